Background: an optimization exercise with open tools, aiming at small area and a short achievable clock period. Do not read the settings as production practice.
RTL that was checked went through simulation tests only; none was proved equivalent to the original.
Order is by start time. A run may have started before the one above it ended, and the first run may already hold edits.
Some runs may be left out. An edit can pass the tests and still lose a function that they never use.
Only the layout flow was run in runs 2 to 9; the RTL was not checked for function there.
No activity file was given, so power comes from the tool's default toggle rates.

<file path="flow/config.mk">
export PLATFORM = sky130hd
export DESIGN_NAME = lcd_ahb_regs
export DESIGN_NICKNAME = lcd_ahb_regs
export VERILOG_FILES = /design/flow/design.v
export SDC_FILE = /design/flow/constraint.sdc
export NUM_CORES = 4
export LEC_CHECK = 0
export CAP_MARGIN = 20
export CORE_MARGIN = 2
export CORE_UTILIZATION = 40
export SLEW_MARGIN = 20
</file>
<file path="flow/constraint.sdc">
create_clock -name core_clock -period 5.0 [get_ports {HCLK}]
set_input_delay 1.0000 -clock core_clock [delete_from_list [all_inputs] [get_ports {HCLK}]]
set_output_delay 1.0000 -clock core_clock [all_outputs]
set_load 0.01 [all_outputs]
</file>
<file path="flow/design.v">
package lcd_regs_pkg;
	localparam logic [1:0] IDLE   = 2'b00;
	localparam logic [1:0] BUSY   = 2'b01;
	localparam logic [1:0] NONSEQ = 2'b10;
	localparam logic [1:0] SEQ    = 2'b11;
	localparam logic [1:0] OKAY  = 2'b00;
	localparam logic [1:0] ERROR = 2'b01;
	localparam logic [1:0] RETRY = 2'b10;
	localparam logic [1:0] SPLIT = 2'b11;
	localparam logic [1:0] CTRL_ST  = 2'b00;
	localparam logic [1:0] WR_OP_ST = 2'b01;
	localparam logic [1:0] RD_OP_ST = 2'b10;
	localparam int DATA_W     = 32;
	localparam int OFFS_W     = 24;
	localparam int WORD_IDX_W = 3;
	localparam int BANK_WORDS = 1 << WORD_IDX_W;
	localparam int MAX_BANKS = 4;
	localparam logic [MAX_BANKS*OFFS_W-1:0] BANK_BASE = {
		24'hE11400,
		24'hE11000,
		24'hE10C00,
		24'hE10000
	};
endpackage
module ahb_slave_fsm #(
	parameter int NUM_BANKS = 2
) (
	input  logic                            HCLK,
	input  logic                            HRESET,
	input  logic                            HSEL,
	input  logic [31:0]                     HADDR,
	input  logic                            HWRITE,
	input  logic [1:0]                      HTRANS,
	input  logic [31:0]                     HWDATA,
	output logic [31:0]                     HRDATA,
	output logic                            HREADY,
	output logic [1:0]                      HRESP,
	output logic                            req_wr,
	output logic                            req_rd,
	output logic [lcd_regs_pkg::OFFS_W-1:0] req_offset,
	output logic [31:0]                     req_wdata,
	input  logic [NUM_BANKS-1:0]            bank_hit,
	input  logic [NUM_BANKS*32-1:0]         bank_rdata
);
	localparam int OFFS_W = lcd_regs_pkg::OFFS_W;
	logic [1:0]        state_q;
	logic [1:0]        state_d;
	logic [OFFS_W-1:0] offset_q;
	logic              accept;
	assign accept = HSEL && (HTRANS == lcd_regs_pkg::NONSEQ);
	always_comb begin
		if (accept) begin
			state_d = HWRITE ? lcd_regs_pkg::WR_OP_ST : lcd_regs_pkg::RD_OP_ST;
		end else begin
			state_d = lcd_regs_pkg::CTRL_ST;
		end
	end
	always_ff @(posedge HCLK or posedge HRESET) begin
		if (HRESET) begin
			state_q <= lcd_regs_pkg::CTRL_ST;
		end else begin
			state_q <= state_d;
		end
	end
	always_ff @(posedge HCLK) begin
		if (accept) begin
			offset_q <= HADDR[OFFS_W-1:0];
		end
	end
	assign req_wr     = (state_q == lcd_regs_pkg::WR_OP_ST);
	assign req_rd     = (state_q == lcd_regs_pkg::RD_OP_ST);
	assign req_offset = offset_q;
	assign req_wdata  = HWDATA;
	always_comb begin
		HRDATA = '0;
		if (state_q == lcd_regs_pkg::RD_OP_ST) begin
			for (int i = 0; i < NUM_BANKS; i++) begin
				if (bank_hit[i]) begin
					HRDATA = HRDATA | bank_rdata[i*32 +: 32];
				end
			end
		end
	end
	assign HREADY = (state_q != lcd_regs_pkg::CTRL_ST) || accept;
	assign HRESP  = lcd_regs_pkg::OKAY;
endmodule
module reg_bank #(
	parameter int BANK_IDX = 0
) (
	input  logic                            HCLK,
	input  logic                            HRESET,
	input  logic                            req_wr,
	input  logic                            req_rd,
	input  logic [lcd_regs_pkg::OFFS_W-1:0] req_offset,
	input  logic [31:0]                     req_wdata,
	output logic                            hit,
	output logic [31:0]                     rdata,
	output logic [lcd_regs_pkg::BANK_WORDS*32-1:0] regs
);
	localparam int OFFS_W     = lcd_regs_pkg::OFFS_W;
	localparam int WORD_IDX_W = lcd_regs_pkg::WORD_IDX_W;
	localparam int BYTE_W = $clog2(lcd_regs_pkg::DATA_W / 8);
	localparam int LO     = BYTE_W + WORD_IDX_W;
	localparam logic [OFFS_W-1:0] BASE = lcd_regs_pkg::BANK_BASE[BANK_IDX*OFFS_W +: OFFS_W];
	logic                  base_match;
	logic [WORD_IDX_W-1:0] word_idx;
	assign base_match = (req_offset[OFFS_W-1:LO] == BASE[OFFS_W-1:LO]);
	assign word_idx   = req_offset[LO-1:BYTE_W];
	assign hit = base_match && (req_wr || req_rd);
	always_ff @(posedge HCLK or posedge HRESET) begin
		if (HRESET) begin
			regs <= '0;
		end else if (req_wr && hit) begin
			regs[word_idx*32 +: 32] <= req_wdata;
		end
	end
	always_comb begin
		if (req_rd && hit) begin
			rdata = regs[word_idx*32 +: 32];
		end else begin
			rdata = '0;
		end
	end
endmodule
module lcd_ahb_regs #(
	parameter int NUM_BANKS = 2
) (
	input  logic                     HCLK,
	input  logic                     HRESET,
	input  logic                     HSEL,
	input  logic [31:0]              HADDR,
	input  logic                     HWRITE,
	input  logic [1:0]               HTRANS,
	input  logic [31:0]              HWDATA,
	output logic [31:0]              HRDATA,
	output logic                     HREADY,
	output logic [1:0]               HRESP,
	output logic [NUM_BANKS*256-1:0] regs
);
	logic                            req_wr;
	logic                            req_rd;
	logic [lcd_regs_pkg::OFFS_W-1:0] req_offset;
	logic [31:0]                     req_wdata;
	logic [NUM_BANKS-1:0]            bank_hit;
	logic [NUM_BANKS*32-1:0]         bank_rdata;
	ahb_slave_fsm #(
		.NUM_BANKS (NUM_BANKS)
	) ahb_slave_fsm_i (
		.HCLK       (HCLK),
		.HRESET     (HRESET),
		.HSEL       (HSEL),
		.HADDR      (HADDR),
		.HWRITE     (HWRITE),
		.HTRANS     (HTRANS),
		.HWDATA     (HWDATA),
		.HRDATA     (HRDATA),
		.HREADY     (HREADY),
		.HRESP      (HRESP),
		.req_wr     (req_wr),
		.req_rd     (req_rd),
		.req_offset (req_offset),
		.req_wdata  (req_wdata),
		.bank_hit   (bank_hit),
		.bank_rdata (bank_rdata)
	);
	for (genvar i = 0; i < NUM_BANKS; i++) begin : g_bank
		reg_bank #(
			.BANK_IDX (i)
		) reg_bank_i (
			.HCLK       (HCLK),
			.HRESET     (HRESET),
			.req_wr     (req_wr),
			.req_rd     (req_rd),
			.req_offset (req_offset),
			.req_wdata  (req_wdata),
			.hit        (bank_hit[i]),
			.rdata      (bank_rdata[i*32 +: 32]),
			.regs       (regs[i*256 +: 256])
		);
	end
endmodule
</file>
<file path="flow/run.sh">
#!/bin/bash
# synth_recipe.tcl (not shown) runs the flow's synth.tcl, then flattens the netlist and writes it again
# the make line also repeats each setting of config.mk as NAME=value (left out here)
make -C /OpenROAD-flow-scripts/flow DESIGN_CONFIG=/design/flow/config.mk WORK_HOME=/design/flow/orfs CLKGATE_MAP_FILE= SYNTH_SCRIPT=/design/flow/synth_recipe.tcl finish
</file>
==> results.yml, run 1 <==
cts:
  tritoncts: "done"
  htreeDepth: 2
  ctsResizeCount: 0
  post_cts_buffers: 0
  cts_buffers: 56
  cts.clk_slew.worst_paths_ns: 0.06
  clock_sinks: 536
  cts-root-buf: "clkbuf_16"
  cts_buffer_depth: 3
  hold_buffers: 0
  worstSkewPairLatency_ns: 0.62
critical_path:
  critPathRequiredTime_ns: 4.00
  critPathArrivalTime_ns: 3.48
  reg2reg_slack_ns: 1.27
  slowest_delay_ns: 0.58
  critPathBufInv: 2
  critical_path.slowest_cell: "nand2_2"
  startpoint_type: "flop"
  worstSetupPathType: "flop to output port"
  r2r_start: "ahb_slave_fsm_i.offset_q[2]$_DFFE_PP_"
  critPathLaunch: "ahb_slave_fsm_i.offset_q[18]$_DFFE_PP_"
  crit_chain: "nor3_2, nand2_2, buf_4, nor3_1, o21a_1, clkdlybuf4s50_1"
  path_max_fanout: 22
  setup.worst_path.end_class: "output port"
  cpLargestDelayFamily: "simple AND/OR/NAND/NOR gates"
logic_synthesis:
  synth_top_flop_cell: "dfrtp_1"
  synth-seq-cells: 536
  syn_inst: 1747
  synth.cell_area_um2: 25500
  synth_compound_gate_area_share_pct: 21.6
  synth_comb_area_leader: "compound AO/OA/AOI/OAI gates"
  synthSimpleGateAreaFrac_pct: 6.04
  ys_seq_area_share_pct: 53.0
  synth_edf_count: 22
  synth_cell_types: 43
  yosysMostFrequentCell: "dfrtp_1"
  synth.avg_cell_area_um2: 14.6
  synthAdderAreaFrac_pct: 0.491
  synth_xor_area_share_pct: 0
  synthArstFlopShare_pct: 95.9
  netlist_top_cells_count: "dfrtp_1 (514), a22o_1 (256), o2bb2ai_1 (131), mux4_2 (128), o2bb2ai_2 (125)"
  synthMuxAreaShare_pct: 13.8
  yosys.area.top_type: "dfrtp_1"
  synthTopCellsByArea: "dfrtp_1 (50%), mux4_2 (11%), a22o_1 (8.8%)"
  ys_warn_count: 3
  synth_top_area_share_pct: 50.5
global_route:
  grt_pass1_vias: 20700
  grt_usage_pct: 34.0
  grt_overflow_total: 0
  antenna_found_initial: 5
  grt_pass1_wl_mm: 161
  grt_max_degree: 99
floorplanning:
  initial_core_util_pct: 40.4
  dieArea_um2: 65800
  die_h_um: 256
  io_pins: 617
  die_x_um: 256
  core_um2: 63100
  num_rows: 92
detailed_routing:
  postRouteAntennaNets: 0
  wl_mm: 114
  wl_met1_mm: 45.3
  route.met3.wl_mm: 11.5
  top_layer: "met5"
  first_pass_iters: 5
  vias: 20400
  vias_per_cell: 6.43
  wl_met2_mm: 52.6
  drc: 0
  drtIter0Drc: 2097
  wire_per_inst_um: 35.9
placement:
  gp_congestion: 0.875
  io_buffers: 604
  dp_hpwl_mm: 75.1
layout:
  syn_to_final_growth_pct: 33.3
  utilization_pct: 53.9
  final_nets: 2363
  multi_input_area_um2: 10800
  drive_above_1_share_pct: 19.3
  nFillCells: 5325
  layout.area.seq_um2: 13500
sta:
  max_freq_mhz: 223
  fin_crit_sh_pct: 89.6
  skew_ns: 0.0386
  finalHoldViolCount: 0
  final_max_slew_viol_count: 0
  rsz0062_at_grt: "false"
  relSlewSlack_pct: 18.9
  finalSetupViolCount: 0
  fin_crit_ns: 4.48
  tightestPinTransition_ns: 1.22
power_and_ir_drop:
  power_density_nw_per_um2: 266
  p_clk_share_pct: 47.2
  internal_power_mw: 6.97
  sequentialPowerShare_pct: 48.5
  fin_total_pwr_mw: 9.03
  power_frac_comb_pct: 4.3
  ir_drop_v: 0.000271
  p_sw_mw: 2.06
  power.leakage_nw: 13.6
  p_sw_share_pct: 22.8
run_status:
  status: "no timing/DRC/antenna violations"
min_path:
  hold_class: "flop to flop"
  min_from: "g_bank[0].reg_bank_i.regs[108]$_DFFE_PP0P_"
job:
  maxCapViolations: 0
## metal layers
| metal | vias to the layer above | GRT usage, % |
|---|---|---|
| met5 | - | 0 |
| met4 | 4 | 12.5 |
| met3 | 249 | 9.15 |
| met2 | 1343 | 52.7 |
| met1 | 10900 | 46.0 |
| li1 | 7999 | - |
## through the flow
stage	std cells	cell area (um2)	setup WS (ns)	hold WS, ns	setup TNS, ns
2_1_floorplan	1748	25500	-2.98	0.536	-1531.87
3_3_place_gp	3070	32100	1.16	0.494	0
3_5_place_dp	3070	32100	1.15	0.494	0
4_1_cts	3174	34000	0.505	0.512	0
5_1_grt	3176	34000	0.372	0.528	0
6_report	3179	34000	0.522	0.507	0
## power groups by stage
| stage | Clock (mW) | Combinational, mW | Sequential [mW] |
|---|---|---|---|
| floorplan | 0 | 0.224 | 4.46 |
| global placement | 0 | 0.379 | 4.46 |
| detailed placement | 0 | 0.385 | 4.46 |
| CTS | 4.30 | 0.386 | 4.38 |
| global route | 4.48 | 0.415 | 4.38 |
| finish | 4.26 | 0.385 | 4.38 |
## registers in the layout, summed over array words and instances, names as in the netlist
register and cells:
ahb_slave_fsm_i.state_q 2, ahb_slave_fsm_i.offset_q 22, g_bank.reg_bank_i.regs 512
## layout make-up
class | instances | area share [%]
sequential | 536 | 39.8
tap | 846 | 3.11
timing repair buffer | 670 | 19.7
antenna | 4 | 0.0295
inverter | 11 | 0.140
clock buffer | 85 | 4.83
clock inverter | 19 | 0.633
multi-input combinational | 1008 | 31.8
## final timing paths
path / endpoint / cells past startpoint
max in group asynchronous: g_bank[0].reg_bank_i.regs[228]$_DFFE_PP0P_ / 4
setup reg to reg: g_bank[1].reg_bank_i.regs[60]$_DFFE_PP0P_ / 9
hold / removal: g_bank[0].reg_bank_i.regs[108]$_DFFE_PP0P_ / 1
min in group asynchronous: g_bank[1].reg_bank_i.regs[22]$_DFFE_PP0P_ / 2
hold reg to reg: g_bank[0].reg_bank_i.regs[108]$_DFFE_PP0P_ / 1
setup / recovery: HRDATA[20] / 6
## logic make-up (layout without fill, tap and decap cells)
group	Yosys count	after routing
other	1	6
flip-flops	536	536
AO/OA/AOI/OAI	545	545
AND/OR/NAND/NOR	259	259
adder cells (fa/ha/maj)	10	10
multiplexers	192	192
buffers and inverters	204	785
## cell usage in the layout, fill, tap and decap left out, types with 22 or more instances in the layout
cell,n
nand2_1,67
mux4_2,128
buf_4,55
nor3_1,65
nor2b_1,32
o21a_1,32
nor3b_1,32
edfxtp_1,22
o2bb2ai_1,131
a22o_1,256
clkbuf_16,56
dfrtp_1,514
mux2i_1,64
o2bb2ai_2,125
clkdlybuf4s50_1,604
==> run 2: changes to the inputs <==
==> flow/design.v (replaced) <==
package lcd_regs_pkg;
	localparam logic [1:0] IDLE   = 2'b00;
	localparam logic [1:0] BUSY   = 2'b01;
	localparam logic [1:0] NONSEQ = 2'b10;
	localparam logic [1:0] SEQ    = 2'b11;
	localparam logic [1:0] OKAY  = 2'b00;
	localparam logic [1:0] ERROR = 2'b01;
	localparam logic [1:0] RETRY = 2'b10;
	localparam logic [1:0] SPLIT = 2'b11;
	localparam logic [1:0] CTRL_ST  = 2'b00;
	localparam logic [1:0] WR_OP_ST = 2'b01;
	localparam logic [1:0] RD_OP_ST = 2'b10;
	localparam int DATA_W     = 32;
	localparam int OFFS_W     = 24;
	localparam int WORD_IDX_W = 3;
	localparam int BANK_WORDS = 1 << WORD_IDX_W;
	localparam int MAX_BANKS = 4;
	localparam logic [MAX_BANKS*OFFS_W-1:0] BANK_BASE = {
		24'hE11400,
		24'hE11000,
		24'hE10C00,
		24'hE10000
	};
endpackage
module lcd_ahb_regs #(
	parameter int NUM_BANKS = 2
) (
	input  logic                     HCLK,
	input  logic                     HRESET,
	input  logic                     HSEL,
	input  logic [31:0]              HADDR,
	input  logic                     HWRITE,
	input  logic [1:0]               HTRANS,
	input  logic [31:0]              HWDATA,
	output logic [31:0]              HRDATA,
	output logic                     HREADY,
	output logic [1:0]               HRESP,
	output logic [NUM_BANKS*256-1:0] regs
);
	localparam int OFFS_W = lcd_regs_pkg::OFFS_W;
	localparam int LO     = 5;
	logic                 accept;
	logic [NUM_BANKS-1:0] bank_match;
	assign accept = HSEL && (HTRANS == lcd_regs_pkg::NONSEQ);
	for (genvar b = 0; b < NUM_BANKS; b++) begin : g_match
		localparam logic [OFFS_W-1:0] BASE = lcd_regs_pkg::BANK_BASE[b*OFFS_W +: OFFS_W];
		assign bank_match[b] = (HADDR[OFFS_W-1:LO] == BASE[OFFS_W-1:LO]);
	end
	logic dp_q;
	logic wr_q;
	logic rd_q;    
	always_ff @(posedge HCLK or posedge HRESET) begin
		if (HRESET) begin
			dp_q <= 1'b0;
			wr_q <= 1'b0;
			rd_q <= 1'b1;
		end else begin
			dp_q <= accept;
			wr_q <= accept && HWRITE;
			rd_q <= !(accept && HWRITE);
		end
	end
	logic [NUM_BANKS-1:0] bank_q;
	logic [2:0]           word_q;
	always_ff @(posedge HCLK) begin
		bank_q <= bank_match;
		word_q <= HADDR[4:2];
	end
	logic [NUM_BANKS*8-1:0] sel;
	logic [NUM_BANKS*8-1:0] we;
	logic [NUM_BANKS*8-1:0] hold;
	for (genvar b = 0; b < NUM_BANKS; b++) begin : g_bank
		for (genvar w = 0; w < 8; w++) begin : g_word
			assign sel[b*8 + w] = bank_q[b] && (word_q == w);
			assign we[b*8 + w]   = wr_q && sel[b*8 + w];
			assign hold[b*8 + w] = rd_q || !sel[b*8 + w];
			always_ff @(posedge HCLK or posedge HRESET) begin
				if (HRESET) begin
					regs[(b*8 + w)*32 +: 32] <= '0;
				end else begin
					regs[(b*8 + w)*32 +: 32] <= (regs[(b*8 + w)*32 +: 32] & {32{hold[b*8 + w]}})
						| (HWDATA & {32{we[b*8 + w]}});
				end
			end
		end
	end
	always_comb begin
		HRDATA = '0;
		for (int i = 0; i < NUM_BANKS*8; i++) begin
			HRDATA = HRDATA | ({32{sel[i]}} & regs[i*32 +: 32]);
		end
	end
	assign HREADY = dp_q || accept;
	assign HRESP  = lcd_regs_pkg::OKAY;
endmodule
==> run 2 against run 1 <==
Final cell count shrank 6.9%; critical path depth grew 1; first-iteration DRC count grew 0.43%; synthesized area shrank 13%; worst setup slack lost 0.39 ns; largest power group unchanged; highest routed layer is now met4.
==> results.yml, run 2 <==
run_status:
  status: "no timing/DRC/antenna violations"
logic_synthesis:
  synth_cell_types: 41
  yosysMostFrequentCell: "a22o_1"
  synth-seq-cells: 520
  synthAdderAreaFrac_pct: 0
  synth.avg_cell_area_um2: 13.1
  netlist_top_cells_count: "a22o_1 (608), dfrtp_1 (514), buf_2 (105), clkbuf_1 (81), a221oi_1 (49)"
  synthArstFlopShare_pct: 99.0
  synth_top_area_share_pct: 57.8
  synthTopCellsByArea: "dfrtp_1 (58%), a22o_1 (24%), buf_2 (2.4%)"
  synth_edf_count: 0
  synthSimpleGateAreaFrac_pct: 3.56
  ys_warn_count: 1
  ys_seq_area_share_pct: 58.4
  synth_comb_area_leader: "compound AO/OA/AOI/OAI gates"
  synth_compound_gate_area_share_pct: 29.6
  synth_xor_area_share_pct: 0
  synthMuxAreaShare_pct: 3.31
  synth.cell_area_um2: 22300
  yosys.area.top_type: "dfrtp_1"
  synth_top_flop_cell: "dfrtp_1"
  syn_inst: 1702
power_and_ir_drop:
  power_density_nw_per_um2: 281
  p_clk_share_pct: 47.2
  power.leakage_nw: 13.3
  fin_total_pwr_mw: 8.58
  internal_power_mw: 6.61
  sequentialPowerShare_pct: 49.3
  p_sw_share_pct: 23.0
  ir_drop_v: 0.000251
  power_frac_comb_pct: 3.5
  p_sw_mw: 1.97
sta:
  max_freq_mhz: 205
  tightestPinTransition_ns: 1.14
  whs_ns: 0.524
  worst_slack_ns: 0.129
  totalNegativeSetupSlack_ns: 0
  rsz0062_at_grt: "false"
  fin_crit_ns: 4.87
  finalSetupViolCount: 0
  finalHoldViolCount: 0
  relSlewSlack_pct: 23.6
  final_max_slew_viol_count: 0
  fin_crit_sh_pct: 97.4
  skew_ns: 0.0243
detailed_routing:
  wire_per_inst_um: 34.3
  postRouteAntennaNets: 0
  drtIter0Drc: 2106
  first_pass_iters: 8
  vias_per_cell: 6.51
  vias: 19300
  wl_mm: 102
  drc: 0
critical_path:
  critPathRequiredTime_ns: 4.00
  setup.worst_path.end_class: "output port"
  worstSetupPathType: "flop to output port"
  path_max_fanout: 38
  critPathArrivalTime_ns: 3.87
  startpoint_type: "flop"
  ff2ff_path_depth: 4
placement:
  dp_hpwl_mm: 70.6
  io_buffers: 604
  gp_congestion: 0.962
  placed_cell_area_um2: 28700
  post-place-cells: 2857
  place_ws_ns: 0.911
layout:
  utilization_pct: 55.5
  top_regs: "regs (512), word_q (3), bank_q (2)"
  layout.area.seq_um2: 13000
  stdcell_area_um2: 30600
  final_common_cell: "a22o_1"
  final_cell_mix: "a22o_1 (608), clkdlybuf4s50_1 (604), dfrtp_1 (514)"
  largest-register: "regs"
  stdcell_count: 2960
  nFillCells: 4770
  syn_to_final_growth_pct: 37.3
  drive_above_1_share_pct: 9.95
  largest_register_ffs: 512
  multi_input_area_um2: 8290
  final_nets: 2240
cts:
  cts-root-buf: "clkbuf_16"
  cts_buffer_depth: 3
  post_cts_buffers: 0
  clock_sinks: 520
  cts.clk_slew.worst_paths_ns: 0.06
  worstSkewPairLatency_ns: 0.62
  cts_buffers: 55
  tritoncts: "done"
  ctsResizeCount: 0
  htreeDepth: 2
  hold_buffers: 0
global_route:
  grt_pass1_vias: 18800
  grt_max_degree: 150
  grt_overflow_total: 0
  grt_pass1_wl_mm: 144
  grt_usage_pct: 34.7
  antenna_found_initial: 1
floorplanning:
  io_pins: 617
  core_um2: 55100
  die_h_um: 240
  initial_core_util_pct: 40.4
  die_x_um: 240
  num_rows: 86
  dieArea_um2: 57500
min_path:
  hold_class: "flop to flop"
  hold_path_depth: 1
job:
  maxCapViolations: 0
## run 2: final cells by class
| type | instances | area share [%] |
|---|---|---|
| flip-flops and latches | 520 | 42.5 |
| multi-input cells | 937 | 27.1 |
| repair buffers | 654 | 21.5 |
| clock buffers | 87 | 5.46 |
| well taps | 748 | 3.06 |
| clock inverters | 11 | 0.270 |
| inverters | 2 | 0.0369 |
| diodes | 1 | 0.00819 |
## run 2: critical path: stages, from the launching register on
cell	delay, ns
dfxtp_4	0.80
buf_4	0.47
nor3b_4	0.08
buf_4	0.31
a22o_1	0.27
a221oi_1	0.54
nand4_1	0.21
clkdlybuf4s50_1	0.52
## run 2: cell families after synthesis
group           count (synthesis)
compound gates                736
flops                         520
buf+inv                       246
simple gates                  135
mux                            64
other cells                     1
## run 2: metal layers
| layer | vias up | global-route usage (%) | share of wire (%) |
|---|---|---|---|
| li1 | 7723 | - | - |
| met5 | - | 0 | 0 |
| met1 | 10300 | 45.2 | 40 |
| met2 | 1086 | 55.6 | 47 |
| met3 | 180 | 9.39 | 9.1 |
| met4 | 0 | 12.6 | 4.2 |
## run 2: worst paths after layout
kind	startpoint	slack (ns)	end
worst max-delay path	word_q[2]$_DFF_P_	0.13	HRDATA[3]
worst min-delay path	regs[296]$_DFF_PP0_	0.52	regs[296]$_DFF_PP0_
worst max register to register	word_q[1]$_DFF_P_	1.79	regs[196]$_DFF_PP0_
worst min register to register	regs[296]$_DFF_PP0_	0.52	regs[296]$_DFF_PP0_
max in group asynchronous	HRESET	2.86	regs[368]$_DFF_PP0_
min in group asynchronous	HRESET	0.89	regs[318]$_DFF_PP0_
## run 2: power groups by stage
stage / Combinational, mW / Clock (mW) / Sequential (mW)
finish: 0.304 / 4.05 / 4.23
global route: 0.324 / 4.27 / 4.23
CTS: 0.304 / 4.09 / 4.23
detailed placement: 0.304 / 0 / 4.30
global placement: 0.299 / 0 / 4.30
floorplan: 0.174 / 0 / 4.29
==> run 3: changes to the inputs <==
--- a/flow/design.v
+++ b/flow/design.v
@@ -39,57 +39,69 @@
 );
 	localparam int OFFS_W = lcd_regs_pkg::OFFS_W;
 	localparam int LO     = 5;
-	logic                 accept;
-	logic [NUM_BANKS-1:0] bank_match;
+	localparam int NW     = NUM_BANKS*8;
+	logic          accept;
+	logic [NW-1:0] asel;    
 	assign accept = HSEL && (HTRANS == lcd_regs_pkg::NONSEQ);
 	for (genvar b = 0; b < NUM_BANKS; b++) begin : g_match
 		localparam logic [OFFS_W-1:0] BASE = lcd_regs_pkg::BANK_BASE[b*OFFS_W +: OFFS_W];
-		assign bank_match[b] = (HADDR[OFFS_W-1:LO] == BASE[OFFS_W-1:LO]);
+		logic bank_match;
+		assign bank_match = (HADDR[OFFS_W-1:LO] == BASE[OFFS_W-1:LO]);
+		for (genvar w = 0; w < 8; w++) begin : g_word
+			assign asel[b*8 + w] = bank_match && (HADDR[4:2] == w);
+		end
 	end
 	logic dp_q;
 	logic wr_q;
-	logic rd_q;    
+	logic nwr_q;
 	always_ff @(posedge HCLK or posedge HRESET) begin
 		if (HRESET) begin
-			dp_q <= 1'b0;
-			wr_q <= 1'b0;
-			rd_q <= 1'b1;
+			dp_q  <= 1'b0;
+			wr_q  <= 1'b0;
+			nwr_q <= 1'b1;
 		end else begin
-			dp_q <= accept;
-			wr_q <= accept && HWRITE;
-			rd_q <= !(accept && HWRITE);
+			dp_q  <= accept;
+			wr_q  <= accept && HWRITE;
+			nwr_q <= !(accept && HWRITE);
 		end
 	end
 	logic [NUM_BANKS-1:0] bank_q;
 	logic [2:0]           word_q;
+	for (genvar b = 0; b < NUM_BANKS; b++) begin : g_bank_q
+		always_ff @(posedge HCLK) begin
+			bank_q[b] <= |asel[b*8 +: 8];
+		end
+	end
 	always_ff @(posedge HCLK) begin
-		bank_q <= bank_match;
 		word_q <= HADDR[4:2];
 	end
-	logic [NUM_BANKS*8-1:0] sel;
-	logic [NUM_BANKS*8-1:0] we;
-	logic [NUM_BANKS*8-1:0] hold;
-	for (genvar b = 0; b < NUM_BANKS; b++) begin : g_bank
-		for (genvar w = 0; w < 8; w++) begin : g_word
-			assign sel[b*8 + w] = bank_q[b] && (word_q == w);
-			assign we[b*8 + w]   = wr_q && sel[b*8 + w];
-			assign hold[b*8 + w] = rd_q || !sel[b*8 + w];
-			always_ff @(posedge HCLK or posedge HRESET) begin
-				if (HRESET) begin
-					regs[(b*8 + w)*32 +: 32] <= '0;
-				end else begin
-					regs[(b*8 + w)*32 +: 32] <= (regs[(b*8 + w)*32 +: 32] & {32{hold[b*8 + w]}})
-						| (HWDATA & {32{we[b*8 + w]}});
-				end
+	logic [NW*32-1:0] regs_d;
+	for (genvar i = 0; i < NW; i++) begin : g_reg
+		logic we;
+		logic hold;
+		assign we   = wr_q && bank_q[i/8] && (word_q == i%8);
+		assign hold = nwr_q || !bank_q[i/8] || (word_q != i%8);
+		assign regs_d[i*32 +: 32] = (regs[i*32 +: 32] & {32{hold}}) | (HWDATA & {32{we}});
+		always_ff @(posedge HCLK or posedge HRESET) begin
+			if (HRESET) begin
+				regs[i*32 +: 32] <= '0;
+			end else begin
+				regs[i*32 +: 32] <= regs_d[i*32 +: 32];
 			end
 		end
 	end
+	logic [31:0] rdata_d;
+	logic [31:0] rdata_q;
 	always_comb begin
-		HRDATA = '0;
-		for (int i = 0; i < NUM_BANKS*8; i++) begin
-			HRDATA = HRDATA | ({32{sel[i]}} & regs[i*32 +: 32]);
+		rdata_d = '0;
+		for (int i = 0; i < NW; i++) begin
+			rdata_d = rdata_d | ({32{asel[i]}} & regs_d[i*32 +: 32]);
 		end
 	end
+	always_ff @(posedge HCLK) begin
+		rdata_q <= rdata_d;
+	end
+	assign HRDATA = rdata_q;
 	assign HREADY = dp_q || accept;
 	assign HRESP  = lcd_regs_pkg::OKAY;
 endmodule
--- a/flow/config.mk
+++ b/flow/config.mk
@@ -7,5 +7,6 @@
 export LEC_CHECK = 0
 export CAP_MARGIN = 20
 export CORE_MARGIN = 2
-export CORE_UTILIZATION = 40
+export CORE_UTILIZATION = 55
+export SETUP_SLACK_MARGIN = 2.3
 export SLEW_MARGIN = 20
==> run 3 against run 2 <==
Die area decreased by 24%; sequential share of layout area decreased by 1.3 points; total power increased by 8.6%; largest cell class unchanged; still clean on timing, DRC and antenna; critical endpoint is now rdata_q[6]$_DFF_P_; combinational power increased by 32%.
==> results.yml, run 3 <==
critical_path:
  slowest_delay_ns: 0.76
  path_max_fanout: 7
  reg2reg_slack_ns: 2.01
  cp.depth: 7
  critical_path.slowest_cell: "a222oi_1"
  worstSetupPathType: "flop to flop"
  r2r_start: "word_q[2]$_DFF_P_"
  critPathLaunch: "word_q[2]$_DFF_P_"
  startpoint_type: "flop"
  cpLargestDelayFamily: "compound AO/OA/AOI/OAI gates"
  reg2reg_to: "rdata_q[6]$_DFF_P_"
  critPathRequiredTime_ns: 5.49
  endpoint: "rdata_q[6]$_DFF_P_"
  ff2ff_path_depth: 7
  crit_chain: "and3b_4, nand2_8, bufbuf_16, a22o_1, a222oi_1, o21ai_1, or4_1"
  setup.worst_path.end_class: "flop"
  critPathBufInv: 1
  critPathArrivalTime_ns: 3.47
detailed_routing:
  wire_per_inst_um: 36.1
  first_pass_iters: 9
  postRouteAntennaNets: 0
  drtIter0Drc: 4297
  drc: 0
  vias_per_cell: 7.62
  wl_mm: 110
  vias: 23200
cts:
  clock_sinks: 552
  cts_buffer_depth: 3
  cts-root-buf: "clkbuf_16"
  worstSkewPairLatency_ns: 0.63
  tritoncts: "done"
  htreeDepth: 2
  cts.clk_slew.worst_paths_ns: 0.06
  hold_buffers: 0
  cts_buffers: 55
logic_synthesis:
  synth_cell_types: 52
  synth_top_area_share_pct: 55.4
  synthArstFlopShare_pct: 93.3
  synth.avg_cell_area_um2: 12.1
  synth_top_flop_cell: "dfrtp_1"
  netlist_top_cells_count: "dfrtp_1 (514), a22o_1 (513), clkbuf_1 (227), a222oi_1 (64), a21oi_1 (61)"
  synthTopCellsByArea: "dfrtp_1 (55%), a22o_1 (19%), clkbuf_1 (3.7%)"
  syn_inst: 1917
  ys_warn_count: 1
  yosysMostFrequentCell: "dfrtp_1"
  synth_edf_count: 0
  ys_seq_area_share_pct: 58.7
  synth-seq-cells: 552
  synth.cell_area_um2: 23200
  yosys.area.top_type: "dfrtp_1"
floorplanning:
  io_pins: 617
  die_x_um: 210
  die_h_um: 210
  core_um2: 41900
  num_rows: 75
  dieArea_um2: 43900
  initial_core_util_pct: 55.5
global_route:
  grt_usage_pct: 47.9
  grt_pass1_vias: 21800
  antenna_found_initial: 2
  use_met3_pct: 16.9
  gr-usage-met1_pct: 61.9
  busiest_layer: "met2"
  grt_max_degree: 130
  grtUsageMet2_pct: 73.4
  grt_overflow_total: 0
  grt_pass1_wl_mm: 155
sta:
  fin_crit_sh_pct: 59.7
  finalHoldViolCount: 0
  finalSetupViolCount: 0
  relSlewSlack_pct: 22.1
  totalNegativeSetupSlack_ns: 0
  skew_ns: 0.0204
  max_freq_mhz: 335
  fin_crit_ns: 2.99
  rsz0062_at_grt: "true"
  worst_slack_ns: 2.01
  final_max_slew_viol_count: 0
  tightestPinTransition_ns: 1.17
placement:
  gp_congestion: 1.01
  dp_hpwl_mm: 70.3
  io_buffers: 604
  post-place-cells: 2875
  place_ws_ns: 0.872
layout:
  stdcell_count: 3048
  final_common_cell: "clkdlybuf4s50_1"
  largest_register_ffs: 512
  final_nets: 2531
  nFillCells: 2582
  top_regs: "regs (512), rdata_q (32), word_q (3)"
  drive_above_1_share_pct: 14.4
  final_cell_mix: "clkdlybuf4s50_1 (551), a22o_1 (512), dfrtp_1 (510)"
  syn_to_final_growth_pct: 42.4
  largest-register: "regs"
power_and_ir_drop:
  p_clk_share_pct: 47.7
  power_density_nw_per_um2: 281
  ir_drop_v: 0.000236
  p_sw_mw: 2.12
  fin_total_pwr_mw: 9.31
  internal_power_mw: 7.19
  power_frac_comb_pct: 4.3
  sequentialPowerShare_pct: 48.0
  p_sw_share_pct: 22.8
  power.leakage_nw: 14.7
run_status:
  status: "no timing/DRC/antenna violations"
job:
  maxCapViolations: 0
min_path:
  hold_class: "flop to flop"
## run 3: changes by cell type in the layout (fill, tap and decap cells not counted), moves of 34 or more
cell,change
a21oi_1,+53
buf_4,+56
a221oi_1,-48
clkdlybuf4s50_1,-53
inv_1,+40
a22o_1,-96
a221o_1,+60
a22oi_1,+37
nand2_1,+34
## run 3: worst min-delay path by stage
| stage | startpoint | to | slack, ns | cells past startpoint |
|---|---|---|---|---|
| 6_report | regs[125]$_DFF_PP0_ | regs[125]$_DFF_PP0_ | 0.52 | 2 |
| 5_1_grt | regs[225]$_DFF_PP0_ | regs[225]$_DFF_PP0_ | 0.54 | 1 |
| 4_1_cts | regs[125]$_DFF_PP0_ | regs[125]$_DFF_PP0_ | 0.52 | 2 |
| 3_5_place_dp | regs[125]$_DFF_PP0_ | regs[125]$_DFF_PP0_ | 0.50 | 2 |
| 3_3_place_gp | regs[119]$_DFF_PP0_ | regs[119]$_DFF_PP0_ | 0.49 | 2 |
| 2_1_floorplan | regs[127]$_DFF_PP0_ | regs[127]$_DFF_PP0_ | 0.54 | 2 |
## run 3: layout make-up
class                      count  area [um2]  area share, %
antenna                        2        5.00         0.0151
clock buffer                  88        1690           5.12
clock inverter                15         228          0.689
inverter                      44         175          0.530
multi-input combinational   1066        9140           27.6
sequential                   552       13600           41.3
tap                          539         674           2.04
timing repair buffer         742        7510           22.7
## run 3: per-layer routing
metal  share of wire [%]  routed length [um]
met1                  33               36500
met2                  44               48500
met3                  16               17600
met5                   0                   0
met4                 6.7                7350
## run 3: kinds of logic (layout without fill, tap and decap cells)
kind of cell           after synthesis  in the layout  share of synthesized area, %
AOI/OAI and AO/OA                  865            866                          31.4
and+or+nand+nor                    195            198                          4.83
other                                1              4                        0.0161
DFF                                552            552                          58.7
buffers and inverters              304            889                          5.08
## run 3: tightest hold or removal path, cell delays in order, from the launching register on
cell and delay (ns):
dfrtp_1 0.34, a22oi_1 0.08, inv_1 0.06
## run 3: what timing repair did
| item | CTS | global route |
|---|---|---|
| gates resized for setup | 191 | 49 |
| pin swaps | 38 | 49 |
| setup endpoints to repair | 58 | 38 |
| setup buffers | 41 | 13 |
| gates cloned | 7 | 5 |
## run 3: stage by stage
stage               area [um2]  hold slack (ns)  util (%)
floorplan                23500            0.544         -
global placement         29900            0.492      71.4
finish                   33100            0.515      79.0
global route             33100            0.543      79.0
detailed placement       29900            0.501      71.4
CTS                      32700            0.516      78.1
## run 3: power by group through the flow
stage                     sequential, mW  clock [mW]  combinational (mW)
after floorplan                     4.55           0               0.203
after global placement              4.55           0               0.344
after detailed placement            4.55           0               0.349
after CTS                           4.47        4.40               0.379
after global routing                4.47        4.61               0.419
final                               4.47        4.44               0.402
==> run 4: changes to the inputs <==
--- a/flow/design.v
+++ b/flow/design.v
@@ -90,12 +90,18 @@
 			end
 		end
 	end
-	logic [31:0] rdata_d;
-	logic [31:0] rdata_q;
+	logic [NW-1:0] rsel;     
+	logic          wbyp;     
+	logic [31:0]   rdata_d;
+	logic [31:0]   rdata_q;
+	for (genvar i = 0; i < NW; i++) begin : g_rsel
+		assign rsel[i] = asel[i] && !g_reg[i].we;
+	end
+	assign wbyp = |(asel & ~rsel);
 	always_comb begin
-		rdata_d = '0;
+		rdata_d = {32{wbyp}} & HWDATA;
 		for (int i = 0; i < NW; i++) begin
-			rdata_d = rdata_d | ({32{asel[i]}} & regs_d[i*32 +: 32]);
+			rdata_d = rdata_d | ({32{rsel[i]}} & regs[i*32 +: 32]);
 		end
 	end
 	always_ff @(posedge HCLK) begin
==> flow/flow/run.sh (new file) <==
#!/bin/bash
# The standard layout, with plain buf_1 cells as the port buffers
# (buffer_ports otherwise picks clkdlybuf4s50_1, a slow delay cell).
set -euo pipefail
bash standard.sh BUFFER_PORTS_ARGS="-buffer_cell sky130_fd_sc_hd__buf_1" finish > flow_make.log 2>&1
==> flow/standard.sh (new file) <==
#!/bin/bash
# synth_recipe.tcl (not shown) runs the flow's synth.tcl, then flattens the netlist and writes it again
# the make line also repeats each setting of config.mk as NAME=value (left out here)
make -C /OpenROAD-flow-scripts/flow DESIGN_CONFIG=/design/flow/config.mk WORK_HOME=/design/flow/orfs CLKGATE_MAP_FILE= SYNTH_SCRIPT=/design/flow/synth_recipe.tcl "${@:-finish}"
--- a/flow/config.mk
+++ b/flow/config.mk
@@ -7,6 +7,6 @@
 export LEC_CHECK = 0
 export CAP_MARGIN = 20
 export CORE_MARGIN = 2
-export CORE_UTILIZATION = 55
-export SETUP_SLACK_MARGIN = 2.3
+export CORE_UTILIZATION = 60
+export SETUP_SLACK_MARGIN = 2.6
 export SLEW_MARGIN = 20
removed: flow/run.sh
==> run 4 against run 3 <==
Critical path depth is 1 higher; global-route usage is 2.3 points higher; sequential cell count unchanged; non-clock buffer count fell by 12; combinational power decreased by 8.2%; fmax grew 14%; synthesized cell count rose by 6.6%; critical endpoint is now rdata_q[8]$_DFF_P_.
==> results.yml, run 4 <==
layout:
  stdcell_count: 3125
  largest-register: "regs"
  nFillCells: 2665
  syn_to_final_growth_pct: 24.4
  final_nets: 2630
  final_common_cell: "buf_1"
  largest_register_ffs: 512
  top_regs: "regs (512), rdata_q (32), word_q (3)"
  final_cell_mix: "buf_1 (591), dfrtp_1 (513), a22o_1 (512)"
  drive_above_1_share_pct: 12.3
floorplanning:
  dieArea_um2: 41100
  io_pins: 617
  initial_core_util_pct: 61.1
  die_h_um: 203
  num_rows: 72
  core_um2: 38800
  die_x_um: 203
cts:
  cts_buffers: 54
  clock_sinks: 552
  cts-root-buf: "clkbuf_16"
  cts.clk_slew.worst_paths_ns: 0.06
  tritoncts: "done"
  cts_buffer_depth: 3
  htreeDepth: 2
  worstSkewPairLatency_ns: 0.63
  hold_buffers: 0
logic_synthesis:
  syn_inst: 2044
  synth.avg_cell_area_um2: 11.6
  synth-seq-cells: 552
  yosysMostFrequentCell: "dfrtp_1"
  ys_warn_count: 1
  synth_cell_types: 56
  synthArstFlopShare_pct: 93.3
  yosys.area.top_type: "dfrtp_1"
  ys_seq_area_share_pct: 57.5
  synth_top_flop_cell: "dfrtp_1"
  netlist_top_cells_count: "dfrtp_1 (514), a22o_1 (512), clkbuf_1 (209), nand4_1 (186), nand3_1 (130)"
  synth_top_area_share_pct: 54.2
  synth_edf_count: 0
  synth.cell_area_um2: 23700
  synthTopCellsByArea: "dfrtp_1 (54%), a22o_1 (19%), nand4_1 (4.9%)"
sta:
  max_freq_mhz: 383
  finalSetupViolCount: 0
  relSlewSlack_pct: 17.9
  tightestPinTransition_ns: 1.23
  skew_ns: 0.0425
  final_max_slew_viol_count: 0
  fin_crit_ns: 2.61
  fin_crit_sh_pct: 52.3
  whs_ns: 0.525
  worst_slack_ns: 2.39
  finalHoldViolCount: 0
  rsz0062_at_grt: "true"
critical_path:
  critPathArrivalTime_ns: 3.15
  setup.worst_path.end_class: "flop"
  worstSetupPathType: "input pin to flop"
  startpoint_type: "input pin"
  path_max_fanout: 31
  critPathRequiredTime_ns: 5.53
run_status:
  status: "no timing/DRC/antenna violations"
min_path:
  hold_class: "flop to flop"
global_route:
  grt_usage_pct: 50.3
  grt_overflow_total: 0
  antenna_found_initial: 2
  grt_max_degree: 152
  grt_pass1_vias: 21600
  grt_pass1_wl_mm: 152
detailed_routing:
  wl_mm: 109
  wire_per_inst_um: 34.7
  first_pass_iters: 9
  drc: 0
  vias: 23800
  vias_per_cell: 7.62
  postRouteAntennaNets: 0
  drtIter0Drc: 3836
power_and_ir_drop:
  fin_total_pwr_mw: 9.15
  internal_power_mw: 7.04
  p_sw_share_pct: 23.0
  power.leakage_nw: 13.2
  power_frac_comb_pct: 4.0
  ir_drop_v: 0.000304
  p_clk_share_pct: 47.1
  p_sw_mw: 2.10
  sequentialPowerShare_pct: 48.8
  power_density_nw_per_um2: 310
placement:
  place_ws_ns: 0.959
  dp_hpwl_mm: 69.6
  post-place-cells: 2954
  gp_congestion: 1.04
  io_buffers: 604
job:
  maxCapViolations: 0
run 4: cell count changes in the layout (fill, tap and decap cells not counted), sizes merged, moves of 39 or more:
cell / delta
a21oi: -59
a222oi: -64
a22oi: +59
buf: +575
clkdlybuf4s50: -551
inv: -39
nand3: +99
nand4: +179
run 4: critical path: stages:
cell,delay (ns)
buf_6,0.14
nand2b_4,0.16
buf_4,0.17
nor2_4,0.89
a22oi_1,0.29
o22ai_1,0.24
a221o_1,0.14
a2111o_1,0.10
run 4: worst paths after layout:
kind                                       end  slack, ns                from  cells past startpoint
hold / removal              regs[40]$_DFF_PP0_       0.52  regs[40]$_DFF_PP0_                      1
min in group asynchronous    regs[3]$_DFF_PP0_       0.54              HRESET                      2
hold reg to reg             regs[40]$_DFF_PP0_       0.52  regs[40]$_DFF_PP0_                      1
max in group asynchronous  regs[208]$_DFF_PP0_       3.22              HRESET                      3
setup reg to reg           rdata_q[16]$_DFF_P_       2.39   word_q[1]$_DFF_P_                      9
setup / recovery            rdata_q[8]$_DFF_P_       2.39            HADDR[2]                      8
run 4: routing by layer:
layer  part of all wire, %  track usage [%]
met5                 0.054                0
met4                   8.8             30.2
met2                    42             72.7
met3                    15             15.6
met1                    34             66.9
run 4: logic make-up after synthesis:
| kind of cell | Yosys count | synth area share, % |
|---|---|---|
| AOI/OAI and AO/OA | 723 | 26.3 |
| xor gates and xnor gates | 1 | 0.0369 |
| buffers and inverters | 277 | 4.62 |
| DFF | 552 | 57.5 |
| other | 1 | 0.0158 |
| and+or+nand+nor | 490 | 11.6 |
run 4: final cells by class:
cell class | count | area [um2] | share of cell area (%)
clock inverter | 19 | 251 | 0.852
multi-input combinational | 1219 | 9460 | 32.0
clock buffer | 81 | 1600 | 5.44
timing repair buffer | 730 | 3870 | 13.1
inverter | 3 | 15.0 | 0.0509
tap | 518 | 648 | 2.20
antenna | 3 | 7.51 | 0.0254
sequential | 552 | 13600 | 46.3
run 4: what timing repair did:
action	4_1_cts	5_1_grt
pin swaps	18	25
resized for setup	95	35
setup buffers	26	23
endpoints found under the setup margin	60	79
cloned	10	8
run 4: through the flow:
step                instance area, um2  setup TNS [ns]  utilization, %
floorplan                        23800        -1539.68               -
global placement                 26300               0            67.8
detailed placement               26300               0            67.8
CTS                              29000               0            74.7
global route                     29500               0            76.0
finish                           29500               0            76.0
run 4: power groups by stage:
stage	combinational [mW]	clock (mW)	sequential [mW]
2_1_floorplan	0.198	0	4.55
3_3_place_gp	0.314	0	4.55
3_5_place_dp	0.320	0	4.55
5_1_grt	0.386	4.48	4.47
4_1_cts	0.338	4.28	4.47
6_report	0.369	4.31	4.47
==> run 5: changes to the inputs <==
==> flow/run.sh (new file) <==
#!/bin/bash
# synth_recipe.tcl (not shown) runs the flow's synth.tcl, then flattens the netlist and writes it again
# the make line also repeats each setting of config.mk as NAME=value (left out here)
make -C /OpenROAD-flow-scripts/flow DESIGN_CONFIG=/design/flow/config.mk WORK_HOME=/design/flow/orfs CLKGATE_MAP_FILE= SYNTH_SCRIPT=/design/flow/synth_recipe.tcl finish
removed: flow/flow/run.sh
removed: flow/standard.sh
==> run 5 against run 4 <==
Clock skew decreased by 0.016 ns; hold slack about the same; sequential cell count unchanged; largest cell class unchanged; critical endpoint is now rdata_q[27]$_DFF_P_; still clean on timing, DRC and antenna; count of clock-buffer cells in the layout decreased by 2.
==> results.yml, run 5 <==
run_status:
  status: "no timing/DRC/antenna violations"
layout:
  drive_above_1_share_pct: 14.4
  stdcell_area_um2: 32600
  final_cell_mix: "dlygate4sd2_1 (533), a22o_1 (512), dfrtp_1 (504)"
  largest_register_ffs: 512
  final_nets: 2671
  top_regs: "regs (512), rdata_q (32), word_q (3)"
  largest-register: "regs"
  final_common_cell: "dlygate4sd2_1"
  syn_to_final_growth_pct: 37.5
placement:
  place_ws_ns: 0.821
  io_buffers: 604
  dp_hpwl_mm: 73.5
  placed_cell_area_um2: 30100
  gp_congestion: 1.02
floorplanning:
  die_h_um: 203
  io_pins: 617
  core_um2: 38800
  initial_core_util_pct: 61.1
  dieArea_um2: 41100
  num_rows: 72
  die_x_um: 203
cts:
  cts_buffers: 53
  cts.clk_slew.worst_paths_ns: 0.07
  worstSkewPairLatency_ns: 0.62
  cts-root-buf: "clkbuf_16"
  htreeDepth: 2
  clock_sinks: 552
  cts_buffer_depth: 3
  tritoncts: "done"
  hold_buffers: 0
min_path:
  hold_class: "flop to flop"
sta:
  final_max_slew_viol_count: 0
  fin_crit_sh_pct: 56.0
  finalHoldViolCount: 0
  skew_ns: 0.0261
  worst_slack_ns: 2.20
  rsz0062_at_grt: "true"
  totalNegativeSetupSlack_ns: 0
  whs_ns: 0.525
  fin_crit_ns: 2.80
  max_freq_mhz: 357
  relSlewSlack_pct: 12.7
  tightestPinTransition_ns: 1.31
  finalSetupViolCount: 0
global_route:
  grt_pass1_vias: 24200
  grt_max_degree: 137
  grt_pass1_wl_mm: 168
  grt_usage_pct: 55.8
  antenna_found_initial: 9
  grt_overflow_total: 0
logic_synthesis:
  syn_inst: 2044
  ys_warn_count: 1
  synth_edf_count: 0
  synth.cell_area_um2: 23700
  synthArstFlopShare_pct: 93.3
  synth.avg_cell_area_um2: 11.6
  synth-seq-cells: 552
  synth_top_flop_cell: "dfrtp_1"
  synth_top_area_share_pct: 54.2
  netlist_top_cells_count: "dfrtp_1 (514), a22o_1 (512), clkbuf_1 (209), nand4_1 (186), nand3_1 (130)"
  yosysMostFrequentCell: "dfrtp_1"
  yosys.area.top_type: "dfrtp_1"
  ys_seq_area_share_pct: 57.5
  synthTopCellsByArea: "dfrtp_1 (54%), a22o_1 (19%), nand4_1 (4.9%)"
  synth_cell_types: 56
detailed_routing:
  wire_per_inst_um: 37.5
  postRouteAntennaNets: 0
  vias_per_cell: 8.03
  wl_mm: 119
  vias: 25400
  drc: 0
  first_pass_iters: 10
  drtIter0Drc: 4821
power_and_ir_drop:
  fin_total_pwr_mw: 9.16
  power_density_nw_per_um2: 281
  power.leakage_nw: 17.3
  ir_drop_v: 0.000255
critical_path:
  critPathArrivalTime_ns: 3.35
  startpoint_type: "input pin"
  path_max_fanout: 22
  critPathRequiredTime_ns: 5.55
  worstSetupPathType: "input pin to flop"
  setup.worst_path.end_class: "flop"
job:
  maxCapViolations: 0
[run 5: area by class of cell]
class	count	area, um2
Fill cell	2184	6210
Clock inverter	18	295
Timing Repair Buffer	772	7040
Clock buffer	79	1500
Sequential cell	552	13700
Multi-Input combinational cell	1219	9440
Tap cell	518	648
Antenna cell	4	10.0
Inverter	3	15.0
[run 5: layer usage]
layer / GRT usage [%] / vias to the layer above / share of wire, %
met5: 0 / - / 0.071
met4: 37.1 / 8 / 9.8
met3: 23.3 / 930 / 17
met2: 82.8 / 3245 / 42
met1: 66.8 / 12100 / 31
li1: - / 9179 / -
[run 5: cells by family after synthesis]
kind of cell              after synthesis  synth area share, %
and+or+nand+nor                       490                 11.6
DFF                                   552                 57.5
other                                   1               0.0158
AOI/OAI and AO/OA                     723                 26.3
buffers and inverters                 277                 4.62
xor gates and xnor gates                1               0.0369
[run 5: critical path: stages]
cell and delay, ns:
dlygate4sd2_1 0.29, nor4_2 0.20, nand2_2 0.19, or2_4 0.34, or3_4 0.36, buf_4 0.15
buf_8 0.18, o22ai_1 0.30, a221o_1 0.18, a2111o_1 0.13
[run 5: power by group]
group          leakage, nW  total [mW]  switching, mW  internal (mW)
registers             7.48        4.47        0.00699           4.46
logic                 8.89       0.408          0.321         0.0868
clock network        0.877        4.28           1.79           2.49
total                 17.3        9.16           2.12           7.04
[run 5: repair_timing]
item,in CTS,in global routing
cloned,11,2
setup endpoints to repair,619,111
setup buffers,84,2
pin swaps,31,16
gates resized for setup,732,37
[run 5: final timing paths]
path	startpoint	endpoint	slack [ns]	depth (start not counted)
max in group asynchronous	HRESET	regs[402]$_DFF_PP0_	2.86	3
min reg2reg	regs[62]$_DFF_PP0_	regs[62]$_DFF_PP0_	0.52	1
min	regs[62]$_DFF_PP0_	regs[62]$_DFF_PP0_	0.52	1
max reg2reg	wr_q$_DFF_PP0_	rdata_q[13]$_DFF_P_	2.21	10
min in group asynchronous	HRESET	regs[97]$_DFF_PP0_	0.94	2
max	HADDR[12]	rdata_q[27]$_DFF_P_	2.20	10
[run 5: stage by stage]
| stage | util [%] | instances |
|---|---|---|
| finish | 84.0 | 3165 |
| global route | 84.0 | 3164 |
| CTS | 83.7 | 3157 |
| detailed placement | 77.6 | 2965 |
| global placement | 77.6 | 2965 |
| floorplan | - | 2045 |
==> run 6: changes to the inputs <==
--- a/flow/design.v
+++ b/flow/design.v
@@ -22,6 +22,43 @@
 		24'hE10000
 	};
 endpackage
+module reg_word_next (
+	input  logic        hold,
+	input  logic        we,
+	input  logic [31:0] q,
+	input  logic [31:0] wdata,
+	output logic [31:0] d
+);
+	assign d = (q & {32{hold}}) | (wdata & {32{we}});
+endmodule
+module rd_aoi3 (
+	input  logic [2:0]  s,
+	input  logic [31:0] a,
+	input  logic [31:0] b,
+	input  logic [31:0] c,
+	output logic [31:0] yn
+);
+	assign yn = ~(({32{s[0]}} & a) | ({32{s[1]}} & b) | ({32{s[2]}} & c));
+endmodule
+module rd_aoi2 (
+	input  logic [1:0]  s,
+	input  logic [31:0] a,
+	input  logic [31:0] b,
+	output logic [31:0] yn
+);
+	assign yn = ~(({32{s[0]}} & a) | ({32{s[1]}} & b));
+endmodule
+module rd_or6n (
+	input  logic [6*32-1:0] pn,
+	output logic [31:0]     y
+);
+	always_comb begin
+		y = '0;
+		for (int i = 0; i < 6; i++) begin
+			y = y | ~pn[i*32 +: 32];
+		end
+	end
+endmodule
 module lcd_ahb_regs #(
 	parameter int NUM_BANKS = 2
 ) (
@@ -39,11 +76,11 @@
 );
 	localparam int OFFS_W = lcd_regs_pkg::OFFS_W;
 	localparam int LO     = 5;
-	localparam int NW     = NUM_BANKS*8;
+	localparam int NW     = 16;    
 	logic          accept;
 	logic [NW-1:0] asel;    
 	assign accept = HSEL && (HTRANS == lcd_regs_pkg::NONSEQ);
-	for (genvar b = 0; b < NUM_BANKS; b++) begin : g_match
+	for (genvar b = 0; b < 2; b++) begin : g_match
 		localparam logic [OFFS_W-1:0] BASE = lcd_regs_pkg::BANK_BASE[b*OFFS_W +: OFFS_W];
 		logic bank_match;
 		assign bank_match = (HADDR[OFFS_W-1:LO] == BASE[OFFS_W-1:LO]);
@@ -65,45 +102,59 @@
 			nwr_q <= !(accept && HWRITE);
 		end
 	end
-	logic [NUM_BANKS-1:0] bank_q;
-	logic [2:0]           word_q;
-	for (genvar b = 0; b < NUM_BANKS; b++) begin : g_bank_q
-		always_ff @(posedge HCLK) begin
-			bank_q[b] <= |asel[b*8 +: 8];
+	logic [1:0] bank_q;
+	logic [2:0] word_q;
+	always_ff @(posedge HCLK) begin
+		bank_q[0] <= |asel[7:0];
+		bank_q[1] <= |asel[15:8];
+		word_q    <= HADDR[4:2];
+	end
+	logic [NW-1:0]    we;
+	logic [NW-1:0]    hold;
+	logic [NW*32-1:0] regs_d;
+	for (genvar i = 0; i < NW; i++) begin : g_reg
+		assign we[i]   = wr_q && bank_q[i/8] && (word_q == i%8);
+		assign hold[i] = nwr_q || !bank_q[i/8] || (word_q != i%8);
+		reg_word_next u_next (
+			.hold  (hold[i]),
+			.we    (we[i]),
+			.q     (regs[i*32 +: 32]),
+			.wdata (HWDATA),
+			.d     (regs_d[i*32 +: 32])
+		);
+	end
+	always_ff @(posedge HCLK or posedge HRESET) begin
+		if (HRESET) begin
+			regs <= '0;
+		end else begin
+			regs <= regs_d;
 		end
 	end
-	always_ff @(posedge HCLK) begin
-		word_q <= HADDR[4:2];
+	logic [NW:0]     rsel;    
+	logic [6*32-1:0] part_n;
+	logic [31:0]     rdata_q;
+	assign rsel[NW-1:0] = asel & ~we;
+	assign rsel[NW]     = |(asel & we);
+	for (genvar j = 0; j < 5; j++) begin : g_rd
+		rd_aoi3 u_aoi (
+			.s  (rsel[j*3 +: 3]),
+			.a  (regs[(j*3 + 0)*32 +: 32]),
+			.b  (regs[(j*3 + 1)*32 +: 32]),
+			.c  (regs[(j*3 + 2)*32 +: 32]),
+			.yn (part_n[j*32 +: 32])
+		);
 	end
-	logic [NW*32-1:0] regs_d;
-	for (genvar i = 0; i < NW; i++) begin : g_reg
-		logic we;
-		logic hold;
-		assign we   = wr_q && bank_q[i/8] && (word_q == i%8);
-		assign hold = nwr_q || !bank_q[i/8] || (word_q != i%8);
-		assign regs_d[i*32 +: 32] = (regs[i*32 +: 32] & {32{hold}}) | (HWDATA & {32{we}});
-		always_ff @(posedge HCLK or posedge HRESET) begin
-			if (HRESET) begin
-				regs[i*32 +: 32] <= '0;
-			end else begin
-				regs[i*32 +: 32] <= regs_d[i*32 +: 32];
-			end
-		end
-	end
-	logic [NW-1:0] rsel;     
-	logic          wbyp;     
-	logic [31:0]   rdata_d;
-	logic [31:0]   rdata_q;
-	for (genvar i = 0; i < NW; i++) begin : g_rsel
-		assign rsel[i] = asel[i] && !g_reg[i].we;
-	end
-	assign wbyp = |(asel & ~rsel);
-	always_comb begin
-		rdata_d = {32{wbyp}} & HWDATA;
-		for (int i = 0; i < NW; i++) begin
-			rdata_d = rdata_d | ({32{rsel[i]}} & regs[i*32 +: 32]);
-		end
-	end
+	rd_aoi2 u_aoi_last (
+		.s  (rsel[NW -: 2]),
+		.a  (regs[(NW-1)*32 +: 32]),
+		.b  (HWDATA),
+		.yn (part_n[5*32 +: 32])
+	);
+	logic [31:0] rdata_d;
+	rd_or6n u_or (
+		.pn (part_n),
+		.y  (rdata_d)
+	);
 	always_ff @(posedge HCLK) begin
 		rdata_q <= rdata_d;
 	end
==> flow/flow/run.sh (new file) <==
#!/bin/bash
# The standard layout, with plain buf_1 cells as the port buffers
# (buffer_ports otherwise picks clkdlybuf4s50_1, a slow delay cell).
set -euo pipefail
bash standard.sh BUFFER_PORTS_ARGS="-buffer_cell sky130_fd_sc_hd__buf_1" finish > flow_make.log 2>&1
==> flow/standard.sh (new file) <==
#!/bin/bash
# synth_recipe.tcl (not shown) runs the flow's synth.tcl, then flattens the netlist and writes it again
# the make line also repeats each setting of config.mk as NAME=value (left out here)
make -C /OpenROAD-flow-scripts/flow DESIGN_CONFIG=/design/flow/config.mk WORK_HOME=/design/flow/orfs CLKGATE_MAP_FILE= SYNTH_SCRIPT=/design/flow/synth_recipe.tcl "${@:-finish}"
--- a/flow/config.mk
+++ b/flow/config.mk
@@ -8,5 +8,8 @@
 export CAP_MARGIN = 20
 export CORE_MARGIN = 2
 export CORE_UTILIZATION = 60
+export CTS_BUF_LIST = sky130_fd_sc_hd__clkbuf_4 sky130_fd_sc_hd__clkbuf_8
 export SETUP_SLACK_MARGIN = 2.6
 export SLEW_MARGIN = 20
+export SYNTH_HIERARCHICAL = 1
+export SYNTH_MINIMUM_KEEP_SIZE = 0
removed: flow/run.sh
==> run 6 against run 5 <==
Global-route usage decreased by 10 points; total power is 2.9% lower; synthesized area is 3.8% lower; register-to-register slack barely moved; count of clock-buffer cells in the layout is 65 higher; final cell count shrank 9.9%; first-iteration DRC count fell by 39%; clock power shrank 3%; worst setup slack got worse by 0.043 ns; combinational power shrank 36%; critical endpoint is now rdata_q[19]$_DFF_P_.
==> results.yml, run 6 <==
run_status:
  status: "no timing/DRC/antenna violations"
power_and_ir_drop:
  power_frac_comb_pct: 2.9
  ir_drop_v: 0.000224
  power.leakage_nw: 12.6
  p_sw_share_pct: 22.5
  internal_power_mw: 6.89
  p_clk_share_pct: 46.7
  p_sw_mw: 2.00
  fin_total_pwr_mw: 8.89
  power_density_nw_per_um2: 316
  sequentialPowerShare_pct: 50.3
cts:
  cts-root-buf: "clkbuf_8"
  htreeDepth: 3
  cts_buffer_depth: 3
  hold_buffers: 0
  cts.clk_slew.worst_paths_ns: 0.06
  tritoncts: "done"
  clock_sinks: 552
  cts_buffers: 89
  worstSkewPairLatency_ns: 0.66
global_route:
  grt_pass1_vias: 19100
  antenna_found_initial: 7
  grt_usage_pct: 45.5
  grt_pass1_wl_mm: 131
  grt_max_degree: 123
  grt_overflow_total: 0
job:
  maxCapViolations: 0
placement:
  place_ws_ns: 0.991
  post-place-cells: 2650
  dp_hpwl_mm: 62.1
  gp_congestion: 0.965
  io_buffers: 604
sta:
  rsz0062_at_grt: "true"
  whs_ns: 0.533
  tightestPinTransition_ns: 1.17
  fin_crit_ns: 2.84
  totalNegativeSetupSlack_ns: 0
  max_freq_mhz: 352
  finalSetupViolCount: 0
  skew_ns: 0.0364
  fin_crit_sh_pct: 56.9
  relSlewSlack_pct: 21.9
  final_max_slew_viol_count: 0
  finalHoldViolCount: 0
  worst_slack_ns: 2.16
detailed_routing:
  vias: 20600
  drtIter0Drc: 2952
  vias_per_cell: 7.23
  wire_per_inst_um: 32.8
  route.met3.wl_mm: 14.0
  top_layer: "met5"
  first_pass_iters: 9
  drc: 0
  wl_met2_mm: 40.5
  postRouteAntennaNets: 0
  wl_met1_mm: 33.3
  wl_mm: 93.6
logic_synthesis:
  synth.cell_area_um2: 22800
  ys_seq_area_share_pct: 59.7
  syn_inst: 1613
  yosys.area.top_type: "dfrtp_1"
  synthArstFlopShare_pct: 93.3
  synthTopCellsByArea: "dfrtp_1 (56%), a22o_1 (18%), a222oi_1 (7.0%)"
  ys_warn_count: 8
  synth-seq-cells: 552
  synth.avg_cell_area_um2: 14.2
  synth_edf_count: 0
  netlist_top_cells_count: "dfrtp_1 (514), a22o_1 (480), a222oi_1 (160), buf_6 (129), nand3_1 (41)"
  synth_top_flop_cell: "dfrtp_1"
  synth_cell_types: 47
  yosysMostFrequentCell: "dfrtp_1"
  synth_top_area_share_pct: 56.3
floorplanning:
  core_um2: 37600
  initial_core_util_pct: 60.7
  dieArea_um2: 39600
  die_x_um: 199
  io_pins: 617
  die_h_um: 199
  num_rows: 71
layout:
  largest_register_ffs: 512
  top_regs: "regs (512), rdata_q (32), word_q (3)"
  final_nets: 2341
  multi_input_area_um2: 8280
  layout.area.seq_um2: 13600
  largest-register: "regs"
  drive_above_1_share_pct: 19.9
  final_cell_mix: "buf_1 (585), dfrtp_1 (514), a22o_1 (480)"
  syn_to_final_growth_pct: 23.3
  stdcell_count: 2851
  nFillCells: 2697
  final_common_cell: "buf_1"
critical_path:
  slowest_delay_ns: 0.32
  critPathRequiredTime_ns: 5.58
  critical_path.slowest_cell: "nor4b_4"
  path_max_fanout: 5
  crit_chain: "buf_6, nor4b_4, nand4_4, buf_6, buf_6, buf_6, nor4_4, a32oi_2, o2111ai_4, buf_12, buf_12, a22oi_2, and4_1, nand3_1"
  worstSetupPathType: "input pin to flop"
  cp.depth: 14
  startpoint_type: "input pin"
  ff2ff_path_depth: 8
  critPathMostFrequentCell: "buf_6"
  setup.worst_path.end_class: "flop"
  critPathBufInv: 6
  cpLargestDelayFamily: "simple AND/OR/NAND/NOR gates"
  critPathArrivalTime_ns: 3.42
min_path:
  hold_path_depth: 1
  hold_class: "flop to flop"
[run 6: cell count changes after synthesis, sizes merged, moves of 7 or more]
cell,previous run,this run
nor2,31,24
nand2,86,21
a2111o,32,0
o22ai,32,0
nor3,13,24
nand4,186,3
a222oi,0,160
clkbuf,209,10
and4,0,32
a22oi,96,32
buf,65,151
a221o,32,0
nand3,132,41
[run 6: area by class of cell]
| class | instances | area share (%) |
|---|---|---|
| Sequential cell | 552 | 48.5 |
| Clock inverter | 12 | 0.325 |
| Timing Repair Buffer | 727 | 12.9 |
| Antenna cell | 4 | 0.0356 |
| Inverter | 3 | 0.0534 |
| Clock buffer | 144 | 6.55 |
| Tap cell | 511 | 2.27 |
| Multi-Input combinational cell | 898 | 29.4 |
[run 6: cells by family after synthesis]
logic type | count (synthesis) | synth area share [%]
compound gates | 713 | 28.2
xor+xnor | 2 | 0.0768
buf+inv | 164 | 7.08
flops | 552 | 59.7
other cells | 1 | 0.0164
simple gates | 181 | 4.94
[run 6: power by group through the flow]
stage	Clock [mW]	Sequential (mW)	Combinational [mW]
2_1_floorplan	0	4.55	0.0915
3_3_place_gp	0	4.55	0.241
3_5_place_dp	0	4.55	0.245
4_1_cts	4.16	4.47	0.254
5_1_grt	4.38	4.47	0.281
6_report	4.15	4.48	0.261
[run 6: worst paths after layout]
kind	start	endpoint	slack (ns)
min in group asynchronous	HRESET	regs[64]$_DFF_PP0_	0.54
max in group asynchronous	HRESET	regs[284]$_DFF_PP0_	3.27
max	HADDR[13]	rdata_q[19]$_DFF_P_	2.16
max reg2reg	word_q[0]$_DFF_P_	rdata_q[2]$_DFF_P_	2.22
min	regs[163]$_DFF_PP0_	regs[163]$_DFF_PP0_	0.53
min reg2reg	regs[163]$_DFF_PP0_	regs[163]$_DFF_PP0_	0.53
[run 6: layer usage]
metal,global-route usage (%),vias up
met5,0,-
met4,21.9,8
met3,14.3,332
met2,66.1,1872
met1,62.6,10300
li1,-,8077
[run 6: metrics by stage]
stage | instance area, um2 | utilization, %
after floorplan | 22900 | -
after global placement | 25100 | 66.7
after detailed placement | 25100 | 66.7
after CTS | 27600 | 73.6
after global routing | 28100 | 74.9
final | 28100 | 74.9
[run 6: repair_timing]
| item | 4_1_cts | 5_1_grt |
|---|---|---|
| setup buffers | 31 | 3 |
| gates resized for setup | 74 | 99 |
| setup endpoints to repair | 180 | 143 |
| gates cloned | 3 | 4 |
| pin swaps | 29 | 46 |
[run 6: per-module statistics from Yosys, one instance, submodules excluded]
module / copies in the design / flip-flops and latches / area (um2) / cells
lcd_ahb_regs: 1 / 552 / 14500 / 698
rd_or6n: 1 / 0 / 440 / 64
rd_aoi3: 5 / 0 / 403 / 41
reg_word_next: 16 / 0 / 350 / 38
rd_aoi2: 1 / 0 / 289 / 38
==> run 7: changes to the inputs <==
--- a/flow/design.v
+++ b/flow/design.v
@@ -22,6 +22,14 @@
 		24'hE10000
 	};
 endpackage
+module ahb_ready (
+	input  logic       hsel,
+	input  logic [1:0] htrans,
+	input  logic       dp,
+	output logic       hready
+);
+	assign hready = dp || (hsel && (htrans == lcd_regs_pkg::NONSEQ));
+endmodule
 module reg_word_next (
 	input  logic        hold,
 	input  logic        we,
@@ -78,15 +86,15 @@
 	localparam int LO     = 5;
 	localparam int NW     = 16;    
 	logic          accept;
-	logic [NW-1:0] asel;    
+	logic [1:0]    bank_match;
+	logic [7:0]    word_dec;
 	assign accept = HSEL && (HTRANS == lcd_regs_pkg::NONSEQ);
 	for (genvar b = 0; b < 2; b++) begin : g_match
 		localparam logic [OFFS_W-1:0] BASE = lcd_regs_pkg::BANK_BASE[b*OFFS_W +: OFFS_W];
-		logic bank_match;
-		assign bank_match = (HADDR[OFFS_W-1:LO] == BASE[OFFS_W-1:LO]);
-		for (genvar w = 0; w < 8; w++) begin : g_word
-			assign asel[b*8 + w] = bank_match && (HADDR[4:2] == w);
-		end
+		assign bank_match[b] = (HADDR[OFFS_W-1:LO] == BASE[OFFS_W-1:LO]);
+	end
+	for (genvar w = 0; w < 8; w++) begin : g_dec
+		assign word_dec[w] = (HADDR[4:2] == w);
 	end
 	logic dp_q;
 	logic wr_q;
@@ -105,8 +113,7 @@
 	logic [1:0] bank_q;
 	logic [2:0] word_q;
 	always_ff @(posedge HCLK) begin
-		bank_q[0] <= |asel[7:0];
-		bank_q[1] <= |asel[15:8];
+		bank_q    <= bank_match;
 		word_q    <= HADDR[4:2];
 	end
 	logic [NW-1:0]    we;
@@ -131,10 +138,18 @@
 		end
 	end
 	logic [NW:0]     rsel;    
+	logic [NW-1:0]   rd_word;
+	logic [1:0]      byp;
 	logic [6*32-1:0] part_n;
 	logic [31:0]     rdata_q;
-	assign rsel[NW-1:0] = asel & ~we;
-	assign rsel[NW]     = |(asel & we);
+	for (genvar i = 0; i < NW; i++) begin : g_rsel
+		assign rd_word[i] = word_dec[i%8] && !we[i];
+		assign rsel[i]    = bank_match[i/8] && rd_word[i];
+	end
+	for (genvar b = 0; b < 2; b++) begin : g_byp
+		assign byp[b] = wr_q && bank_q[b] && (word_q == HADDR[4:2]);
+	end
+	assign rsel[NW] = (bank_match[0] && byp[0]) || (bank_match[1] && byp[1]);
 	for (genvar j = 0; j < 5; j++) begin : g_rd
 		rd_aoi3 u_aoi (
 			.s  (rsel[j*3 +: 3]),
@@ -159,6 +174,11 @@
 		rdata_q <= rdata_d;
 	end
 	assign HRDATA = rdata_q;
-	assign HREADY = dp_q || accept;
+	ahb_ready u_ready (
+		.hsel   (HSEL),
+		.htrans (HTRANS),
+		.dp     (dp_q),
+		.hready (HREADY)
+	);
 	assign HRESP  = lcd_regs_pkg::OKAY;
 endmodule
==> run 7 against run 6 <==
Synthesized cell count fell by 1.9%; sequential cell count is the same; largest cell class unchanged; fmax shrank 1.8%; global-route usage is 0.74 points higher; clock skew shrank 0.016 ns; design area decreased by 1.4%.
==> results.yml, run 7 <==
global_route:
  grt_usage_pct: 46.3
  grt_overflow_total: 0
  antenna_found_initial: 4
  grt_max_degree: 183
  grt_pass1_wl_mm: 132
  grt_pass1_vias: 19000
power_and_ir_drop:
  power_density_nw_per_um2: 323
  power.leakage_nw: 12.3
  fin_total_pwr_mw: 8.96
  ir_drop_v: 0.000361
cts:
  cts-root-buf: "clkbuf_8"
  worstSkewPairLatency_ns: 0.67
  htreeDepth: 3
  hold_buffers: 0
  cts_buffer_depth: 3
  clock_sinks: 552
  cts.clk_slew.worst_paths_ns: 0.06
  cts_buffers: 87
  tritoncts: "done"
run_status:
  status: "no timing/DRC/antenna violations"
sta:
  finalSetupViolCount: 0
  fin_crit_ns: 2.90
  final_max_slew_viol_count: 0
  max_freq_mhz: 345
  tightestPinTransition_ns: 1.15
  rsz0062_at_grt: "true"
  finalHoldViolCount: 0
  relSlewSlack_pct: 23.2
  totalNegativeSetupSlack_ns: 0
  skew_ns: 0.0205
  fin_crit_sh_pct: 57.9
logic_synthesis:
  synth_cell_types: 37
  synth_top_flop_cell: "dfrtp_1"
  ys_warn_count: 8
  synth_comb_area_leader: "compound AO/OA/AOI/OAI gates"
  synth.avg_cell_area_um2: 14.3
  synthTopCellsByArea: "dfrtp_1 (57%), a22o_1 (19%), a222oi_1 (7.1%)"
  ys_seq_area_share_pct: 60.2
  synth-seq-cells: 552
  yosysMostFrequentCell: "dfrtp_1"
  synth_top_area_share_pct: 56.8
  synthMuxAreaShare_pct: 0
  synth_compound_gate_area_share_pct: 28.2
  yosys.area.top_type: "dfrtp_1"
  synth.cell_area_um2: 22600
  synthArstFlopShare_pct: 93.3
  netlist_top_cells_count: "dfrtp_1 (514), a22o_1 (480), a222oi_1 (160), buf_6 (130), dfxtp_1 (37)"
  syn_inst: 1582
  synthSimpleGateAreaFrac_pct: 4.27
  synth_xor_area_share_pct: 0.116
  synthAdderAreaFrac_pct: 0
  synth_edf_count: 0
layout:
  nFillCells: 2586
  largest-register: "regs"
  final_cell_mix: "buf_1 (595), dfrtp_1 (514), a22o_1 (480)"
  final_common_cell: "buf_1"
  top_regs: "regs (512), rdata_q (32), word_q (3)"
  syn_to_final_growth_pct: 22.6
  drive_above_1_share_pct: 16.9
  largest_register_ffs: 512
  final_nets: 2309
  utilization_pct: 74.2
floorplanning:
  die_x_um: 198
  die_h_um: 198
  io_pins: 617
  initial_core_util_pct: 60.5
  num_rows: 71
  core_um2: 37400
  dieArea_um2: 39300
critical_path:
  setup.worst_path.end_class: "flop"
  critPathBufInv: 4
  reg2reg_slack_ns: 2.17
  critPathLaunch: "HADDR[14]"
  startpoint_type: "input pin"
  path_max_fanout: 11
  critPathRequiredTime_ns: 5.59
  r2r_start: "wr_q$_DFF_PP0_"
  critical_path.slowest_cell: "or4b_4"
  critPathArrivalTime_ns: 3.48
  crit_chain: "buf_1, or4b_4, or4_4, buf_8, nor4_4, buf_6, buf_12, a222oi_1, and4_1, nand3_1"
  cpLargestDelayFamily: "simple AND/OR/NAND/NOR gates"
  worstSetupPathType: "input pin to flop"
  slowest_delay_ns: 0.55
detailed_routing:
  postRouteAntennaNets: 0
  wl_mm: 94.0
  drc: 0
  wire_per_inst_um: 33.3
  drtIter0Drc: 3453
  vias: 20600
  first_pass_iters: 9
  vias_per_cell: 7.29
job:
  maxCapViolations: 0
placement:
  io_buffers: 604
  gp_congestion: 0.923
  dp_hpwl_mm: 60.8
min_path:
  hold_class: "input pin to async pin"
-- run 7: per-stage QoR --
step	instances	hold slack [ns]	instance area, um2	setup slack (ns)
3_5_place_dp	2627	0.518	25000	0.828
4_1_cts	2810	0.405	27500	2.10
3_3_place_gp	2627	0.513	25000	0.860
6_report	2821	0.419	27700	2.10
2_1_floorplan	1583	0.553	22900	-2.99
5_1_grt	2821	0.450	27700	2.15
-- run 7: timing repair --
item                       4_1_cts  5_1_grt
hold endpoints to repair         0        0
gates resized for setup         65       58
pin swaps                       12       26
cloned                          10        3
setup endpoints to repair       33       41
setup buffers                   17        4
-- run 7: layout make-up --
class                      instances  area (um2)  share of cell area, %
multi-input combinational        872        7890                   28.5
tap                              511         639                   2.31
sequential                       552       13600                   49.2
timing repair buffer             725        3600                   13.0
clock buffer                     149        1840                   6.63
inverter                           1        7.51                 0.0271
antenna                            4        10.0                 0.0361
clock inverter                     7         110                  0.397
-- run 7: kinds of logic after synthesis --
| kind of cell | Yosys count |
|---|---|
| compound gates | 706 |
| flops | 552 |
| simple gates | 160 |
| buf+inv | 160 |
| xor+xnor | 3 |
| other cells | 1 |
-- run 7: routing by layer --
metal  wire, um  global-route usage (%)
met4       5820                    23.2
met3      13000                    12.4
met5          0                       0
met2      41500                    67.7
met1      33700                    64.1
-- run 7: power breakdown --
part	switching, mW	internal (mW)
registers	0.00437	4.46
clock network	1.79	2.45
logic	0.205	0.0480
total	1.99	6.97
-- run 7: Yosys stat by module, one instance, submodules excluded --
module	flops+latches	times used	cells
rd_aoi3	0	5	41
lcd_ahb_regs	552	1	665
rd_aoi2	0	1	38
reg_word_next	0	16	38
rd_or6n	0	1	64
ahb_ready	0	1	2
-- run 7: path summary, 6_finish.rpt --
path | to | cells after the start
max in group asynchronous | regs[207]$_DFF_PP0_ | 3
worst min-delay path | regs[73]$_DFF_PP0_ | 2
min in group core_clock | nwr_q$_DFF_PP1_ | 2
worst min register to register | regs[436]$_DFF_PP0_ | 1
worst max-delay path | rdata_q[9]$_DFF_P_ | 10
worst max register to register | rdata_q[27]$_DFF_P_ | 9
==> run 8: changes to the inputs <==
--- a/flow/config.mk
+++ b/flow/config.mk
@@ -7,8 +7,10 @@
 export LEC_CHECK = 0
 export CAP_MARGIN = 20
 export CORE_MARGIN = 2
-export CORE_UTILIZATION = 60
-export CTS_BUF_LIST = sky130_fd_sc_hd__clkbuf_4 sky130_fd_sc_hd__clkbuf_8
+export CORE_UTILIZATION = 70
+export CTS_BUF_LIST = sky130_fd_sc_hd__clkbuf_8 sky130_fd_sc_hd__clkbuf_16
+export CTS_CLUSTER_DIAMETER = 80
+export CTS_CLUSTER_SIZE = 24
 export SETUP_SLACK_MARGIN = 2.6
 export SLEW_MARGIN = 20
 export SYNTH_HIERARCHICAL = 1
==> run 8 against run 7 <==
Sequential share of layout area is 2.2 points higher; critical path depth is 1 lower; fmax fell by 1.1%; clock power shrank 42%; register-to-register slack worse by 0.097 ns; critical path type is now flop to flop.
==> results.yml, run 8 <==
critical_path:
  r2r_start: "word_q[0]$_DFF_P_"
  critPathArrivalTime_ns: 3.38
  critPathRequiredTime_ns: 5.46
  path_max_fanout: 17
  reg2reg_slack_ns: 2.07
  reg2reg_to: "rdata_q[12]$_DFF_P_"
  setup.worst_path.end_class: "flop"
  worstSetupPathType: "flop to flop"
  slowest_delay_ns: 0.74
  cpLargestDelayFamily: "simple AND/OR/NAND/NOR gates"
  critPathBufInv: 3
  ff2ff_path_depth: 9
  crit_chain: "or3b_4, nor2_4, buf_12, nor4b_4, buf_4, buf_8, a222oi_1, and4_1, nand3_1"
  critical_path.slowest_cell: "a222oi_1"
  startpoint_type: "flop"
sta:
  finalSetupViolCount: 0
  relSlewSlack_pct: 15.2
  rsz0062_at_grt: "true"
  whs_ns: 0.495
  finalHoldViolCount: 0
  final_max_slew_viol_count: 0
  tightestPinTransition_ns: 1.27
  totalNegativeSetupSlack_ns: 0
  max_freq_mhz: 342
  fin_crit_ns: 2.93
  skew_ns: 0.0211
  fin_crit_sh_pct: 58.5
run_status:
  status: "no timing/DRC/antenna violations"
logic_synthesis:
  yosys.area.top_type: "dfrtp_1"
  ys_warn_count: 8
  yosysMostFrequentCell: "dfrtp_1"
  synth-seq-cells: 552
  synth.avg_cell_area_um2: 14.3
  synth.cell_area_um2: 22600
  synth_top_area_share_pct: 56.8
  synth_edf_count: 0
  synthArstFlopShare_pct: 93.3
  syn_inst: 1582
  ys_seq_area_share_pct: 60.2
  netlist_top_cells_count: "dfrtp_1 (514), a22o_1 (480), a222oi_1 (160), buf_6 (130), dfxtp_1 (37)"
  synthTopCellsByArea: "dfrtp_1 (57%), a22o_1 (19%), a222oi_1 (7.1%)"
  synth_top_flop_cell: "dfrtp_1"
  synth_cell_types: 37
placement:
  gp_congestion: 1.00
  io_buffers: 604
  dp_hpwl_mm: 60.4
global_route:
  grt_max_degree: 160
  grt_pass1_wl_mm: 133
  grt_usage_pct: 54.2
  grt_overflow_total: 0
  antenna_found_initial: 6
  grt_pass1_vias: 19400
detailed_routing:
  drtIter0Drc: 4648
  vias: 21400
  first_pass_iters: 10
  drc: 0
  wl_mm: 96.6
  postRouteAntennaNets: 0
  wire_per_inst_um: 36.8
  vias_per_cell: 8.17
power_and_ir_drop:
  ir_drop_v: 0.000345
  p_clk_share_pct: 34.2
  power.leakage_nw: 11.7
  internal_power_mw: 5.51
  power_frac_comb_pct: 3.6
  fin_total_pwr_mw: 7.18
  power_density_nw_per_um2: 270
  sequentialPowerShare_pct: 62.2
  p_sw_share_pct: 23.3
  p_sw_mw: 1.67
floorplanning:
  dieArea_um2: 33800
  core_um2: 31700
  num_rows: 65
  io_pins: 617
  die_h_um: 184
  die_x_um: 184
  initial_core_util_pct: 71.3
job:
  maxCapViolations: 0
layout:
  nFillCells: 1716
  top_regs: "regs (512), rdata_q (32), word_q (3)"
  largest-register: "regs"
  final_common_cell: "buf_1"
  utilization_pct: 83.7
  layout.area.seq_um2: 13600
  largest_register_ffs: 512
  syn_to_final_growth_pct: 17.3
  final_cell_mix: "buf_1 (597), dfrtp_1 (514), a22o_1 (480)"
  multi_input_area_um2: 7820
  final_nets: 2266
  drive_above_1_share_pct: 11.7
cts:
  worstSkewPairLatency_ns: 0.60
  cts_buffer_depth: 3
  cts.clk_slew.worst_paths_ns: 0.10
  htreeDepth: 1
  tritoncts: "done"
  cts-root-buf: "clkbuf_16"
  cts_buffers: 27
  clock_sinks: 552
min_path:
  hold_class: "input pin to async pin"
-- run 8: cell count changes in the layout (fill, tap and decap cells not counted), sizes merged --
cell | before | now
clkinv | 4 | 1
nor2 | 23 | 25
clkbuf | 159 | 35
buf | 713 | 731
bufbuf | 2 | 1
bufinv | 3 | 0
inv | 0 | 20
diode | 4 | 5
-- run 8: modules after synthesis, one instance, submodules excluded --
| module | cell area, um2 | cells | flops+latches |
|---|---|---|---|
| reg_word_next | 350 | 38 | 0 |
| rd_or6n | 440 | 64 | 0 |
| rd_aoi2 | 289 | 38 | 0 |
| lcd_ahb_regs | 14300 | 665 | 552 |
| ahb_ready | 11.3 | 2 | 0 |
| rd_aoi3 | 403 | 41 | 0 |
-- run 8: cell type report --
type                       instances  share of cell area [%]
inverter                           1                  0.0283
clock buffer                      27                    2.54
sequential                       552                    51.4
timing repair buffer             740                    14.3
tap                              402                    1.89
multi-input combinational        874                    29.5
clock inverter                    21                   0.396
antenna                            5                  0.0471
-- run 8: layer usage --
metal / up-vias / track usage, % / wire length [um]
met2: 2614 / 77.9 / 40200
met4: 0 / 32.3 / 9160
met5: - / 0 / 0
met1: 10400 / 70.6 / 30000
li1: 7826 / - / -
met3: 622 / 20.6 / 17300
-- run 8: cell families (layout without fill, tap and decap cells) --
family                    after synthesis  after routing  share of synthesized area (%)
DFF                                   552            552                           60.2
and+or+nand+nor                       160            163                           4.27
xor gates and xnor gates                3              3                          0.116
other                                   1              7                         0.0166
AOI/OAI and AO/OA                     706            706                           28.2
buffers and inverters                 160            789                           7.15
-- run 8: power by group through the flow --
| stage | sequential, mW | clock (mW) | combinational, mW |
|---|---|---|---|
| finish | 4.46 | 2.46 | 0.258 |
| global route | 4.46 | 2.58 | 0.272 |
| CTS | 4.46 | 2.41 | 0.242 |
| detailed placement | 4.55 | 0 | 0.237 |
| global placement | 4.55 | 0 | 0.231 |
| floorplan | 4.55 | 0 | 0.0888 |
-- run 8: repair_timing --
action,CTS,global route
gates cloned,14,4
endpoints found under the setup margin,33,37
setup buffers,18,18
gates resized for setup,68,46
hold buffers,0,0
pin swaps,14,23
-- run 8: through the flow --
step / cells / worst slack (ns) / area [um2]
floorplan: 1583 / -2.99 / 22900
global route: 2622 / 2.11 / 26600
detailed placement: 2515 / 1.01 / 24800
finish: 2622 / 2.07 / 26600
CTS: 2595 / 2.09 / 26200
global placement: 2515 / 1.05 / 24800
-- run 8: worst max-delay path by stage --
stage / startpoint / to / cells after the start
2_1_floorplan: HRESET / dp_q$_DFF_PP0_ / 1
4_1_cts: HADDR[14] / rdata_q[6]$_DFF_P_ / 10
3_5_place_dp: HADDR[14] / rdata_q[30]$_DFF_P_ / 9
3_3_place_gp: HADDR[14] / rdata_q[3]$_DFF_P_ / 9
6_report: word_q[0]$_DFF_P_ / rdata_q[12]$_DFF_P_ / 9
5_1_grt: HADDR[14] / rdata_q[8]$_DFF_P_ / 9
==> run 9: changes to the inputs <==
--- a/flow/design.v
+++ b/flow/design.v
@@ -56,16 +56,20 @@
 );
 	assign yn = ~(({32{s[0]}} & a) | ({32{s[1]}} & b));
 endmodule
-module rd_or6n (
-	input  logic [6*32-1:0] pn,
+module rd_bank (
+	input  logic [3*32-1:0] pn,
+	input  logic            kill,
 	output logic [31:0]     y
 );
-	always_comb begin
-		y = '0;
-		for (int i = 0; i < 6; i++) begin
-			y = y | ~pn[i*32 +: 32];
-		end
-	end
+	assign y = ~((pn[0 +: 32] & pn[32 +: 32] & pn[64 +: 32]) | {32{kill}});
+endmodule
+module rd_final (
+	input  logic [2*32-1:0] bank_rd,
+	input  logic            byp,
+	input  logic [31:0]     wdata,
+	output logic [31:0]     y
+);
+	assign y = bank_rd[0 +: 32] | bank_rd[32 +: 32] | (wdata & {32{byp}});
 endmodule
 module lcd_ahb_regs #(
 	parameter int NUM_BANKS = 2
@@ -137,38 +141,45 @@
 			regs <= regs_d;
 		end
 	end
-	logic [NW:0]     rsel;    
-	logic [NW-1:0]   rd_word;
-	logic [1:0]      byp;
-	logic [6*32-1:0] part_n;
+	logic [1:0]      byp;       
+	logic            wbyp;      
+	logic [1:0]      bank_kill;
+	logic [6*32-1:0] part_n;    
+	logic [2*32-1:0] bank_rd;   
+	logic [31:0]     rdata_d;
 	logic [31:0]     rdata_q;
-	for (genvar i = 0; i < NW; i++) begin : g_rsel
-		assign rd_word[i] = word_dec[i%8] && !we[i];
-		assign rsel[i]    = bank_match[i/8] && rd_word[i];
+	for (genvar b = 0; b < 2; b++) begin : g_byp
+		assign byp[b]       = wr_q && bank_q[b] && (word_q == HADDR[4:2]);
+		assign bank_kill[b] = !bank_match[b] || byp[b];
 	end
-	for (genvar b = 0; b < 2; b++) begin : g_byp
-		assign byp[b] = wr_q && bank_q[b] && (word_q == HADDR[4:2]);
-	end
-	assign rsel[NW] = (bank_match[0] && byp[0]) || (bank_match[1] && byp[1]);
-	for (genvar j = 0; j < 5; j++) begin : g_rd
-		rd_aoi3 u_aoi (
-			.s  (rsel[j*3 +: 3]),
-			.a  (regs[(j*3 + 0)*32 +: 32]),
-			.b  (regs[(j*3 + 1)*32 +: 32]),
-			.c  (regs[(j*3 + 2)*32 +: 32]),
-			.yn (part_n[j*32 +: 32])
+	assign wbyp = (bank_match[0] && byp[0]) || (bank_match[1] && byp[1]);
+	for (genvar b = 0; b < 2; b++) begin : g_rd
+		for (genvar j = 0; j < 2; j++) begin : g_aoi
+			rd_aoi3 u_aoi (
+				.s  (word_dec[j*3 +: 3]),
+				.a  (regs[(b*8 + j*3 + 0)*32 +: 32]),
+				.b  (regs[(b*8 + j*3 + 1)*32 +: 32]),
+				.c  (regs[(b*8 + j*3 + 2)*32 +: 32]),
+				.yn (part_n[(b*3 + j)*32 +: 32])
+			);
+		end
+		rd_aoi2 u_aoi_last (
+			.s  (word_dec[6 +: 2]),
+			.a  (regs[(b*8 + 6)*32 +: 32]),
+			.b  (regs[(b*8 + 7)*32 +: 32]),
+			.yn (part_n[(b*3 + 2)*32 +: 32])
+		);
+		rd_bank u_bank (
+			.pn      (part_n[b*3*32 +: 3*32]),
+			.kill    (bank_kill[b]),
+			.y       (bank_rd[b*32 +: 32])
 		);
 	end
-	rd_aoi2 u_aoi_last (
-		.s  (rsel[NW -: 2]),
-		.a  (regs[(NW-1)*32 +: 32]),
-		.b  (HWDATA),
-		.yn (part_n[5*32 +: 32])
-	);
-	logic [31:0] rdata_d;
-	rd_or6n u_or (
-		.pn (part_n),
-		.y  (rdata_d)
+	rd_final u_final (
+		.bank_rd (bank_rd),
+		.byp     (wbyp),
+		.wdata   (HWDATA),
+		.y       (rdata_d)
 	);
 	always_ff @(posedge HCLK) begin
 		rdata_q <= rdata_d;
--- a/flow/config.mk
+++ b/flow/config.mk
@@ -7,11 +7,11 @@
 export LEC_CHECK = 0
 export CAP_MARGIN = 20
 export CORE_MARGIN = 2
-export CORE_UTILIZATION = 70
+export CORE_UTILIZATION = 62
 export CTS_BUF_LIST = sky130_fd_sc_hd__clkbuf_8 sky130_fd_sc_hd__clkbuf_16
-export CTS_CLUSTER_DIAMETER = 80
-export CTS_CLUSTER_SIZE = 24
-export SETUP_SLACK_MARGIN = 2.6
+export CTS_CLUSTER_DIAMETER = 60
+export CTS_CLUSTER_SIZE = 16
+export SETUP_SLACK_MARGIN = 2.7
 export SLEW_MARGIN = 20
 export SYNTH_HIERARCHICAL = 1
 export SYNTH_MINIMUM_KEEP_SIZE = 0
==> run 9 against run 8 <==
Still clean on timing, DRC and antenna; wire length fell by 4.2%; sequential cell count unchanged; register-to-register slack gained 0.52 ns; first-iteration DRC count down 31%; critical path depth fell by 5; fmax increased by 17%; critical path type is now input pin to output port; highest routed layer is now met5.
==> results.yml, run 9 <==
layout:
  stdcell_count: 2652
  largest_register_ffs: 512
  final_common_cell: "buf_1"
  utilization_pct: 72.1
  stdcell_area_um2: 26300
  final_cell_mix: "buf_1 (590), dfrtp_1 (514), a22o_1 (480)"
  drive_above_1_share_pct: 10.1
  syn_to_final_growth_pct: 15.3
  nFillCells: 2709
  largest-register: "regs"
  top_regs: "regs (512), rdata_q (32), word_q (3)"
  final_nets: 2219
logic_synthesis:
  syn_inst: 1605
  synth_edf_count: 0
  synth_top_flop_cell: "dfrtp_1"
  synth_cell_types: 41
  yosysMostFrequentCell: "dfrtp_1"
  ys_seq_area_share_pct: 59.8
  synth.avg_cell_area_um2: 14.2
  synth_top_area_share_pct: 56.5
  synth.cell_area_um2: 22800
  synthArstFlopShare_pct: 93.3
  ys_warn_count: 7
  synth-seq-cells: 552
  yosys.area.top_type: "dfrtp_1"
  synthTopCellsByArea: "dfrtp_1 (56%), a22o_1 (18%), buf_6 (6.7%)"
  netlist_top_cells_count: "dfrtp_1 (514), a22o_1 (480), buf_6 (135), a222oi_1 (128)"
floorplanning:
  die_x_um: 196
  die_h_um: 196
  initial_core_util_pct: 62.5
  num_rows: 70
  io_pins: 617
  dieArea_um2: 38300
  core_um2: 36400
sta:
  finalHoldViolCount: 0
  finalSetupViolCount: 0
  fin_crit_sh_pct: 50.0
  whs_ns: 0.472
  relSlewSlack_pct: 15.2
  max_freq_mhz: 400
  totalNegativeSetupSlack_ns: 0
  tightestPinTransition_ns: 1.27
  worst_slack_ns: 2.50
  rsz0062_at_grt: "true"
  final_max_slew_viol_count: 0
  fin_crit_ns: 2.50
  skew_ns: 0.0239
global_route:
  antenna_found_initial: 3
  grt_overflow_total: 0
  grt_usage_pct: 46.1
  grt_pass1_vias: 18100
  grt_max_degree: 117
  grt_pass1_wl_mm: 129
detailed_routing:
  wl_mm: 92.5
  postRouteAntennaNets: 0
  route.met3.wl_mm: 12.5
  top_layer: "met5"
  drc: 0
  vias: 20100
  first_pass_iters: 10
  wl_met1_mm: 33.1
  wl_met2_mm: 41.4
  vias_per_cell: 7.59
  drtIter0Drc: 3227
  wire_per_inst_um: 34.9
critical_path:
  reg2reg_to: "regs[287]$_DFF_PP0_"
  critical_path.slowest_cell: "o21bai_1"
  cpLargestDelayFamily: "buffers and inverters"
  cp.depth: 4
  setup.worst_path.end_class: "output port"
  worstSetupPathType: "input pin to output port"
  r2r_start: "bank_q[1]$_DFF_P_"
  critPathArrivalTime_ns: 1.50
  crit_chain: "buf_6, nand2_2, o21bai_1, buf_2"
  startpoint_type: "input pin"
  path_max_fanout: 2
  ff2ff_path_depth: 4
  critPathRequiredTime_ns: 4.00
  critPathBufInv: 2
  slowest_delay_ns: 0.21
  reg2reg_slack_ns: 2.59
power_and_ir_drop:
  power.leakage_nw: 11.6
  fin_total_pwr_mw: 8.04
  p_sw_share_pct: 23.7
  p_clk_share_pct: 40.5
  sequentialPowerShare_pct: 55.5
  power_frac_comb_pct: 4.0
  internal_power_mw: 6.14
  power_density_nw_per_um2: 306
  p_sw_mw: 1.91
  ir_drop_v: 0.000222
placement:
  place_ws_ns: 1.47
  post-place-cells: 2553
  placed_cell_area_um2: 24500
  dp_hpwl_mm: 60.2
  gp_congestion: 0.990
  io_buffers: 604
cts:
  htreeDepth: 2
  cts-root-buf: "clkbuf_16"
  worstSkewPairLatency_ns: 0.59
  clock_sinks: 552
  cts_buffers: 42
  cts_buffer_depth: 3
  tritoncts: "done"
  cts.clk_slew.worst_paths_ns: 0.07
job:
  maxCapViolations: 0
run_status:
  status: "no timing/DRC/antenna violations"
min_path:
  hold_class: "input pin to async pin"
==> run 9: logic make-up (layout without fill, tap and decap cells) <==
group,count (synthesis),after routing,synth area share [%]
DFF,552,552,59.8
other,1,4,0.0165
buffers and inverters,164,730,7.30
AOI/OAI and AO/OA,802,802,30.7
xor gates and xnor gates,3,3,0.115
and+or+nand+nor,83,93,2.08
==> run 9: what timing repair did <==
action / CTS / global route
gates resized for setup: 22 / 46
hold buffers: 0 / 0
endpoints found under the hold margin: 0 / 0
cloned: 5 / 5
pin swaps: 9 / 10
setup buffers: 9 / 1
endpoints found under the setup margin: 61 / 215
==> run 9: Yosys stat by module (local to each module, per instance) <==
module | copies in the design | cells inside | flip-flops and latches
rd_bank | 2 | 35 | 0
rd_aoi3 | 4 | 41 | 0
rd_final | 1 | 35 | 0
reg_word_next | 16 | 38 | 0
ahb_ready | 1 | 2 | 0
lcd_ahb_regs | 1 | 650 | 552
rd_aoi2 | 2 | 38 | 0
==> run 9: layout make-up <==
cell class / count / area, um2 / area share, %
antenna: 2 / 5.00 / 0.0190
clock buffer: 47 / 1130 / 4.30
clock inverter: 30 / 138 / 0.524
inverter: 1 / 7.51 / 0.0286
multi-input combinational: 900 / 8010 / 30.5
sequential: 552 / 13600 / 51.9
tap: 468 / 586 / 2.23
timing repair buffer: 652 / 2770 / 10.5
==> run 9: worst max path at each step <==
stage	slack, ns	startpoint	to
3_5_place_dp	1.47	HADDR[4]	rdata_q[13]$_DFF_P_
5_1_grt	2.53	HTRANS[1]	HREADY
2_1_floorplan	-2.99	HRESET	dp_q$_DFF_PP0_
4_1_cts	2.51	HSEL	HREADY
6_report	2.50	HTRANS[1]	HREADY
3_3_place_gp	1.53	HADDR[4]	rdata_q[17]$_DFF_P_
==> run 9: per-layer routing <==
layer,up-vias,global-route usage (%)
met5,-,0
met4,4,20.9
met3,272,12.6
met2,1866,69.4
met1,10200,63.3
li1,7784,-
==> run 9: power groups by stage <==
stage / Combinational, mW / Clock, mW / Sequential (mW)
after floorplan: 0.145 / 0 / 4.55
after global placement: 0.293 / 0 / 4.55
after detailed placement: 0.300 / 0 / 4.55
after CTS: 0.311 / 3.25 / 4.46
after global routing: 0.341 / 3.44 / 4.46
final: 0.323 / 3.26 / 4.46
==> run 9: worst reg2reg max path: stages (launching register included) <==
cell     delay (ns)
dfxtp_1        0.43
nor2b_1        0.62
nand2_1        0.55
buf_4          0.42
a22o_2         0.29
==> run 10: changes to the inputs <==
--- a/flow/design.v
+++ b/flow/design.v
@@ -58,10 +58,10 @@
 endmodule
 module rd_bank (
 	input  logic [3*32-1:0] pn,
-	input  logic            kill,
+	input  logic            nomatch,
 	output logic [31:0]     y
 );
-	assign y = ~((pn[0 +: 32] & pn[32 +: 32] & pn[64 +: 32]) | {32{kill}});
+	assign y = ~((pn[0 +: 32] & pn[32 +: 32] & pn[64 +: 32]) | {32{nomatch}});
 endmodule
 module rd_final (
 	input  logic [2*32-1:0] bank_rd,
@@ -141,22 +141,26 @@
 			regs <= regs_d;
 		end
 	end
-	logic [1:0]      byp;       
+	logic [NW-1:0]   rsel;      
+	logic [1:0]      byp;
 	logic            wbyp;      
-	logic [1:0]      bank_kill;
+	logic [1:0]      bank_nomatch;
 	logic [6*32-1:0] part_n;    
 	logic [2*32-1:0] bank_rd;   
 	logic [31:0]     rdata_d;
 	logic [31:0]     rdata_q;
+	for (genvar i = 0; i < NW; i++) begin : g_rsel
+		assign rsel[i] = word_dec[i%8] && !we[i];
+	end
 	for (genvar b = 0; b < 2; b++) begin : g_byp
-		assign byp[b]       = wr_q && bank_q[b] && (word_q == HADDR[4:2]);
-		assign bank_kill[b] = !bank_match[b] || byp[b];
+		assign byp[b] = wr_q && bank_q[b] && (word_q == HADDR[4:2]);
 	end
-	assign wbyp = (bank_match[0] && byp[0]) || (bank_match[1] && byp[1]);
+	assign wbyp         = (bank_match[0] && byp[0]) || (bank_match[1] && byp[1]);
+	assign bank_nomatch = ~bank_match;
 	for (genvar b = 0; b < 2; b++) begin : g_rd
 		for (genvar j = 0; j < 2; j++) begin : g_aoi
 			rd_aoi3 u_aoi (
-				.s  (word_dec[j*3 +: 3]),
+				.s  (rsel[b*8 + j*3 +: 3]),
 				.a  (regs[(b*8 + j*3 + 0)*32 +: 32]),
 				.b  (regs[(b*8 + j*3 + 1)*32 +: 32]),
 				.c  (regs[(b*8 + j*3 + 2)*32 +: 32]),
@@ -164,14 +168,14 @@
 			);
 		end
 		rd_aoi2 u_aoi_last (
-			.s  (word_dec[6 +: 2]),
+			.s  (rsel[b*8 + 6 +: 2]),
 			.a  (regs[(b*8 + 6)*32 +: 32]),
 			.b  (regs[(b*8 + 7)*32 +: 32]),
 			.yn (part_n[(b*3 + 2)*32 +: 32])
 		);
 		rd_bank u_bank (
 			.pn      (part_n[b*3*32 +: 3*32]),
-			.kill    (bank_kill[b]),
+			.nomatch (bank_nomatch[b]),
 			.y       (bank_rd[b*32 +: 32])
 		);
 	end
--- a/flow/config.mk
+++ b/flow/config.mk
@@ -7,11 +7,11 @@
 export LEC_CHECK = 0
 export CAP_MARGIN = 20
 export CORE_MARGIN = 2
-export CORE_UTILIZATION = 62
+export CORE_UTILIZATION = 70
 export CTS_BUF_LIST = sky130_fd_sc_hd__clkbuf_8 sky130_fd_sc_hd__clkbuf_16
-export CTS_CLUSTER_DIAMETER = 60
-export CTS_CLUSTER_SIZE = 16
-export SETUP_SLACK_MARGIN = 2.7
+export CTS_CLUSTER_DIAMETER = 80
+export CTS_CLUSTER_SIZE = 24
+export SETUP_SLACK_MARGIN = 2.6
 export SLEW_MARGIN = 20
 export SYNTH_HIERARCHICAL = 1
 export SYNTH_MINIMUM_KEEP_SIZE = 0
==> run 10 against run 9 <==
Synthesized cell count increased by 0.69%; register-to-register slack worse by 0.18 ns; largest cell class unchanged; critical path depth up 5; die area decreased by 11%; fmax is 3.6% lower; sequential share of layout area shrank 0.21 points; synthesized area rose by 0.16%; sequential cell count unchanged; final cell count is 1.1% higher; highest routed layer unchanged.
==> results.yml, run 10 <==
global_route:
  grt_pass1_wl_mm: 133
  grt_usage_pct: 53.8
  grt_overflow_total: 0
  grt_pass1_vias: 19500
  antenna_found_initial: 4
  grt_max_degree: 154
detailed_routing:
  wl_mm: 94.9
  vias: 21200
  postRouteAntennaNets: 0
  wire_per_inst_um: 35.4
  first_pass_iters: 11
  vias_per_cell: 7.91
  drtIter0Drc: 3952
  drc: 0
floorplanning:
  initial_core_util_pct: 70.7
  die_h_um: 185
  dieArea_um2: 34100
  num_rows: 66
  io_pins: 617
  core_um2: 32300
  die_x_um: 185
layout:
  stdcell_area_um2: 26400
  nFillCells: 1941
  largest-register: "regs"
  drive_above_1_share_pct: 11.8
  largest_register_ffs: 512
  final_common_cell: "buf_1"
  utilization_pct: 81.8
  top_regs: "regs (512), rdata_q (32), word_q (3)"
  final_nets: 2284
  syn_to_final_growth_pct: 15.7
  final_cell_mix: "buf_1 (595), dfrtp_1 (513), a22o_1 (480)"
critical_path:
  path_max_fanout: 8
  critPathArrivalTime_ns: 3.08
  critPathLaunch: "word_q[0]$_DFF_P_"
  worstSetupPathType: "flop to flop"
  r2r_start: "word_q[0]$_DFF_P_"
  endpoint: "rdata_q[21]$_DFF_P_"
  startpoint_type: "flop"
  reg2reg_to: "rdata_q[21]$_DFF_P_"
  ff2ff_path_depth: 9
  critPathRequiredTime_ns: 5.49
  setup.worst_path.end_class: "flop"
  reg2reg_slack_ns: 2.41
power_and_ir_drop:
  ir_drop_v: 0.000264
  power.leakage_nw: 11.8
  fin_total_pwr_mw: 7.32
  power_density_nw_per_um2: 277
sta:
  fin_crit_sh_pct: 51.9
  rsz0062_at_grt: "true"
  finalSetupViolCount: 0
  tightestPinTransition_ns: 1.16
  final_max_slew_viol_count: 0
  finalHoldViolCount: 0
  fin_crit_ns: 2.59
  relSlewSlack_pct: 22.4
  max_freq_mhz: 385
  skew_ns: 0.0182
cts:
  clock_sinks: 552
  worstSkewPairLatency_ns: 0.60
  htreeDepth: 1
  cts.clk_slew.worst_paths_ns: 0.09
  cts-root-buf: "clkbuf_16"
  cts_buffer_depth: 3
  tritoncts: "done"
  cts_buffers: 27
placement:
  dp_hpwl_mm: 59.0
  gp_congestion: 0.986
  io_buffers: 604
  placed_cell_area_um2: 24600
logic_synthesis:
  synth.cell_area_um2: 22800
  syn_inst: 1616
  synthArstFlopShare_pct: 93.3
  ys_warn_count: 7
  synth_edf_count: 0
  synthTopCellsByArea: "dfrtp_1 (56%), a22o_1 (18%), buf_6 (6.7%)"
  netlist_top_cells_count: "dfrtp_1 (514), a22o_1 (480), buf_6 (135), a222oi_1 (128), a31oi_1 (65)"
  yosys.area.top_type: "dfrtp_1"
  synth.avg_cell_area_um2: 14.1
  synth_top_flop_cell: "dfrtp_1"
  synth_top_area_share_pct: 56.4
  yosysMostFrequentCell: "dfrtp_1"
  synth-seq-cells: 552
  synth_cell_types: 38
  ys_seq_area_share_pct: 59.7
min_path:
  hold_class: "input pin to async pin"
run_status:
  status: "no timing/DRC/antenna violations"
job:
  maxCapViolations: 0
## run 10: logic make-up after synthesis
group / share of synthesized area [%]
flip-flops: 59.7
AO/OA/AOI/OAI: 30.6
other: 0.0164
AND/OR/NAND/NOR: 2.27
XOR/XNOR: 0.115
buffers and inverters: 7.27
## run 10: metal layers
| layer | wire length [um] | vias up | share of wire [%] | global-route usage, % |
|---|---|---|---|---|
| li1 | - | 7901 | - | - |
| met1 | 30300 | 10300 | 32 | 69.8 |
| met2 | 39000 | 2374 | 41 | 74.9 |
| met3 | 15800 | 605 | 17 | 19.3 |
| met4 | 9680 | 2 | 10 | 39.0 |
| met5 | 80 | - | 0.084 | 0.148 |
## run 10: worst min-delay path by stage
| stage | startpoint | endpoint | slack [ns] | depth (start not counted) |
|---|---|---|---|---|
| 3_3_place_gp | regs[122]$_DFF_PP0_ | regs[122]$_DFF_PP0_ | 0.51 | 1 |
| 6_report | HRESET | regs[42]$_DFF_PP0_ | 0.52 | 2 |
| 2_1_floorplan | regs[126]$_DFF_PP0_ | regs[126]$_DFF_PP0_ | 0.56 | 1 |
| 4_1_cts | HRESET | regs[238]$_DFF_PP0_ | 0.54 | 2 |
| 3_5_place_dp | regs[432]$_DFF_PP0_ | regs[432]$_DFF_PP0_ | 0.52 | 1 |
| 5_1_grt | HRESET | regs[148]$_DFF_PP0_ | 0.56 | 2 |
## run 10: what timing repair did
action / in CTS / in global routing
endpoints found under the hold margin: 0 / 0
hold buffers: 0 / 0
gates cloned: 15 / 0
endpoints found under the setup margin: 33 / 36
setup buffers: 41 / 24
gates resized for setup: 42 / 26
pin swaps: 33 / 37
## run 10: cell type report
cell class              count  area [um2]  area share [%]
well taps                 442         553            2.09
multi-input cells         915        8050            30.5
clock inverters            19        85.1           0.322
diodes                      5        12.5          0.0474
inverters                   1        7.51          0.0284
repair buffers            717        3350            12.7
clock buffers              29         703            2.66
flip-flops and latches    552       13600            51.7
## run 10: worst max-delay path, stage by stage, from the launching register on
cell	delay [ns]
dfxtp_4	0.43
buf_6	0.11
nand3b_1	0.18
nor2_4	0.20
nor3_4	0.06
buf_6	0.14
buf_8	0.13
a222oi_1	0.67
a31oi_2	0.26
a211o_1	0.32
## run 10: modules after synthesis, one instance, submodules excluded
module	times used	cells	area (um2)	flip-flops and latches
reg_word_next	16	38	350	0
ahb_ready	1	2	11.3	0
rd_aoi2	2	38	289	0
rd_aoi3	4	41	403	0
rd_final	1	35	317	0
lcd_ahb_regs	1	661	14200	552
rd_bank	2	35	234	0
## run 10: stage by stage
stage / worst slack, ns / cells / hold slack [ns] / TNS (ns)
after global routing: 2.41 / 2680 / 0.556 / 0
after global placement: 1.38 / 2547 / 0.514 / 0
after detailed placement: 1.38 / 2547 / 0.518 / 0
final: 2.41 / 2680 / 0.520 / 0
after CTS: 2.59 / 2651 / 0.543 / 0
after floorplan: -2.99 / 1617 / 0.564 / -1539.68
## run 10: power by group
part           switching (mW)  total (mW)  internal, mW
logic                   0.292       0.364        0.0719
clock network            1.46        2.49          1.03
registers             0.00516        4.46          4.46
total                    1.76        7.32          5.56
==> run 11: changes to the inputs <==
--- a/flow/design.v
+++ b/flow/design.v
@@ -58,10 +58,10 @@
 endmodule
 module rd_bank (
 	input  logic [3*32-1:0] pn,
-	input  logic            nomatch,
+	input  logic            kill,
 	output logic [31:0]     y
 );
-	assign y = ~((pn[0 +: 32] & pn[32 +: 32] & pn[64 +: 32]) | {32{nomatch}});
+	assign y = ~((pn[0 +: 32] & pn[32 +: 32] & pn[64 +: 32]) | {32{kill}});
 endmodule
 module rd_final (
 	input  logic [2*32-1:0] bank_rd,
@@ -115,17 +115,17 @@
 		end
 	end
 	logic [1:0] bank_q;
-	logic [2:0] word_q;
+	logic [7:0] word_q;
 	always_ff @(posedge HCLK) begin
-		bank_q    <= bank_match;
-		word_q    <= HADDR[4:2];
+		bank_q <= bank_match;
+		word_q <= word_dec;
 	end
 	logic [NW-1:0]    we;
 	logic [NW-1:0]    hold;
 	logic [NW*32-1:0] regs_d;
 	for (genvar i = 0; i < NW; i++) begin : g_reg
-		assign we[i]   = wr_q && bank_q[i/8] && (word_q == i%8);
-		assign hold[i] = nwr_q || !bank_q[i/8] || (word_q != i%8);
+		assign we[i]   = wr_q && bank_q[i/8] && word_q[i%8];
+		assign hold[i] = nwr_q || !(bank_q[i/8] && word_q[i%8]);
 		reg_word_next u_next (
 			.hold  (hold[i]),
 			.we    (we[i]),
@@ -141,26 +141,22 @@
 			regs <= regs_d;
 		end
 	end
-	logic [NW-1:0]   rsel;      
-	logic [1:0]      byp;
+	logic [1:0]      byp;       
 	logic            wbyp;      
-	logic [1:0]      bank_nomatch;
+	logic [1:0]      bank_kill;
 	logic [6*32-1:0] part_n;    
 	logic [2*32-1:0] bank_rd;   
 	logic [31:0]     rdata_d;
 	logic [31:0]     rdata_q;
-	for (genvar i = 0; i < NW; i++) begin : g_rsel
-		assign rsel[i] = word_dec[i%8] && !we[i];
+	for (genvar b = 0; b < 2; b++) begin : g_byp
+		assign byp[b]       = wr_q && bank_q[b] && |(word_q & word_dec);
+		assign bank_kill[b] = !bank_match[b] || byp[b];
 	end
-	for (genvar b = 0; b < 2; b++) begin : g_byp
-		assign byp[b] = wr_q && bank_q[b] && (word_q == HADDR[4:2]);
-	end
-	assign wbyp         = (bank_match[0] && byp[0]) || (bank_match[1] && byp[1]);
-	assign bank_nomatch = ~bank_match;
+	assign wbyp = (bank_match[0] && byp[0]) || (bank_match[1] && byp[1]);
 	for (genvar b = 0; b < 2; b++) begin : g_rd
 		for (genvar j = 0; j < 2; j++) begin : g_aoi
 			rd_aoi3 u_aoi (
-				.s  (rsel[b*8 + j*3 +: 3]),
+				.s  (word_dec[j*3 +: 3]),
 				.a  (regs[(b*8 + j*3 + 0)*32 +: 32]),
 				.b  (regs[(b*8 + j*3 + 1)*32 +: 32]),
 				.c  (regs[(b*8 + j*3 + 2)*32 +: 32]),
@@ -168,14 +164,14 @@
 			);
 		end
 		rd_aoi2 u_aoi_last (
-			.s  (rsel[b*8 + 6 +: 2]),
+			.s  (word_dec[6 +: 2]),
 			.a  (regs[(b*8 + 6)*32 +: 32]),
 			.b  (regs[(b*8 + 7)*32 +: 32]),
 			.yn (part_n[(b*3 + 2)*32 +: 32])
 		);
 		rd_bank u_bank (
 			.pn      (part_n[b*3*32 +: 3*32]),
-			.nomatch (bank_nomatch[b]),
+			.kill    (bank_kill[b]),
 			.y       (bank_rd[b*32 +: 32])
 		);
 	end
==> flow/flow/run.sh (replaced) <==
#!/bin/bash
# The standard layout, with two changes to how the resizer works:
# - plain buf_1 cells as the port buffers (buffer_ports otherwise picks
#   clkdlybuf4s50_1, a slow delay cell);
# - timing repair may resize a cell to any footprint of the same function.
set -euo pipefail
bash standard.sh BUFFER_PORTS_ARGS="-buffer_cell sky130_fd_sc_hd__buf_1" MATCH_CELL_FOOTPRINT=0 finish > flow_make.log 2>&1
--- a/flow/config.mk
+++ b/flow/config.mk
@@ -7,11 +7,11 @@
 export LEC_CHECK = 0
 export CAP_MARGIN = 20
 export CORE_MARGIN = 2
-export CORE_UTILIZATION = 70
+export CORE_UTILIZATION = 62
 export CTS_BUF_LIST = sky130_fd_sc_hd__clkbuf_8 sky130_fd_sc_hd__clkbuf_16
-export CTS_CLUSTER_DIAMETER = 80
-export CTS_CLUSTER_SIZE = 24
-export SETUP_SLACK_MARGIN = 2.6
+export CTS_CLUSTER_DIAMETER = 60
+export CTS_CLUSTER_SIZE = 16
+export SETUP_SLACK_MARGIN = 2.7
 export SLEW_MARGIN = 20
 export SYNTH_HIERARCHICAL = 1
 export SYNTH_MINIMUM_KEEP_SIZE = 0
==> run 11 against run 10 <==
Still clean on timing, DRC and antenna; register-to-register slack better by 0.41 ns; sequential power rose by 0.9%; design area grew 0.37%; non-clock buffer count decreased by 47; die area increased by 13%; hold slack better by 0.018 ns; synthesized cell count fell by 1.4%; fmax increased by 8.7%; critical path depth shrank 5; critical path type is now input pin to output port; largest cell class unchanged.
==> results.yml, run 11 <==
power_and_ir_drop:
  p_sw_share_pct: 23.5
  p_clk_share_pct: 40.5
  power.leakage_nw: 11.8
  power_frac_comb_pct: 4.1
  ir_drop_v: 0.000278
  p_sw_mw: 1.91
  sequentialPowerShare_pct: 55.4
  internal_power_mw: 6.21
  power_density_nw_per_um2: 307
global_route:
  grt_pass1_wl_mm: 131
  grt_usage_pct: 46.2
  antenna_found_initial: 2
  grt_pass1_vias: 18700
  grt_max_degree: 135
  grt_overflow_total: 0
sta:
  whs_ns: 0.538
  fin_crit_sh_pct: 47.7
  fin_crit_ns: 2.39
  worst_slack_ns: 2.61
  tightestPinTransition_ns: 1.14
  finalSetupViolCount: 0
  max_freq_mhz: 419
  skew_ns: 0.0285
  finalHoldViolCount: 0
  relSlewSlack_pct: 23.8
  final_max_slew_viol_count: 0
  rsz0062_at_grt: "true"
logic_synthesis:
  syn_inst: 1593
  synth.cell_area_um2: 22800
  synth-seq-cells: 557
  netlist_top_cells_count: "dfrtp_1 (514), a22o_1 (480), buf_6 (136), a222oi_1 (128)"
  synthArstFlopShare_pct: 92.5
  ys_seq_area_share_pct: 60.2
  synthTopCellsByArea: "dfrtp_1 (56%), a22o_1 (18%), buf_6 (6.7%)"
  synth.avg_cell_area_um2: 14.3
  yosys.area.top_type: "dfrtp_1"
  synth_top_area_share_pct: 56.4
  synth_top_flop_cell: "dfrtp_1"
  synth_cell_types: 35
  yosysMostFrequentCell: "dfrtp_1"
  synth_edf_count: 0
  ys_warn_count: 7
critical_path:
  r2r_start: "bank_q[1]$_DFF_P_"
  slowest_delay_ns: 0.14
  critPathRequiredTime_ns: 4.00
  endpoint: "HREADY"
  ff2ff_path_depth: 4
  startpoint_type: "input pin"
  reg2reg_to: "regs[371]$_DFF_PP0_"
  reg2reg_slack_ns: 2.82
  critPathLaunch: "HTRANS[1]"
  critPathArrivalTime_ns: 1.39
  critical_path.slowest_cell: "buf_2"
  setup.worst_path.end_class: "output port"
  crit_chain: "buf_6, nand2_2, o21bai_1, buf_2"
  worstSetupPathType: "input pin to output port"
  path_max_fanout: 2
layout:
  final_nets: 2221
  multi_input_area_um2: 7890
  drive_above_1_share_pct: 10.7
  final_common_cell: "buf_1"
  utilization_pct: 72.7
  nFillCells: 2612
  layout.area.seq_um2: 13700
  largest-register: "regs"
  largest_register_ffs: 512
  stdcell_area_um2: 26500
  syn_to_final_growth_pct: 16.1
  top_regs: "regs (512), rdata_q (32), word_q (8)"
  final_cell_mix: "buf_1 (587), dfrtp_1 (514), a22o_1 (480)"
cts:
  cts_buffer_depth: 3
  cts_buffers: 42
  cts-root-buf: "clkbuf_16"
  tritoncts: "done"
  worstSkewPairLatency_ns: 0.59
  htreeDepth: 2
  cts.clk_slew.worst_paths_ns: 0.07
  clock_sinks: 557
detailed_routing:
  vias_per_cell: 7.58
  wl_mm: 91.5
  first_pass_iters: 8
  drc: 0
  vias: 20100
  wire_per_inst_um: 34.4
  postRouteAntennaNets: 0
  drtIter0Drc: 3411
placement:
  placed_cell_area_um2: 24500
  gp_congestion: 0.952
  io_buffers: 604
  place_ws_ns: 1.28
  dp_hpwl_mm: 60.7
floorplanning:
  die_h_um: 196
  core_um2: 36400
  dieArea_um2: 38400
  initial_core_util_pct: 62.6
  num_rows: 70
  io_pins: 617
  die_x_um: 196
run_status:
  status: "no timing/DRC/antenna violations"
min_path:
  hold_class: "flop to flop"
job:
  maxCapViolations: 0
==> run 11: worst min-delay path by stage <==
stage / cells past startpoint / startpoint / end / slack [ns]
2_1_floorplan: 1 / regs[126]$_DFF_PP0_ / regs[126]$_DFF_PP0_ / 0.56
3_3_place_gp: 1 / regs[47]$_DFF_PP0_ / regs[47]$_DFF_PP0_ / 0.51
3_5_place_dp: 1 / regs[85]$_DFF_PP0_ / regs[85]$_DFF_PP0_ / 0.52
4_1_cts: 1 / regs[87]$_DFF_PP0_ / regs[87]$_DFF_PP0_ / 0.54
5_1_grt: 1 / regs[136]$_DFF_PP0_ / regs[136]$_DFF_PP0_ / 0.55
6_report: 1 / regs[87]$_DFF_PP0_ / regs[87]$_DFF_PP0_ / 0.54
==> run 11: kinds of logic (layout without fill, tap and decap cells) <==
logic type	after synthesis	after routing	synth area share, %
and+or+nand+nor	66	69	1.56
AOI/OAI and AO/OA	804	805	30.7
buffers and inverters	162	749	7.28
DFF	557	557	60.2
other	1	4	0.0164
muxes	3	3	0.296
==> run 11: per-module statistics from Yosys (local to each module, per instance) <==
module         flip-flops and latches  times used  cells  cell area, um2
lcd_ahb_regs                      557           1    638           14200
rd_aoi3                             0           4     41             403
rd_bank                             0           2     35             234
ahb_ready                           0           1      2            11.3
rd_final                            0           1     35             317
rd_aoi2                             0           2     38             289
reg_word_next                       0          16     38             350
==> run 11: critical path: cells and delay by family <==
kind	cells	cell delay [ns]
AOI/OAI and AO/OA	1	0.12
buffers and inverters	2	0.22
and+or+nand+nor	1	0.04
==> run 11: per-stage QoR <==
stage / power (mW) / setup TNS [ns] / std cells
final: 8.13 / 0 / 2655
after CTS: 8.11 / 0 / 2645
after floorplan: 4.74 / -1539.68 / 1594
after global placement: 4.88 / 0 / 2547
after detailed placement: 4.89 / 0 / 2549
after global routing: 8.31 / 0 / 2654
==> run 11: timing repair <==
action,in CTS,in global routing
pin swaps,11,14
gates resized for setup,52,47
setup buffers,14,5
gates cloned,4,1
setup endpoints to repair,58,304
hold buffers,0,0
==> run 11: power groups by stage <==
stage | Combinational (mW) | Clock (mW) | Sequential (mW)
after floorplan | 0.142 | 0 | 4.60
after global placement | 0.289 | 0 | 4.59
after detailed placement | 0.295 | 0 | 4.59
after CTS | 0.310 | 3.29 | 4.50
after global routing | 0.346 | 3.46 | 4.50
final | 0.329 | 3.29 | 4.50
==> run 11: layer usage <==
layer | routed length (um) | up-vias | track usage (%) | share of wire [%]
li1 | - | 7768 | - | -
met1 | 32900 | 10200 | 64.5 | 36
met2 | 40700 | 1832 | 68.4 | 45
met3 | 12000 | 310 | 10.8 | 13
met4 | 5840 | 0 | 23.6 | 6.4
met5 | 0 | - | 0 | 0
==> run 11: cell type report <==
class	count	area share [%]
Sequential cell	557	51.8
Multi-Input combinational cell	879	29.8
Timing Repair Buffer	670	11.3
Clock buffer	47	4.35
Tap cell	468	2.21
Clock inverter	31	0.515
Inverter	1	0.0283
Antenna cell	2	0.0189
==> run 12: changes to the inputs <==
--- a/flow/config.mk
+++ b/flow/config.mk
@@ -7,11 +7,11 @@
 export LEC_CHECK = 0
 export CAP_MARGIN = 20
 export CORE_MARGIN = 2
-export CORE_UTILIZATION = 62
+export CORE_UTILIZATION = 66
 export CTS_BUF_LIST = sky130_fd_sc_hd__clkbuf_8 sky130_fd_sc_hd__clkbuf_16
-export CTS_CLUSTER_DIAMETER = 60
-export CTS_CLUSTER_SIZE = 16
-export SETUP_SLACK_MARGIN = 2.7
+export CTS_CLUSTER_DIAMETER = 80
+export CTS_CLUSTER_SIZE = 24
+export SETUP_SLACK_MARGIN = 2.65
 export SLEW_MARGIN = 20
 export SYNTH_HIERARCHICAL = 1
 export SYNTH_MINIMUM_KEEP_SIZE = 0
==> run 12 against run 11 <==
Utilization up 2.7 points; clock power down 21%; total power down 8.5%; largest cell class unchanged; die area down 5.9%; wire length down 2.8%; still clean on timing, DRC and antenna.
==> results.yml, run 12 <==
floorplanning:
  io_pins: 617
  core_um2: 34300
  dieArea_um2: 36100
  die_x_um: 190
  die_h_um: 190
  num_rows: 68
  initial_core_util_pct: 66.6
logic_synthesis:
  synth.avg_cell_area_um2: 14.3
  netlist_top_cells_count: "dfrtp_1 (514), a22o_1 (480), buf_6 (136), a222oi_1 (128)"
  synthArstFlopShare_pct: 92.5
  ys_seq_area_share_pct: 60.2
  synth_top_flop_cell: "dfrtp_1"
  synth_top_area_share_pct: 56.4
  yosysMostFrequentCell: "dfrtp_1"
  synth_edf_count: 0
  syn_inst: 1593
  yosys.area.top_type: "dfrtp_1"
  synth.cell_area_um2: 22800
  synthTopCellsByArea: "dfrtp_1 (56%), a22o_1 (18%), buf_6 (6.7%)"
  synth_cell_types: 35
  ys_warn_count: 7
  synth-seq-cells: 557
layout:
  final_common_cell: "buf_1"
  syn_to_final_growth_pct: 13.4
  largest_register_ffs: 512
  top_regs: "regs (512), rdata_q (32), word_q (8)"
  largest-register: "regs"
  final_nets: 2203
  final_cell_mix: "buf_1 (593), dfrtp_1 (514), a22o_1 (480)"
  drive_above_1_share_pct: 9.18
  stdcell_area_um2: 25900
sta:
  max_freq_mhz: 407
  skew_ns: 0.0219
  finalHoldViolCount: 0
  rsz0062_at_grt: "true"
  totalNegativeSetupSlack_ns: 0
  fin_crit_sh_pct: 49.1
  whs_ns: 0.436
  final_max_slew_viol_count: 0
  worst_slack_ns: 2.55
  finalSetupViolCount: 0
  fin_crit_ns: 2.45
  relSlewSlack_pct: 20.2
  tightestPinTransition_ns: 1.20
placement:
  gp_congestion: 0.976
  place_ws_ns: 1.10
  dp_hpwl_mm: 59.3
  placed_cell_area_um2: 24500
  io_buffers: 604
detailed_routing:
  wl_met1_mm: 31.4
  drc: 0
  first_pass_iters: 7
  top_layer: "met5"
  wl_met2_mm: 39.0
  drtIter0Drc: 3341
  vias_per_cell: 7.70
  route.met3.wl_mm: 12.4
  vias: 20100
  wire_per_inst_um: 34.0
  wl_mm: 88.9
  postRouteAntennaNets: 0
job:
  maxCapViolations: 0
power_and_ir_drop:
  sequentialPowerShare_pct: 60.6
  p_sw_share_pct: 24.1
  power.leakage_nw: 11.5
  p_clk_share_pct: 35.1
  p_sw_mw: 1.79
  ir_drop_v: 0.000309
  power_density_nw_per_um2: 287
  power_frac_comb_pct: 4.3
  internal_power_mw: 5.64
cts:
  cts-root-buf: "clkbuf_16"
  cts.clk_slew.worst_paths_ns: 0.10
  cts_buffer_depth: 3
  cts_buffers: 29
  hold_buffers: 0
  clock_sinks: 557
  worstSkewPairLatency_ns: 0.62
  htreeDepth: 1
  tritoncts: "done"
global_route:
  grt_usage_pct: 47.2
  grt_pass1_wl_mm: 126
  grt_pass1_vias: 18400
  grt_max_degree: 168
  antenna_found_initial: 4
  grt_overflow_total: 0
critical_path:
  critPathRequiredTime_ns: 4.00
  r2r_start: "bank_q[1]$_DFF_P_"
  startpoint_type: "input pin"
  critPathArrivalTime_ns: 1.45
  worstSetupPathType: "input pin to output port"
  setup.worst_path.end_class: "output port"
  reg2reg_to: "regs[416]$_DFF_PP0_"
  ff2ff_path_depth: 4
  path_max_fanout: 2
  reg2reg_slack_ns: 2.57
min_path:
  hold_class: "input pin to async pin"
run_status:
  status: "no timing/DRC/antenna violations"
==> run 12: cell counts after synthesis <==
Identical to the previous run, type by type.
==> run 12: how the worst max path moves through the flow <==
stage	slack (ns)	from	end
finish	2.55	HSEL	HREADY
global route	2.51	HSEL	HREADY
CTS	2.56	HSEL	HREADY
detailed placement	1.10	HADDR[2]	rdata_q[14]$_DFF_P_
global placement	1.26	HADDR[2]	rdata_q[14]$_DFF_P_
floorplan	-2.99	HRESET	dp_q$_DFF_PP0_
==> run 12: per-stage QoR <==
step                      std cells  util [%]  power, mW
after detailed placement       2537      71.6       4.89
after CTS                      2607      75.1       7.41
after global placement         2537      71.6       4.88
after global routing           2612      75.5       7.61
final                          2614      75.5       7.43
after floorplan                1594         -       4.74
==> run 12: cells by family (layout without fill, tap and decap cells) <==
kind of cell / Yosys count / after routing / share of synthesized area, %
compound gates: 804 / 806 / 30.7
other cells: 1 / 5 / 0.0164
mux: 3 / 3 / 0.296
simple gates: 66 / 67 / 1.56
buf+inv: 162 / 721 / 7.28
flops: 557 / 557 / 60.2
==> run 12: what timing repair did <==
action / 4_1_cts / 5_1_grt
setup buffers: 14 / 2
cloned: 2 / 2
endpoints found under the setup margin: 44 / 170
pin swaps: 7 / 5
resized for setup: 35 / 28
==> run 12: modules after synthesis, one instance, submodules excluded <==
| module | flops+latches | cells inside | copies in the design |
|---|---|---|---|
| rd_aoi2 | 0 | 38 | 2 |
| ahb_ready | 0 | 2 | 1 |
| rd_aoi3 | 0 | 41 | 4 |
| rd_bank | 0 | 35 | 2 |
| rd_final | 0 | 35 | 1 |
| lcd_ahb_regs | 557 | 638 | 1 |
| reg_word_next | 0 | 38 | 16 |
==> run 12: final cells by class <==
cell class / instances / area, um2
multi-input combinational: 878 / 7730
sequential: 557 / 13700
fill: 2322 / 8400
timing repair buffer: 666 / 2960
clock inverter: 25 / 158
clock buffer: 29 / 726
antenna: 3 / 7.51
tap: 455 / 569
inverter: 1 / 7.51
==> run 12: routing by layer <==
| metal | global-route usage, % | vias to the layer above |
|---|---|---|
| met5 | 0 | - |
| met4 | 20.8 | 2 |
| met3 | 11.7 | 382 |
| met2 | 71.0 | 1945 |
| met1 | 66.1 | 10100 |
| li1 | - | 7723 |
==> run 12: critical path, stage by stage <==
cell	delay (ns)
buf_1	0.11
nand2_1	0.07
o21bai_1	0.13
buf_2	0.15
==> run 12: power groups by stage <==
stage | sequential, mW | combinational [mW] | clock (mW)
floorplan | 4.60 | 0.142 | 0
global placement | 4.59 | 0.286 | 0
detailed placement | 4.59 | 0.292 | 0
CTS | 4.50 | 0.306 | 2.60
global route | 4.51 | 0.339 | 2.76
finish | 4.50 | 0.323 | 2.61
==> run 13: changes to the inputs <==
--- a/flow/config.mk
+++ b/flow/config.mk
@@ -7,11 +7,11 @@
 export LEC_CHECK = 0
 export CAP_MARGIN = 20
 export CORE_MARGIN = 2
-export CORE_UTILIZATION = 66
+export CORE_UTILIZATION = 62
 export CTS_BUF_LIST = sky130_fd_sc_hd__clkbuf_8 sky130_fd_sc_hd__clkbuf_16
 export CTS_CLUSTER_DIAMETER = 80
 export CTS_CLUSTER_SIZE = 24
-export SETUP_SLACK_MARGIN = 2.65
+export SETUP_SLACK_MARGIN = 2.7
 export SLEW_MARGIN = 20
 export SYNTH_HIERARCHICAL = 1
 export SYNTH_MINIMUM_KEEP_SIZE = 0
==> run 13 against run 12 <==
Still clean on timing, DRC and antenna; synthesized area unchanged; final cell count is 0.34% higher; synthesized cell count stayed put; count of clock-buffer cells in the layout is 2 higher; critical path depth stayed put; clock power down 2%; sequential cell count is the same; clock skew grew 0.0036 ns; first-iteration DRC count shrank 5.4%; via count fell by 1.1%; critical endpoint unchanged.
==> results.yml, run 13 <==
cts:
  hold_buffers: 0
  htreeDepth: 1
  cts_buffers: 27
  worstSkewPairLatency_ns: 0.60
  cts_buffer_depth: 3
  tritoncts: "done"
  clock_sinks: 557
  cts-root-buf: "clkbuf_16"
  cts.clk_slew.worst_paths_ns: 0.10
power_and_ir_drop:
  p_clk_share_pct: 34.6
  fin_total_pwr_mw: 7.39
  sequentialPowerShare_pct: 60.9
  power_frac_comb_pct: 4.4
  p_sw_mw: 1.75
  internal_power_mw: 5.64
  power.leakage_nw: 11.6
  ir_drop_v: 0.000251
  power_density_nw_per_um2: 284
  p_sw_share_pct: 23.7
logic_synthesis:
  ys_seq_area_share_pct: 60.2
  synth_comb_area_leader: "compound AO/OA/AOI/OAI gates"
  synth_edf_count: 0
  synth_top_flop_cell: "dfrtp_1"
  syn_inst: 1593
  synthArstFlopShare_pct: 92.5
  synthSimpleGateAreaFrac_pct: 1.56
  synth.avg_cell_area_um2: 14.3
  synth_top_area_share_pct: 56.4
  synth_cell_types: 35
  synth-seq-cells: 557
  synth_xor_area_share_pct: 0
  yosysMostFrequentCell: "dfrtp_1"
  synthAdderAreaFrac_pct: 0
  synth_compound_gate_area_share_pct: 30.7
  synthMuxAreaShare_pct: 0.296
  synth.cell_area_um2: 22800
  netlist_top_cells_count: "dfrtp_1 (514), a22o_1 (480), buf_6 (136), a222oi_1 (128)"
  synthTopCellsByArea: "dfrtp_1 (56%), a22o_1 (18%), buf_6 (6.7%)"
  ys_warn_count: 7
  yosys.area.top_type: "dfrtp_1"
critical_path:
  critPathRequiredTime_ns: 4.00
  path_max_fanout: 2
  setup.worst_path.end_class: "output port"
  startpoint_type: "input pin"
  critPathArrivalTime_ns: 1.39
  worstSetupPathType: "input pin to output port"
sta:
  finalHoldViolCount: 0
  fin_crit_ns: 2.39
  max_freq_mhz: 419
  tightestPinTransition_ns: 1.21
  skew_ns: 0.0255
  totalNegativeSetupSlack_ns: 0
  whs_ns: 0.543
  worst_slack_ns: 2.61
  rsz0062_at_grt: "true"
  finalSetupViolCount: 0
  relSlewSlack_pct: 19.2
  fin_crit_sh_pct: 47.8
  final_max_slew_viol_count: 0
placement:
  dp_hpwl_mm: 60.7
  placed_cell_area_um2: 24500
  io_buffers: 604
  post-place-cells: 2549
  gp_congestion: 0.952
  place_ws_ns: 1.28
detailed_routing:
  wl_met1_mm: 33.2
  wl_met2_mm: 40.4
  drtIter0Drc: 3159
  drc: 0
  vias: 19900
  first_pass_iters: 8
  wl_mm: 90.8
  wire_per_inst_um: 34.6
  route.met3.wl_mm: 11.7
  postRouteAntennaNets: 0
  top_layer: "met4"
  vias_per_cell: 7.58
global_route:
  grt_pass1_wl_mm: 130
  grt_usage_pct: 45.7
  grt_max_degree: 135
  grt_pass1_vias: 18600
  grt_overflow_total: 0
  antenna_found_initial: 3
floorplanning:
  initial_core_util_pct: 62.6
  num_rows: 70
  die_h_um: 196
  die_x_um: 196
  io_pins: 617
  core_um2: 36400
  dieArea_um2: 38400
layout:
  drive_above_1_share_pct: 10.5
  final_nets: 2201
  largest-register: "regs"
  largest_register_ffs: 512
  final_cell_mix: "buf_1 (573), dfrtp_1 (513), a22o_1 (480)"
  final_common_cell: "buf_1"
  syn_to_final_growth_pct: 14.0
  stdcell_count: 2623
  utilization_pct: 71.4
  top_regs: "regs (512), rdata_q (32), word_q (8)"
  stdcell_area_um2: 26000
min_path:
  hold_class: "flop to flop"
run_status:
  status: "no timing/DRC/antenna violations"
job:
  maxCapViolations: 0
run 13: cell types whose count changed in the layout (fill, tap and decap cells not counted), moves of 4 or more:
cell and delta:
a31oi_1 -10, buf_4 -10, buf_1 -20, clkbuf_2 +18, buf_6 +14, buf_12 -4
a31oi_4 +9, clkinv_4 -4
run 13: cells by family (layout without fill, tap and decap cells):
family | after synthesis | count (layout)
AOI/OAI and AO/OA | 804 | 805
DFF | 557 | 557
buffers and inverters | 162 | 716
and+or+nand+nor | 66 | 69
muxes | 3 | 3
other | 1 | 5
run 13: power by group through the flow:
stage	Sequential (mW)	Combinational [mW]	Clock, mW
detailed placement	4.59	0.295	0
finish	4.50	0.326	2.56
global route	4.51	0.344	2.73
CTS	4.50	0.310	2.55
floorplan	4.60	0.142	0
global placement	4.59	0.289	0
run 13: final cells by class:
class | count | area, um2
multi-input cells | 879 | 7870
well taps | 468 | 586
diodes | 3 | 7.51
fillers | 2687 | 10400
flip-flops and latches | 557 | 13700
repair buffers | 665 | 2990
inverters | 1 | 7.51
clock buffers | 31 | 753
clock inverters | 19 | 81.3
run 13: Yosys stat by module, one instance, submodules excluded:
module / cell area (um2) / cells inside
lcd_ahb_regs: 14200 / 638
rd_aoi3: 403 / 41
reg_word_next: 350 / 38
rd_final: 317 / 35
rd_aoi2: 289 / 38
rd_bank: 234 / 35
ahb_ready: 11.3 / 2
run 13: worst max-delay path: stages:
cell and delay [ns]:
buf_6 0.08, nand2_2 0.05, o21bai_1 0.12, buf_2 0.14
run 13: worst paths after layout:
| kind | from | end | slack (ns) | depth (start not counted) |
|---|---|---|---|---|
| min reg2reg | regs[14]$_DFF_PP0_ | regs[14]$_DFF_PP0_ | 0.54 | 1 |
| min | regs[14]$_DFF_PP0_ | regs[14]$_DFF_PP0_ | 0.54 | 1 |
| min in group asynchronous | HRESET | regs[267]$_DFF_PP0_ | 0.57 | 2 |
| max reg2reg | word_q[1]$_DFF_P_ | rdata_q[14]$_DFF_P_ | 2.84 | 7 |
| max in group asynchronous | HRESET | regs[325]$_DFF_PP0_ | 3.24 | 3 |
| max | HTRANS[1] | HREADY | 2.61 | 4 |
run 13: timing repair:
item,in CTS,in global routing
pin swaps,7,8
setup buffers,12,3
setup endpoints to repair,62,330
resized for setup,54,59
gates cloned,4,1
run 13: layer usage:
| layer | global-route usage, % | vias to the layer above |
|---|---|---|
| met5 | 0 | - |
| met1 | 63.9 | 10100 |
| met3 | 11.0 | 302 |
| met2 | 68.7 | 1802 |
| met4 | 20.5 | 0 |
| li1 | - | 7726 |
==> run 14: changes to the inputs <==
--- a/flow/config.mk
+++ b/flow/config.mk
@@ -9,8 +9,8 @@
 export CORE_MARGIN = 2
 export CORE_UTILIZATION = 62
 export CTS_BUF_LIST = sky130_fd_sc_hd__clkbuf_8 sky130_fd_sc_hd__clkbuf_16
-export CTS_CLUSTER_DIAMETER = 80
-export CTS_CLUSTER_SIZE = 24
+export CTS_CLUSTER_DIAMETER = 100
+export CTS_CLUSTER_SIZE = 30
 export SETUP_SLACK_MARGIN = 2.7
 export SLEW_MARGIN = 20
 export SYNTH_HIERARCHICAL = 1
==> run 14 against run 13 <==
Still clean; die area unchanged; global-route usage shrank 0.17 points; sequential power hardly changed; final cell count down 0.30%.
==> results.yml, run 14 <==
run_status:
  status: "no timing/DRC/antenna violations"
logic_synthesis:
  synth_xor_area_share_pct: 0
  synth-seq-cells: 557
  synth_cell_types: 35
  synth_compound_gate_area_share_pct: 30.7
  synth.cell_area_um2: 22800
  ys_warn_count: 7
  yosys.area.top_type: "dfrtp_1"
  synthMuxAreaShare_pct: 0.296
  synth_top_area_share_pct: 56.4
  synthAdderAreaFrac_pct: 0
  synth.avg_cell_area_um2: 14.3
  yosysMostFrequentCell: "dfrtp_1"
  syn_inst: 1593
  synthTopCellsByArea: "dfrtp_1 (56%), a22o_1 (18%), buf_6 (6.7%)"
  synth_top_flop_cell: "dfrtp_1"
  synthArstFlopShare_pct: 92.5
  netlist_top_cells_count: "dfrtp_1 (514), a22o_1 (480), buf_6 (136), a222oi_1 (128)"
  synth_edf_count: 0
  ys_seq_area_share_pct: 60.2
  synth_comb_area_leader: "compound AO/OA/AOI/OAI gates"
  synthSimpleGateAreaFrac_pct: 1.56
sta:
  skew_ns: 0.0470
  rsz0062_at_grt: "true"
  fin_crit_ns: 2.39
  totalNegativeSetupSlack_ns: 0
  tightestPinTransition_ns: 1.15
  fin_crit_sh_pct: 47.7
  finalHoldViolCount: 0
  whs_ns: 0.546
  finalSetupViolCount: 0
  final_max_slew_viol_count: 0
  relSlewSlack_pct: 23.6
  max_freq_mhz: 419
  worst_slack_ns: 2.61
power_and_ir_drop:
  p_clk_share_pct: 32.0
  internal_power_mw: 5.41
  ir_drop_v: 0.000249
  p_sw_mw: 1.70
  fin_total_pwr_mw: 7.11
  sequentialPowerShare_pct: 63.4
  power.leakage_nw: 11.5
  p_sw_share_pct: 23.9
  power_density_nw_per_um2: 276
  power_frac_comb_pct: 4.6
floorplanning:
  num_rows: 70
  die_h_um: 196
  core_um2: 36400
  die_x_um: 196
  io_pins: 617
  dieArea_um2: 38400
  initial_core_util_pct: 62.6
cts:
  cts_buffer_depth: 3
  cts.clk_slew.worst_paths_ns: 0.12
  cts-root-buf: "clkbuf_16"
  tritoncts: "done"
  hold_buffers: 0
  worstSkewPairLatency_ns: 0.59
  clock_sinks: 557
  cts_buffers: 22
  htreeDepth: 1
detailed_routing:
  wl_mm: 90.3
  wire_per_inst_um: 34.5
  vias: 19800
  postRouteAntennaNets: 0
  vias_per_cell: 7.56
  drc: 0
  drtIter0Drc: 3263
  first_pass_iters: 11
critical_path:
  setup.worst_path.end_class: "output port"
  reg2reg_slack_ns: 2.86
  r2r_start: "wr_q$_DFF_PP0_"
  worstSetupPathType: "input pin to output port"
  path_max_fanout: 2
  ff2ff_path_depth: 3
  critPathRequiredTime_ns: 4.00
  reg2reg_to: "regs[294]$_DFF_PP0_"
  startpoint_type: "input pin"
  critPathArrivalTime_ns: 1.39
min_path:
  hold_path_depth: 1
  hold_class: "flop to flop"
  min_from: "regs[87]$_DFF_PP0_"
  hold_path_end: "regs[87]$_DFF_PP0_"
layout:
  drive_above_1_share_pct: 9.93
  multi_input_area_um2: 7810
  stdcell_count: 2615
  top_regs: "regs (512), rdata_q (32), word_q (8)"
  nFillCells: 2703
  largest_register_ffs: 512
  final_common_cell: "buf_1"
  layout.area.seq_um2: 13700
  final_cell_mix: "buf_1 (576), dfrtp_1 (514), a22o_1 (480)"
  syn_to_final_growth_pct: 13.0
  final_nets: 2201
  utilization_pct: 70.8
  stdcell_area_um2: 25800
  largest-register: "regs"
placement:
  dp_hpwl_mm: 60.7
  post-place-cells: 2549
  place_ws_ns: 1.28
  io_buffers: 604
  gp_congestion: 0.952
  placed_cell_area_um2: 24500
global_route:
  grt_usage_pct: 45.6
  antenna_found_initial: 1
  grt_pass1_vias: 18500
  grt_pass1_wl_mm: 129
  grt_overflow_total: 0
  grt_max_degree: 135
job:
  maxCapViolations: 0
==> run 14: cell counts after synthesis <==
Identical to the previous run, type by type.
==> run 14: what timing repair did <==
| item | CTS | global route |
|---|---|---|
| pin swaps | 10 | 12 |
| gates cloned | 4 | 1 |
| setup endpoints to repair | 65 | 290 |
| gates resized for setup | 49 | 50 |
| setup buffers | 15 | 4 |
==> run 14: modules after synthesis, one instance, submodules excluded <==
module,cells inside,copies in the design
ahb_ready,2,1
lcd_ahb_regs,638,1
rd_bank,35,2
rd_aoi2,38,2
rd_final,35,1
rd_aoi3,41,4
reg_word_next,38,16
==> run 14: layout make-up <==
| class | count | area share [%] |
|---|---|---|
| Timing Repair Buffer | 670 | 11.7 |
| Inverter | 1 | 0.0291 |
| Multi-Input combinational cell | 879 | 30.3 |
| Antenna cell | 1 | 0.00970 |
| Tap cell | 468 | 2.27 |
| Sequential cell | 557 | 53.2 |
| Clock buffer | 23 | 2.23 |
| Clock inverter | 16 | 0.281 |
==> run 14: cells by family after synthesis <==
logic type | Yosys count
flops | 557
buf+inv | 162
simple gates | 66
compound gates | 804
mux | 3
other cells | 1
==> run 14: worst max-delay path by stage <==
stage	start	to	slack, ns	depth (start not counted)
2_1_floorplan	HRESET	dp_q$_DFF_PP0_	-2.99	1
3_3_place_gp	HADDR[2]	rdata_q[14]$_DFF_P_	1.30	6
3_5_place_dp	HADDR[2]	rdata_q[12]$_DFF_P_	1.28	6
4_1_cts	HSEL	HREADY	2.61	4
5_1_grt	HTRANS[1]	HREADY	2.58	4
6_report	HTRANS[1]	HREADY	2.61	4
==> run 14: worst max-delay path, stage by stage <==
cell	delay [ns]
buf_6	0.08
nand2_2	0.04
o21bai_1	0.12
buf_2	0.14
==> run 14: power by group through the flow <==
stage | combinational (mW) | clock [mW] | sequential [mW]
4_1_cts | 0.310 | 2.26 | 4.51
5_1_grt | 0.347 | 2.43 | 4.51
3_5_place_dp | 0.295 | 0 | 4.59
3_3_place_gp | 0.289 | 0 | 4.59
2_1_floorplan | 0.142 | 0 | 4.60
6_report | 0.328 | 2.27 | 4.51
==> run 14: routing by layer <==
metal	global-route usage [%]	vias to the layer above	wire length [um]
met5	0	-	0
met4	19.4	0	5480
met3	10.2	289	11800
met2	68.9	1759	40100
met1	64.2	10000	32900
li1	-	7707	-

-- re-timing with driven ports --
No port has a modelled driver above. Below, the same layouts with a new extraction and two added sets of constraints.
Step 1 sets driving cells, clkbuf_16 on the clock port and buf_2 on the other inputs (assumed; they add their load-dependent delay and slew).
Step 2 also shifts input and output timing later by t, the mid clock arrival at the registers, as if the neighbouring blocks saw the same clock.
Slacks: no drivers / after step 1 / after step 2; pairs: no drivers / after step 1.
| run | shift t [ns] | slack for setup (ns) | hold slack, ns | worst slew at a driven data input, ns | pins driven straight from the clock port |
|---|---|---|---|---|---|
| run 1 | 0.670 | 0.522 / 0.456 / 1.126 | 0.507 / 0.507 / 0.507 | 0.10 | 1 |
| run 2 | 0.676 | 0.129 / 0.062 / 0.738 | 0.524 / 0.524 / 0.524 | 0.08 | 1 |
| run 3 | 0.675 | 2.014 / 2.014 / 1.346 | 0.515 / 0.515 / 0.515 | 0.12 | 1 |
| run 4 | 0.666 | 2.386 / 2.381 / 1.715 | 0.525 / 0.507 / 0.525 | 0.12 | 1 |
| run 5 | 0.668 | 2.200 / 2.207 / 1.539 | 0.525 / 0.525 / 0.525 | 0.17 | 1 |
| run 6 | 0.689 | 2.156 / 2.173 / 1.484 | 0.533 / 0.513 / 0.533 | 0.08 | 1 |
| run 7 | 0.709 | 2.104 / 2.137 / 1.428 | 0.419 / 0.387 / 0.534 | 0.09 | 1 |
| run 8 | 0.647 | 2.073 / 2.073 / 1.457 | 0.495 / 0.458 / 0.543 | 0.10 | 1 |
| run 9 | 0.642 | 2.499 / 2.455 / 1.948 | 0.472 / 0.431 / 0.538 | 0.10 | 1 |
| run 10 | 0.645 | 2.406 / 2.406 / 1.775 | 0.520 / 0.485 / 0.541 | 0.10 | 1 |
| run 11 | 0.635 | 2.613 / 2.542 / 1.907 | 0.538 / 0.538 / 0.538 | 0.20 | 1 |
| run 12 | 0.663 | 2.546 / 2.521 / 1.921 | 0.436 / 0.396 / 0.541 | 0.16 | 1 |
| run 13 | 0.649 | 2.611 / 2.531 / 1.882 | 0.543 / 0.528 / 0.543 | 0.18 | 1 |
| run 14 | 0.629 | 2.613 / 2.544 / 1.949 | 0.546 / 0.535 / 0.546 | 0.21 | 1 |
After both steps setup and hold are still met in every run listed. The setup slack of run 13, which loses most, moves by -0.080 ns with the drivers and by -0.729 ns with both steps.
